From an optimization exercise on the open Yosys and OpenROAD flow, aimed at small area; shortcuts taken in it are not production practice. At most, simulation tests tie the RTL to the original design; equivalence was not proved. The runs stand in the order in which they began. Some may have run side by side, so a run need not build on the results above it, and the first need not be the original design. Some runs may be left out. An edit can pass the tests and still lose a function that they never use. No functional check of the RTL was part of runs 1 to 5, 7 and 14. Power figures rest on the tool's default switching activity, not on a simulated workload.

## flow/run.sh

```bash
#!/bin/bash
# synth_recipe.tcl (not shown) runs the flow's synth.tcl, then flattens the netlist and writes it again
# the make line also repeats each setting of config.mk as NAME=value (left out here)
make -C /OpenROAD-flow-scripts/flow DESIGN_CONFIG=/design/flow/config.mk WORK_HOME=/design/flow/orfs CLKGATE_MAP_FILE= SYNTH_SCRIPT=/design/flow/synth_recipe.tcl finish
```

## flow/config.mk

```make
export PLATFORM = sky130hd
export DESIGN_NAME = ks_out_process
export DESIGN_NICKNAME = ks_out_process
export VERILOG_FILES = /design/flow/design.v
export SDC_FILE = /design/flow/constraint.sdc
export NUM_CORES = 4
export LEC_CHECK = 0
export CAP_MARGIN = 20
export CORE_MARGIN = 2
export CORE_UTILIZATION = 40
export PLACE_DENSITY = 0.6
export SLEW_MARGIN = 20
```

## flow/constraint.sdc

```tcl
create_clock -name core_clock -period 5.0 [get_ports {clk}]
set_input_delay 1.0000 -clock core_clock [delete_from_list [all_inputs] [get_ports {clk}]]
set_output_delay 1.0000 -clock core_clock [all_outputs]
set_load 0.01 [all_outputs]
```

## flow/design.v

```verilog
package ks_out_pkg;
  parameter int DEF_OP_W       = 32;
  parameter int DEF_LWE_COEF_W = 10;
  parameter int DEF_CORR_W     = 16;
  parameter int DEF_LBX          = 2;
  parameter int DEF_LWE_K        = 4;
  parameter int DEF_BATCH_PBS_NB = 3;
  parameter int DEF_USE_MEAN_COMP = 1;
  typedef enum logic [1:0] {
    COL_MASK,
    COL_LAST_MASK,
    COL_BODY,
    COL_DUMP
  } col_kind_e;
endpackage
`timescale 1ns/10ps
module ks_sync_fifo #(
  parameter int DEPTH = 2,
  parameter int WIDTH = 1
) (
  input  logic  clk,
  input  logic  s_rst_n,
  input  logic  flush_i,
  input  logic [WIDTH-1:0] in_data_i,
  input  logic  in_vld_i,
  output logic  in_rdy_o,
  output logic [WIDTH-1:0] out_data_o,
  output logic  out_vld_o,
  input  logic  out_rdy_i
);
  localparam int PTR_W = (DEPTH > 1) ? $clog2(DEPTH) : 1;
  localparam int CNT_W = $clog2(DEPTH + 1);
  logic [WIDTH-1:0] mem [DEPTH];
  logic [PTR_W-1:0] wr_ptr;
  logic [PTR_W-1:0] rd_ptr;
  logic [CNT_W-1:0] count;
  logic             wr_en;
  logic             rd_en;
  function automatic logic [PTR_W-1:0] ptr_next(input logic [PTR_W-1:0] ptr);
    ptr_next = (ptr == PTR_W'(DEPTH - 1)) ? '0 : ptr + 1'b1;
  endfunction
  assign in_rdy_o   = (count != CNT_W'(DEPTH));
  assign out_vld_o  = (count != '0);
  assign out_data_o = mem[rd_ptr];
  assign wr_en = in_vld_i & in_rdy_o;
  assign rd_en = out_vld_o & out_rdy_i;
  always_ff @(posedge clk) begin
    if (!s_rst_n || flush_i) begin
      wr_ptr <= '0;
      rd_ptr <= '0;
      count  <= '0;
    end else begin
      if (wr_en) begin
        wr_ptr <= ptr_next(wr_ptr);
      end
      if (rd_en) begin
        rd_ptr <= ptr_next(rd_ptr);
      end
      if (wr_en && !rd_en) begin
        count <= count + 1'b1;
      end else if (rd_en && !wr_en) begin
        count <= count - 1'b1;
      end
    end
  end
  always_ff @(posedge clk) begin
    if (wr_en) begin
      mem[wr_ptr] <= in_data_i;
    end
  end
endmodule
`timescale 1ns/10ps
module ks_lane_proc #(
  parameter int OP_W       = 32,
  parameter int LWE_COEF_W = 10,
  parameter int CORR_W     = 16,
  parameter int DEPTH      = 6
) (
  input  logic                  clk,
  input  logic                  s_rst_n,
  input  logic                  flush_i,
  input  logic                  wr_i,
  input  logic [OP_W-1:0]       data_i,
  input  logic                  last_pbs_i,
  input  logic                  mg_i,
  output logic                  mg_last_o,
  input  logic                  rd_i,
  output logic [LWE_COEF_W-1:0] rd_coef_o,
  output logic [CORR_W-1:0]     rd_corr_o,
  output logic                  rd_last_o
);
  localparam int ERR_W = OP_W - LWE_COEF_W;
  localparam int PTR_W = $clog2(DEPTH);
  logic [LWE_COEF_W-1:0] coef_q [DEPTH];
  logic [CORR_W-1:0]     corr_q [DEPTH];
  logic [DEPTH-1:0]      last_q;
  logic [PTR_W-1:0]      wr_ptr;
  logic [PTR_W-1:0]      mg_ptr;
  logic [PTR_W-1:0]      rd_ptr;
  logic [OP_W-1:0]       v;
  logic [OP_W-1:0]       v_rnd;
  function automatic logic [PTR_W-1:0] ptr_next(input logic [PTR_W-1:0] ptr);
    ptr_next = (ptr == PTR_W'(DEPTH - 1)) ? '0 : ptr + 1'b1;
  endfunction
  assign v     = '0 - data_i;
  assign v_rnd = v + (OP_W'(1) << (ERR_W - 1));
  always_ff @(posedge clk) begin
    if (!s_rst_n || flush_i) begin
      wr_ptr <= '0;
      mg_ptr <= '0;
      rd_ptr <= '0;
    end else begin
      if (wr_i) wr_ptr <= ptr_next(wr_ptr);
      if (mg_i) mg_ptr <= ptr_next(mg_ptr);
      if (rd_i) rd_ptr <= ptr_next(rd_ptr);
    end
  end
  always_ff @(posedge clk) begin
    for (int i = 0; i < DEPTH; i++) begin
      if (wr_i && wr_ptr == PTR_W'(i)) begin
        coef_q[i] <= v_rnd[OP_W-1 -: LWE_COEF_W];
        corr_q[i] <= v[CORR_W-1:0];
        last_q[i] <= last_pbs_i;
      end
    end
  end
  assign mg_last_o = last_q[mg_ptr];
  assign rd_coef_o = coef_q[rd_ptr];
  assign rd_corr_o = corr_q[rd_ptr];
  assign rd_last_o = last_q[rd_ptr];
endmodule
`timescale 1ns/10ps
module ks_out_process #(
  parameter int OP_W          = ks_out_pkg::DEF_OP_W,
  parameter int LWE_COEF_W    = ks_out_pkg::DEF_LWE_COEF_W,
  parameter int CORR_W        = ks_out_pkg::DEF_CORR_W,
  parameter int LBX           = ks_out_pkg::DEF_LBX,
  parameter int LWE_K         = ks_out_pkg::DEF_LWE_K,
  parameter int BATCH_PBS_NB  = ks_out_pkg::DEF_BATCH_PBS_NB,
  parameter int USE_MEAN_COMP = ks_out_pkg::DEF_USE_MEAN_COMP
) (
  input  logic                     clk,
  input  logic                     s_rst_n,
  input  logic [LBX-1:0][OP_W-1:0] mult_data_i,
  input  logic [LBX-1:0]           mult_avail_i,
  input  logic [LBX-1:0]           mult_last_pbs_i,
  input  logic [OP_W-1:0]          body_data_i,
  input  logic                     body_vld_i,
  output logic                     body_rdy_o,
  input  logic                     restart_i,
  output logic [LWE_COEF_W-1:0]    lwe_coef_o,
  output logic [CORR_W-1:0]        lwe_corr_o,
  output logic                     lwe_vld_o,
  input  logic                     lwe_rdy_i,
  output logic                     loop_done_o,
  output logic                     ksk_rd_inc_o,
  output logic                     body_wr_o,
  output logic [OP_W-1:0]          body_wr_data_o
);
  localparam int DEPTH0 = 6;
  localparam int DEPTH1 = 7;
  localparam int OCNT_W = 4;
  logic                  restart_q;
  logic                  ksk_inc_s0;
  logic [1:0]            set;
  logic                  col_end;
  logic                  in_mask;
  logic                  in_body;
  logic [2:0]            vis;
  logic [2:0]            lcnt0;
  logic [2:0]            lcnt1;
  logic                  mg_lane;
  logic                  mg_vld;
  logic                  mg0, mg1;
  logic                  mg_last0, mg_last1;
  logic [OCNT_W-1:0]     ocnt;
  logic                  take;
  logic                  rd_lane;
  logic                  rd_set;
  logic                  rd0, rd1;
  logic [LWE_COEF_W-1:0] rd_coef0, rd_coef1;
  logic [CORR_W-1:0]     rd_corr0, rd_corr1;
  logic                  rd_last0, rd_last1;
  logic                  rd_last;
  logic [OP_W-1:0]       body;
  logic                  body_vld;
  logic                  body_s0;
  logic                  body_s1;
  logic                  body_s2;
  logic [OP_W-1:0]       data_s0;
  logic [OP_W-1:0]       body_s1_data;
  logic [OP_W-1:0]       body_s2_data;
  always_ff @(posedge clk) begin
    if (!s_rst_n) begin
      restart_q    <= 1'b0;
      ksk_inc_s0   <= 1'b0;
      ksk_rd_inc_o <= 1'b0;
    end else begin
      restart_q    <= restart_i;
      ksk_inc_s0   <= mult_avail_i[LBX-1] & mult_last_pbs_i[LBX-1];
      ksk_rd_inc_o <= ksk_inc_s0;
    end
  end
  assign col_end = mult_avail_i[0] & mult_last_pbs_i[0];
  assign in_mask = mult_avail_i[0] & (set != 2'd2);
  assign in_body = mult_avail_i[0] & (set == 2'd2);
  always_ff @(posedge clk) begin
    if (!s_rst_n || restart_q) begin
      set <= 2'd0;
    end else if (col_end) begin
      set <= (set == 2'd2) ? 2'd0 : set + 2'd1;
    end
  end
  always_ff @(posedge clk) begin
    if (!s_rst_n) begin
      vis <= '0;
    end else begin
      vis <= {vis[1:0], in_mask};
    end
  end
  ks_lane_proc #(
    .OP_W       (OP_W),
    .LWE_COEF_W (LWE_COEF_W),
    .CORR_W     (CORR_W),
    .DEPTH      (DEPTH0)
  ) u_lane0 (
    .clk        (clk),
    .s_rst_n    (s_rst_n),
    .flush_i    (restart_q),
    .wr_i       (in_mask),
    .data_i     (mult_data_i[0]),
    .last_pbs_i (mult_last_pbs_i[0]),
    .mg_i       (mg0),
    .mg_last_o  (mg_last0),
    .rd_i       (rd0),
    .rd_coef_o  (rd_coef0),
    .rd_corr_o  (rd_corr0),
    .rd_last_o  (rd_last0)
  );
  ks_lane_proc #(
    .OP_W       (OP_W),
    .LWE_COEF_W (LWE_COEF_W),
    .CORR_W     (CORR_W),
    .DEPTH      (DEPTH1)
  ) u_lane1 (
    .clk        (clk),
    .s_rst_n    (s_rst_n),
    .flush_i    (restart_q),
    .wr_i       (in_mask),
    .data_i     (mult_data_i[1]),
    .last_pbs_i (mult_last_pbs_i[1]),
    .mg_i       (mg1),
    .mg_last_o  (mg_last1),
    .rd_i       (rd1),
    .rd_coef_o  (rd_coef1),
    .rd_corr_o  (rd_corr1),
    .rd_last_o  (rd_last1)
  );
  assign mg_vld = mg_lane ? (lcnt1 != '0) : (lcnt0 != '0);
  assign mg0    = mg_vld & ~mg_lane;
  assign mg1    = mg_vld &  mg_lane;
  always_ff @(posedge clk) begin
    if (!s_rst_n || restart_q) begin
      lcnt0   <= '0;
      lcnt1   <= '0;
      mg_lane <= 1'b0;
      ocnt    <= '0;
    end else begin
      lcnt0 <= lcnt0 + 3'(vis[2]) - 3'(mg0);
      lcnt1 <= lcnt1 + 3'(vis[2]) - 3'(mg1);
      if (mg_vld && (mg_lane ? mg_last1 : mg_last0)) begin
        mg_lane <= ~mg_lane;
      end
      ocnt <= ocnt + OCNT_W'(mg_vld) - OCNT_W'(take);
    end
  end
  assign lwe_vld_o = (ocnt != '0);
  assign take      = lwe_vld_o & lwe_rdy_i;
  assign rd0       = take & ~rd_lane;
  assign rd1       = take &  rd_lane;
  assign rd_last   = rd_lane ? rd_last1 : rd_last0;
  assign lwe_coef_o = rd_lane ? rd_coef1 : rd_coef0;
  assign lwe_corr_o = rd_lane ? rd_corr1 : rd_corr0;
  always_ff @(posedge clk) begin
    if (!s_rst_n || restart_q) begin
      rd_lane <= 1'b0;
      rd_set  <= 1'b0;
    end else if (take && rd_last) begin
      rd_lane <= ~rd_lane;
      if (rd_lane) rd_set <= ~rd_set;
    end
  end
  always_ff @(posedge clk) begin
    if (!s_rst_n) begin
      loop_done_o <= 1'b0;
    end else begin
      loop_done_o <= take & rd_last & rd_lane & rd_set;
    end
  end
  ks_sync_fifo #(
    .DEPTH  (2),
    .WIDTH  (OP_W)
  ) u_body_fifo (
    .clk        (clk),
    .s_rst_n    (s_rst_n),
    .flush_i    (restart_q),
    .in_data_i  (body_data_i),
    .in_vld_i   (body_vld_i),
    .in_rdy_o   (body_rdy_o),
    .out_data_o (body),
    .out_vld_o  (body_vld),
    .out_rdy_i  (body_s0)
  );
  always_ff @(posedge clk) begin
    if (!s_rst_n) begin
      body_s0   <= 1'b0;
      body_s1   <= 1'b0;
      body_s2   <= 1'b0;
      body_wr_o <= 1'b0;
    end else begin
      body_s0   <= in_body;
      body_s1   <= body_s0;
      body_s2   <= body_s1;
      body_wr_o <= body_s2;
    end
  end
  always_ff @(posedge clk) begin
    data_s0        <= mult_data_i[0];
    body_s1_data   <= body - data_s0;
    body_s2_data   <= body_s1_data;
    body_wr_data_o <= body_s2_data;
  end
endmodule
```

==> summary.md, run 1 <==
| Metric | Value |
|---|---|
| Die area | 0.0601 mm^2 |
| CTS buffer count | 61 |
| Crit path max fanout | 9 |
| Number of library cell types mapped by synthesis | 74 |
| Levels on crit path | 7 |
| Reg2Reg Capture Point | body_s1_data[28]$_DFF_P_ |
| Hold Fails Final Rpt | 0 |
| Critical Path Max Stage Delay | 0.78 ns |
| Fmax | 209 MHz |
| Core ar. | 0.0576 mm^2 |
| TritonRoute pass-1 iters | 7 |
| Power per Cell Area | 434 mW/mm^2 |
| EDFF count, synth | 415 |
| P_sw | 3010 uW |
| Max Transition Viols Final | 0 |
| First-pass GRT wire length | 84.7 mm |
| # rows | 88 |
| DRC viols | 0 |
| Worst setup margin | 0.219 ns |
| Flop pwr share | 0.471 |
| Register area share after synthesis | 0.688 |
| Antenna-violating nets left | 0 |
| HP Class | reg2reg |
| End of the critical path | lwe_corr_o[6] |
| Crit end category | primary output |
| Internal power | 9220 uW |
| # setup viols final | 0 |
| WL/cell | 20.4 um |
| HP Start | body_s2_data[1]$_DFF_P_ |
| Max-slew headroom | 0.315 |
| Clk pwr share | 0.382 |
| Status | complete, no violations |
| Clock Tree Buf Depth | 3 |
| RSZ-0062 raised after global routing | false |
| Ys Warns | 8 |
| Starting DRT DRC Count | 1,189 |
| Crit share post-route | 0.956 |
| Port bufs | 167 |
| Sw frac | 0.246 |
| Post-Syn Instances | 1,715 |
| Synth top area cells | edfxtp_1, dfxtp_1, ha_1, a22oi_1, xnor2_1 |
| Sink Count | 592 |
| Initial Util | 0.404 |
| Worst Setup SP | u_lane0.rd_ptr[2]$_SDFFE_PP0P_ |
| H-tree levels | 2 |
| CP Cell Sequence | inv_1, nor2_1, a21oi_1, o211ai_1, o21ai_0, o21ai_0, clkdlybuf4s50_1 |
| #FFs+latches synth | 592 |
| CTS tree | done |
| Via count | 14,500 |
| Max rail drop VDD | 0.321 mV |
| Post-CTS Resized | 0 |
| Comb power frac | 0.147 |
| HPWL after DPL | 36.0 mm |
| Die X | 245 um |
| Clk_skew | 0.0191 ns |
| Setup WS pre-CTS | 0.222 ns |
| Area growth, synth to finish | 21.2% |
| Worst Setup Path Type | reg2out |
| Data arrival, critical path | 3.78 ns |
| Antenna Cells | 0 |
| Vias per inst | 5.31 |
| Worst EP required | 4.00 ns |
| Post-CTS setup buffer count | 0 |
| Root Driver | clkbuf_16 |
| WP buf/inv | 2 |
| Mapped Nets | 1,873 |
| Primary FF master, synth | edfxtp_1 |
| Synth top area share | 0.536 |
| CTS Hold Bufs | 0 |
| Vias in the first global route | 14,400 |
| Initial antenna violation count | 0 |
| WL final | 55.8 mm |
| Total grt overflow | 0 |
| Pin count of the biggest net entering global routing | 34 |
| CP top delay family | compound AO/OA/AOI/OAI gates |
| Placer Congestion | 0.844 |
| P_leak | 0.00972 uW |
| IO Pins | 168 |
| Most used cell, CP | o21ai_0 |
| Power Total | 12,200 uW |
| Syn avg cell area | 13.6 um^2 |
| R2R depth | 11 |
| CTS clk-pin slew, worst paths | 0.06 ns |
| Max cap viols | 0 |
| Final #Nets | 2,075 |
| Fin Setup TNS | 0 ns |
| Total GRT Usage | 0.184 |
| Post-synthesis async set-or-reset flop share | 0 |
| Share of layout cells above drive strength 1 | 0.111 |
| Die H | 245 um |
| R2r setup slk | 1.04 ns |
| CP startpoint kind | flop |
| Clk Latency, worst-skew pair | 0.61 ns |
| Crit path max-delay cell type | nor2_1 |
| Post-Syn Area | 0.0233 mm^2 |
| Yosys top cell by area | edfxtp_1 |
| Worst slew pin tran | 1.03 ns |
| Fin crit period | 4.78 ns |
[power groups by stage]
| stage | logic, uW | registers [uW] | clock network [uW] |
|---|---|---|---|
| after floorplan | 910 | 5860 | 0 |
| after global placement | 1790 | 5860 | 0 |
| after detailed placement | 1820 | 5870 | 0 |
| after CTS | 1830 | 5760 | 4750 |
| after global routing | 1970 | 5790 | 4930 |
| final | 1800 | 5760 | 4670 |
[sequential cells by signal (all words and copies together) (netlist names), 4 cells and up, named ones only]
signal,cells
body_wr_data_o,32
u_lane1.last_q,7
u_lane0.coef_q,60
u_lane1.corr_q,112
u_lane0.last_q,6
data_s0,32
u_lane1.coef_q,70
u_body_fifo.mem,64
ocnt,4
u_lane0.corr_q,96
body_s2_data,32
body_s1_data,32
[cell usage in the layout, fill, tap and decap left out, drive strengths merged, types with 7 or more instances in the layout]
cell type / count
nor4: 16
a22o: 7
clkbuf: 90
xor2: 34
mux2: 31
edfxtp: 415
nand2: 78
nor2b: 12
and2: 27
xnor2: 66
nor2: 120
a31oi: 20
clkinv: 18
or3: 7
buf: 45
ha: 49
a21o: 16
nand4: 13
nand3: 31
nand2b: 14
clkdlybuf4s50: 167
and3: 11
dfxtp: 177
o22ai: 9
a22oi: 79
a21oi: 85
a211oi: 14
o211ai: 21
mux2i: 27
nor3: 37
inv: 72
a221oi: 16
o21ai: 70
[how the worst min path moves through the flow]
stage                                      end  slack [ns]  depth (start not counted)
global placement       body_s2_data[8]$_DFF_P_        0.31                          0
global route        body_wr_data_o[11]$_DFF_P_        0.33                          0
floorplan              body_s2_data[0]$_DFF_P_        0.31                          0
CTS                  body_wr_data_o[0]$_DFF_P_        0.33                          0
detailed placement   body_wr_data_o[0]$_DFF_P_        0.31                          0
finish               body_wr_data_o[1]$_DFF_P_        0.32                          0
[metrics by stage]
step	instances	instance area (um^2)	utilization	hold WS (ns)
after global routing	2732	28200	0.489	0.326
after detailed placement	2619	26000	0.452	0.312
after global placement	2619	26000	0.452	0.310
after floorplan	1715	23300	-	0.310
after CTS	2732	28200	0.489	0.327
final	2732	28200	0.489	0.325
[cells in the mapped netlist (13+ instances only)]
master and number:
nor2_1 120, nor3_1 36, nor4_1 13, edfxtp_1 415, a211oi_1 14, o21ai_0 67
nand2b_1 14, nand2_1 78, dfxtp_1 177, a221oi_1 16, mux2_2 31, xor2_1 34
a22oi_1 79, ha_1 49, xnor2_1 66, clkbuf_1 62, a21oi_1 85, and2_1 25
mux2i_1 27, o211ai_1 21, inv_1 65, nand3_1 31, a21o_1 16, a31oi_1 20
nand4_1 13
[area by class of cell]
class | instances | area (um^2)
Fill cell | 4901 | 29400
Sequential cell | 592 | 16000
Multi-Input combinational cell | 983 | 6810
Timing Repair Buffer | 212 | 2020
Clock buffer | 90 | 2000
Tap cell | 765 | 957
Inverter | 67 | 251
Clock inverter | 23 | 134
[kinds of logic (layout without fill, tap and decap cells)]
logic type                 count (synthesis)  after routing  share of synthesized area
xor gates and xnor gates                 100            100                     0.0377
muxes                                     62             62                     0.0305
DFF                                      592            592                      0.688
and+or+nand+nor                          393            393                     0.0851
AOI/OAI and AO/OA                        374            374                      0.106
adders and majority gates                 54             54                     0.0302
buffers and inverters                    140            392                     0.0226
[layer usage]
| metal | GRT usage | vias to the layer above | routed length (um) |
|---|---|---|---|
| met4 | 0.0542 | 0 | 1240 |
| met5 | 0 | - | 0 |
| met2 | 0.313 | 370 | 27800 |
| met3 | 0.0255 | 87 | 2830 |
| met1 | 0.245 | 7208 | 24000 |
| li1 | - | 6847 | - |
==> inputs of run 2 (changes only) <==
--- a/flow/config.mk
+++ b/flow/config.mk
@@ -8,5 +8,6 @@
 export CAP_MARGIN = 20
 export CORE_MARGIN = 2
 export CORE_UTILIZATION = 40
+export CTS_BUF_LIST = sky130_fd_sc_hd__clkbuf_4
 export PLACE_DENSITY = 0.6
 export SLEW_MARGIN = 20
==> summary.md, run 2 <==
| Metric | Value |
|---|---|
| Power per Cell Area | 416 mW/mm^2 (-4.0%) |
| Critical Path Max Stage Delay | 0.66 ns (-0.12 ns) |
| H-tree levels | 4 (+2) |
| Fmax | 206 MHz (-1.4%) |
| Synth cell count leaders | edfxtp_1, dfxtp_1, nor2_1 |
| Initial antenna violation count | 2 (+2) |
| Cell Count, Final, Fillers Out | 2,900 (+6.1%) |
| Data arrival, critical path | 3.85 ns (+0.07 ns) |
| Reg2Reg Capture Point | body_s1_data[28]$_DFF_P_ |
| CTS clk-pin slew, worst paths | 0.06 ns (about the same) |
| Hold Path Depth | 0 (unchanged) |
| Vias per inst | 5.22 (-1.7%) |
| CTS Hold Bufs | 0 (unchanged) |
| Post-Syn Area | 0.0233 mm^2 (unchanged) |
| HPWL after DPL | 36.0 mm (unchanged) |
| Final #Nets | 2,171 (+4.6%) |
| Mapped Nets | 1,873 (unchanged) |
| Synth top area share | 0.536 (unchanged) |
| Status | complete, no violations |
| EDFF count, synth | 415 (unchanged) |
| # setup viols final | 0 (unchanged) |
| Worst EP required | 4.00 ns (about the same) |
| Syn avg cell area | 13.6 um^2 (unchanged) |
| Total GRT Usage | 0.191 (+0.00652) |
| Largest Register | u_lane1.corr_q |
| Primary FF master, synth | edfxtp_1 |
| CTS tree | done |
| Die area | 0.0601 mm^2 (unchanged) |
| Antenna-violating nets left | 0 (unchanged) |
| Clk_skew | 0.0603 ns (+0.0412 ns) |
| Crit end category | primary output |
| Placer Congestion | 0.844 (unchanged) |
| # rows | 88 (unchanged) |
| Worst slew pin tran | 1.03 ns (+0.00400 ns) |
| Root Driver | clkbuf_4 |
| Crit path max fanout | 29 (+20) |
| IO Pins | 168 (unchanged) |
| Count leader, synth | edfxtp_1 |
| HP Start | body_s1_data[6]$_DFF_P_ |
| P_leak | 0.00982 uW (+1.1%) |
| Core ar. | 0.0576 mm^2 (unchanged) |
| Max Transition Viols Final | 0 (unchanged) |
| Ys Warns | 8 (unchanged) |
| Die H | 245 um (unchanged) |
| Post-synthesis async set-or-reset flop share | 0 (unchanged) |
| Die X | 245 um (unchanged) |
| Most frequent cells in the layout | edfxtp_1, clkbuf_4, dfxtp_1, clkdlybuf4s50_1, nor2_1 |
| Synth top area cells | edfxtp_1, dfxtp_1, ha_1, a22oi_1, xnor2_1 |
| Yosys top cell by area | edfxtp_1 |
| Fin Setup TNS | 0 ns (unchanged) |
| Worst Hold Path EP | body_s2_data[6]$_DFF_P_ |
| HP Class | reg2reg |
| GR Util met3 | 0.0501 (+0.0246) |
| Clk Latency, worst-skew pair | 1.01 ns (+0.40 ns) |
| Max cap viols | 0 (unchanged) |
| CP startpoint kind | flop |
| Largest register FFs | 112 (unchanged) |
| Area growth, synth to finish | 20.7% |
| Vias in the first global route | 15,300 (+6.3%) |
| GR Layer Usage met1 | 0.239 (-0.00555) |
| Max-slew headroom | 0.312 (-0.00266) |
| WL final | 57.0 mm (+2.0%) |
| First-pass GRT wire length | 86.4 mm (+2.0%) |
| Initial Util | 0.404 (unchanged) |
| Register area share after synthesis | 0.688 (unchanged) |
| Dpl cells | 2,619 (unchanged) |
| Most common cell after layout, fill and taps aside | edfxtp_1 |
| Max rail drop VDD | 0.263 mV (-18%) |
| Starting DRT DRC Count | 1,180 (-0.76%) |
| DRC viols | 0 (unchanged) |
| Pin count of the biggest net entering global routing | 34 (unchanged) |
| TritonRoute pass-1 iters | 5 (-2) |
| Crit path max-delay cell type | clkdlybuf4s50_1 |
| Total grt overflow | 0 (unchanged) |
| Port bufs | 167 (unchanged) |
| R2r setup slk | 1.11 ns (+0.07 ns) |
| Sink Count | 592 (unchanged) |
| Post-Syn Instances | 1,715 (unchanged) |
| Fin crit period | 4.85 ns (+0.0665 ns) |
| Via count | 15,100 (+4.4%) |
| Clock Tree Buf Depth | 3 (unchanged) |
| WL/cell | 19.6 um (-3.9%) |
| WHS | 0.322 ns (-0.00291 ns) |
| #FFs+latches synth | 592 (unchanged) |
| RSZ-0062 raised after global routing | false |
| Met2 Use GR | 0.313 (about the same) |
| Worst Setup Path Type | reg2out |
| Share of layout cells above drive strength 1 | 0.171 (+0.0601) |
| R2R depth | 11 (unchanged) |
| Number of library cell types mapped by synthesis | 74 (unchanged) |
| Largest regs | u_lane1.corr_q x112, u_lane0.corr_q x96, u_lane1.coef_q x70 |
| CP Cell Sequence | inv_1, buf_4, nor2_1, ha_1, buf_4, a22oi_1, o211ai_1, o21ai_0, o21ai_0, clkdlybuf4s50_1 |
| GR peak layer | met2 |
| Crit share post-route | 0.970 (+0.0133) |
| CTS buffer count | 156 (+160%) |
| Hold Fails Final Rpt | 0 (unchanged) |
run 2: cell type report:
class                   instances  area [um^2]
flip-flops and latches        592        16000
clock inverters                53          310
inverters                      67          253
clock buffers                 221         1660
repair buffers                213         2050
multi-input cells             983         6830
well taps                     765          957
fillers                      5039        29500
diodes                          6         15.0
run 2: timing repair:
item                                    4_1_cts  5_1_grt
setup buffers                                 0        1
pin swaps                                     0        0
gates resized for setup                       5        8
endpoints found under the setup margin       23       16
run 2: logic make-up after synthesis:
| logic type | Yosys count | synth area share |
|---|---|---|
| multiplexers | 62 | 0.0305 |
| adder cells (fa/ha/maj) | 54 | 0.0302 |
| flip-flops | 592 | 0.688 |
| AO/OA/AOI/OAI | 374 | 0.106 |
| AND/OR/NAND/NOR | 393 | 0.0851 |
| XOR/XNOR | 100 | 0.0377 |
| buffers and inverters | 140 | 0.0226 |
run 2: how the worst max path moves through the flow:
stage / from / to / slack (ns) / depth (start not counted)
3_5_place_dp: mult_data_i[5] / u_lane0.coef_q[5][7]$_DFFE_PP_ / 0.22 / 13
3_3_place_gp: mult_data_i[5] / u_lane0.coef_q[0][7]$_DFFE_PP_ / 0.28 / 13
5_1_grt: u_lane0.rd_ptr[0]$_SDFFE_PP0P_ / lwe_corr_o[6] / 0.003 / 10
4_1_cts: u_lane1.rd_ptr[0]$_SDFFE_PP0P_ / lwe_coef_o[5] / 0.04 / 8
6_report: u_lane0.rd_ptr[0]$_SDFFE_PP0P_ / lwe_corr_o[6] / 0.15 / 10
2_1_floorplan: mult_avail_i[0] / u_lane0.coef_q[2][0]$_DFFE_PP_ / 0.32 / 3
run 2: power breakdown:
group,switching [uW],internal (uW),leakage (uW)
registers,118,5640,0.00528
logic,1010,800,0.00338
clock network,1970,2160,0.00116
total,3100,8600,0.00982
run 2: stage by stage:
step | setup slack (ns) | area (um^2) | utilization | total power [uW]
after floorplan | 0.322 | 23300 | - | 6770
after detailed placement | 0.222 | 26000 | 0.452 | 7680
after CTS | 0.0389 | 28000 | 0.487 | 11900
after global placement | 0.278 | 26000 | 0.452 | 7650
after global routing | 0.00291 | 28100 | 0.488 | 12300
final | 0.152 | 28100 | 0.488 | 11700
run 2: critical path, delay by kind of cell, from the launching register on:
kind,cells,cell delay [ns]
adders and majority gates,1,0.14
AOI/OAI and AO/OA,4,1.00
buffers and inverters,4,1.28
and+or+nand+nor,1,0.15
DFF,1,0.33
run 2: per-layer routing:
| metal | share of wire | vias to the layer above | routed length (um) |
|---|---|---|---|
| li1 | - | 7136 | - |
| met1 | 0.43 | 7458 | 24400 |
| met2 | 0.49 | 448 | 27900 |
| met3 | 0.056 | 103 | 3170 |
| met4 | 0.026 | 0 | 1450 |
| met5 | 0 | - | 0 |
==> inputs of run 3 (changes only) <==
--- a/flow/config.mk
+++ b/flow/config.mk
@@ -7,7 +7,9 @@
 export LEC_CHECK = 0
 export CAP_MARGIN = 20
 export CORE_MARGIN = 2
-export CORE_UTILIZATION = 40
-export CTS_BUF_LIST = sky130_fd_sc_hd__clkbuf_4
-export PLACE_DENSITY = 0.6
+export CORE_UTILIZATION = 60
+export CTS_BUF_LIST = sky130_fd_sc_hd__clkbuf_8
+export CTS_CLUSTER_DIAMETER = 50
+export CTS_CLUSTER_SIZE = 20
+export PLACE_DENSITY = 0.7
 export SLEW_MARGIN = 20
==> summary.md, run 3 <==
| Metric | Value |
|---|---|
| P_leak | 0.00922 uW (-6.1%) |
| RSZ-0062 raised after global routing | false |
| Area growth, synth to finish | 15.3% |
| WHS | 0.329 ns (+0.00777 ns) |
| Die area | 0.0404 mm^2 (-33%) |
| Post-Syn Instances | 1,715 (unchanged) |
| Worst EP required | 4.00 ns (about the same) |
| Total grt overflow | 0 (unchanged) |
| DRC viols | 0 (unchanged) |
| Hold Fails Final Rpt | 0 (unchanged) |
| Worst setup margin | 0.395 ns (+0.243 ns) |
| H-tree levels | 2 (-2) |
| Syn avg cell area | 13.6 um^2 (unchanged) |
| Synth top area share | 0.536 (unchanged) |
| Placer Congestion | 0.863 (+2.3%) |
| Initial Util | 0.605 (+0.201) |
| Largest register FFs | 112 (unchanged) |
| Clk_skew | 0.0412 ns (-0.0191 ns) |
| Final #Nets | 2,065 (-4.9%) |
| Initial antenna violation count | 0 (-2) |
| Power per Cell Area | 385 mW/mm^2 (-7.6%) |
| Post-Syn Area | 0.0233 mm^2 (unchanged) |
| Fmax | 217 MHz (+5.3%) |
| First-pass GRT wire length | 78.9 mm (-8.8%) |
| Setup WS pre-CTS | 0.374 ns (+0.152 ns) |
| Count leader, synth | edfxtp_1 |
| Worst slew pin tran | 0.971 ns (-0.0609 ns) |
| Max rail drop VDD | 0.349 mV (+33%) |
| CTS buffer count | 47 (-70%) |
| Crit end category | primary output |
| HPWL after DPL | 33.6 mm (-6.6%) |
| # setup viols final | 0 (unchanged) |
| EDFF count, synth | 415 (unchanged) |
| Starting DRT DRC Count | 1,218 (+3.2%) |
| Antenna-violating nets left | 0 (unchanged) |
| Vias in the first global route | 14,300 (-7.1%) |
| # rows | 72 (-18%) |
| Max cap viols | 0 (unchanged) |
| Antenna Cells | 0 (-6) |
| WL/cell | 20.9 um (+6.4%) |
| Worst Setup Path Type | reg2out |
| Port bufs | 167 (unchanged) |
| Root Driver | clkbuf_8 |
| Die X | 201 um (-18%) |
| Synth top area cells | edfxtp_1, dfxtp_1, ha_1, a22oi_1, xnor2_1 |
| Fin Setup TNS | 0 ns (unchanged) |
| Via count | 14,500 (-4.4%) |
| Sink Count | 592 (unchanged) |
| WL final | 51.4 mm (-9.7%) |
| Die H | 201 um (-18%) |
| Max-slew headroom | 0.348 (+0.0359) |
| CTS tree | done |
| Post-layout util | 0.697 (+0.209) |
| Synth cell count leaders | edfxtp_1, dfxtp_1, nor2_1 |
| Max Transition Viols Final | 0 (unchanged) |
| Crit share post-route | 0.921 (-0.0486) |
| Pin count of the biggest net entering global routing | 56 (+65%) |
| Largest Register | u_lane1.corr_q |
| Post-CTS Resized | 0 (-5) |
| CP startpoint kind | flop |
| Largest regs | u_lane1.corr_q x112, u_lane0.corr_q x96, u_lane1.coef_q x70 |
| Fin crit period | 4.60 ns (-0.243 ns) |
| HP Class | reg2reg |
| Status | complete, no violations |
| TritonRoute pass-1 iters | 5 (unchanged) |
| Post-synthesis async set-or-reset flop share | 0 (unchanged) |
| Number of library cell types mapped by synthesis | 74 (unchanged) |
| Primary FF master, synth | edfxtp_1 |
| Register area share after synthesis | 0.688 (unchanged) |
| CTS clk-pin slew, worst paths | 0.11 ns (+0.05 ns) |
| #FFs+latches synth | 592 (unchanged) |
| Clock Tree Buf Depth | 3 (unchanged) |
| Area after DPL | 0.0257 mm^2 (-1.1%) |
| Most frequent cells in the layout | edfxtp_1, dfxtp_1, clkdlybuf4s50_1, nor2_1, a21oi_1 |
| Core ar. | 0.0385 mm^2 (-33%) |
| Yosys top cell by area | edfxtp_1 |
| Ys Warns | 8 (unchanged) |
| Mapped Nets | 1,873 (unchanged) |
| Clk Latency, worst-skew pair | 0.67 ns (-0.34 ns) |
| Post-CTS setup buffer count | 0 (unchanged) |
| CTS Hold Bufs | 0 (unchanged) |
| Filler Cell Count | 2,766 (-45%) |
| Fin area | 0.0268 mm^2 (-4.5%) |
| Total GRT Usage | 0.255 (+0.0643) |
| Crit path max fanout | 13 (-55%) |
| IO Pins | 168 (unchanged) |
| Share of layout cells above drive strength 1 | 0.100 (-0.0707) |
| Most common cell after layout, fill and taps aside | edfxtp_1 |
| Vias per inst | 5.88 (+13%) |
| Data arrival, critical path | 3.60 ns (-0.25 ns) |
-- run 3: cell families after synthesis --
group,Yosys count,synth area share
flip-flops,592,0.688
AND/OR/NAND/NOR,393,0.0851
AO/OA/AOI/OAI,374,0.106
buffers and inverters,140,0.0226
XOR/XNOR,100,0.0377
multiplexers,62,0.0305
adder cells (fa/ha/maj),54,0.0302
-- run 3: final timing paths --
| check | startpoint | to | slack [ns] | depth (start not counted) |
|---|---|---|---|---|
| min reg2reg | body_s1_data[23]$_DFF_P_ | body_s2_data[23]$_DFF_P_ | 0.33 | 0 |
| max reg2reg | flop | body_s1_data[28]$_DFF_P_ | 1.18 | 11 |
| min | body_s1_data[23]$_DFF_P_ | body_s2_data[23]$_DFF_P_ | 0.33 | 0 |
| max | u_lane1.rd_ptr[0]$_SDFFE_PP0P_ | lwe_corr_o[7] | 0.40 | 9 |
-- run 3: power breakdown --
group          switching, uW  internal [uW]  leakage, uW
registers                110           5630      0.00527
clock network           1680           1140     0.000548
logic                    963            795      0.00340
total                   2750           7570      0.00922
-- run 3: layout make-up --
class / instances / area (um^2) / share of cell area
clock inverter: 35 / 337 / 0.0126
timing repair buffer: 216 / 2070 / 0.0773
multi-input combinational: 983 / 6800 / 0.253
sequential: 592 / 16000 / 0.597
tap: 518 / 648 / 0.0242
inverter: 67 / 251 / 0.00938
clock buffer: 51 / 702 / 0.0262
-- run 3: per-layer routing --
| layer | up-vias | share of wire | track usage |
|---|---|---|---|
| li1 | 6786 | - | - |
| met2 | 486 | 0.47 | 0.409 |
| met1 | 7115 | 0.43 | 0.354 |
| met5 | - | 0 | 0 |
| met3 | 93 | 0.064 | 0.0456 |
| met4 | 0 | 0.030 | 0.0894 |
-- run 3: per-stage QoR --
step | total power (uW) | cells
after floorplan | 6770 | 1715
after global placement | 7570 | 2375
after detailed placement | 7610 | 2375
after CTS | 10400 | 2461
after global routing | 10700 | 2462
final | 10300 | 2462
-- run 3: worst max-delay path, cell delays in order (launching register included) --
cell,delay (ns)
dfxtp_1,0.63
and2_1,0.23
ha_1,0.29
buf_4,0.26
buf_4,0.27
a22oi_1,0.13
o2111ai_1,0.20
nand2_1,0.09
o21ai_0,0.23
clkdlybuf4s50_1,0.63
==> inputs of run 4 (changes only) <==
--- a/flow/config.mk
+++ b/flow/config.mk
@@ -8,8 +8,8 @@
 export CAP_MARGIN = 20
 export CORE_MARGIN = 2
 export CORE_UTILIZATION = 60
-export CTS_BUF_LIST = sky130_fd_sc_hd__clkbuf_8
-export CTS_CLUSTER_DIAMETER = 50
-export CTS_CLUSTER_SIZE = 20
+export CTS_BUF_LIST = sky130_fd_sc_hd__clkbuf_16
+export CTS_CLUSTER_DIAMETER = 60
+export CTS_CLUSTER_SIZE = 30
 export PLACE_DENSITY = 0.7
 export SLEW_MARGIN = 20
==> summary.md, run 4 <==
| Metric | Value |
|---|---|
| Die area | 0.0404 mm^2 (unchanged) |
| Die X | 201 um (unchanged) |
| WL final | 51.4 mm (-0.17%) |
| Post-CTS Resized | 0 (unchanged) |
| Post-CTS setup buffer count | 0 (unchanged) |
| TritonRoute pass-1 iters | 6 (+1) |
| Crit path max-delay cell type | clkdlybuf4s50_1 |
| CTS Hold Bufs | 0 (unchanged) |
| Most frequent cells in the layout | edfxtp_1, dfxtp_1, clkdlybuf4s50_1, nor2_1, a21oi_1 |
| Hold Fails Final Rpt | 0 (unchanged) |
| Largest register FFs | 112 (unchanged) |
| Critical Path Max Stage Delay | 0.63 ns (about the same) |
| Primary FF master, synth | edfxtp_1 |
| Worst EP required | 4.00 ns (about the same) |
| Vias per inst | 5.86 (-0.35%) |
| Met2 wire len | 24.4 mm (about the same) |
| Status | complete, no violations |
| Final #Nets | 2,055 (-0.48%) |
| Area growth, synth to finish | 16.4% |
| # setup viols final | 0 (unchanged) |
| Worst slew pin tran | 0.909 ns (-0.0618 ns) |
| Most common cell after layout, fill and taps aside | edfxtp_1 |
| WP buf/inv | 3 (unchanged) |
| HPWL after DPL | 33.6 mm (unchanged) |
| Synth cell count leaders | edfxtp_1, dfxtp_1, nor2_1 |
| HP Start | body_s2_data[19]$_DFF_P_ |
| First-pass GRT wire length | 79.0 mm (+0.18%) |
| Core ar. | 0.0385 mm^2 (unchanged) |
| # rows | 72 (unchanged) |
| Total GRT Usage | 0.255 (+0.000323) |
| Largest Register | u_lane1.corr_q |
| Crit end category | primary output |
| EDFF count, synth | 415 (unchanged) |
| Port bufs | 167 (unchanged) |
| RSZ-0062 raised after global routing | false |
| Total grt overflow | 0 (unchanged) |
| Yosys top cell by area | edfxtp_1 |
| Antenna-violating nets left | 0 (unchanged) |
| Largest regs | u_lane1.corr_q x112, u_lane0.corr_q x96, u_lane1.coef_q x70 |
| Top Layer Used | met4 |
| H-tree levels | 2 (unchanged) |
| Post-layout util | 0.704 (+0.00654) |
| CTS clk-pin slew, worst paths | 0.09 ns (-0.02 ns) |
| Most used cell, CP | buf_4 |
| Data arrival, critical path | 3.49 ns (-0.11 ns) |
| Max cap viols | 0 (unchanged) |
| Initial Util | 0.605 (unchanged) |
| Sink Count | 592 (unchanged) |
| Initial antenna violation count | 0 (unchanged) |
| CTS buffer count | 37 (-21%) |
| Share of layout cells above drive strength 1 | 0.0910 (-0.00931) |
| Filler Cell Count | 2,729 (-1.3%) |
| Root Driver | clkbuf_16 |
| HP Class | reg2reg |
| Clock Tree Buf Depth | 3 (unchanged) |
| Syn avg cell area | 13.6 um^2 (unchanged) |
| Pin count of the biggest net entering global routing | 56 (unchanged) |
| CP top delay family | buffers and inverters |
| Area of the multi-input gates | 0.00680 mm^2 (unchanged) |
| DRC viols | 0 (unchanged) |
| FF+latch area | 0.0160 mm^2 (unchanged) |
| Max rail drop VDD | 0.360 mV (+3.3%) |
| CP Cell Sequence | and2_1, ha_1, buf_4, buf_4, a22oi_1, o2111ai_1, nand2_1, o21ai_0, clkdlybuf4s50_1 |
| Worst Setup SP | u_lane1.rd_ptr[0]$_SDFFE_PP0P_ |
| WL/cell | 21.0 um (+0.69%) |
| Routed length on met3 | 3.34 mm (+1.0%) |
| P_leak | 0.00931 uW (+0.96%) |
| Clk_skew | 0.0287 ns (-0.0125 ns) |
| Starting DRT DRC Count | 1,124 (-7.7%) |
| Register area share after synthesis | 0.688 (unchanged) |
| CTS tree | done |
| Fmax | 223 MHz (+2.6%) |
| Antenna Cells | 0 (unchanged) |
| Count leader, synth | edfxtp_1 |
| Met1 wire length | 22.3 mm (+0.27%) |
| Clk Latency, worst-skew pair | 0.57 ns (-0.10 ns) |
| Post-Syn Instances | 1,715 (unchanged) |
| Fin crit period | 4.49 ns (-0.115 ns) |
| Placer Congestion | 0.863 (unchanged) |
| Max-slew headroom | 0.389 (+0.0415) |
| Post-Syn Area | 0.0233 mm^2 (unchanged) |
| Crit path max fanout | 13 (unchanged) |
| Power per Cell Area | 399 mW/mm^2 (+3.8%) |
| Crit share post-route | 0.898 (-0.0230) |
| #FFs+latches synth | 592 (unchanged) |
| Fin Setup TNS | 0 ns (unchanged) |
| Ys Warns | 8 (unchanged) |
| CP startpoint kind | flop |
| Synth top area share | 0.536 (unchanged) |
| Vias in the first global route | 14,200 (-0.50%) |
| Max Transition Viols Final | 0 (unchanged) |
| Via count | 14,300 (-1.2%) |
| Mapped Nets | 1,873 (unchanged) |
| Synth top area cells | edfxtp_1, dfxtp_1, ha_1, a22oi_1, xnor2_1 |
| Number of library cell types mapped by synthesis | 74 (unchanged) |
| IO Pins | 168 (unchanged) |
| Die H | 201 um (unchanged) |
| Worst Setup Path Type | reg2out |
| Post-synthesis async set-or-reset flop share | 0 (unchanged) |
## run 4: cell types whose count changed in the layout (fill, tap and decap cells not counted), moves of 2 or more
cell,previous run,this run
clkbuf_16,0,38
clkbuf_8,51,0
clkinv_1,1,3
clkinv_2,5,0
clkinv_8,1,4
clkinvlp_4,4,1
inv_1,71,68
inv_4,2,0
## run 4: per-layer routing
layer  vias to the layer above  GRT usage
met3                        69     0.0448
met2                       452      0.412
met5                         -          0
li1                       6764          -
met1                      7021      0.355
met4                         0     0.0836
## run 4: power by group
group	switching [uW]	total [uW]	internal [uW]
Clock	1710	3300	1590
Combinational	963	1760	795
Sequential	111	5740	5630
## run 4: layout make-up
type                            count  area share
Tap cell                          518      0.0239
Clock inverter                     27      0.0125
Clock buffer                       38      0.0351
Inverter                           67     0.00929
Timing Repair Buffer              216      0.0766
Multi-Input combinational cell    983       0.251
Sequential cell                   592       0.591
## run 4: kinds of logic (layout without fill, tap and decap cells)
family                     count (synthesis)  in the layout  share of synthesized area
buffers and inverters                    140            348                     0.0226
DFF                                      592            592                      0.688
AOI/OAI and AO/OA                        374            374                      0.106
muxes                                     62             62                     0.0305
adders and majority gates                 54             54                     0.0302
and+or+nand+nor                          393            393                     0.0851
xor gates and xnor gates                 100            100                     0.0377
## run 4: stage by stage
stage / area [um^2] / hold slack, ns / instances / total power (uW) / worst slack, ns
2_1_floorplan: 23300 / 0.310 / 1715 / 6770 / 0.322
3_3_place_gp: 25700 / 0.310 / 2375 / 7570 / 0.464
3_5_place_dp: 25700 / 0.312 / 2375 / 7610 / 0.374
4_1_cts: 27000 / 0.333 / 2440 / 10900 / 0.542
5_1_grt: 27100 / 0.337 / 2441 / 11200 / 0.382
6_report: 27100 / 0.329 / 2441 / 10800 / 0.510
## run 4: worst paths after layout
path	endpoint	slack (ns)	cells after the start
max reg2reg	body_s1_data[28]$_DFF_P_	1.11	12
max	lwe_corr_o[7]	0.51	9
min reg2reg	body_wr_data_o[19]$_DFF_P_	0.33	0
min	body_wr_data_o[19]$_DFF_P_	0.33	0
==> inputs of run 5 (changes only) <==
removed: flow/run.sh
--- a/flow/design.v
+++ b/flow/design.v
@@ -74,7 +74,8 @@
   parameter int OP_W       = 32,
   parameter int LWE_COEF_W = 10,
   parameter int CORR_W     = 16,
-  parameter int DEPTH      = 6
+  parameter int DEPTH      = 6,
+  parameter int HAS_LAST   = 1
 ) (
   input  logic                  clk,
   input  logic                  s_rst_n,
@@ -84,6 +85,7 @@
   input  logic                  last_pbs_i,
   input  logic                  mg_i,
   output logic                  mg_last_o,
+  input  logic                  rd_sel_i,
   input  logic                  rd_i,
   output logic [LWE_COEF_W-1:0] rd_coef_o,
   output logic [CORR_W-1:0]     rd_corr_o,
@@ -97,13 +99,24 @@
   logic [PTR_W-1:0]      wr_ptr;
   logic [PTR_W-1:0]      mg_ptr;
   logic [PTR_W-1:0]      rd_ptr;
-  logic [OP_W-1:0]       v;
-  logic [OP_W-1:0]       v_rnd;
+  logic                  low_zero;
+  logic                  round_up;
+  logic [LWE_COEF_W-1:0] coef;
+  logic [CORR_W-1:0]     corr;
   function automatic logic [PTR_W-1:0] ptr_next(input logic [PTR_W-1:0] ptr);
     ptr_next = (ptr == PTR_W'(DEPTH - 1)) ? '0 : ptr + 1'b1;
   endfunction
-  assign v     = '0 - data_i;
-  assign v_rnd = v + (OP_W'(1) << (ERR_W - 1));
+  assign low_zero = (data_i[ERR_W-2:0] == '0);
+  assign round_up = ~data_i[ERR_W-1] | low_zero;
+  always_comb begin
+    logic cy;
+    cy = round_up;
+    for (int i = 0; i < LWE_COEF_W; i++) begin
+      coef[i] = ~data_i[ERR_W + i] ^ cy;
+      cy      = cy & ~data_i[ERR_W + i];
+    end
+  end
+  assign corr     = data_i[CORR_W-1:0];
   always_ff @(posedge clk) begin
     if (!s_rst_n || flush_i) begin
       wr_ptr <= '0;
@@ -118,16 +131,36 @@
   always_ff @(posedge clk) begin
     for (int i = 0; i < DEPTH; i++) begin
       if (wr_i && wr_ptr == PTR_W'(i)) begin
-        coef_q[i] <= v_rnd[OP_W-1 -: LWE_COEF_W];
-        corr_q[i] <= v[CORR_W-1:0];
-        last_q[i] <= last_pbs_i;
+        coef_q[i] <= coef;
+        corr_q[i] <= corr;
+      end
+    end
+  end
+  if (HAS_LAST != 0) begin : gen_last
+    always_ff @(posedge clk) begin
+      for (int i = 0; i < DEPTH; i++) begin
+        if (wr_i && wr_ptr == PTR_W'(i)) begin
+          last_q[i] <= last_pbs_i;
+        end
+      end
+    end
+    assign mg_last_o = last_q[mg_ptr];
+    assign rd_last_o = last_q[rd_ptr];
+  end else begin : gen_no_last
+    assign last_q    = '0;
+    assign mg_last_o = 1'b0;
+    assign rd_last_o = 1'b0;
+  end
+  always_comb begin
+    rd_coef_o = '0;
+    rd_corr_o = '0;
+    for (int i = 0; i < DEPTH; i++) begin
+      if (rd_sel_i && rd_ptr == PTR_W'(i)) begin
+        rd_coef_o = rd_coef_o | coef_q[i];
+        rd_corr_o = rd_corr_o | corr_q[i];
       end
     end
   end
-  assign mg_last_o = last_q[mg_ptr];
-  assign rd_coef_o = coef_q[rd_ptr];
-  assign rd_corr_o = corr_q[rd_ptr];
-  assign rd_last_o = last_q[rd_ptr];
 endmodule
 `timescale 1ns/10ps
 module ks_out_process #(
@@ -170,6 +203,8 @@
   logic [2:0]            lcnt0;
   logic [2:0]            lcnt1;
   logic                  mg_lane;
+  logic [1:0]            mg_cnt;
+  logic [1:0]            rd_cnt;
   logic                  mg_vld;
   logic                  mg0, mg1;
   logic                  mg_last0, mg_last1;
@@ -182,12 +217,14 @@
   logic [CORR_W-1:0]     rd_corr0, rd_corr1;
   logic                  rd_last0, rd_last1;
   logic                  rd_last;
+  logic [CORR_W-1:0]     rd_corr;
   logic [OP_W-1:0]       body;
   logic                  body_vld;
   logic                  body_s0;
   logic                  body_s1;
   logic                  body_s2;
   logic [OP_W-1:0]       data_s0;
+  logic [OP_W-1:0]       body_diff;
   logic [OP_W-1:0]       body_s1_data;
   logic [OP_W-1:0]       body_s2_data;
   always_ff @(posedge clk) begin
@@ -222,7 +259,8 @@
     .OP_W       (OP_W),
     .LWE_COEF_W (LWE_COEF_W),
     .CORR_W     (CORR_W),
-    .DEPTH      (DEPTH0)
+    .DEPTH      (DEPTH0),
+    .HAS_LAST   (1)
   ) u_lane0 (
     .clk        (clk),
     .s_rst_n    (s_rst_n),
@@ -232,6 +270,7 @@
     .last_pbs_i (mult_last_pbs_i[0]),
     .mg_i       (mg0),
     .mg_last_o  (mg_last0),
+    .rd_sel_i   (~rd_lane),
     .rd_i       (rd0),
     .rd_coef_o  (rd_coef0),
     .rd_corr_o  (rd_corr0),
@@ -241,7 +280,8 @@
     .OP_W       (OP_W),
     .LWE_COEF_W (LWE_COEF_W),
     .CORR_W     (CORR_W),
-    .DEPTH      (DEPTH1)
+    .DEPTH      (DEPTH1),
+    .HAS_LAST   (0)
   ) u_lane1 (
     .clk        (clk),
     .s_rst_n    (s_rst_n),
@@ -251,6 +291,7 @@
     .last_pbs_i (mult_last_pbs_i[1]),
     .mg_i       (mg1),
     .mg_last_o  (mg_last1),
+    .rd_sel_i   (rd_lane),
     .rd_i       (rd1),
     .rd_coef_o  (rd_coef1),
     .rd_corr_o  (rd_corr1),
@@ -264,12 +305,20 @@
       lcnt0   <= '0;
       lcnt1   <= '0;
       mg_lane <= 1'b0;
+      mg_cnt  <= '0;
       ocnt    <= '0;
     end else begin
       lcnt0 <= lcnt0 + 3'(vis[2]) - 3'(mg0);
       lcnt1 <= lcnt1 + 3'(vis[2]) - 3'(mg1);
-      if (mg_vld && (mg_lane ? mg_last1 : mg_last0)) begin
-        mg_lane <= ~mg_lane;
+      if (mg_vld) begin
+        if (mg_lane ? (mg_cnt == '0) : mg_last0) begin
+          mg_lane <= ~mg_lane;
+        end
+        if (mg_lane) begin
+          if (mg_cnt != '0) mg_cnt <= mg_cnt - 2'd1;
+        end else if (!mg_last0) begin
+          mg_cnt <= mg_cnt + 2'd1;
+        end
       end
       ocnt <= ocnt + OCNT_W'(mg_vld) - OCNT_W'(take);
     end
@@ -278,16 +327,32 @@
   assign take      = lwe_vld_o & lwe_rdy_i;
   assign rd0       = take & ~rd_lane;
   assign rd1       = take &  rd_lane;
-  assign rd_last   = rd_lane ? rd_last1 : rd_last0;
-  assign lwe_coef_o = rd_lane ? rd_coef1 : rd_coef0;
-  assign lwe_corr_o = rd_lane ? rd_corr1 : rd_corr0;
+  assign rd_last   = rd_lane ? (rd_cnt == '0) : rd_last0;
+  assign lwe_coef_o = rd_coef1 | rd_coef0;
+  assign rd_corr    = rd_corr1 | rd_corr0;
+  always_comb begin
+    logic any;
+    any = 1'b0;
+    for (int i = 0; i < CORR_W; i++) begin
+      lwe_corr_o[i] = rd_corr[i] ^ any;
+      any = any | rd_corr[i];
+    end
+  end
   always_ff @(posedge clk) begin
     if (!s_rst_n || restart_q) begin
       rd_lane <= 1'b0;
       rd_set  <= 1'b0;
-    end else if (take && rd_last) begin
-      rd_lane <= ~rd_lane;
-      if (rd_lane) rd_set <= ~rd_set;
+      rd_cnt  <= '0;
+    end else if (take) begin
+      if (rd_last) begin
+        rd_lane <= ~rd_lane;
+        if (rd_lane) rd_set <= ~rd_set;
+      end
+      if (rd_lane) begin
+        if (rd_cnt != '0) rd_cnt <= rd_cnt - 2'd1;
+      end else if (!rd_last0) begin
+        rd_cnt <= rd_cnt + 2'd1;
+      end
     end
   end
   always_ff @(posedge clk) begin
@@ -324,9 +389,10 @@
       body_wr_o <= body_s2;
     end
   end
+  assign body_diff = body - data_s0;
   always_ff @(posedge clk) begin
     data_s0        <= mult_data_i[0];
-    body_s1_data   <= body - data_s0;
+    body_s1_data   <= body_diff;
     body_s2_data   <= body_s1_data;
     body_wr_data_o <= body_s2_data;
   end
==> flow/flow/run.sh (new file) <==
#!/bin/bash
# The standard layout (standard.sh), with two changes:
#  - the port buffers are plain buf_1 cells
#  - clock tree synthesis adds no dummy loads
set -euo pipefail
export BUFFER_PORTS_ARGS="-buffer_cell sky130_fd_sc_hd__buf_1"
export CTS_ARGS="-sink_clustering_enable -repair_clock_nets -sink_clustering_size 20 -sink_clustering_max_diameter 50 -buf_list sky130_fd_sc_hd__clkbuf_8 -dont_use_dummy_load"
bash standard.sh > standard.log 2>&1
==> flow/standard.sh (new file) <==
#!/bin/bash
# synth_recipe.tcl (not shown) runs the flow's synth.tcl, then flattens the netlist and writes it again
# the make line also repeats each setting of config.mk as NAME=value (left out here)
make -C /OpenROAD-flow-scripts/flow DESIGN_CONFIG=/design/flow/config.mk WORK_HOME=/design/flow/orfs CLKGATE_MAP_FILE= SYNTH_SCRIPT=/design/flow/synth_recipe.tcl "${@:-finish}"
--- a/flow/config.mk
+++ b/flow/config.mk
@@ -8,8 +8,8 @@
 export CAP_MARGIN = 20
 export CORE_MARGIN = 2
 export CORE_UTILIZATION = 60
-export CTS_BUF_LIST = sky130_fd_sc_hd__clkbuf_16
-export CTS_CLUSTER_DIAMETER = 60
-export CTS_CLUSTER_SIZE = 30
+export CTS_BUF_LIST = sky130_fd_sc_hd__clkbuf_8
+export CTS_CLUSTER_DIAMETER = 50
+export CTS_CLUSTER_SIZE = 20
 export PLACE_DENSITY = 0.7
 export SLEW_MARGIN = 20
==> summary.md, run 5 <==
| Metric | Value |
|---|---|
| Status | finished with violations |
| SO Faults | negative setup slack |
| Worst Setup Path Type | reg2out |
| Total grt overflow | 0 (unchanged) |
| Clk pwr share | 0.222 (-0.084) |
| DRC viols | 0 (unchanged) |
| Count leader, synth | edfxtp_1 |
| Crit path max-delay cell type | dfxtp_2 |
| Hold Fails Final Rpt | 0 (unchanged) |
| Crit share post-route | 1.10 (+0.203) |
| Root Driver | clkbuf_8 |
| # setup viols final | 4 (+4) |
| Initial antenna violation count | 2 (+2) |
| WHS | 0.272 ns (-0.0570 ns) |
| Vias per inst | 6.17 (+5.2%) |
| Comb power frac | 0.195 (+0.032) |
| Power per Cell Area | 396 mW/mm^2 (-0.69%) |
| Via count | 13,600 (-5.0%) |
| Die area | 0.0382 mm^2 (-5.4%) |
| Worst EP required | 4.00 ns (about the same) |
| First-pass GRT wire length | 78.9 mm (-0.14%) |
| CTS clk-pin slew, worst paths | 0.11 ns (+0.02 ns) |
| Flop pwr share | 0.583 (+0.052) |
| Yosys top cell by area | edfxtp_1 |
| Primary FF master, synth | edfxtp_1 |
| Crit end category | primary output |
| Data arrival, critical path | 4.50 ns (+1.01 ns) |
| Max cap viols | 0 (unchanged) |
| Setup WS pre-CTS | -0.120 ns (-0.494 ns) |
| Synth top area cells | edfxtp_1, dfxtp_1, ha_1, a222oi_1, mux2_2 |
| Post-Syn Instances | 1,490 (-13%) |
| Post-synthesis async set-or-reset flop share | 0 (unchanged) |
| WL/cell | 24.0 um (+14%) |
| Final #Nets | 1,924 (-6.4%) |
| Most frequent cells in the layout | edfxtp_1, dfxtp_1, buf_1, inv_1, buf_4 |
| P_sw | 2620 uW (-5.8%) |
| Starting DRT DRC Count | 1,476 (+31%) |
| Placer Congestion | 0.918 (+6.4%) |
| HP Class | reg2reg |
| P_leak | 0.00885 uW (-4.9%) |
| EDFF count, synth | 408 (-1.7%) |
| Synth top area share | 0.558 (+0.0218) |
| Initial Util | 0.604 (about the same) |
| #FFs+latches synth | 586 (-1.0%) |
| Largest Register | u_lane1.corr_q |
| Register area share after synthesis | 0.720 (+0.0316) |
| # rows | 70 (-2.8%) |
| Reg2Reg Capture Point | body_s1_data[21]$_DFF_P_ |
| Port bufs | 167 (unchanged) |
| Core ar. | 0.0363 mm^2 (-5.5%) |
| Synth cell count leaders | edfxtp_1, dfxtp_1, nor2_1 |
| CP startpoint kind | flop |
| Clk_skew | 0.0629 ns (+0.0342 ns) |
| Crit path max fanout | 5 (-8) |
| Critical Path Max Stage Delay | 0.34 ns (-0.29 ns) |
| Total GRT Usage | 0.278 (+0.0231) |
| Sw frac | 0.268 (+0.0101) |
| Fmax | 182 MHz (-18%) |
| Antenna-violating nets left | 0 (unchanged) |
| Fin crit period | 5.50 ns (+1.01 ns) |
| Die X | 195 um (-2.7%) |
| Fin Setup TNS | -1.36 ns (-1.36 ns) |
| Syn avg cell area | 14.7 um^2 (+8.7%) |
| Largest regs | u_lane1.corr_q x112, u_lane0.corr_q x96, u_lane1.coef_q x70 |
| RSZ-0062 raised after global routing | true |
| Mapped Nets | 1,676 (-11%) |
| Most used cell, CP | ha_4 |
| Internal power | 7170 uW (-11%) |
| Worst slew pin tran | 1.01 ns (+0.103 ns) |
| R2R depth | 10 (-2) |
| R2r setup slk | 1.42 ns (+0.31 ns) |
| CP Cell Sequence | buf_6, buf_8, nor2_2, a22oi_2, nor3_1, a221o_1, nor2_1, ha_2, ha_4, ha_4, ha_4, ha_4, ha_4, ha_4, ha_4, ha_4, ha_4, ha_4, ha_4, ha_4, ha_4, xnor2_4, buf_2 |
| Sink Count | 586 (-1.0%) |
| WL final | 53.0 mm (+3.2%) |
| IO Pins | 168 (unchanged) |
| Max Transition Viols Final | 0 (unchanged) |
| Worst setup margin | -0.504 ns (-1.01 ns) |
| Clock Tree Buf Depth | 3 (unchanged) |
| Power Total | 9800 uW (-9.3%) |
| Number of library cell types mapped by synthesis | 65 (-12%) |
| Worst Setup SP | u_lane0.rd_ptr[2]$_SDFFE_PP0P_ |
| Largest register FFs | 112 (unchanged) |
| TritonRoute pass-1 iters | 8 (+2) |
| CTS tree | done |
| Die H | 195 um (-2.7%) |
| CTS buffer count | 45 (+22%) |
| Share of layout cells above drive strength 1 | 0.136 (+0.0449) |
| Area growth, synth to finish | 12.5% |
| Ys Warns | 8 (unchanged) |
| HPWL after DPL | 36.3 mm (+8.2%) |
| End of the critical path | lwe_corr_o[15] |
| Pin count of the biggest net entering global routing | 33 (-41%) |
| Clk Latency, worst-skew pair | 0.64 ns (+0.07 ns) |
| Vias in the first global route | 13,300 (-6.2%) |
| Hold Path Depth | 0 (unchanged) |
| Max-slew headroom | 0.323 (-0.0661) |
| H-tree levels | 2 (unchanged) |
| Max rail drop VDD | 0.245 mV (-32%) |
| Most common cell after layout, fill and taps aside | edfxtp_1 |
| Post-Syn Area | 0.0220 mm^2 (-5.5%) |
==> run 5: cell count changes in the layout (fill, tap and decap cells not counted), sizes merged, moves of 28 or more <==
cell,delta
nor2,-33
a22oi,-37
a222oi,+39
buf,+206
xnor2,-35
ha,+28
o21ai,-38
clkdlybuf4s50,-167
==> run 5: final cells by class <==
| class | instances | area (um^2) |
|---|---|---|
| Antenna cell | 1 | 2.50 |
| Clock buffer | 45 | 619 |
| Fill cell | 2607 | 11600 |
| Inverter | 85 | 319 |
| Multi-Input combinational cell | 765 | 5980 |
| Sequential cell | 586 | 15800 |
| Tap cell | 468 | 586 |
| Timing Repair Buffer | 255 | 1380 |
==> run 5: worst max-delay path: cells and delay by family (launching register included) <==
kind	cells	cell delay (ns)
AOI/OAI and AO/OA	2	0.29
xor gates and xnor gates	1	0.11
adders and majority gates	14	2.27
buffers and inverters	3	0.40
DFF	1	0.34
and+or+nand+nor	3	0.48
==> run 5: per-layer routing <==
metal,GRT usage,vias to the layer above,routed length [um]
li1,-,6104,-
met1,0.373,6696,20800
met2,0.467,687,25800
met3,0.0480,104,4720
met4,0.0905,4,1690
met5,0,-,27
==> run 5: power groups by stage <==
stage | registers, uW | clock network (uW) | logic, uW
finish | 5710 | 2180 | 1910
floorplan | 5820 | 0 | 1080
global route | 5750 | 2380 | 2060
CTS | 5720 | 2240 | 1880
detailed placement | 5830 | 0 | 1770
global placement | 5820 | 0 | 1740
==> run 5: stage by stage <==
stage | area (um^2) | instances | util
2_1_floorplan | 22100 | 1490 | -
6_report | 24700 | 2205 | 0.680
3_3_place_gp | 23800 | 2154 | 0.655
5_1_grt | 24700 | 2204 | 0.680
4_1_cts | 24600 | 2201 | 0.677
3_5_place_dp | 23800 | 2154 | 0.655
==> run 5: worst min path at each step <==
stage | end | slack, ns | start
floorplan | body_s2_data[0]$_DFF_P_ | 0.31 | body_s1_data[0]$_DFF_P_
global placement | body_wr_data_o[0]$_DFF_P_ | 0.31 | body_s2_data[0]$_DFF_P_
detailed placement | body_s2_data[10]$_DFF_P_ | 0.31 | body_s1_data[10]$_DFF_P_
CTS | body_s2_data[31]$_DFF_P_ | 0.27 | body_s1_data[31]$_DFF_P_
global route | body_s2_data[31]$_DFF_P_ | 0.27 | body_s1_data[31]$_DFF_P_
finish | body_s2_data[31]$_DFF_P_ | 0.27 | body_s1_data[31]$_DFF_P_
==> run 5: cell families after synthesis <==
kind of cell | count (synthesis) | synth area share
DFF | 586 | 0.720
muxes | 44 | 0.0236
AOI/OAI and AO/OA | 284 | 0.0951
and+or+nand+nor | 306 | 0.0695
xor gates and xnor gates | 50 | 0.0199
adders and majority gates | 81 | 0.0475
buffers and inverters | 139 | 0.0244
==> run 5: repair_timing <==
| action | 4_1_cts | 5_1_grt |
|---|---|---|
| gates resized for setup | 35 | 15 |
| hold buffers | 0 | 0 |
| pin swaps | 6 | 15 |
| setup endpoints to repair | 6 | 6 |
| setup buffers | 2 | 2 |
==> inputs of run 6 (changes only) <==
--- a/flow/design.v
+++ b/flow/design.v
@@ -116,7 +116,7 @@
       cy      = cy & ~data_i[ERR_W + i];
     end
   end
-  assign corr     = data_i[CORR_W-1:0];
+  assign corr     = '0 - data_i[CORR_W-1:0];
   always_ff @(posedge clk) begin
     if (!s_rst_n || flush_i) begin
       wr_ptr <= '0;
@@ -330,14 +330,7 @@
   assign rd_last   = rd_lane ? (rd_cnt == '0) : rd_last0;
   assign lwe_coef_o = rd_coef1 | rd_coef0;
   assign rd_corr    = rd_corr1 | rd_corr0;
-  always_comb begin
-    logic any;
-    any = 1'b0;
-    for (int i = 0; i < CORR_W; i++) begin
-      lwe_corr_o[i] = rd_corr[i] ^ any;
-      any = any | rd_corr[i];
-    end
-  end
+  assign lwe_corr_o = rd_corr;
   always_ff @(posedge clk) begin
     if (!s_rst_n || restart_q) begin
       rd_lane <= 1'b0;
==> summary.md, run 6 <==
| Metric | Value |
|---|---|
| Ys Warns | 8 (unchanged) |
| # setup viols final | 0 (-4) |
| Initial antenna violation count | 0 (-2) |
| HPWL after DPL | 34.0 mm (-6.4%) |
| Max-slew headroom | 0.319 (-0.00437) |
| Largest Register | u_lane1.corr_q |
| Post-Syn Area | 0.0221 mm^2 (+0.65%) |
| Met1 wire length | 21.7 mm (+4.4%) |
| Top Layer Used | met4 |
| Clk Latency, worst-skew pair | 0.62 ns (-0.02 ns) |
| Sink Count | 586 (unchanged) |
| Die area | 0.0384 mm^2 (+0.64%) |
| Crit path max fanout | 26 (+21) |
| Fin Setup TNS | 0 ns (+1.36 ns) |
| Vias per inst | 6.15 (-0.26%) |
| Fin crit period | 4.39 ns (-1.11 ns) |
| EDFF count, synth | 408 (unchanged) |
| Via count | 13,400 (-1.3%) |
| Die H | 196 um (+0.32%) |
| #FFs+latches synth | 586 (unchanged) |
| Primary FF master, synth | edfxtp_1 |
| Setup WS pre-CTS | 0.487 ns (+0.607 ns) |
| Post-CTS Resized | 0 (-100%) |
| Area growth, synth to finish | 9.26% |
| Area of the multi-input gates | 0.00588 mm^2 (-1.8%) |
| Root Driver | clkbuf_8 |
| Die X | 196 um (+0.32%) |
| H-tree levels | 2 (unchanged) |
| Worst Setup Path Type | reg2out |
| CTS buffer count | 44 (-2.2%) |
| CTS clk-pin slew, worst paths | 0.10 ns (about the same) |
| First-pass GRT wire length | 77.9 mm (-1.3%) |
| Largest register FFs | 112 (unchanged) |
| Status | complete, no violations |
| Antenna-violating nets left | 0 (unchanged) |
| Fmax | 228 MHz (+25%) |
| Clock Tree Buf Depth | 3 (unchanged) |
| Vias in the first global route | 13,100 (-1.6%) |
| Synth top area share | 0.554 (-0.00360) |
| Worst slew pin tran | 1.02 ns (+0.00679 ns) |
| Synth top area cells | edfxtp_1, dfxtp_1, ha_1, a22oi_1, xnor2_1 |
| Clk_skew | 0.0603 ns (-0.00265 ns) |
| Worst EP required | 4.00 ns (about the same) |
| Number of library cell types mapped by synthesis | 63 (-3.1%) |
| IO Pins | 168 (unchanged) |
| Initial Util | 0.607 (+0.00246) |
| Routed length on met3 | 4.56 mm (-3.4%) |
| RSZ-0062 raised after global routing | false |
| WHS | 0.292 ns (+0.0201 ns) |
| Post-CTS setup buffer count | 0 (-2) |
| Total GRT Usage | 0.276 (-0.00228) |
| Pin count of the biggest net entering global routing | 40 (+21%) |
| CP startpoint kind | flop |
| Most frequent cells in the layout | edfxtp_1, dfxtp_1, buf_1, inv_1, nor2_1 |
| DRC viols | 0 (unchanged) |
| Max Transition Viols Final | 0 (unchanged) |
| WL final | 52.8 mm (-0.35%) |
| Post-Syn Instances | 1,518 (+1.9%) |
| Syn avg cell area | 14.6 um^2 (-1.2%) |
| Core ar. | 0.0364 mm^2 (+0.24%) |
| Max rail drop VDD | 0.294 mV (+20%) |
| Post-synthesis async set-or-reset flop share | 0 (unchanged) |
| Crit share post-route | 0.878 (-0.223) |
| Count leader, synth | edfxtp_1 |
| Power per Cell Area | 391 mW/mm^2 (-1.4%) |
| Most common cell after layout, fill and taps aside | edfxtp_1 |
| Total grt overflow | 0 (unchanged) |
| WL/cell | 24.2 um (+0.70%) |
| Share of layout cells above drive strength 1 | 0.0858 (-0.0502) |
| Antenna Cells | 0 (-1) |
| Met2 wire len | 25.3 mm (-1.9%) |
| P_leak | 0.00845 uW (-4.5%) |
| TritonRoute pass-1 iters | 7 (-1) |
| Filler Cell Count | 2,682 (+2.9%) |
| Max cap viols | 0 (unchanged) |
| Starting DRT DRC Count | 1,414 (-4.2%) |
| Port bufs | 167 (unchanged) |
| Synth cell count leaders | edfxtp_1, dfxtp_1, inv_1 |
| Crit end category | primary output |
| Placer Congestion | 0.877 (-4.4%) |
| Worst setup margin | 0.610 ns (+1.11 ns) |
| Largest regs | u_lane1.corr_q x112, u_lane0.corr_q x96, u_lane1.coef_q x70 |
| Final #Nets | 1,890 (-1.8%) |
| Data arrival, critical path | 3.39 ns (-1.11 ns) |
| Yosys top cell by area | edfxtp_1 |
| # rows | 70 (unchanged) |
| FF+latch area | 0.0158 mm^2 (about the same) |
| HP Class | reg2reg |
| Hold Fails Final Rpt | 0 (unchanged) |
| CTS Hold Bufs | 0 (unchanged) |
| Register area share after synthesis | 0.715 (-0.00464) |
| CTS tree | done |
| Mapped Nets | 1,692 (+0.95%) |
[run 6: worst paths after layout]
check	startpoint	end	slack, ns	cells past startpoint
setup / recovery	u_lane0.rd_ptr[0]$_SDFFE_PP0P_	lwe_corr_o[3]	0.61	7
hold / removal	body_s2_data[14]$_DFF_P_	body_wr_data_o[14]$_DFF_P_	0.29	0
setup reg to reg	flop	body_s1_data[31]$_DFF_P_	1.53	10
hold reg to reg	body_s2_data[14]$_DFF_P_	body_wr_data_o[14]$_DFF_P_	0.29	0
[run 6: worst max-delay path, stage by stage (launching register included)]
cell	delay (ns)
dfxtp_1	0.83
and2_1	0.23
ha_1	0.15
nor2b_4	0.82
a222oi_1	0.21
nand4_1	0.16
a211o_1	0.20
buf_1	0.18
[run 6: metrics by stage]
stage	area [um^2]	power (uW)	std cells	utilization
global route	24200	9850	2182	0.663
CTS	24200	9510	2182	0.663
detailed placement	23600	7420	2138	0.646
finish	24200	9450	2182	0.663
floorplan	22100	6800	1518	-
global placement	23500	7360	2137	0.646
[run 6: power breakdown]
group | total [uW] | leakage, uW | switching, uW | internal [uW]
registers | 5730 | 0.00522 | 144 | 5580
logic | 1570 | 0.00292 | 974 | 601
clock network | 2150 | 0.000316 | 1360 | 791
total | 9450 | 0.00845 | 2470 | 6970
[run 6: final cells by class]
class | instances | area share
Inverter | 89 | 0.0138
Sequential cell | 586 | 0.655
Clock buffer | 44 | 0.0251
Multi-Input combinational cell | 790 | 0.243
Tap cell | 468 | 0.0242
Timing Repair Buffer | 205 | 0.0391
[run 6: logic make-up after synthesis]
kind of cell,count (synthesis),synth area share
flops,586,0.715
simple gates,321,0.0732
compound gates,283,0.0945
buf+inv,142,0.0249
xor+xnor,71,0.0281
fa+ha+maj,69,0.0404
mux,46,0.0237
[run 6: metal layers]
metal  track usage  vias to the layer above
li1              -                     6107
met1         0.386                     6631
met2         0.453                      596
met3        0.0464                       84
met4        0.0760                        0
met5             0                        -
==> inputs of run 7 (changes only) <==
--- a/flow/design.v
+++ b/flow/design.v
@@ -116,7 +116,7 @@
       cy      = cy & ~data_i[ERR_W + i];
     end
   end
-  assign corr     = '0 - data_i[CORR_W-1:0];
+  assign corr     = data_i[CORR_W-1:0];
   always_ff @(posedge clk) begin
     if (!s_rst_n || flush_i) begin
       wr_ptr <= '0;
@@ -330,7 +330,21 @@
   assign rd_last   = rd_lane ? (rd_cnt == '0) : rd_last0;
   assign lwe_coef_o = rd_coef1 | rd_coef0;
   assign rd_corr    = rd_corr1 | rd_corr0;
-  assign lwe_corr_o = rd_corr;
+  always_comb begin
+    logic [CORR_W-1:0] pre;
+    pre = rd_corr;
+    for (int k = 1; k < CORR_W; k = k * 2) begin
+      for (int i = 0; i < CORR_W; i++) begin
+        if ((i / k) % 2 == 1) begin
+          pre[i] = pre[i] | pre[(i / k) * k - 1];
+        end
+      end
+    end
+    lwe_corr_o[0] = rd_corr[0];
+    for (int i = 1; i < CORR_W; i++) begin
+      lwe_corr_o[i] = rd_corr[i] ^ pre[i-1];
+    end
+  end
   always_ff @(posedge clk) begin
     if (!s_rst_n || restart_q) begin
       rd_lane <= 1'b0;
==> summary.md, run 7 <==
| Metric | Value |
|---|---|
| Status | complete, no violations |
| Fin area | 0.0245 mm^2 (+1.6%) |
| Die area | 0.0384 mm^2 (unchanged) |
| Most frequent cells in the layout | edfxtp_1, dfxtp_1, buf_1, inv_1 |
| WL final | 52.8 mm (about the same) |
| Max rail drop VDD | 0.306 mV (+4.2%) |
| Die H | 196 um (unchanged) |
| Pin count of the biggest net entering global routing | 33 (-18%) |
| Core ar. | 0.0364 mm^2 (unchanged) |
| Share of layout cells above drive strength 1 | 0.116 (+0.0307) |
| CTS buffer count | 48 (+9.1%) |
| Max Transition Viols Final | 0 (unchanged) |
| Total GRT Usage | 0.280 (+0.00373) |
| Vias in the first global route | 13,300 (+1.6%) |
| Worst Setup Path Type | reg2out |
| CTS clk-pin slew, worst paths | 0.11 ns (about the same) |
| Crit share post-route | 0.985 (+0.107) |
| #FFs+latches synth | 586 (unchanged) |
| Worst slew pin tran | 1.12 ns (+0.105 ns) |
| HPWL after DPL | 34.9 mm (+2.5%) |
| Hold Fails Final Rpt | 0 (unchanged) |
| Ys Warns | 8 (unchanged) |
| TritonRoute pass-1 iters | 5 (-2) |
| Die X | 196 um (unchanged) |
| Worst EP required | 4.00 ns (about the same) |
| Via count | 13,400 (+0.16%) |
| Placer Congestion | 0.937 (+6.8%) |
| Primary FF master, synth | edfxtp_1 |
| Largest Register | u_lane1.corr_q |
| Initial antenna violation count | 1 (+1) |
| P_leak | 0.00858 uW (+1.5%) |
| Worst setup margin | 0.0764 ns (-0.534 ns) |
| # rows | 70 (unchanged) |
| First-pass GRT wire length | 79.1 mm (+1.6%) |
| Antenna-violating nets left | 0 (unchanged) |
| P_sw | 2570 uW (+3.7%) |
| Setup WS pre-CTS | 0.206 ns (-0.281 ns) |
| Clk pwr share | 0.232 (+0.005) |
| Vias per inst | 6.12 (-0.43%) |
| Final #Nets | 1,904 (+0.74%) |
| Fin crit period | 4.92 ns (+0.534 ns) |
| Total grt overflow | 0 (unchanged) |
| Most common cell after layout, fill and taps aside | edfxtp_1 |
| Synth top area cells | edfxtp_1, dfxtp_1, ha_1, a22oi_1, mux2_2 |
| Sw frac | 0.265 (+0.00349) |
| Power per Cell Area | 394 mW/mm^2 (+0.79%) |
| Max-slew headroom | 0.250 (-0.0685) |
| Post-synthesis async set-or-reset flop share | 0 (unchanged) |
| WL/cell | 24.1 um (-0.61%) |
| R2r setup slk | 0.86 ns (-0.67 ns) |
| CTS Hold Bufs | 0 (unchanged) |
| Port bufs | 167 (unchanged) |
| Register area share after synthesis | 0.715 (unchanged) |
| Internal power | 7100 uW (+1.9%) |
| HP Class | reg2reg |
| Area growth, synth to finish | 11.0% |
| Data arrival, critical path | 3.92 ns (+0.53 ns) |
| Max cap viols | 0 (unchanged) |
| Largest regs | u_lane1.corr_q x112, u_lane0.corr_q x96, u_lane1.coef_q x70 |
| Sink Count | 586 (unchanged) |
| Count leader, synth | edfxtp_1 |
| Post-Syn Area | 0.0221 mm^2 (unchanged) |
| Post-layout util | 0.673 (+0.0103) |
| Crit end category | primary output |
| DRC viols | 0 (unchanged) |
| WHS | 0.306 ns (+0.0138 ns) |
| H-tree levels | 2 (unchanged) |
| Fmax | 203 MHz (-11%) |
| CTS tree | done |
| Comb power frac | 0.178 (+0.011) |
| Area after DPL | 0.0237 mm^2 (+0.61%) |
| Synth top area share | 0.554 (unchanged) |
| CP startpoint kind | flop |
| Yosys top cell by area | edfxtp_1 |
| Crit path max fanout | 4 (-85%) |
| RSZ-0062 raised after global routing | true |
| Power Total | 9670 uW (+2.4%) |
| Synth cell count leaders | edfxtp_1, dfxtp_1, nor2_1 |
| Root Driver | clkbuf_8 |
| IO Pins | 168 (unchanged) |
| Clk Latency, worst-skew pair | 0.62 ns (about the same) |
| Number of library cell types mapped by synthesis | 66 (+4.8%) |
| Post-Syn Instances | 1,502 (-1.1%) |
| Flop pwr share | 0.589 (-0.017) |
| Initial Util | 0.607 (unchanged) |
| Clk_skew | 0.0534 ns (-0.00686 ns) |
| Syn avg cell area | 14.7 um^2 (+1.1%) |
| Starting DRT DRC Count | 1,449 (+2.5%) |
| Largest register FFs | 112 (unchanged) |
| Clock Tree Buf Depth | 3 (unchanged) |
| # setup viols final | 0 (unchanged) |
| Mapped Nets | 1,678 (-0.83%) |
| EDFF count, synth | 408 (unchanged) |
## run 7: cell count changes in the layout (fill, tap and decap cells not counted), moves of 12 or more
cell / change
a22oi_1: +20
mux2i_1: +13
nand2_1: -12
xor2_1: -12
a221oi_1: -27
nand3_1: -13
buf_4: +26
## run 7: cell type report
class,count,area (um^2)
flip-flops and latches,586,15800
fillers,2614,11900
multi-input cells,774,5950
repair buffers,235,1210
clock buffers,48,661
well taps,468,586
inverters,83,312
diodes,1,2.50
## run 7: timing repair
item                       CTS  global route
pin swaps                    8             3
gates resized for setup     21            14
setup buffers                8             3
setup endpoints to repair    8             7
## run 7: layer usage
metal	wire, um	vias to the layer above	part of all wire	global-route usage
li1	-	6094	-	-
met1	21900	6613	0.41	0.384
met2	25000	640	0.47	0.450
met3	4560	93	0.086	0.0574
met4	1450	0	0.027	0.0965
met5	0	-	0	0
## run 7: through the flow
step	setup TNS [ns]	cells
floorplan	0	1502
global placement	0	2135
detailed placement	0	2136
CTS	0	2192
global route	-0.374	2195
finish	0	2195
## run 7: cells by family after synthesis
| family | share of synthesized area |
|---|---|
| muxes | 0.0342 |
| AOI/OAI and AO/OA | 0.0869 |
| DFF | 0.715 |
| adders and majority gates | 0.0415 |
| xor gates and xnor gates | 0.0226 |
| and+or+nand+nor | 0.0746 |
| buffers and inverters | 0.0251 |
## run 7: power groups by stage
stage / logic [uW] / clock network [uW] / registers, uW
floorplan: 1030 / 0 / 5810
global placement: 1630 / 0 / 5800
detailed placement: 1680 / 0 / 5810
CTS: 1710 / 2290 / 5700
global route: 1890 / 2460 / 5740
finish: 1720 / 2250 / 5700
## run 7: path summary, 6_finish.rpt
path / startpoint / to / depth (start not counted)
setup / recovery: u_lane1.rd_ptr[1]$_SDFFE_PP0P_ / lwe_corr_o[9] / 16
hold reg to reg: body_s1_data[25]$_DFF_P_ / body_s2_data[25]$_DFF_P_ / 0
setup reg to reg: flop / body_s1_data[30]$_DFF_P_ / 13
hold / removal: body_s1_data[25]$_DFF_P_ / body_s2_data[25]$_DFF_P_ / 0
## run 7: critical path: stages (launching register included)
cell	delay (ns)
dfxtp_2	0.34
and2_4	0.16
ha_4	0.15
and2_4	0.16
a222oi_1	0.29
nand4_1	0.15
nor2_2	0.13
ha_2	0.21
o2111a_1	0.17
nand4b_1	0.13
or4_4	0.56
buf_4	0.17
nor2_4	0.10
and2_1	0.14
ha_1	0.15
xnor2_1	0.11
buf_2	0.14
==> inputs of run 8 (changes only) <==
--- a/flow/design.v
+++ b/flow/design.v
@@ -116,7 +116,7 @@
       cy      = cy & ~data_i[ERR_W + i];
     end
   end
-  assign corr     = data_i[CORR_W-1:0];
+  assign corr     = '0 - data_i[CORR_W-1:0];
   always_ff @(posedge clk) begin
     if (!s_rst_n || flush_i) begin
       wr_ptr <= '0;
@@ -330,21 +330,7 @@
   assign rd_last   = rd_lane ? (rd_cnt == '0) : rd_last0;
   assign lwe_coef_o = rd_coef1 | rd_coef0;
   assign rd_corr    = rd_corr1 | rd_corr0;
-  always_comb begin
-    logic [CORR_W-1:0] pre;
-    pre = rd_corr;
-    for (int k = 1; k < CORR_W; k = k * 2) begin
-      for (int i = 0; i < CORR_W; i++) begin
-        if ((i / k) % 2 == 1) begin
-          pre[i] = pre[i] | pre[(i / k) * k - 1];
-        end
-      end
-    end
-    lwe_corr_o[0] = rd_corr[0];
-    for (int i = 1; i < CORR_W; i++) begin
-      lwe_corr_o[i] = rd_corr[i] ^ pre[i-1];
-    end
-  end
+  assign lwe_corr_o = rd_corr;
   always_ff @(posedge clk) begin
     if (!s_rst_n || restart_q) begin
       rd_lane <= 1'b0;
==> flow/config.mk (replaced) <==
export PLATFORM = sky130hd
export DESIGN_NAME = ks_out_process
export DESIGN_NICKNAME = ks_out_process
export VERILOG_FILES = /design/flow/design.v
export SDC_FILE = /design/flow/constraint.sdc
export NUM_CORES = 4
export LEC_CHECK = 0
export CAP_MARGIN = 0
export CORE_MARGIN = 2
export CORE_UTILIZATION = 60
export PLACE_DENSITY = 0.7
export SLEW_MARGIN = 0
==> summary.md, run 8 <==
| Metric | Value |
|---|---|
| Hold Fails Final Rpt | 0 (unchanged) |
| Synth cell count leaders | edfxtp_1, dfxtp_1, inv_1 |
| Area growth, synth to finish | 9.14% |
| H-tree levels | 2 (unchanged) |
| EDFF count, synth | 408 (unchanged) |
| Post-CTS setup buffer count | 0 (-8) |
| Synth top area cells | edfxtp_1, dfxtp_1, ha_1, a22oi_1, xnor2_1 |
| Largest regs | u_lane1.corr_q x112, u_lane0.corr_q x96, u_lane1.coef_q x70 |
| Mapped Nets | 1,692 (+0.83%) |
| Crit path max fanout | 26 (+22) |
| Fin crit period | 4.39 ns (-0.535 ns) |
| Root Driver | clkbuf_8 |
| First-pass GRT wire length | 77.4 mm (-2.1%) |
| Die area | 0.0384 mm^2 (unchanged) |
| Max-slew headroom | 0.250 (about the same) |
| # setup viols final | 0 (unchanged) |
| HP Class | reg2reg |
| Initial antenna violation count | 0 (-1) |
| Area of the multi-input gates | 0.00588 mm^2 (-1.2%) |
| WL/cell | 24.3 um (+0.89%) |
| Largest register FFs | 112 (unchanged) |
| CP startpoint kind | flop |
| CTS Hold Bufs | 0 (unchanged) |
| Antenna Cells | 0 (-1) |
| Crit end category | primary output |
| Port bufs | 167 (unchanged) |
| P_leak | 0.00844 uW (-1.6%) |
| Crit path max-delay cell type | nor2b_4 |
| IO Pins | 168 (unchanged) |
| Clk_skew | 0.0724 ns (+0.0190 ns) |
| Total grt overflow | 0 (unchanged) |
| Max Transition Viols Final | 0 (unchanged) |
| Max rail drop VDD | 0.299 mV (-2.5%) |
| Power Total | 9470 uW (-2.1%) |
| Worst Hold Path EP | body_wr_data_o[14]$_DFF_P_ |
| R2r setup slk | 1.52 ns (+0.66 ns) |
| CTS clk-pin slew, worst paths | 0.11 ns (about the same) |
| Internal power | 6970 uW (-1.9%) |
| Fin Setup TNS | 0 ns (unchanged) |
| Final #Nets | 1,889 (-0.79%) |
| Most frequent cells in the layout | edfxtp_1, dfxtp_1, buf_1, inv_1, nor2_1 |
| Syn avg cell area | 14.6 um^2 (-1.1%) |
| TritonRoute pass-1 iters | 5 (unchanged) |
| Number of library cell types mapped by synthesis | 63 (-4.5%) |
| Flop pwr share | 0.605 (+0.016) |
| Vias per inst | 6.15 (+0.46%) |
| CTS buffer count | 44 (-8.3%) |
| Die H | 196 um (unchanged) |
| DRC viols | 0 (unchanged) |
| Filler Cell Count | 2,689 (+2.9%) |
| Post-CTS Resized | 0 (-100%) |
| WL final | 53.0 mm (+0.25%) |
| Post-Syn Area | 0.0221 mm^2 (unchanged) |
| Data arrival, critical path | 3.39 ns (-0.53 ns) |
| Clock Tree Buf Depth | 3 (unchanged) |
| Clk pwr share | 0.229 (-0.003) |
| Max cap viols | 0 (unchanged) |
| Dpl cells | 2,137 (+0.047%) |
| Starting DRT DRC Count | 1,572 (+8.5%) |
| Core ar. | 0.0364 mm^2 (unchanged) |
| Crit share post-route | 0.878 (-0.107) |
| HPWL after DPL | 33.8 mm (-3.0%) |
| Power per Cell Area | 392 mW/mm^2 (-0.46%) |
| Cell Count, Final, Fillers Out | 2,181 (-0.64%) |
| Hold Path Depth | 0 (unchanged) |
| Total GRT Usage | 0.275 (-0.00483) |
| Synth top area share | 0.554 (unchanged) |
| # rows | 70 (unchanged) |
| Worst slew pin tran | 1.12 ns (-0.00280 ns) |
| CTS tree | done |
| P_sw | 2500 uW (-2.6%) |
| Ys Warns | 8 (unchanged) |
| Yosys top cell by area | edfxtp_1 |
| Worst EP required | 4.00 ns (about the same) |
| #FFs+latches synth | 586 (unchanged) |
| Pin count of the biggest net entering global routing | 40 (+21%) |
| Worst Setup Path Type | reg2out |
| R2R depth | 10 (-3) |
| HP Start | body_s2_data[14]$_DFF_P_ |
| Vias in the first global route | 13,000 (-2.2%) |
| Primary FF master, synth | edfxtp_1 |
| Worst Setup SP | u_lane0.rd_ptr[0]$_SDFFE_PP0P_ |
| Die X | 196 um (unchanged) |
| Status | complete, no violations |
| Antenna-violating nets left | 0 (unchanged) |
| Reg2Reg Capture Point | body_s1_data[31]$_DFF_P_ |
| WHS | 0.289 ns (-0.0169 ns) |
| Sink Count | 586 (unchanged) |
| Clk Latency, worst-skew pair | 0.62 ns (about the same) |
| Share of layout cells above drive strength 1 | 0.0852 (-0.0312) |
| Post-Syn Instances | 1,518 (+1.1%) |
| Sw frac | 0.264 (-0.00149) |
| Post-synthesis async set-or-reset flop share | 0 (unchanged) |
| Register area share after synthesis | 0.715 (unchanged) |
| Via count | 13,400 (-0.18%) |
| Initial Util | 0.607 (unchanged) |
| Fmax | 228 MHz (+12%) |
| Critical Path Max Stage Delay | 0.82 ns (+0.26 ns) |
| RSZ-0062 raised after global routing | false |
| Post-layout util | 0.662 (-0.0111) |
| Count leader, synth | edfxtp_1 |
| Comb power frac | 0.166 (-0.012) |
| Largest Register | u_lane1.corr_q |
| FF+latch area | 0.0158 mm^2 (about the same) |
| CP Cell Sequence | and2_1, ha_1, nor2b_4, a222oi_1, and3_1, nand3_1, buf_1 |
| Placer Congestion | 0.877 (-6.4%) |
| Most common cell after layout, fill and taps aside | edfxtp_1 |
## run 8: cell types whose count changed after synthesis, moves of 10 or more
cell / change
a221oi_1: +27
a22oi_1: -20
mux2i_1: -13
nand2_1: +12
nand3_1: +12
xor2_1: +12
and3_1: +10
## run 8: logic make-up (layout without fill, tap and decap cells)
family                     Yosys count  after routing  share of synthesized area
muxes                               46             46                     0.0237
AOI/OAI and AO/OA                  283            283                     0.0945
adders and majority gates           69             69                     0.0404
buffers and inverters              142            337                     0.0249
DFF                                586            586                      0.715
and+or+nand+nor                    321            321                     0.0732
xor gates and xnor gates            71             71                     0.0281
## run 8: worst max path at each step
stage	depth (start not counted)	endpoint
5_1_grt	7	lwe_corr_o[3]
3_3_place_gp	17	u_lane1.coef_q[0][9]$_DFFE_PP_
3_5_place_dp	17	u_lane1.coef_q[4][9]$_DFFE_PP_
4_1_cts	7	lwe_coef_o[1]
2_1_floorplan	3	u_lane0.coef_q[2][0]$_DFFE_PP_
6_report	7	lwe_coef_o[7]
## run 8: stage by stage
stage | instance area [um^2] | worst slack, ns
after floorplan | 22100 | 0.273
after global placement | 23500 | 0.613
after detailed placement | 23500 | 0.498
after CTS | 24100 | 0.587
after global routing | 24100 | 0.446
final | 24100 | 0.611
## run 8: critical path: cells and delay by family, from the launching register on
| family | cells | cell delay, ns |
|---|---|---|
| compound gates | 1 | 0.20 |
| fa+ha+maj | 1 | 0.14 |
| buf+inv | 1 | 0.26 |
| flops | 1 | 0.81 |
| simple gates | 4 | 1.35 |
## run 8: per-layer routing
metal | vias up | wire [um] | track usage | share of wire
met1 | 6587 | 21800 | 0.385 | 0.41
met4 | 0 | 1520 | 0.0940 | 0.029
met3 | 86 | 4800 | 0.0476 | 0.091
met2 | 644 | 24900 | 0.441 | 0.47
li1 | 6099 | - | - | -
met5 | - | 0 | 0 | 0
## run 8: power groups by stage
stage	clock (uW)	combinational, uW	sequential (uW)
6_report	2170	1570	5730
5_1_grt	2370	1720	5770
4_1_cts	2200	1580	5730
3_5_place_dp	0	1570	5840
3_3_place_gp	0	1530	5830
2_1_floorplan	0	985	5820
## run 8: cell type report
class | count | share of cell area
inverters | 89 | 0.0138
flip-flops and latches | 586 | 0.655
multi-input cells | 790 | 0.243
repair buffers | 204 | 0.0380
clock buffers | 44 | 0.0251
well taps | 468 | 0.0243
==> inputs of run 9 (changes only) <==
--- a/flow/config.mk
+++ b/flow/config.mk
@@ -8,5 +8,6 @@
 export CAP_MARGIN = 0
 export CORE_MARGIN = 2
 export CORE_UTILIZATION = 60
+export GPL_TIMING_DRIVEN = 0
 export PLACE_DENSITY = 0.7
 export SLEW_MARGIN = 0
==> summary.md, run 9 <==
| Metric | Value |
|---|---|
| Status | complete, no violations |
| Crit share post-route | 0.972 (+0.0940) |
| HP Start | body_s2_data[15]$_DFF_P_ |
| RSZ-0062 raised after global routing | false |
| Register area share after synthesis | 0.715 (unchanged) |
| Share of layout cells above drive strength 1 | 0.0941 (+0.00891) |
| CTS buffer count | 44 (unchanged) |
| Hold Fails Final Rpt | 0 (unchanged) |
| Worst setup margin | 0.141 ns (-0.470 ns) |
| Filler Cell Count | 2,688 (-0.037%) |
| TritonRoute pass-1 iters | 6 (+1) |
| Total grt overflow | 0 (unchanged) |
| Antenna Cells | 0 (unchanged) |
| Most frequent cells in the layout | edfxtp_1, dfxtp_1, buf_1, inv_1, nor2_1 |
| Fin crit period | 4.86 ns (+0.470 ns) |
| CTS clk-pin slew, worst paths | 0.11 ns (about the same) |
| Most common cell after layout, fill and taps aside | edfxtp_1 |
| Area growth, synth to finish | 10.8% |
| Number of library cell types mapped by synthesis | 63 (unchanged) |
| IO Pins | 168 (unchanged) |
| Worst EP required | 4.00 ns (about the same) |
| Die area | 0.0384 mm^2 (unchanged) |
| P_leak | 0.00862 uW (+2.2%) |
| Synth cell count leaders | edfxtp_1, dfxtp_1, inv_1 |
| Core ar. | 0.0364 mm^2 (unchanged) |
| Power Total | 9520 uW (+0.54%) |
| Area of the multi-input gates | 0.00586 mm^2 (-0.26%) |
| Post-Syn Area | 0.0221 mm^2 (unchanged) |
| WHS | 0.300 ns (+0.0101 ns) |
| Worst slew pin tran | 1.22 ns (+0.0972 ns) |
| Initial Util | 0.607 (unchanged) |
| CTS tree | done |
| WL/cell | 25.6 um (+5.3%) |
| Crit path max fanout | 10 (-62%) |
| Largest Register | u_lane1.corr_q |
| First-pass GRT wire length | 82.7 mm (+6.9%) |
| Pin count of the biggest net entering global routing | 30 (-25%) |
| Setup WS pre-CTS | 0.0155 ns (-0.483 ns) |
| Total GRT Usage | 0.299 (+0.0240) |
| Starting DRT DRC Count | 1,737 (+10%) |
| Die H | 196 um (unchanged) |
| Synth top area share | 0.554 (unchanged) |
| Mapped Nets | 1,692 (unchanged) |
| Synth top area cells | edfxtp_1, dfxtp_1, ha_1, a22oi_1, xnor2_1 |
| Clk_skew | 0.0570 ns (-0.0153 ns) |
| Port bufs | 167 (unchanged) |
| Max Transition Viols Final | 0 (unchanged) |
| Data arrival, critical path | 3.86 ns (+0.47 ns) |
| Post-Syn Instances | 1,518 (unchanged) |
| Clock Tree Buf Depth | 3 (unchanged) |
| Max-slew headroom | 0.185 (-0.0651) |
| FF+latch area | 0.0158 mm^2 (unchanged) |
| Crit end category | primary output |
| Post-CTS setup buffer count | 0 (unchanged) |
| Placer Congestion | 0.886 (+1.0%) |
| Max rail drop VDD | 0.264 mV (-12%) |
| Post-synthesis async set-or-reset flop share | 0 (unchanged) |
| Via count | 14,000 (+4.3%) |
| HPWL after DPL | 40.3 mm (+19%) |
| Power per Cell Area | 388 mW/mm^2 (-0.98%) |
| Max cap viols | 0 (unchanged) |
| Ys Warns | 8 (unchanged) |
| Root Driver | clkbuf_8 |
| Sink Count | 586 (unchanged) |
| Largest regs | u_lane1.corr_q x112, u_lane0.corr_q x96, u_lane1.coef_q x70 |
| #FFs+latches synth | 586 (unchanged) |
| DRC viols | 0 (unchanged) |
| H-tree levels | 2 (unchanged) |
| Die X | 196 um (unchanged) |
| Syn avg cell area | 14.6 um^2 (unchanged) |
| # setup viols final | 0 (unchanged) |
| Fin Setup TNS | 0 ns (unchanged) |
| # rows | 70 (unchanged) |
| Fmax | 206 MHz (-9.7%) |
| WL final | 57.3 mm (+8.2%) |
| Post-layout util | 0.672 (+0.0101) |
| Vias per inst | 6.24 (+1.5%) |
| Primary FF master, synth | edfxtp_1 |
| Clk Latency, worst-skew pair | 0.64 ns (+0.02 ns) |
| Final #Nets | 1,950 (+3.2%) |
| CP startpoint kind | flop |
| Initial antenna violation count | 0 (unchanged) |
| EDFF count, synth | 408 (unchanged) |
| Antenna-violating nets left | 0 (unchanged) |
| Worst Setup SP | u_lane0.rd_ptr[2]$_SDFFE_PP0P_ |
| CTS Hold Bufs | 0 (unchanged) |
| Yosys top cell by area | edfxtp_1 |
| Vias in the first global route | 13,400 (+2.9%) |
| Worst Setup Path Type | reg2out |
| Largest register FFs | 112 (unchanged) |
| HP Class | reg2reg |
| Count leader, synth | edfxtp_1 |
run 9: cell counts after synthesis:
No cell type changed its count.
run 9: cell families (layout without fill, tap and decap cells):
kind of cell / count (synthesis) / in the layout / share of synthesized area
compound gates: 283 / 283 / 0.0945
buf+inv: 142 / 398 / 0.0249
flops: 586 / 586 / 0.715
fa+ha+maj: 69 / 69 / 0.0404
xor+xnor: 71 / 71 / 0.0281
mux: 46 / 46 / 0.0237
simple gates: 321 / 321 / 0.0732
run 9: power breakdown:
part / internal [uW] / leakage, uW / switching (uW)
sequential: 5580 / 0.00522 / 120
combinational: 608 / 0.00309 / 1030
clock: 791 / 0.000316 / 1390
run 9: timing repair:
action / 4_1_cts / 5_1_grt
resized for setup: 6 / 2
pin swaps: 0 / 0
endpoints found under the setup margin: 12 / 4
run 9: final timing paths:
| check | to | slack (ns) | cells after the start |
|---|---|---|---|
| worst min-delay path | body_wr_data_o[15]$_DFF_P_ | 0.30 | 0 |
| worst min register to register | body_wr_data_o[15]$_DFF_P_ | 0.30 | 0 |
| worst max-delay path | lwe_coef_o[8] | 0.14 | 7 |
| worst max register to register | body_s1_data[31]$_DFF_P_ | 1.11 | 11 |
run 9: per-stage QoR:
stage / cells / cell area [um^2]
after floorplan: 1518 / 22100
after global placement: 2153 / 23300
after detailed placement: 2198 / 23900
after CTS: 2242 / 24500
after global routing: 2242 / 24500
final: 2242 / 24500
run 9: worst max-delay path, stage by stage (launching register included):
cell and delay (ns):
dfxtp_1 0.31, buf_2 0.22, nor4b_2 1.05, clkbuf_1 0.93, a22oi_1 0.15, and3_1 0.24
nand3_1 0.14, buf_1 0.17
run 9: final cells by class:
type	instances	area share
clock buffer	44	0.0247
buffer	53	0.00904
sequential	586	0.645
multi-input combinational	790	0.239
inverter	89	0.0136
tap	468	0.0239
timing repair buffer	212	0.0441
run 9: per-layer routing:
metal | global-route usage | up-vias | share of wire
met1 | 0.411 | 6868 | 0.40
met5 | 0 | - | 0
li1 | - | 6219 | -
met2 | 0.470 | 762 | 0.46
met3 | 0.0610 | 148 | 0.10
met4 | 0.127 | 0 | 0.039
==> inputs of run 10 (changes only) <==
==> flow/flow/run.sh (replaced) <==
#!/bin/bash
# The standard layout (standard.sh), with two changes:
#  - the port buffers are plain buf_1 cells
#  - clock tree synthesis adds no dummy loads
set -euo pipefail
export BUFFER_PORTS_ARGS="-buffer_cell sky130_fd_sc_hd__buf_1"
export CTS_ARGS="-sink_clustering_enable -repair_clock_nets -sink_clustering_size 16 -sink_clustering_max_diameter 45 -buf_list {sky130_fd_sc_hd__clkbuf_4 sky130_fd_sc_hd__clkbuf_8} -dont_use_dummy_load"
bash standard.sh > standard.log 2>&1
--- a/flow/config.mk
+++ b/flow/config.mk
@@ -8,6 +8,5 @@
 export CAP_MARGIN = 0
 export CORE_MARGIN = 2
 export CORE_UTILIZATION = 60
-export GPL_TIMING_DRIVEN = 0
 export PLACE_DENSITY = 0.7
 export SLEW_MARGIN = 0
==> summary.md, run 10 <==
| Metric | Value |
|---|---|
| RSZ-0062 raised after global routing | false |
| Max Transition Viols Final | 0 (unchanged) |
| Filler Cell Count | 2,652 (-1.3%) |
| Vias per inst | 6.18 (-1.0%) |
| WP buf/inv | 1 (-2) |
| Post-synthesis async set-or-reset flop share | 0 (unchanged) |
| Max-slew headroom | 0.263 (+0.0776) |
| Crit share post-route | 0.885 (-0.0866) |
| Number of library cell types mapped by synthesis | 63 (unchanged) |
| Fin Setup TNS | 0 ns (unchanged) |
| Power per Cell Area | 399 mW/mm^2 (+2.8%) |
| Worst Hold Path EP | body_s2_data[8]$_DFF_P_ |
| Total GRT Usage | 0.278 (-0.0209) |
| Core ar. | 0.0364 mm^2 (unchanged) |
| Max cap viols | 0 (unchanged) |
| CTS tree | done |
| Worst Setup Path Type | reg2out |
| Synth top area share | 0.554 (unchanged) |
| CP Cell Sequence | and2_1, ha_1, nor2b_4, a222oi_1, nand4_1, a211o_1, buf_1 |
| Most frequent cells in the layout | edfxtp_1, dfxtp_1, buf_1, inv_1, nor2_1 |
| Cell Count, Final, Fillers Out | 2,191 (-2.3%) |
| WL/cell | 24.3 um (-4.8%) |
| WHS | 0.290 ns (-0.00923 ns) |
| Ys Warns | 8 (unchanged) |
| Via count | 13,500 (-3.3%) |
| # setup viols final | 0 (unchanged) |
| CP startpoint kind | flop |
| Fmax | 226 MHz (+9.8%) |
| Status | complete, no violations |
| Most common cell after layout, fill and taps aside | edfxtp_1 |
| Initial Util | 0.607 (unchanged) |
| Data arrival, critical path | 3.43 ns (-0.43 ns) |
| CTS buffer count | 54 (+23%) |
| Die area | 0.0384 mm^2 (unchanged) |
| HPWL after DPL | 33.8 mm (-16%) |
| H-tree levels | 2 (unchanged) |
| WL final | 53.3 mm (-7.0%) |
| Worst setup margin | 0.574 ns (+0.433 ns) |
| Reg2Reg Capture Point | body_s1_data[31]$_DFF_P_ |
| Worst EP required | 4.00 ns (about the same) |
| Largest Register | u_lane1.corr_q |
| Max rail drop VDD | 0.292 mV (+11%) |
| Power Total | 9690 uW (+1.8%) |
| Pin count of the biggest net entering global routing | 40 (+33%) |
| Initial antenna violation count | 0 (unchanged) |
| Area growth, synth to finish | 9.76% |
| Starting DRT DRC Count | 1,465 (-16%) |
| Clk Latency, worst-skew pair | 0.67 ns (+0.03 ns) |
| # rows | 70 (unchanged) |
| TritonRoute pass-1 iters | 6 (unchanged) |
| Post-CTS Resized | 0 (-6) |
| P_leak | 0.00851 uW (-1.3%) |
| Root Driver | clkbuf_8 |
| Clk_skew | 0.0702 ns (+0.0132 ns) |
| Antenna-violating nets left | 0 (unchanged) |
| Synth cell count leaders | edfxtp_1, dfxtp_1, inv_1 |
| Crit path max fanout | 26 (+16) |
| Hold Path Depth | 0 (unchanged) |
| Post-Syn Instances | 1,518 (unchanged) |
| Largest register FFs | 112 (unchanged) |
| Register area share after synthesis | 0.715 (unchanged) |
| IO Pins | 168 (unchanged) |
| Post-Syn Area | 0.0221 mm^2 (unchanged) |
| CTS Hold Bufs | 0 (unchanged) |
| Vias in the first global route | 13,100 (-2.0%) |
| CTS clk-pin slew, worst paths | 0.09 ns (-0.02 ns) |
| Critical Path Max Stage Delay | 0.82 ns (-0.23 ns) |
| EDFF count, synth | 408 (unchanged) |
| Syn avg cell area | 14.6 um^2 (unchanged) |
| Die X | 196 um (unchanged) |
| Largest regs | u_lane1.corr_q x112, u_lane0.corr_q x96, u_lane1.coef_q x70 |
| Clock Tree Buf Depth | 3 (unchanged) |
| Total grt overflow | 0 (unchanged) |
| Count leader, synth | edfxtp_1 |
| HP Class | reg2reg |
| Post-CTS setup buffer count | 0 (unchanged) |
| DRC viols | 0 (unchanged) |
| Final #Nets | 1,899 (-2.6%) |
| Dpl cells | 2,137 (-2.8%) |
| Setup WS pre-CTS | 0.498 ns (+0.483 ns) |
| Die H | 196 um (unchanged) |
| Yosys top cell by area | edfxtp_1 |
| Crit path max-delay cell type | dfxtp_1 |
| Port bufs | 167 (unchanged) |
| R2R depth | 10 (-1) |
| Crit end category | primary output |
| Share of layout cells above drive strength 1 | 0.0905 (-0.00360) |
| Hold Fails Final Rpt | 0 (unchanged) |
| Placer Congestion | 0.877 (-1.0%) |
| Synth top area cells | edfxtp_1, dfxtp_1, ha_1, a22oi_1, xnor2_1 |
| Primary FF master, synth | edfxtp_1 |
| HP Start | body_s1_data[8]$_DFF_P_ |
| CP top delay family | simple AND/OR/NAND/NOR gates |
| #FFs+latches synth | 586 (unchanged) |
| Mapped Nets | 1,692 (unchanged) |
| Antenna Cells | 0 (unchanged) |
| Sink Count | 586 (unchanged) |
| Fin crit period | 4.43 ns (-0.433 ns) |
| Worst slew pin tran | 1.10 ns (-0.116 ns) |
| First-pass GRT wire length | 78.3 mm (-5.4%) |
| R2r setup slk | 1.54 ns (+0.43 ns) |
==> run 10: cell counts after synthesis <==
Identical to the previous run, type by type.
==> run 10: through the flow <==
| step | area [um^2] | utilization |
|---|---|---|
| after floorplan | 22100 | - |
| after global placement | 23500 | 0.646 |
| after detailed placement | 23500 | 0.646 |
| after CTS | 24300 | 0.666 |
| after global routing | 24300 | 0.666 |
| final | 24300 | 0.666 |
==> run 10: where the power goes <==
group	leakage, uW	internal (uW)	switching, uW
combinational	0.00290	596	975
clock	0.000388	957	1430
sequential	0.00522	5580	145
total	0.00851	7140	2550
==> run 10: cells by family (layout without fill, tap and decap cells) <==
family | Yosys count | after routing | synth area share
AND/OR/NAND/NOR | 321 | 321 | 0.0732
flip-flops | 586 | 586 | 0.715
AO/OA/AOI/OAI | 283 | 283 | 0.0945
XOR/XNOR | 71 | 71 | 0.0281
adder cells (fa/ha/maj) | 69 | 69 | 0.0404
multiplexers | 46 | 46 | 0.0237
buffers and inverters | 142 | 347 | 0.0249
==> run 10: worst max path at each step <==
| stage | from | endpoint | slack [ns] | cells past startpoint |
|---|---|---|---|---|
| after detailed placement | mult_data_i[32] | u_lane1.coef_q[4][9]$_DFFE_PP_ | 0.50 | 17 |
| after CTS | u_lane0.rd_ptr[0]$_SDFFE_PP0P_ | lwe_coef_o[1] | 0.56 | 7 |
| after floorplan | mult_avail_i[0] | u_lane0.coef_q[2][0]$_DFFE_PP_ | 0.27 | 3 |
| after global placement | mult_data_i[32] | u_lane1.coef_q[0][9]$_DFFE_PP_ | 0.61 | 17 |
| final | u_lane0.rd_ptr[0]$_SDFFE_PP0P_ | lwe_corr_o[3] | 0.57 | 7 |
| after global routing | u_lane1.rd_ptr[2]$_SDFFE_PP0P_ | lwe_coef_o[8] | 0.41 | 8 |
==> run 10: routing by layer <==
layer	vias to the layer above	part of all wire	global-route usage	wire length (um)
li1	6117	-	-	-
met1	6714	0.41	0.387	21700
met2	614	0.48	0.455	25500
met3	91	0.090	0.0464	4820
met4	0	0.024	0.0859	1280
met5	-	0	0	0
==> run 10: final cells by class <==
class,instances,area [um^2],share of cell area
flip-flops and latches,586,15800,0.652
multi-input cells,790,5880,0.242
repair buffers,204,917,0.0378
clock buffers,54,743,0.0306
well taps,468,586,0.0241
inverters,89,334,0.0138
==> inputs of run 11 (changes only) <==
==> flow/flow/run.sh (replaced) <==
#!/bin/bash
# The standard layout (standard.sh), with two changes:
#  - the port buffers are plain buf_1 cells
#  - clock tree synthesis adds no dummy loads
set -euo pipefail
export BUFFER_PORTS_ARGS="-buffer_cell sky130_fd_sc_hd__buf_1"
export CTS_ARGS="-sink_clustering_enable -repair_clock_nets -sink_clustering_size 20 -sink_clustering_max_diameter 50 -buf_list sky130_fd_sc_hd__clkbuf_8 -dont_use_dummy_load"
bash standard.sh > standard.log 2>&1
--- a/flow/config.mk
+++ b/flow/config.mk
@@ -7,6 +7,6 @@
 export LEC_CHECK = 0
 export CAP_MARGIN = 0
 export CORE_MARGIN = 2
-export CORE_UTILIZATION = 60
-export PLACE_DENSITY = 0.7
+export CORE_UTILIZATION = 70
+export PLACE_DENSITY = 0.8
 export SLEW_MARGIN = 0
==> summary.md, run 11 <==
| Metric | Value |
|---|---|
| # setup viols final | 0 (unchanged) |
| Worst setup margin | 0.572 ns (-0.00229 ns) |
| P_leak | 0.00844 uW (-0.79%) |
| Antenna Cells | 0 (unchanged) |
| Worst Setup Path Type | reg2out |
| Status | complete, no violations |
| Fin Setup TNS | 0 ns (unchanged) |
| Crit end category | primary output |
| CTS buffer count | 42 (-22%) |
| Area growth, synth to finish | 8.70% |
| Post-Syn Area | 0.0221 mm^2 (unchanged) |
| Share of layout cells above drive strength 1 | 0.0851 (-0.00541) |
| Area of the multi-input gates | 0.00587 mm^2 (about the same) |
| Port bufs | 167 (unchanged) |
| CTS Hold Bufs | 0 (unchanged) |
| Worst EP required | 4.00 ns (about the same) |
| Starting DRT DRC Count | 1,974 (+35%) |
| Die X | 182 um (-7.3%) |
| Vias per inst | 6.50 (+5.1%) |
| Register area share after synthesis | 0.715 (unchanged) |
| Number of library cell types mapped by synthesis | 63 (unchanged) |
| Core ar. | 0.0313 mm^2 (-14%) |
| Root Driver | clkbuf_8 |
| Largest regs | u_lane1.corr_q x112, u_lane0.corr_q x96, u_lane1.coef_q x70 |
| WL final | 51.5 mm (-3.4%) |
| Placer Congestion | 0.895 (+2.0%) |
| CP Cell Sequence | inv_1, ha_1, and2_1, buf_4, a222oi_1, inv_1, a221oi_1, nand3_1, buf_1 |
| CP top delay family | buffers and inverters |
| R2r setup slk | 1.21 ns (-0.33 ns) |
| Die H | 182 um (-7.3%) |
| Total GRT Usage | 0.314 (+0.0359) |
| Most used cell, CP | inv_1 |
| Mapped Nets | 1,692 (unchanged) |
| H-tree levels | 2 (unchanged) |
| Initial Util | 0.706 (+0.0993) |
| Setup WS pre-CTS | 0.598 ns (+0.0997 ns) |
| DRC viols | 0 (unchanged) |
| TritonRoute pass-1 iters | 6 (unchanged) |
| CP startpoint kind | flop |
| Via count | 13,800 (+1.6%) |
| Clock Tree Buf Depth | 3 (unchanged) |
| HPWL after DPL | 33.9 mm (+0.18%) |
| Post-Syn Instances | 1,518 (unchanged) |
| Worst Hold Path EP | body_s2_data[11]$_DFF_P_ |
| Reg2Reg Capture Point | body_s1_data[26]$_DFF_P_ |
| WL/cell | 24.3 um (about the same) |
| EDFF count, synth | 408 (unchanged) |
| Crit path max-delay cell type | dfxtp_1 |
| Synth top area share | 0.554 (unchanged) |
| Sink Count | 586 (unchanged) |
| Clk_skew | 0.0798 ns (+0.00953 ns) |
| RSZ-0062 raised after global routing | false |
| Power per Cell Area | 391 mW/mm^2 (-2.2%) |
| Initial antenna violation count | 0 (unchanged) |
| # rows | 65 (-7.1%) |
| Most common cell after layout, fill and taps aside | edfxtp_1 |
| Post-CTS Resized | 0 (unchanged) |
| Antenna-violating nets left | 0 (unchanged) |
| CTS tree | done |
| Crit share post-route | 0.886 (about the same) |
| CTS clk-pin slew, worst paths | 0.11 ns (+0.02 ns) |
| HP Class | reg2reg |
| Largest Register | u_lane1.corr_q |
| Most frequent cells in the layout | edfxtp_1, dfxtp_1, buf_1, inv_1, nor2_1 |
| Syn avg cell area | 14.6 um^2 (unchanged) |
| Pin count of the biggest net entering global routing | 33 (-18%) |
| Die area | 0.0330 mm^2 (-14%) |
| Yosys top cell by area | edfxtp_1 |
| Filler Cell Count | 1,921 (-28%) |
| Total grt overflow | 0 (unchanged) |
| Max rail drop VDD | 0.304 mV (+4.1%) |
| Post-synthesis async set-or-reset flop share | 0 (unchanged) |
| Data arrival, critical path | 3.43 ns (about the same) |
| Hold Fails Final Rpt | 0 (unchanged) |
| Max-slew headroom | 0.245 (-0.0182) |
| Fin crit period | 4.43 ns (+0.00229 ns) |
| First-pass GRT wire length | 77.6 mm (-0.95%) |
| Crit path max fanout | 17 (-35%) |
| Clk Latency, worst-skew pair | 0.61 ns (-0.06 ns) |
| Synth top area cells | edfxtp_1, dfxtp_1, ha_1, a22oi_1, xnor2_1 |
| Synth cell count leaders | edfxtp_1, dfxtp_1, inv_1 |
| Post-layout util | 0.768 (+0.101) |
| Largest register FFs | 112 (unchanged) |
| Worst slew pin tran | 1.12 ns (+0.0219 ns) |
| IO Pins | 168 (unchanged) |
| Fin area | 0.0240 mm^2 (-0.97%) |
| Max cap viols | 0 (unchanged) |
| Post-CTS setup buffer count | 0 (unchanged) |
| HP Start | body_s1_data[11]$_DFF_P_ |
| Fmax | 226 MHz (about the same) |
| Area after DPL | 0.0235 mm^2 (-0.30%) |
| Ys Warns | 8 (unchanged) |
| FF+latch area | 0.0158 mm^2 (unchanged) |
| Final #Nets | 1,891 (-0.42%) |
| Hold Path Depth | 0 (unchanged) |
| Vias in the first global route | 13,400 (+2.1%) |
| Primary FF master, synth | edfxtp_1 |
| Count leader, synth | edfxtp_1 |
| R2R depth | 10 (unchanged) |
| WP buf/inv | 4 (+3) |
| #FFs+latches synth | 586 (unchanged) |
| Critical Path Max Stage Delay | 0.72 ns (-0.10 ns) |
| Max Transition Viols Final | 0 (unchanged) |
run 11: cell count changes in the layout (fill, tap and decap cells not counted), moves of 2 or more:
cell / before / now
clkbuf_8: 54 / 42
buf_4: 36 / 41
nor2_1: 74 / 76
nor2_2: 4 / 2
run 11: layout make-up:
type / instances / area share
Multi-Input combinational cell: 790 / 0.244
Clock buffer: 42 / 0.0240
Timing Repair Buffer: 208 / 0.0389
Tap cell: 402 / 0.0209
Sequential cell: 586 / 0.658
Inverter: 89 / 0.0139
run 11: worst max-delay path by stage:
| stage | from | slack [ns] | endpoint | cells past startpoint |
|---|---|---|---|---|
| after floorplan | mult_avail_i[0] | 0.27 | u_lane0.coef_q[2][0]$_DFFE_PP_ | 3 |
| after global placement | mult_data_i[0] | 0.79 | u_lane0.coef_q[1][9]$_DFFE_PP_ | 17 |
| after detailed placement | mult_data_i[0] | 0.60 | u_lane0.coef_q[0][9]$_DFFE_PP_ | 17 |
| after CTS | u_lane1.rd_ptr[2]$_SDFFE_PP0P_ | 0.57 | lwe_corr_o[13] | 9 |
| after global routing | u_lane1.rd_ptr[2]$_SDFFE_PP0P_ | 0.38 | lwe_corr_o[2] | 9 |
| final | u_lane1.rd_ptr[2]$_SDFFE_PP0P_ | 0.57 | lwe_corr_o[1] | 9 |
run 11: where the power goes:
| group | switching, uW | total, uW | internal (uW) | leakage (uW) |
|---|---|---|---|---|
| sequential | 128 | 5710 | 5580 | 0.00522 |
| clock | 1340 | 2100 | 756 | 0.000302 |
| combinational | 984 | 1580 | 599 | 0.00292 |
run 11: stage by stage:
stage	hold slack, ns	power, uW	instances
floorplan	0.310	6800	1518
global placement	0.310	7320	2075
detailed placement	0.312	7390	2075
CTS	0.316	9420	2117
global route	0.318	9790	2117
finish	0.311	9390	2117
run 11: cell families (layout without fill, tap and decap cells):
| group | Yosys count | count (layout) | synth area share |
|---|---|---|---|
| compound gates | 283 | 283 | 0.0945 |
| xor+xnor | 71 | 71 | 0.0281 |
| fa+ha+maj | 69 | 69 | 0.0404 |
| buf+inv | 142 | 339 | 0.0249 |
| flops | 586 | 586 | 0.715 |
| mux | 46 | 46 | 0.0237 |
| simple gates | 321 | 321 | 0.0732 |
run 11: routing by layer:
layer  share of wire  vias up  GRT usage
li1                -     6098          -
met1            0.39     6597      0.448
met2            0.46      938      0.503
met3            0.12      118     0.0531
met4           0.031        0     0.0995
met5               0        -          0
==> inputs of run 12 (changes only) <==
==> flow/flow/run.sh (replaced) <==
#!/bin/bash
# The standard layout (standard.sh), with two changes:
#  - the port buffers are plain buf_1 cells
#  - clock tree synthesis adds no dummy loads
set -euo pipefail
export BUFFER_PORTS_ARGS="-buffer_cell sky130_fd_sc_hd__buf_1"
export CTS_ARGS="-sink_clustering_enable -repair_clock_nets -sink_clustering_size 25 -sink_clustering_max_diameter 40 -buf_list sky130_fd_sc_hd__clkbuf_8 -dont_use_dummy_load"
bash standard.sh > standard.log 2>&1
--- a/flow/config.mk
+++ b/flow/config.mk
@@ -7,6 +7,6 @@
 export LEC_CHECK = 0
 export CAP_MARGIN = 0
 export CORE_MARGIN = 2
-export CORE_UTILIZATION = 70
-export PLACE_DENSITY = 0.8
+export CORE_UTILIZATION = 60
+export PLACE_DENSITY = 0.7
 export SLEW_MARGIN = 0
==> summary.md, run 12 <==
| Metric | Value |
|---|---|
| Mapped Nets | 1,692 (unchanged) |
| Initial Util | 0.607 (-0.0993) |
| EDFF count, synth | 408 (unchanged) |
| IO Pins | 168 (unchanged) |
| HP Start | body_s1_data[14]$_DFF_P_ |
| CTS buffer count | 67 (+60%) |
| Largest Register | u_lane1.corr_q |
| Die X | 196 um (+7.8%) |
| Comb power frac | 0.158 (-0.011) |
| Count leader, synth | edfxtp_1 |
| Crit share post-route | 0.875 (-0.0105) |
| Vias in the first global route | 13,200 (-1.3%) |
| Number of library cell types mapped by synthesis | 63 (unchanged) |
| Fin crit period | 4.38 ns (-0.0525 ns) |
| Primary FF master, synth | edfxtp_1 |
| Max rail drop VDD | 0.300 mV (-1.4%) |
| Worst setup margin | 0.625 ns (+0.0525 ns) |
| Yosys top cell by area | edfxtp_1 |
| First-pass GRT wire length | 78.0 mm (+0.61%) |
| Largest register FFs | 112 (unchanged) |
| Sw frac | 0.260 (-0.00136) |
| Crit end category | primary output |
| CTS Hold Bufs | 0 (unchanged) |
| Setup WS pre-CTS | 0.498 ns (-0.0997 ns) |
| Fin Setup TNS | 0 ns (unchanged) |
| Clock Tree Buf Depth | 3 (unchanged) |
| Routed length on met3 | 4.86 mm (-19%) |
| Post-synthesis async set-or-reset flop share | 0 (unchanged) |
| DRC viols | 0 (unchanged) |
| Met2 wire len | 25.1 mm (+4.8%) |
| # rows | 70 (+7.7%) |
| Die area | 0.0384 mm^2 (+16%) |
| Placer Congestion | 0.877 (-1.9%) |
| WL/cell | 24.1 um (-0.76%) |
| Fmax | 229 MHz (+1.2%) |
| Max-slew headroom | 0.239 (-0.00518) |
| Antenna Cells | 0 (unchanged) |
| Clk pwr share | 0.267 (+0.044) |
| Post-CTS setup buffer count | 0 (unchanged) |
| Vias per inst | 6.15 (-5.3%) |
| Root Driver | clkbuf_8 |
| CTS clk-pin slew, worst paths | 0.08 ns (-0.03 ns) |
| Synth top area share | 0.554 (unchanged) |
| Post-Syn Area | 0.0221 mm^2 (unchanged) |
| Hold Fails Final Rpt | 0 (unchanged) |
| Met1 wire length | 21.6 mm (+8.3%) |
| Dpl cells | 2,137 (+3.0%) |
| Crit path max fanout | 26 (+9) |
| Flop pwr share | 0.575 (-0.033) |
| Sink Count | 586 (unchanged) |
| H-tree levels | 3 (+1) |
| Data arrival, critical path | 3.38 ns (-0.05 ns) |
| Worst Setup Path Type | reg2out |
| HPWL after DPL | 33.8 mm (-0.18%) |
| TritonRoute pass-1 iters | 7 (+1) |
| Die H | 196 um (+7.8%) |
| Area growth, synth to finish | 10.6% |
| Most frequent cells in the layout | edfxtp_1, dfxtp_1, buf_1, inv_1, nor2_1 |
| HP Class | reg2reg |
| Most common cell after layout, fill and taps aside | edfxtp_1 |
| Port bufs | 167 (unchanged) |
| Final #Nets | 1,912 (+1.1%) |
| Worst slew pin tran | 1.14 ns (+0.0132 ns) |
| Total GRT Usage | 0.279 (-0.0351) |
| Internal power | 7370 uW (+6.3%) |
| Worst Setup SP | u_lane0.rd_ptr[0]$_SDFFE_PP0P_ |
| Ys Warns | 8 (unchanged) |
| Post-CTS Resized | 0 (unchanged) |
| Initial antenna violation count | 0 (unchanged) |
| P_sw | 2590 uW (+5.6%) |
| CP startpoint kind | flop |
| Starting DRT DRC Count | 1,401 (-29%) |
| Via count | 13,600 (-1.4%) |
| Synth top area cells | edfxtp_1, dfxtp_1, ha_1, a22oi_1, xnor2_1 |
| Worst EP required | 4.00 ns (about the same) |
| RSZ-0062 raised after global routing | false |
| Syn avg cell area | 14.6 um^2 (unchanged) |
| Cell Count, Final, Fillers Out | 2,204 (+4.1%) |
| Total grt overflow | 0 (unchanged) |
| Largest regs | u_lane1.corr_q x112, u_lane0.corr_q x96, u_lane1.coef_q x70 |
| Post-Syn Instances | 1,518 (unchanged) |
| #FFs+latches synth | 586 (unchanged) |
| Register area share after synthesis | 0.715 (unchanged) |
| Clk_skew | 0.0865 ns (+0.00674 ns) |
| Synth cell count leaders | edfxtp_1, dfxtp_1, inv_1 |
| P_leak | 0.00860 uW (+1.9%) |
| Max cap viols | 0 (unchanged) |
| Status | complete, no violations |
| Max Transition Viols Final | 0 (unchanged) |
| # setup viols final | 0 (unchanged) |
| Core ar. | 0.0364 mm^2 (+16%) |
| Pin count of the biggest net entering global routing | 40 (+21%) |
| CTS tree | done |
| Top Layer Used | met4 |
| WL final | 53.2 mm (+3.3%) |
| Share of layout cells above drive strength 1 | 0.0974 (+0.0122) |
| Antenna-violating nets left | 0 (unchanged) |
| Power per Cell Area | 407 mW/mm^2 (+4.3%) |
| Clk Latency, worst-skew pair | 0.64 ns (+0.03 ns) |
run 12: cell counts after synthesis:
Identical to the previous run, type by type.
run 12: path summary, 6_finish.rpt:
kind,endpoint,slack [ns],depth (start not counted)
max,lwe_coef_o[7],0.62,7
min,body_s2_data[14]$_DFF_P_,0.29,0
max reg2reg,body_s1_data[31]$_DFF_P_,1.57,10
min reg2reg,body_s2_data[14]$_DFF_P_,0.29,0
run 12: power by group through the flow:
stage          registers, uW  logic [uW]  clock network, uW
2_1_floorplan           5820         985                  0
3_3_place_gp            5830        1530                  0
3_5_place_dp            5840        1570                  0
4_1_cts                 5740        1580               2710
5_1_grt                 5770        1730               2880
6_report                5730        1580               2660
run 12: layout make-up:
class	count	area [um^2]
repair buffers	204	917
inverters	89	334
flip-flops and latches	586	15800
well taps	468	586
clock buffers	67	922
fillers	2644	12000
multi-input cells	790	5880
run 12: logic make-up (layout without fill, tap and decap cells):
family / after synthesis / after routing / share of synthesized area
compound gates: 283 / 283 / 0.0945
xor+xnor: 71 / 71 / 0.0281
fa+ha+maj: 69 / 69 / 0.0404
buf+inv: 142 / 360 / 0.0249
flops: 586 / 586 / 0.715
mux: 46 / 46 / 0.0237
simple gates: 321 / 321 / 0.0732
run 12: through the flow:
step | instance area (um^2) | total power (uW) | utilization | hold slack, ns
2_1_floorplan | 22100 | 6800 | - | 0.310
3_3_place_gp | 23500 | 7360 | 0.646 | 0.310
3_5_place_dp | 23500 | 7410 | 0.646 | 0.312
4_1_cts | 24400 | 10000 | 0.671 | 0.286
5_1_grt | 24400 | 10400 | 0.671 | 0.293
6_report | 24400 | 9960 | 0.671 | 0.287
run 12: critical path: stages, from the launching register on:
cell,delay (ns)
dfxtp_1,0.81
and2_1,0.23
ha_1,0.14
nor2b_4,0.81
a222oi_1,0.20
and3_1,0.23
nand3_1,0.07
buf_1,0.27
run 12: per-layer routing:
layer | global-route usage | vias to the layer above
li1 | - | 6139
met1 | 0.381 | 6676
met2 | 0.445 | 659
met3 | 0.0590 | 90
met4 | 0.105 | 0
met5 | 0 | -
==> inputs of run 13 (changes only) <==
==> flow/flow/run.sh (replaced) <==
#!/bin/bash
# The standard layout (standard.sh), with two changes:
#  - the port buffers are plain buf_1 cells
#  - clock tree synthesis adds no dummy loads
set -euo pipefail
export BUFFER_PORTS_ARGS="-buffer_cell sky130_fd_sc_hd__buf_1"
export CTS_ARGS="-sink_clustering_enable -repair_clock_nets -sink_clustering_size 40 -sink_clustering_max_diameter 60 -buf_list sky130_fd_sc_hd__clkbuf_16 -dont_use_dummy_load"
bash standard.sh > standard.log 2>&1
==> summary.md, run 13 <==
| Metric | Value |
|---|---|
| Status | complete, no violations |
| Primary FF master, synth | edfxtp_1 |
| Syn avg cell area | 14.6 um^2 (unchanged) |
| P_leak | 0.00858 uW (-0.30%) |
| CTS tree | done |
| Register area share after synthesis | 0.715 (unchanged) |
| #FFs+latches synth | 586 (unchanged) |
| Fin Setup TNS | 0 ns (unchanged) |
| Post-Syn Area | 0.0221 mm^2 (unchanged) |
| Antenna-violating nets left | 0 (unchanged) |
| Placer Congestion | 0.877 (unchanged) |
| Core ar. | 0.0364 mm^2 (unchanged) |
| Vias per inst | 6.17 (+0.27%) |
| Crit path max-delay cell type | dfxtp_1 |
| RSZ-0062 raised after global routing | false |
| Sink Count | 586 (unchanged) |
| Final #Nets | 1,882 (-1.6%) |
| Root Driver | clkbuf_16 |
| Port bufs | 167 (unchanged) |
| HPWL after DPL | 33.8 mm (unchanged) |
| Synth top area cells | edfxtp_1, dfxtp_1, ha_1, a22oi_1, xnor2_1 |
| Most common cell after layout, fill and taps aside | edfxtp_1 |
| Clk_skew | 0.0570 ns (-0.0295 ns) |
| Clock Tree Buf Depth | 3 (unchanged) |
| Fin crit period | 4.31 ns (-0.0700 ns) |
| Fmax | 232 MHz (+1.6%) |
| Die area | 0.0384 mm^2 (unchanged) |
| Yosys top cell by area | edfxtp_1 |
| Largest register FFs | 112 (unchanged) |
| Total GRT Usage | 0.275 (-0.00372) |
| Die X | 196 um (unchanged) |
| Hold Fails Final Rpt | 0 (unchanged) |
| H-tree levels | 2 (-1) |
| Power Total | 10,000 uW (+0.88%) |
| First-pass GRT wire length | 77.5 mm (-0.68%) |
| Post-Syn Instances | 1,518 (unchanged) |
| Largest regs | u_lane1.corr_q x112, u_lane0.corr_q x96, u_lane1.coef_q x70 |
| WL final | 52.8 mm (-0.73%) |
| WP buf/inv | 1 (unchanged) |
| Crit path max fanout | 26 (unchanged) |
| CP startpoint kind | flop |
| Worst Setup Path Type | reg2out |
| Data arrival, critical path | 3.31 ns (-0.07 ns) |
| DRC viols | 0 (unchanged) |
| Max cap viols | 0 (unchanged) |
| Initial Util | 0.607 (unchanged) |
| Area after DPL | 0.0235 mm^2 (unchanged) |
| CTS buffer count | 37 (-45%) |
| Total grt overflow | 0 (unchanged) |
| Starting DRT DRC Count | 1,441 (+2.9%) |
| CP top delay family | simple AND/OR/NAND/NOR gates |
| Post-synthesis async set-or-reset flop share | 0 (unchanged) |
| WL/cell | 24.3 um (+0.64%) |
| Vias in the first global route | 13,000 (-1.8%) |
| Worst EP required | 4.00 ns (about the same) |
| Pin count of the biggest net entering global routing | 40 (unchanged) |
| Max-slew headroom | 0.255 (+0.0152) |
| Via count | 13,400 (-1.1%) |
| Worst slew pin tran | 1.12 ns (-0.0228 ns) |
| Clk Latency, worst-skew pair | 0.57 ns (-0.07 ns) |
| Share of layout cells above drive strength 1 | 0.0815 (-0.0159) |
| TritonRoute pass-1 iters | 9 (+2) |
| Number of library cell types mapped by synthesis | 63 (unchanged) |
| # setup viols final | 0 (unchanged) |
| CTS Hold Bufs | 0 (unchanged) |
| Synth cell count leaders | edfxtp_1, dfxtp_1, inv_1 |
| Post-CTS Resized | 0 (unchanged) |
| Power per Cell Area | 411 mW/mm^2 (+0.86%) |
| Largest Register | u_lane1.corr_q |
| WHS | 0.300 ns (+0.0128 ns) |
| Post-CTS setup buffer count | 0 (unchanged) |
| HP Class | reg2reg |
| CTS clk-pin slew, worst paths | 0.10 ns (+0.02 ns) |
| Initial antenna violation count | 0 (unchanged) |
| EDFF count, synth | 408 (unchanged) |
| Mapped Nets | 1,692 (unchanged) |
| Critical Path Max Stage Delay | 0.81 ns (about the same) |
| # rows | 70 (unchanged) |
| Crit end category | primary output |
| Area growth, synth to finish | 10.6% (about the same) |
| Synth top area share | 0.554 (unchanged) |
| Antenna Cells | 0 (unchanged) |
| IO Pins | 168 (unchanged) |
| Crit share post-route | 0.861 (-0.0140) |
| Fin area | 0.0245 mm^2 (about the same) |
| Most frequent cells in the layout | edfxtp_1, dfxtp_1, buf_1, inv_1, nor2_1 |
| Max rail drop VDD | 0.360 mV (+20%) |
| Max Transition Viols Final | 0 (unchanged) |
| Die H | 196 um (unchanged) |
| Ys Warns | 8 (unchanged) |
| Count leader, synth | edfxtp_1 |
| CP Cell Sequence | and2_1, ha_1, nor2b_4, a222oi_1, nand4_1, a211o_1, buf_1 |
## run 13: layer usage
layer / share of wire / global-route usage
met5: 0 / 0
met1: 0.41 / 0.386
met4: 0.029 / 0.0929
met3: 0.085 / 0.0462
met2: 0.47 / 0.443
## run 13: worst register-to-register path: stages, from the launching register on
cell	delay [ns]
dfxtp_1	0.31
buf_4	0.44
mux2_2	0.45
ha_1	0.39
nand3_1	0.16
or4b_1	0.55
o211ai_1	0.16
o21ai_0	0.24
a21oi_2	0.35
and4_1	0.24
nor3_1	0.05
## run 13: cell type report
| class | count | area (um^2) |
|---|---|---|
| inverters | 89 | 334 |
| fillers | 2629 | 12000 |
| multi-input cells | 790 | 5880 |
| clock buffers | 37 | 926 |
| repair buffers | 204 | 917 |
| well taps | 468 | 586 |
| flip-flops and latches | 586 | 15800 |
## run 13: logic make-up (layout without fill, tap and decap cells)
| kind of cell | after synthesis | in the layout | share of synthesized area |
|---|---|---|---|
| AOI/OAI and AO/OA | 283 | 283 | 0.0945 |
| xor gates and xnor gates | 71 | 71 | 0.0281 |
| adders and majority gates | 69 | 69 | 0.0404 |
| buffers and inverters | 142 | 330 | 0.0249 |
| DFF | 586 | 586 | 0.715 |
| muxes | 46 | 46 | 0.0237 |
| and+or+nand+nor | 321 | 321 | 0.0732 |
## run 13: power by group
| group | switching (uW) | internal, uW | total, uW |
|---|---|---|---|
| clock network | 1430 | 1320 | 2750 |
| logic | 975 | 596 | 1570 |
| registers | 145 | 5580 | 5730 |
| total | 2550 | 7500 | 10000 |
## run 13: path summary, 6_finish.rpt
| path | from | endpoint | slack [ns] | cells after the start |
|---|---|---|---|---|
| setup / recovery | u_lane0.rd_ptr[0]$_SDFFE_PP0P_ | lwe_corr_o[3] | 0.69 | 7 |
| hold / removal | body_s1_data[20]$_DFF_P_ | body_s2_data[20]$_DFF_P_ | 0.30 | 0 |
| hold reg to reg | body_s1_data[20]$_DFF_P_ | body_s2_data[20]$_DFF_P_ | 0.30 | 0 |
| setup reg to reg | flop | body_s1_data[31]$_DFF_P_ | 1.54 | 10 |
## run 13: metrics by stage
step                       util  std cells  setup slack [ns]
after global routing      0.671       2174             0.528
after detailed placement  0.646       2137             0.498
after CTS                 0.671       2174             0.673
after floorplan               -       1518             0.273
after global placement    0.646       2137             0.613
final                     0.671       2174             0.695
==> inputs of run 14 (changes only) <==
--- a/flow/design.v
+++ b/flow/design.v
@@ -201,7 +201,6 @@
   logic                  in_body;
   logic [2:0]            vis;
   logic [2:0]            lcnt0;
-  logic [2:0]            lcnt1;
   logic                  mg_lane;
   logic [1:0]            mg_cnt;
   logic [1:0]            rd_cnt;
@@ -297,19 +296,17 @@
     .rd_corr_o  (rd_corr1),
     .rd_last_o  (rd_last1)
   );
-  assign mg_vld = mg_lane ? (lcnt1 != '0) : (lcnt0 != '0);
+  assign mg_vld = mg_lane | (lcnt0 != '0);
   assign mg0    = mg_vld & ~mg_lane;
   assign mg1    = mg_vld &  mg_lane;
   always_ff @(posedge clk) begin
     if (!s_rst_n || restart_q) begin
       lcnt0   <= '0;
-      lcnt1   <= '0;
       mg_lane <= 1'b0;
       mg_cnt  <= '0;
       ocnt    <= '0;
     end else begin
       lcnt0 <= lcnt0 + 3'(vis[2]) - 3'(mg0);
-      lcnt1 <= lcnt1 + 3'(vis[2]) - 3'(mg1);
       if (mg_vld) begin
         if (mg_lane ? (mg_cnt == '0) : mg_last0) begin
           mg_lane <= ~mg_lane;
==> flow/flow/run.sh (replaced) <==
#!/bin/bash
# The standard layout (standard.sh), with two changes:
#  - the port buffers are plain buf_1 cells
#  - clock tree synthesis adds no dummy loads
set -euo pipefail
export BUFFER_PORTS_ARGS="-buffer_cell sky130_fd_sc_hd__buf_1"
export CTS_ARGS="-sink_clustering_enable -repair_clock_nets -sink_clustering_size 20 -sink_clustering_max_diameter 50 -buf_list sky130_fd_sc_hd__clkbuf_8 -dont_use_dummy_load"
bash standard.sh > standard.log 2>&1
==> summary.md, run 14 <==
| Metric | Value |
|---|---|
| Status | complete, no violations |
| Worst setup margin | 0.690 ns (-0.00445 ns) |
| Yosys top cell by area | edfxtp_1 |
| Worst slew pin tran | 1.05 ns (-0.0637 ns) |
| Placer Congestion | 0.871 (-0.73%) |
| Largest Register | u_lane1.corr_q |
| Sw frac | 0.262 (+0.00818) |
| Primary FF master, synth | edfxtp_1 |
| Dpl cells | 2,124 (-0.61%) |
| Crit path max-delay cell type | dfxtp_1 |
| First-pass GRT wire length | 79.0 mm (+2.0%) |
| HPWL after DPL | 34.1 mm (+0.92%) |
| P_leak | 0.00836 uW (-2.6%) |
| Flop pwr share | 0.607 (+0.037) |
| Comb power frac | 0.158 (+0.002) |
| Synth top area share | 0.556 (+0.00211) |
| RSZ-0062 raised after global routing | false |
| Port bufs | 167 (unchanged) |
| Post-Syn Area | 0.0220 mm^2 (-0.38%) |
| Most frequent cells in the layout | edfxtp_1, dfxtp_1, buf_1, inv_1, a22oi_1 |
| GR peak layer | met2 |
| GR Layer Usage met1 | 0.394 (+0.00839) |
| Synth top area cells | edfxtp_1, dfxtp_1, ha_1, a22oi_1, mux2_2 |
| Sink Count | 583 (-0.51%) |
| Vias per inst | 6.20 (+0.51%) |
| Worst Setup SP | rd_lane$_SDFFE_PP0P_ |
| Max cap viols | 0 (unchanged) |
| H-tree levels | 2 (unchanged) |
| Post-CTS Resized | 0 (unchanged) |
| IO Pins | 168 (unchanged) |
| Via count | 13,500 (+0.28%) |
| Initial Util | 0.606 (-0.000844) |
| Largest regs | u_lane1.corr_q x112, u_lane0.corr_q x96, u_lane1.coef_q x70 |
| CTS clk-pin slew, worst paths | 0.11 ns (about the same) |
| Initial antenna violation count | 1 (+1) |
| Reg2Reg Capture Point | body_s1_data[21]$_DFF_P_ |
| Cell Count, Final, Fillers Out | 2,169 (-0.23%) |
| Internal power | 6910 uW (-7.8%) |
| Vias in the first global route | 13,200 (+1.4%) |
| CP Cell Sequence | buf_4, nand2_1, nor3_2, buf_4, a22oi_1, and4_1, nand3_1, buf_1 |
| Share of layout cells above drive strength 1 | 0.0952 (+0.0138) |
| R2r setup slk | 1.55 ns (about the same) |
| WL/cell | 24.5 um (+0.96%) |
| Mapped Nets | 1,680 (-0.71%) |
| # setup viols final | 0 (unchanged) |
| Data arrival, critical path | 3.31 ns (about the same) |
| Fin Setup TNS | 0 ns (unchanged) |
| Max rail drop VDD | 0.249 mV (-31%) |
| Worst EP required | 4.00 ns (about the same) |
| Fmax | 232 MHz (-0.10%) |
| Post-CTS setup buffer count | 0 (unchanged) |
| R2R depth | 11 (+1) |
| Pin count of the biggest net entering global routing | 34 (-15%) |
| Max-slew headroom | 0.297 (+0.0426) |
| P_sw | 2460 uW (-3.8%) |
| Post-layout util | 0.661 (-0.00981) |
| CTS Hold Bufs | 0 (unchanged) |
| Synth cell count leaders | edfxtp_1, dfxtp_1, inv_1 |
| Die area | 0.0383 mm^2 (-0.37%) |
| Clk Latency, worst-skew pair | 0.64 ns (+0.07 ns) |
| DRC viols | 0 (unchanged) |
| Root Driver | clkbuf_8 |
| EDFF count, synth | 408 (unchanged) |
| End of the critical path | lwe_corr_o[15] |
| Clk pwr share | 0.234 (-0.040) |
| Total grt overflow | 0 (unchanged) |
| Critical Path Max Stage Delay | 0.54 ns (-0.27 ns) |
| Starting DRT DRC Count | 1,601 (+11%) |
| Antenna Cells | 0 (unchanged) |
| Clock Tree Buf Depth | 3 (unchanged) |
| Most used cell, CP | buf_4 |
| Count leader, synth | edfxtp_1 |
| Final #Nets | 1,874 (-0.43%) |
| Antenna-violating nets left | 0 (unchanged) |
| #FFs+latches synth | 583 (-0.51%) |
| TritonRoute pass-1 iters | 6 (-3) |
| Post-synthesis async set-or-reset flop share | 0 (unchanged) |
| Most common cell after layout, fill and taps aside | edfxtp_1 |
| Fin crit period | 4.31 ns (+0.00445 ns) |
| Register area share after synthesis | 0.715 (about the same) |
| Max Transition Viols Final | 0 (unchanged) |
| WHS | 0.315 ns (+0.0149 ns) |
| GR Util met3 | 0.0513 (+0.00505) |
| Worst Setup Path Type | reg2out |
| Core ar. | 0.0363 mm^2 (-0.24%) |
| Power per Cell Area | 390 mW/mm^2 (-5.2%) |
| HP Class | reg2reg |
| Clk_skew | 0.0811 ns (+0.0241 ns) |
| Crit share post-route | 0.862 (+0.000890) |
| Die X | 196 um (-0.19%) |
| Syn avg cell area | 14.6 um^2 (+0.22%) |
| Ys Warns | 8 (unchanged) |
| Filler Cell Count | 2,669 (+1.5%) |
| Largest register FFs | 112 (unchanged) |
| Die H | 196 um (-0.19%) |
| WL final | 53.2 mm (+0.73%) |
| Number of library cell types mapped by synthesis | 59 (-6.3%) |
| Met2 Use GR | 0.446 (+0.00356) |
| Total GRT Usage | 0.281 (+0.00566) |
| CTS buffer count | 45 (+22%) |
| Hold Fails Final Rpt | 0 (unchanged) |
| Post-Syn Instances | 1,509 (-0.59%) |
| Setup WS pre-CTS | 0.386 ns (-0.112 ns) |
| Area growth, synth to finish | 9.12% |
| CP startpoint kind | flop |
| Crit path max fanout | 20 (-23%) |
| # rows | 70 (unchanged) |
| CTS tree | done |
| Crit end category | primary output |
## run 14: worst min-delay path by stage
stage,start,to,slack [ns],depth (start not counted)
after CTS,body_s2_data[6]$_DFF_P_,body_wr_data_o[6]$_DFF_P_,0.32,0
after floorplan,body_s1_data[0]$_DFF_P_,body_s2_data[0]$_DFF_P_,0.31,0
after detailed placement,body_s1_data[13]$_DFF_P_,body_s2_data[13]$_DFF_P_,0.31,0
after global placement,body_s1_data[13]$_DFF_P_,body_s2_data[13]$_DFF_P_,0.31,0
final,body_s1_data[8]$_DFF_P_,body_s2_data[8]$_DFF_P_,0.31,0
after global routing,body_s2_data[6]$_DFF_P_,body_wr_data_o[6]$_DFF_P_,0.32,0
## run 14: final cells by class
cell class	instances	area [um^2]	share of cell area
Multi-Input combinational cell	786	5850	0.243
Clock buffer	45	619	0.0258
Inverter	80	300	0.0125
Timing Repair Buffer	207	927	0.0386
Sequential cell	583	15800	0.655
Tap cell	468	586	0.0244
## run 14: worst max-delay path, delay by kind of cell, from the launching register on
kind / cells / cell delay [ns]
and+or+nand+nor: 4 / 1.04
buffers and inverters: 3 / 0.95
DFF: 1 / 0.54
AOI/OAI and AO/OA: 1 / 0.15
## run 14: logic make-up (layout without fill, tap and decap cells)
kind of cell               after synthesis  in the layout  share of synthesized area
DFF                                    583            583                      0.715
AOI/OAI and AO/OA                      283            283                     0.0941
adders and majority gates               66             66                     0.0385
and+or+nand+nor                        312            312                     0.0723
buffers and inverters                  140            332                     0.0241
muxes                                   53             53                     0.0272
xor gates and xnor gates                72             72                     0.0286
## run 14: metrics by stage
stage | power (uW) | cell area, um^2
2_1_floorplan | 6700 | 22000
3_3_place_gp | 7240 | 23400
3_5_place_dp | 7280 | 23400
4_1_cts | 9430 | 24000
5_1_grt | 9760 | 24000
6_report | 9370 | 24000
## run 14: per-layer routing
layer  wire [um]  up-vias
met2       24700      783
met5          12        -
met1       21200     6507
li1            -     6076
met4        1480        2
met3        5800       85
## run 14: power by group through the flow
stage	clock network (uW)	registers (uW)	logic (uW)
CTS	2240	5700	1490
finish	2200	5690	1480
floorplan	0	5790	910
detailed placement	0	5810	1480
global placement	0	5790	1450
global route	2400	5730	1630
==> inputs of run 15 (changes only) <==
--- a/flow/design.v
+++ b/flow/design.v
@@ -42,17 +42,14 @@
   assign in_rdy_o   = (count != CNT_W'(DEPTH));
   assign out_vld_o  = (count != '0);
   assign out_data_o = mem[rd_ptr];
+  assign wr_ptr     = rd_ptr + PTR_W'(count);
   assign wr_en = in_vld_i & in_rdy_o;
   assign rd_en = out_vld_o & out_rdy_i;
   always_ff @(posedge clk) begin
     if (!s_rst_n || flush_i) begin
-      wr_ptr <= '0;
       rd_ptr <= '0;
       count  <= '0;
     end else begin
-      if (wr_en) begin
-        wr_ptr <= ptr_next(wr_ptr);
-      end
       if (rd_en) begin
         rd_ptr <= ptr_next(rd_ptr);
       end
==> summary.md, run 15 <==
| Metric | Value |
|---|---|
| Ys Warns | 8 (unchanged) |
| Final #Nets | 1,881 (+0.37%) |
| Number of library cell types mapped by synthesis | 65 (+10%) |
| First-pass GRT wire length | 75.5 mm (-4.5%) |
| Post-synthesis compound-gate area fraction | 0.0937 (-0.000462) |
| Largest Register | u_lane1.corr_q |
| Register area share after synthesis | 0.715 (about the same) |
| Worst EP required | 4.00 ns (about the same) |
| Largest regs | u_lane1.corr_q x112, u_lane0.corr_q x96, u_lane1.coef_q x70 |
| Area growth, synth to finish | 9.18% (about the same) |
| CTS clk-pin slew, worst paths | 0.10 ns (about the same) |
| CP top delay family | simple AND/OR/NAND/NOR gates |
| Crit path max fanout | 16 (-20%) |
| Status | complete, no violations |
| Post-Syn Instances | 1,512 (+0.20%) |
| IO Pins | 168 (unchanged) |
| Clock Tree Buf Depth | 3 (unchanged) |
| Worst slew pin tran | 1.10 ns (+0.0459 ns) |
| Worst setup margin | 0.602 ns (-0.0884 ns) |
| Most used cell, CP | and2_1 |
| Pin count of the biggest net entering global routing | 33 (-2.9%) |
| Critical Path Max Stage Delay | 0.54 ns (about the same) |
| R2R depth | 9 (-2) |
| Die X | 196 um (about the same) |
| P_leak | 0.00847 uW (+1.3%) |
| Fin Setup TNS | 0 ns (unchanged) |
| TritonRoute pass-1 iters | 7 (+1) |
| Root Driver | clkbuf_8 |
| Antenna-violating nets left | 0 (unchanged) |
| Clk Latency, worst-skew pair | 0.65 ns (about the same) |
| H-tree levels | 2 (unchanged) |
| Die H | 196 um (about the same) |
| WL/cell | 23.2 um (-5.4%) |
| Max rail drop VDD | 0.252 mV (+1.4%) |
| Antenna Cells | 0 (unchanged) |
| # rows | 70 (unchanged) |
| Area share of fa/ha/maj cells after synthesis | 0.0386 (+0.0000438) |
| Core ar. | 0.0363 mm^2 (unchanged) |
| Share of layout cells above drive strength 1 | 0.0907 (-0.00449) |
| FF+latch area | 0.0157 mm^2 (-0.13%) |
| CP Cell Sequence | and2_1, ha_1, and2_1, buf_4, a222oi_1, nand2_1, a221oi_1, nand3_1, buf_1 |
| Fin crit period | 4.40 ns (+0.0884 ns) |
| Sink Count | 582 (-0.17%) |
| Worst Setup Path Type | reg2out |
| Crit end category | primary output |
| Yosys top cell by area | edfxtp_1 |
| Area of the multi-input gates | 0.00580 mm^2 (-0.90%) |
| Max-slew headroom | 0.268 (-0.0289) |
| Power per Cell Area | 389 mW/mm^2 (-0.17%) |
| # setup viols final | 0 (unchanged) |
| Post-synthesis mux area share | 0.0259 (-0.00128) |
| Synth cell count leaders | edfxtp_1, dfxtp_1, nand2_1 |
| HP Class | reg2reg |
| Port bufs | 167 (unchanged) |
| Data arrival, critical path | 3.40 ns (+0.09 ns) |
| RSZ-0062 raised after global routing | false |
| CTS buffer count | 47 (+4.4%) |
| Vias per inst | 6.11 (-1.5%) |
| Starting DRT DRC Count | 1,418 (-11%) |
| Most common cell after layout, fill and taps aside | edfxtp_1 |
| Total grt overflow | 0 (unchanged) |
| Total GRT Usage | 0.266 (-0.0143) |
| #FFs+latches synth | 582 (-0.17%) |
| CTS tree | done |
| DRC viols | 0 (unchanged) |
| WL final | 50.5 mm (-5.1%) |
| XOR/XNOR share of the synthesized area | 0.0295 (+0.000829) |
| Largest family of logic cells by synthesized area | compound AO/OA/AOI/OAI gates |
| Simple logic cell fraction of the synthesized area | 0.0714 (-0.000884) |
| Max cap viols | 0 (unchanged) |
| Count leader, synth | edfxtp_1 |
| Initial antenna violation count | 0 (-1) |
| Post-synthesis async set-or-reset flop share | 0 (unchanged) |
| HPWL after DPL | 32.3 mm (-5.3%) |
| Max Transition Viols Final | 0 (unchanged) |
| CP startpoint kind | flop |
| Post-CTS Resized | 0 (unchanged) |
| Mapped Nets | 1,683 (+0.18%) |
| Post-Syn Area | 0.0220 mm^2 (-0.11%) |
| Placer Congestion | 0.839 (-3.7%) |
| Most frequent cells in the layout | edfxtp_1, dfxtp_1, buf_1, nand2_1, inv_1 |
| Hold Path Depth | 0 (unchanged) |
| Vias in the first global route | 13,100 (-0.62%) |
| Primary FF master, synth | edfxtp_1 |
| Post-CTS setup buffer count | 0 (unchanged) |
| Fmax | 227 MHz (-2.0%) |
| Via count | 13,300 (-1.1%) |
| Clk_skew | 0.0907 ns (+0.00958 ns) |
| CTS Hold Bufs | 0 (unchanged) |
| Initial Util | 0.605 (-0.000688) |
| Syn avg cell area | 14.6 um^2 (-0.31%) |
| Levels on crit path | 9 (+1) |
| EDFF count, synth | 408 (unchanged) |
| Synth top area cells | edfxtp_1, dfxtp_1, ha_1, a222oi_1, mux2_2 |
| Filler Cell Count | 2,628 (-1.5%) |
| Synth top area share | 0.557 (+0.000633) |
| Setup WS pre-CTS | 0.500 ns (+0.114 ns) |
| Hold Fails Final Rpt | 0 (unchanged) |
| Die area | 0.0382 mm^2 (-0.11%) |
| Crit path max-delay cell type | dfxtp_1 |
| WP buf/inv | 2 (-1) |
| Largest register FFs | 112 (unchanged) |
| Crit share post-route | 0.880 (+0.0177) |
run 15: cell types whose count changed after synthesis, sizes merged, moves of 8 or more:
| cell | change |
|---|---|
| buf | +13 |
| clkbuf | -9 |
| nand2 | +39 |
| a222oi | +13 |
| a21oi | -8 |
| a221oi | +14 |
| nand3 | -9 |
| a22oi | -44 |
| nor3 | -15 |
| o21ai | +11 |
run 15: cell families (layout without fill, tap and decap cells):
logic type / Yosys count / after routing
compound gates: 272 / 272
xor+xnor: 74 / 74
fa+ha+maj: 66 / 66
buf+inv: 140 / 336
flops: 582 / 582
mux: 51 / 51
simple gates: 327 / 327
run 15: final timing paths:
kind | startpoint | to | slack [ns]
setup / recovery | u_lane1.rd_ptr[1]$_SDFFE_PP0P_ | lwe_corr_o[11] | 0.60
hold / removal | body_s1_data[26]$_DFF_P_ | body_s2_data[26]$_DFF_P_ | 0.30
setup reg to reg | flop | body_s1_data[31]$_DFF_P_ | 1.30
hold reg to reg | body_s1_data[26]$_DFF_P_ | body_s2_data[26]$_DFF_P_ | 0.30
run 15: final cells by class:
class,instances,share of cell area
clock buffer,47,0.0269
inverter,76,0.0119
multi-input combinational,790,0.241
sequential,582,0.655
tap,468,0.0244
timing repair buffer,213,0.0405
run 15: report_power, final:
group,leakage (uW),internal [uW],switching (uW)
Clock,0.000338,841,1380
Combinational,0.00295,530,917
Sequential,0.00519,5560,122
run 15: stage by stage:
step	cell area (um^2)	util	std cells	power, uW	hold slack (ns)
floorplan	22000	-	1512	6690	0.310
global placement	23400	0.643	2129	7200	0.310
detailed placement	23400	0.643	2129	7240	0.312
CTS	24000	0.661	2176	9420	0.299
global route	24000	0.661	2176	9740	0.304
finish	24000	0.661	2176	9350	0.297
run 15: worst register-to-register path, stage by stage (launching register included):
cell and delay, ns:
dfxtp_1 0.91, mux2_2 0.44, ha_1 0.33, o211ai_1 0.20
a21oi_1 0.11, o31ai_2 0.38, a31oi_1 0.24, a211o_1 0.46
o31a_1 0.38, xnor2_1 0.13
run 15: metal layers:
| layer | vias to the layer above | part of all wire | GRT usage |
|---|---|---|---|
| li1 | 6065 | - | - |
| met1 | 6495 | 0.41 | 0.372 |
| met2 | 645 | 0.47 | 0.428 |
| met3 | 95 | 0.093 | 0.0444 |
| met4 | 0 | 0.030 | 0.0958 |
| met5 | - | 0 | 0 |
==> inputs of run 16 (changes only) <==
==> flow/flow/run.sh (replaced) <==
#!/bin/bash
# The standard layout (standard.sh), with two changes:
#  - the port buffers are plain buf_1 cells
#  - clock tree synthesis adds no dummy loads
set -euo pipefail
export BUFFER_PORTS_ARGS="-buffer_cell sky130_fd_sc_hd__buf_1"
export CTS_ARGS="-sink_clustering_enable -repair_clock_nets -sink_clustering_size 20 -sink_clustering_max_diameter 65 -buf_list sky130_fd_sc_hd__clkbuf_8 -dont_use_dummy_load"
export RECOVER_POWER=100
bash standard.sh > standard.log 2>&1
==> summary.md, run 16 <==
| Metric | Value |
|---|---|
| CTS tree | done |
| Worst Setup Path Type | reg2out |
| Post-CTS setup buffer count | 0 (unchanged) |
| P_leak | 0.00829 uW (-2.1%) |
| Via count | 13,300 (-0.26%) |
| Total GRT Usage | 0.265 (-0.00162) |
| Placer Congestion | 0.839 (unchanged) |
| Largest regs | u_lane1.corr_q x112, u_lane0.corr_q x96, u_lane1.coef_q x70 |
| Max rail drop VDD | 0.298 mV (+18%) |
| DRC viols | 0 (unchanged) |
| Largest register FFs | 112 (unchanged) |
| Power per Cell Area | 383 mW/mm^2 (-1.5%) |
| Root Driver | clkbuf_8 |
| Status | finished with violations |
| SO Faults | max-capacitance violations, max-slew violations |
| EDFF count, synth | 408 (unchanged) |
| First-pass GRT wire length | 75.1 mm (-0.58%) |
| Die H | 196 um (unchanged) |
| Share of layout cells above drive strength 1 | 0.0642 (-0.0265) |
| Number of library cell types mapped by synthesis | 65 (unchanged) |
| Fin Setup TNS | 0 ns (unchanged) |
| Antenna Cells | 0 (unchanged) |
| Worst Setup SP | u_lane1.rd_ptr[1]$_SDFFE_PP0P_ |
| HP Class | reg2reg |
| Max-slew headroom | -1.14 (-1.41) |
| Die X | 196 um (unchanged) |
| CTS Hold Bufs | 0 (unchanged) |
| Max cap viols | 16 (+16) |
| Total grt overflow | 0 (unchanged) |
| # setup viols final | 0 (unchanged) |
| CTS clk-pin slew, worst paths | 0.12 ns (+0.02 ns) |
| Crit end category | primary output |
| Data arrival, critical path | 3.60 ns (+0.20 ns) |
| Most frequent cells in the layout | edfxtp_1, dfxtp_1, buf_1, nand2_1, inv_1 |
| Worst setup margin | 0.402 ns (-0.200 ns) |
| HPWL after DPL | 32.3 mm (unchanged) |
| Pin count of the biggest net entering global routing | 33 (unchanged) |
| #FFs+latches synth | 582 (unchanged) |
| Crit path max fanout | 16 (unchanged) |
| Ys Warns | 8 (unchanged) |
| Worst slew pin tran | 3.20 ns (+2.11 ns) |
| Worst EP required | 4.00 ns (about the same) |
| CP startpoint kind | flop |
| Clk Latency, worst-skew pair | 0.62 ns (-0.03 ns) |
| H-tree levels | 2 (unchanged) |
| Starting DRT DRC Count | 1,542 (+8.7%) |
| Most common cell after layout, fill and taps aside | edfxtp_1 |
| Post-Syn Area | 0.0220 mm^2 (unchanged) |
| Final #Nets | 1,870 (-0.58%) |
| Yosys top cell by area | edfxtp_1 |
| Post-CTS Resized | 0 (unchanged) |
| RSZ-0062 raised after global routing | false |
| Crit share post-route | 0.920 (+0.0400) |
| Synth cell count leaders | edfxtp_1, dfxtp_1, nand2_1 |
| Initial Util | 0.605 (unchanged) |
| Hold Fails Final Rpt | 0 (unchanged) |
| Port bufs | 167 (unchanged) |
| Fin crit period | 4.60 ns (+0.200 ns) |
| Largest Register | u_lane1.corr_q |
| Count leader, synth | edfxtp_1 |
| Synth top area cells | edfxtp_1, dfxtp_1, ha_1, a222oi_1, mux2_2 |
| Fin area | 0.0237 mm^2 (-1.3%) |
| Primary FF master, synth | edfxtp_1 |
| R2r setup slk | 0.95 ns (-0.35 ns) |
| Max Transition Viols Final | 447 (+447) |
| Syn avg cell area | 14.6 um^2 (unchanged) |
| Clk_skew | 0.0555 ns (-0.0351 ns) |
| Register area share after synthesis | 0.715 (unchanged) |
| Initial antenna violation count | 0 (unchanged) |
| # rows | 70 (unchanged) |
| Post-synthesis async set-or-reset flop share | 0 (unchanged) |
| WL final | 50.4 mm (-0.25%) |
| Vias in the first global route | 13,000 (-0.73%) |
| Sink Count | 582 (unchanged) |
| Die area | 0.0382 mm^2 (unchanged) |
| Power Total | 9090 uW (-2.7%) |
| Area growth, synth to finish | 7.80% |
| Antenna-violating nets left | 0 (unchanged) |
| Area after DPL | 0.0234 mm^2 (unchanged) |
| HP Start | body_s2_data[21]$_DFF_P_ |
| Post-layout util | 0.653 (-0.00836) |
| IO Pins | 168 (unchanged) |
| Mapped Nets | 1,683 (unchanged) |
| Post-Syn Instances | 1,512 (unchanged) |
| Fmax | 217 MHz (-4.3%) |
| Synth top area share | 0.557 (unchanged) |
| TritonRoute pass-1 iters | 6 (-1) |
| Clock Tree Buf Depth | 3 (unchanged) |
| Setup WS pre-CTS | 0.500 ns (unchanged) |
| Vias per inst | 6.13 (+0.24%) |
| Core ar. | 0.0363 mm^2 (unchanged) |
| CTS buffer count | 36 (-23%) |
| WL/cell | 23.3 um (+0.26%) |
[run 16: cell counts after synthesis]
Identical to the previous run, type by type.
[run 16: layer usage]
layer	GRT usage	vias to the layer above	share of wire
li1	-	6044	-
met1	0.370	6528	0.42
met2	0.426	607	0.47
met3	0.0425	86	0.086
met4	0.0958	0	0.028
met5	0	-	0
[run 16: through the flow]
stage / hold slack, ns / cells
2_1_floorplan: 0.310 / 1512
3_3_place_gp: 0.310 / 2129
3_5_place_dp: 0.312 / 2129
4_1_cts: 0.314 / 2165
5_1_grt: 0.321 / 2165
6_report: 0.313 / 2165
[run 16: cells by family after synthesis]
logic type               synth area share
AO/OA/AOI/OAI                      0.0937
multiplexers                       0.0259
buffers and inverters              0.0259
adder cells (fa/ha/maj)            0.0386
XOR/XNOR                           0.0295
flip-flops                          0.715
AND/OR/NAND/NOR                    0.0714
[run 16: worst paths after layout]
| check | cells past startpoint | end |
|---|---|---|
| worst max-delay path | 9 | lwe_corr_o[11] |
| worst min-delay path | 0 | body_wr_data_o[21]$_DFF_P_ |
| worst max register to register | 10 | body_s1_data[28]$_DFF_P_ |
| worst min register to register | 0 | body_wr_data_o[21]$_DFF_P_ |
[run 16: critical path: stages, from the launching register on]
cell	delay [ns]
dfxtp_1	0.57
and2_0	0.29
ha_1	0.20
and2_0	0.43
buf_4	0.38
a222oi_1	0.37
nand2_1	0.10
a221oi_1	0.26
nand3_1	0.21
buf_1	0.18
[run 16: area by class of cell]
type / count / area [um^2]
Timing Repair Buffer: 213 / 901
Sequential cell: 582 / 15700
Fill cell: 2694 / 12600
Inverter: 76 / 285
Tap cell: 468 / 586
Clock buffer: 36 / 495
Multi-Input combinational cell: 790 / 5720
[run 16: power by group]
part,internal (uW),switching (uW),leakage (uW)
registers,5560,121,0.00519
logic,521,911,0.00284
clock network,655,1320,0.000259
==> inputs of run 17 (changes only) <==
--- a/flow/flow/run.sh
+++ b/flow/flow/run.sh
@@ -5,5 +5,4 @@
 set -euo pipefail
 export BUFFER_PORTS_ARGS="-buffer_cell sky130_fd_sc_hd__buf_1"
 export CTS_ARGS="-sink_clustering_enable -repair_clock_nets -sink_clustering_size 20 -sink_clustering_max_diameter 65 -buf_list sky130_fd_sc_hd__clkbuf_8 -dont_use_dummy_load"
-export RECOVER_POWER=100
 bash standard.sh > standard.log 2>&1
==> summary.md, run 17 <==
| Metric | Value |
|---|---|
| Share of layout cells above drive strength 1 | 0.0849 (+0.0206) |
| Post-CTS Resized | 0 (unchanged) |
| CTS clk-pin slew, worst paths | 0.12 ns (about the same) |
| CTS tree | done |
| Filler Cell Count | 2,648 (-1.7%) |
| Starting DRT DRC Count | 1,453 (-5.8%) |
| Largest Register | u_lane1.corr_q |
| # rows | 70 (unchanged) |
| # setup viols final | 0 (unchanged) |
| Fin Setup TNS | 0 ns (unchanged) |
| Synth top area share | 0.557 (unchanged) |
| Die area | 0.0382 mm^2 (unchanged) |
| Count leader, synth | edfxtp_1 |
| Pin count of the biggest net entering global routing | 33 (unchanged) |
| Area growth, synth to finish | 8.49% |
| Comb power frac | 0.159 (+0.002) |
| Total grt overflow | 0 (unchanged) |
| Dpl cells | 2,129 (unchanged) |
| Post-Syn Instances | 1,512 (unchanged) |
| Post-CTS setup buffer count | 0 (unchanged) |
| WL final | 50.3 mm (-0.21%) |
| Max-slew headroom | 0.264 (+1.41) |
| Antenna-violating nets left | 0 (unchanged) |
| Clk pwr share | 0.217 (about the same) |
| WL/cell | 23.2 um (-0.21%) |
| Syn avg cell area | 14.6 um^2 (unchanged) |
| Port bufs | 167 (unchanged) |
| Total GRT Usage | 0.265 (unchanged) |
| Fmax | 225 MHz (+3.6%) |
| Worst setup margin | 0.562 ns (+0.160 ns) |
| Post-Syn Area | 0.0220 mm^2 (unchanged) |
| Cell Count, Final, Fillers Out | 2,165 (unchanged) |
| Fin crit period | 4.44 ns (-0.160 ns) |
| Sink Count | 582 (unchanged) |
| Setup WS pre-CTS | 0.500 ns (unchanged) |
| CP startpoint kind | flop |
| Max rail drop VDD | 0.296 mV (-0.58%) |
| IO Pins | 168 (unchanged) |
| Clock Tree Buf Depth | 3 (unchanged) |
| Worst Setup SP | u_lane1.rd_ptr[1]$_SDFFE_PP0P_ |
| Most common cell after layout, fill and taps aside | edfxtp_1 |
| RSZ-0062 raised after global routing | false |
| Vias in the first global route | 13,000 (unchanged) |
| Max Transition Viols Final | 0 (-100%) |
| Synth cell count leaders | edfxtp_1, dfxtp_1, nand2_1 |
| TritonRoute pass-1 iters | 9 (+3) |
| CTS buffer count | 36 (unchanged) |
| Hold Fails Final Rpt | 0 (unchanged) |
| Antenna Cells | 0 (unchanged) |
| Crit path max fanout | 16 (unchanged) |
| EDFF count, synth | 408 (unchanged) |
| HP Start | body_s2_data[21]$_DFF_P_ |
| Flop pwr share | 0.624 (about the same) |
| Initial antenna violation count | 0 (unchanged) |
| Largest register FFs | 112 (unchanged) |
| Worst EP required | 4.00 ns (about the same) |
| CTS Hold Bufs | 0 (unchanged) |
| Largest regs | u_lane1.corr_q x112, u_lane0.corr_q x96, u_lane1.coef_q x70 |
| Yosys top cell by area | edfxtp_1 |
| Sw frac | 0.259 (+0.000335) |
| Core ar. | 0.0363 mm^2 (unchanged) |
| Die X | 196 um (unchanged) |
| P_sw | 2360 uW (+0.22%) |
| First-pass GRT wire length | 75.1 mm (unchanged) |
| P_leak | 0.00839 uW (+1.2%) |
| WHS | 0.312 ns (-0.000728 ns) |
| Primary FF master, synth | edfxtp_1 |
| Root Driver | clkbuf_8 |
| Worst Setup Path Type | reg2out |
| Most frequent cells in the layout | edfxtp_1, dfxtp_1, buf_1, nand2_1, inv_1 |
| Post-synthesis async set-or-reset flop share | 0 (unchanged) |
| Worst slew pin tran | 1.10 ns (-2.10 ns) |
| Vias per inst | 6.12 (-0.15%) |
| DRC viols | 0 (unchanged) |
| Crit end category | primary output |
| Internal power | 6740 uW (about the same) |
| Status | complete, no violations |
| Data arrival, critical path | 3.44 ns (-0.16 ns) |
| Initial Util | 0.605 (unchanged) |
| Ys Warns | 8 (unchanged) |
| Synth top area cells | edfxtp_1, dfxtp_1, ha_1, a222oi_1, mux2_2 |
| #FFs+latches synth | 582 (unchanged) |
| Via count | 13,200 (-0.15%) |
| HPWL after DPL | 32.3 mm (unchanged) |
| Die H | 196 um (unchanged) |
| Crit share post-route | 0.888 (-0.0320) |
| Area after DPL | 0.0234 mm^2 (unchanged) |
| Register area share after synthesis | 0.715 (unchanged) |
| Final #Nets | 1,870 (unchanged) |
| HP Class | reg2reg |
| Number of library cell types mapped by synthesis | 65 (unchanged) |
| Placer Congestion | 0.839 (unchanged) |
| H-tree levels | 2 (unchanged) |
| Clk Latency, worst-skew pair | 0.62 ns (about the same) |
| Fin area | 0.0239 mm^2 (+0.64%) |
| Max cap viols | 0 (-16) |
| Mapped Nets | 1,683 (unchanged) |
| Power per Cell Area | 381 mW/mm^2 (-0.55%) |
| Clk_skew | 0.0555 ns (-0.0000656 ns) |
-- run 17: worst paths after layout --
path	end	slack [ns]	cells after the start
setup / recovery	lwe_corr_o[12]	0.56	9
hold / removal	body_wr_data_o[21]$_DFF_P_	0.31	0
hold reg to reg	body_wr_data_o[21]$_DFF_P_	0.31	0
setup reg to reg	body_s1_data[30]$_DFF_P_	1.25	10
-- run 17: cell type report --
class | count | area [um^2] | area share
inverters | 76 | 285 | 0.0120
clock buffers | 36 | 495 | 0.0208
repair buffers | 213 | 972 | 0.0407
multi-input cells | 790 | 5800 | 0.243
well taps | 468 | 586 | 0.0245
flip-flops and latches | 582 | 15700 | 0.659
-- run 17: power groups by stage --
| stage | combinational, uW | clock, uW | sequential [uW] |
|---|---|---|---|
| 6_report | 1450 | 1980 | 5680 |
| 5_1_grt | 1590 | 2170 | 5720 |
| 4_1_cts | 1450 | 2030 | 5680 |
| 3_5_place_dp | 1450 | 0 | 5790 |
| 3_3_place_gp | 1410 | 0 | 5780 |
| 2_1_floorplan | 905 | 0 | 5790 |
-- run 17: worst max-delay path, stage by stage (launching register included) --
cell,delay [ns]
dfxtp_1,0.56
and2_1,0.28
ha_1,0.20
and2_1,0.33
buf_4,0.32
a222oi_1,0.41
nand2_1,0.10
a221oi_1,0.26
nand3_1,0.18
buf_1,0.18
-- run 17: through the flow --
stage                     total power, uW   util
final                                9100  0.657
after global routing                 9480  0.657
after CTS                            9170  0.657
after detailed placement             7240  0.643
after global placement               7200  0.643
after floorplan                      6690      -
-- run 17: logic make-up after synthesis --
family	share of synthesized area
fa+ha+maj	0.0386
simple gates	0.0714
flops	0.715
compound gates	0.0937
mux	0.0259
buf+inv	0.0259
xor+xnor	0.0295
-- run 17: layer usage --
metal,global-route usage,share of wire,wire [um],vias up
met3,0.0425,0.095,4770,95
met2,0.426,0.47,23500,660
met1,0.370,0.41,20500,6452
met4,0.0958,0.030,1500,0
met5,0,0,0,-
li1,-,-,-,6038
==> inputs of run 18 (changes only) <==
--- a/flow/design.v
+++ b/flow/design.v
@@ -376,9 +376,9 @@
       body_wr_o <= body_s2;
     end
   end
-  assign body_diff = body - data_s0;
+  assign body_diff = body + data_s0 + OP_W'(1);
   always_ff @(posedge clk) begin
-    data_s0        <= mult_data_i[0];
+    data_s0        <= ~mult_data_i[0];
     body_s1_data   <= body_diff;
     body_s2_data   <= body_s1_data;
     body_wr_data_o <= body_s2_data;
==> summary.md, run 18 <==
| Metric | Value |
|---|---|
| Status | complete, no violations |
| Antenna Cells | 0 (unchanged) |
| Levels on crit path | 9 (unchanged) |
| H-tree levels | 2 (unchanged) |
| Largest regs | u_lane1.corr_q x112, u_lane0.corr_q x96, u_lane1.coef_q x70 |
| WL final | 52.1 mm (+3.6%) |
| CTS buffer count | 37 (+2.8%) |
| Antenna-violating nets left | 0 (unchanged) |
| Initial antenna violation count | 0 (unchanged) |
| # rows | 69 (-1.4%) |
| Register area share after synthesis | 0.721 (+0.00636) |
| Pin count of the biggest net entering global routing | 33 (unchanged) |
| # setup viols final | 0 (unchanged) |
| Primary FF master, synth | edfxtp_1 |
| CP Cell Sequence | and2_1, ha_1, and2_1, buf_4, a222oi_1, nand2_1, a221oi_1, nand3_1, buf_1 |
| Die X | 195 um (-0.43%) |
| Via count | 13,400 (+0.88%) |
| R2R depth | 8 (-2) |
| Root Driver | clkbuf_8 |
| Filler Cell Count | 2,559 (-3.4%) |
| Final #Nets | 1,850 (-1.1%) |
| DRC viols | 0 (unchanged) |
| Area share of fa/ha/maj cells after synthesis | 0.0389 (+0.000343) |
| Mapped Nets | 1,663 (-1.2%) |
| Syn avg cell area | 14.6 um^2 (+0.45%) |
| Number of library cell types mapped by synthesis | 61 (-6.2%) |
| TritonRoute pass-1 iters | 6 (-3) |
| Die area | 0.0379 mm^2 (-0.86%) |
| Largest family of logic cells by synthesized area | compound AO/OA/AOI/OAI gates |
| Post-synthesis compound-gate area fraction | 0.0885 (-0.00519) |
| Post-CTS Resized | 0 (unchanged) |
| Initial Util | 0.612 (+0.00631) |
| Largest register FFs | 112 (unchanged) |
| #FFs+latches synth | 582 (unchanged) |
| Crit path max fanout | 20 (+4) |
| Max Transition Viols Final | 0 (unchanged) |
| R2r setup slk | 1.43 ns (+0.18 ns) |
| Post-Syn Area | 0.0218 mm^2 (-0.88%) |
| End of the critical path | lwe_corr_o[10] |
| Worst slew pin tran | 1.28 ns (+0.172 ns) |
| HPWL after DPL | 34.9 mm (+8.1%) |
| Max cap viols | 0 (unchanged) |
| Post-CTS setup buffer count | 0 (unchanged) |
| CTS clk-pin slew, worst paths | 0.11 ns (about the same) |
| Clk_skew | 0.0458 ns (-0.00969 ns) |
| CTS tree | done |
| Share of layout cells above drive strength 1 | 0.0829 (-0.00197) |
| Post-Syn Instances | 1,492 (-1.3%) |
| WP buf/inv | 2 (unchanged) |
| HP Class | reg2reg |
| Hold Fails Final Rpt | 0 (unchanged) |
| Yosys top cell by area | edfxtp_1 |
| RSZ-0062 raised after global routing | false |
| First-pass GRT wire length | 77.3 mm (+3.0%) |
| Synth cell count leaders | edfxtp_1, dfxtp_1, nand2_1 |
| Crit share post-route | 0.924 (+0.0363) |
| Max rail drop VDD | 0.257 mV (-13%) |
| Data arrival, critical path | 3.62 ns (+0.18 ns) |
| Max-slew headroom | 0.149 (-0.114) |
| XOR/XNOR share of the synthesized area | 0.0285 (-0.000943) |
| Post-synthesis mux area share | 0.0246 (-0.00126) |
| Port bufs | 167 (unchanged) |
| Worst EP required | 4.00 ns (about the same) |
| Simple logic cell fraction of the synthesized area | 0.0753 (+0.00391) |
| Core ar. | 0.0357 mm^2 (-1.9%) |
| Synth top area cells | edfxtp_1, dfxtp_1, ha_1, a222oi_1, xnor2_1 |
| Fin Setup TNS | 0 ns (unchanged) |
| Most common cell after layout, fill and taps aside | edfxtp_1 |
| Post-layout util | 0.665 (+0.00836) |
| Critical Path Max Stage Delay | 0.97 ns (+0.41 ns) |
| Most frequent cells in the layout | edfxtp_1, dfxtp_1, buf_1, nand2_1, inv_1 |
| Worst Setup SP | u_lane1.rd_ptr[0]$_SDFFE_PP0P_ |
| Crit path max-delay cell type | and2_1 |
| Worst setup margin | 0.380 ns (-0.181 ns) |
| IO Pins | 168 (unchanged) |
| WL/cell | 24.4 um (+4.9%) |
| Placer Congestion | 0.895 (+6.7%) |
| Total GRT Usage | 0.275 (+0.0102) |
| P_leak | 0.00826 uW (-1.5%) |
| Die H | 195 um (-0.43%) |
| Vias per inst | 6.25 (+2.2%) |
| CP startpoint kind | flop |
| Largest Register | u_lane1.corr_q |
| Fin crit period | 4.62 ns (+0.181 ns) |
| Post-synthesis async set-or-reset flop share | 0 (unchanged) |
| Clk Latency, worst-skew pair | 0.58 ns (-0.04 ns) |
| Most used cell, CP | and2_1 |
| Sink Count | 582 (unchanged) |
| CTS Hold Bufs | 0 (unchanged) |
| EDFF count, synth | 408 (unchanged) |
| Fmax | 216 MHz (-3.9%) |
| Worst Setup Path Type | reg2out |
| Crit end category | primary output |
| Clock Tree Buf Depth | 3 (unchanged) |
| Total grt overflow | 0 (unchanged) |
| Reg2Reg Capture Point | body_s1_data[30]$_DFF_P_ |
| Area growth, synth to finish | 8.74% |
| Power per Cell Area | 387 mW/mm^2 (+1.4%) |
| Hold Path Depth | 0 (unchanged) |
| Ys Warns | 8 (unchanged) |
| CP top delay family | simple AND/OR/NAND/NOR gates |
| Setup WS pre-CTS | 0.512 ns (+0.0120 ns) |
| Synth top area share | 0.562 (+0.00495) |
| Count leader, synth | edfxtp_1 |
| Vias in the first global route | 13,000 (+0.56%) |
| Starting DRT DRC Count | 1,453 (unchanged) |
run 18: changes by cell type after synthesis, sizes merged, moves of 9 or more:
cell,previous run,this run
nand3,28,38
a221oi,36,26
a21oi,50,65
xor2,29,18
nand2,105,93
buf,20,5
a22oi,24,33
a22o,17,6
run 18: metal layers:
layer  GRT usage  wire [um]  vias up
met4       0.108       1970        0
met2       0.446      24700      683
met1       0.375      20800     6589
li1            -          -     5994
met5           0          0        -
met3      0.0463       4640       96
run 18: logic make-up after synthesis:
family / after synthesis
XOR/XNOR: 71
flip-flops: 582
buffers and inverters: 131
AO/OA/AOI/OAI: 262
multiplexers: 46
adder cells (fa/ha/maj): 66
AND/OR/NAND/NOR: 334
run 18: worst min path at each step:
stage / start / to / slack [ns]
finish: body_s1_data[23]$_DFF_P_ / body_s2_data[23]$_DFF_P_ / 0.33
global route: body_s1_data[24]$_DFF_P_ / body_s2_data[24]$_DFF_P_ / 0.34
detailed placement: body_s1_data[1]$_DFF_P_ / body_s2_data[1]$_DFF_P_ / 0.31
global placement: body_s1_data[28]$_DFF_P_ / body_s2_data[28]$_DFF_P_ / 0.31
CTS: body_s2_data[4]$_DFF_P_ / body_wr_data_o[4]$_DFF_P_ / 0.33
floorplan: body_s1_data[0]$_DFF_P_ / body_s2_data[0]$_DFF_P_ / 0.31
run 18: worst register-to-register path: cells and delay by family, from the launching register on:
| family | cells | cell delay [ns] |
|---|---|---|
| buffers and inverters | 1 | 0.44 |
| AO/OA/AOI/OAI | 3 | 1.17 |
| multiplexers | 1 | 0.40 |
| AND/OR/NAND/NOR | 1 | 0.16 |
| adder cells (fa/ha/maj) | 1 | 0.44 |
| flip-flops | 1 | 0.72 |
| XOR/XNOR | 1 | 0.16 |
run 18: cell type report:
class / count / area [um^2] / share of cell area
clock buffers: 37 / 509 / 0.0215
flip-flops and latches: 582 / 15700 / 0.664
repair buffers: 205 / 912 / 0.0385
inverters: 74 / 278 / 0.0117
well taps: 461 / 577 / 0.0243
multi-input cells: 779 / 5700 / 0.241
run 18: power breakdown:
part           internal (uW)  switching, uW
Sequential              5560            142
Clock                    672           1320
Combinational            534            942
run 18: stage by stage:
step           instances  area [um^2]  hold slack [ns]  total power [uW]
2_1_floorplan       1492        21800            0.310              6680
3_3_place_gp        2101        23200            0.311              7240
3_5_place_dp        2101        23200            0.312              7290
4_1_cts             2138        23700            0.333              9220
5_1_grt             2138        23700            0.340              9550
6_report            2138        23700            0.330              9170
==> inputs of run 19 (changes only) <==
--- a/flow/design.v
+++ b/flow/design.v
@@ -101,8 +101,21 @@
   logic [LWE_COEF_W-1:0] coef;
   logic [CORR_W-1:0]     corr;
   function automatic logic [PTR_W-1:0] ptr_next(input logic [PTR_W-1:0] ptr);
-    ptr_next = (ptr == PTR_W'(DEPTH - 1)) ? '0 : ptr + 1'b1;
+    if (DEPTH == 6 && PTR_W == 3) begin
+      ptr_next = {ptr[1:0], ~ptr[2]};
+    end else if (DEPTH == 7 && PTR_W == 3) begin
+      ptr_next = {ptr[1:0], ptr[2] ^ ptr[1]};
+    end else begin
+      ptr_next = (ptr == PTR_W'(DEPTH - 1)) ? '0 : ptr + 1'b1;
+    end
+  endfunction
+  function automatic logic [PTR_W-1:0] ptr_at(input int i);
+    logic [PTR_W-1:0] p;
+    p = (DEPTH == 7 && PTR_W == 3) ? PTR_W'(1) : '0;
+    for (int k = 0; k < i; k++) p = ptr_next(p);
+    ptr_at = p;
   endfunction
+  localparam logic [PTR_W-1:0] PTR_FIRST = ptr_at(0);
   assign low_zero = (data_i[ERR_W-2:0] == '0);
   assign round_up = ~data_i[ERR_W-1] | low_zero;
   always_comb begin
@@ -116,9 +129,9 @@
   assign corr     = '0 - data_i[CORR_W-1:0];
   always_ff @(posedge clk) begin
     if (!s_rst_n || flush_i) begin
-      wr_ptr <= '0;
-      mg_ptr <= '0;
-      rd_ptr <= '0;
+      wr_ptr <= PTR_FIRST;
+      mg_ptr <= PTR_FIRST;
+      rd_ptr <= PTR_FIRST;
     end else begin
       if (wr_i) wr_ptr <= ptr_next(wr_ptr);
       if (mg_i) mg_ptr <= ptr_next(mg_ptr);
@@ -127,7 +140,7 @@
   end
   always_ff @(posedge clk) begin
     for (int i = 0; i < DEPTH; i++) begin
-      if (wr_i && wr_ptr == PTR_W'(i)) begin
+      if (wr_i && wr_ptr == ptr_at(i)) begin
         coef_q[i] <= coef;
         corr_q[i] <= corr;
       end
@@ -136,13 +149,19 @@
   if (HAS_LAST != 0) begin : gen_last
     always_ff @(posedge clk) begin
       for (int i = 0; i < DEPTH; i++) begin
-        if (wr_i && wr_ptr == PTR_W'(i)) begin
+        if (wr_i && wr_ptr == ptr_at(i)) begin
           last_q[i] <= last_pbs_i;
         end
       end
     end
-    assign mg_last_o = last_q[mg_ptr];
-    assign rd_last_o = last_q[rd_ptr];
+    always_comb begin
+      mg_last_o = 1'b0;
+      rd_last_o = 1'b0;
+      for (int i = 0; i < DEPTH; i++) begin
+        if (mg_ptr == ptr_at(i)) mg_last_o = mg_last_o | last_q[i];
+        if (rd_ptr == ptr_at(i)) rd_last_o = rd_last_o | last_q[i];
+      end
+    end
   end else begin : gen_no_last
     assign last_q    = '0;
     assign mg_last_o = 1'b0;
@@ -152,7 +171,7 @@
     rd_coef_o = '0;
     rd_corr_o = '0;
     for (int i = 0; i < DEPTH; i++) begin
-      if (rd_sel_i && rd_ptr == PTR_W'(i)) begin
+      if (rd_sel_i && rd_ptr == ptr_at(i)) begin
         rd_coef_o = rd_coef_o | coef_q[i];
         rd_corr_o = rd_corr_o | corr_q[i];
       end
==> summary.md, run 19 <==
| Metric | Value |
|---|---|
| Count leader, synth | edfxtp_1 |
| Most common cell after layout, fill and taps aside | edfxtp_1 |
| Worst EP required | 4.00 ns (about the same) |
| Max rail drop VDD | 0.328 mV (+28%) |
| Initial Util | 0.608 (-0.00340) |
| Post-Syn Area | 0.0216 mm^2 (-0.80%) |
| RSZ-0062 raised after global routing | false |
| WL final | 49.1 mm (-5.8%) |
| CTS clk-pin slew, worst paths | 0.11 ns (about the same) |
| Status | complete, no violations |
| Crit path max fanout | 13 (-35%) |
| Post-CTS setup buffer count | 0 (unchanged) |
| Cell Count, Final, Fillers Out | 2,101 (-1.7%) |
| Starting DRT DRC Count | 1,258 (-13%) |
| Final #Nets | 1,808 (-2.3%) |
| HP Class | reg2reg |
| Area growth, synth to finish | 8.88% |
| WL/cell | 23.4 um (-4.1%) |
| Simple logic cell fraction of the synthesized area | 0.0646 (-0.0107) |
| Clk_skew | 0.0398 ns (-0.00595 ns) |
| Crit share post-route | 0.820 (-0.104) |
| Largest register FFs | 112 (unchanged) |
| Root Driver | clkbuf_8 |
| Via count | 12,800 (-3.9%) |
| Worst Setup Path Type | reg2out |
| EDFF count, synth | 408 (unchanged) |
| CTS buffer count | 37 (unchanged) |
| Primary FF master, synth | edfxtp_1 |
| Crit end category | primary output |
| Register area share after synthesis | 0.727 (+0.00580) |
| Die area | 0.0376 mm^2 (-0.78%) |
| Ys Warns | 8 (unchanged) |
| Synth top area share | 0.566 (+0.00452) |
| Die X | 194 um (-0.39%) |
| Max-slew headroom | 0.267 (+0.117) |
| Post-synthesis mux area share | 0.0195 (-0.00512) |
| CTS Hold Bufs | 0 (unchanged) |
| Max cap viols | 0 (unchanged) |
| Synth top area cells | edfxtp_1, dfxtp_1, ha_1, a221oi_1, a22oi_1 |
| CP startpoint kind | flop |
| Number of library cell types mapped by synthesis | 64 (+4.9%) |
| Core ar. | 0.0356 mm^2 (-0.24%) |
| Largest regs | u_lane1.corr_q x112, u_lane0.corr_q x96, u_lane1.coef_q x70 |
| Largest Register | u_lane1.corr_q |
| Max Transition Viols Final | 0 (unchanged) |
| Dpl cells | 2,063 (-1.8%) |
| Initial antenna violation count | 1 (+1) |
| Total GRT Usage | 0.259 (-0.0161) |
| Placer Congestion | 0.864 (-3.5%) |
| Port bufs | 167 (unchanged) |
| Hold Fails Final Rpt | 0 (unchanged) |
| Fmax | 244 MHz (+13%) |
| Most frequent cells in the layout | edfxtp_1, dfxtp_1, buf_1, nand2_1, inv_1 |
| Mapped Nets | 1,618 (-2.7%) |
| Total grt overflow | 0 (unchanged) |
| XOR/XNOR share of the synthesized area | 0.0271 (-0.00139) |
| Antenna-violating nets left | 0 (unchanged) |
| Post-Syn Instances | 1,451 (-2.7%) |
| Syn avg cell area | 14.9 um^2 (+2.0%) |
| WHS | 0.325 ns (-0.00557 ns) |
| Die H | 194 um (-0.39%) |
| Post-layout util | 0.662 (-0.00285) |
| DRC viols | 0 (unchanged) |
| Worst slew pin tran | 1.10 ns (-0.179 ns) |
| Synth cell count leaders | edfxtp_1, dfxtp_1, nand2_1 |
| HPWL after DPL | 30.6 mm (-12%) |
| Clock Tree Buf Depth | 3 (unchanged) |
| Fin Setup TNS | 0 ns (unchanged) |
| Post-synthesis async set-or-reset flop share | 0 (unchanged) |
| Vias per inst | 6.11 (-2.2%) |
| Sink Count | 582 (unchanged) |
| Clk Latency, worst-skew pair | 0.61 ns (+0.03 ns) |
| Data arrival, critical path | 3.10 ns (-0.52 ns) |
| TritonRoute pass-1 iters | 6 (unchanged) |
| Power per Cell Area | 385 mW/mm^2 (-0.37%) |
| #FFs+latches synth | 582 (unchanged) |
| Filler Cell Count | 2,580 (+0.82%) |
| Fin crit period | 4.10 ns (-0.519 ns) |
| # rows | 69 (unchanged) |
| Vias in the first global route | 12,400 (-4.7%) |
| Largest family of logic cells by synthesized area | compound AO/OA/AOI/OAI gates |
| Share of layout cells above drive strength 1 | 0.0830 (+0.0000913) |
| First-pass GRT wire length | 72.9 mm (-5.7%) |
| CTS tree | done |
| Pin count of the biggest net entering global routing | 33 (unchanged) |
| P_leak | 0.00821 uW (-0.60%) |
| H-tree levels | 2 (unchanged) |
| Post-synthesis compound-gate area fraction | 0.105 (+0.0166) |
| Post-CTS Resized | 0 (unchanged) |
| IO Pins | 168 (unchanged) |
| Fin area | 0.0236 mm^2 (-0.67%) |
| Yosys top cell by area | edfxtp_1 |
| Area share of fa/ha/maj cells after synthesis | 0.0369 (-0.00200) |
| Area after DPL | 0.0230 mm^2 (-0.70%) |
| # setup viols final | 0 (unchanged) |
## run 19: worst paths after layout
check / slack [ns] / cells after the start / startpoint / to
hold / removal: 0.32 / 0 / body_s1_data[14]$_DFF_P_ / body_s2_data[14]$_DFF_P_
hold reg to reg: 0.32 / 0 / body_s1_data[14]$_DFF_P_ / body_s2_data[14]$_DFF_P_
setup / recovery: 0.90 / 8 / rd_lane$_SDFFE_PP0P_ / lwe_coef_o[8]
setup reg to reg: 1.42 / 11 / flop / body_s1_data[28]$_DFF_P_
## run 19: layout make-up
cell class                      instances  area [um^2]  area share
Timing Repair Buffer                  200          875      0.0371
Antenna cell                            1         2.50    0.000106
Tap cell                              461          577      0.0245
Inverter                               63          236      0.0100
Sequential cell                       582        15700       0.668
Clock buffer                           37          509      0.0216
Multi-Input combinational cell        757         5620       0.239
## run 19: logic make-up after synthesis
| group | count (synthesis) |
|---|---|
| AOI/OAI and AO/OA | 295 |
| muxes | 38 |
| buffers and inverters | 112 |
| DFF | 582 |
| adders and majority gates | 62 |
| and+or+nand+nor | 295 |
| xor gates and xnor gates | 67 |
## run 19: metrics by stage
| stage | total power, uW | setup WS, ns |
|---|---|---|
| 2_1_floorplan | 6650 | 0.757 |
| 3_3_place_gp | 7150 | 0.777 |
| 3_5_place_dp | 7190 | 0.578 |
| 4_1_cts | 9140 | 0.880 |
| 5_1_grt | 9450 | 0.726 |
| 6_report | 9070 | 0.899 |
## run 19: layer usage
layer / track usage / vias to the layer above / wire length [um]
li1: - / 5900 / -
met1: 0.366 / 6275 / 20600
met2: 0.421 / 594 / 23100
met3: 0.0346 / 74 / 4280
met4: 0.0856 / 0 / 1130
met5: 0 / - / 0
## run 19: critical path: stages, from the launching register on
cell and delay, ns:
dfxtp_1 0.57, nand2_1 0.29, nor2_2 0.61, buf_4 0.34
a22oi_1 0.12, nand2_1 0.14, a221oi_1 0.05, nand3_1 0.16
buf_1 0.22
## run 19: where the power goes
group          leakage [uW]  total [uW]  internal (uW)  switching [uW]
sequential          0.00518        5670           5550             125
clock              0.000266        2000            672            1330
combinational       0.00276        1390            515             879
==> inputs of run 20 (changes only) <==
==> flow/flow/run.sh (replaced) <==
#!/bin/bash
# The standard layout (standard.sh), with two changes:
#  - the port buffers are plain buf_1 cells
#  - clock tree synthesis adds no dummy loads
set -euo pipefail
export BUFFER_PORTS_ARGS="-buffer_cell sky130_fd_sc_hd__buf_1"
export CTS_ARGS="-sink_clustering_enable -repair_clock_nets -sink_clustering_size 20 -sink_clustering_max_diameter 75 -buf_list sky130_fd_sc_hd__clkbuf_8 -dont_use_dummy_load"
bash standard.sh > standard.log 2>&1
==> summary.md, run 20 <==
| Metric | Value |
|---|---|
| Largest Register | u_lane1.corr_q |
| WL/cell | 23.3 um (-0.19%) |
| # setup viols final | 0 (unchanged) |
| Core ar. | 0.0356 mm^2 (unchanged) |
| HP Class | reg2reg |
| Worst Setup Path Type | reg2out |
| Port bufs | 167 (unchanged) |
| Crit share post-route | 0.828 (+0.00736) |
| TritonRoute pass-1 iters | 8 (+2) |
| Worst EP required | 4.00 ns (about the same) |
| Mapped Nets | 1,618 (unchanged) |
| Ys Warns | 8 (unchanged) |
| Initial antenna violation count | 2 (+1) |
| Status | complete, no violations |
| Die area | 0.0376 mm^2 (unchanged) |
| CP top delay family | simple AND/OR/NAND/NOR gates |
| Reg2Reg Capture Point | body_s1_data[28]$_DFF_P_ |
| P_leak | 0.00820 uW (-0.18%) |
| Fin area | 0.0235 mm^2 (-0.12%) |
| R2R depth | 11 (unchanged) |
| Yosys top cell by area | edfxtp_1 |
| Most frequent cells in the layout | edfxtp_1, dfxtp_1, buf_1, nand2_1, inv_1 |
| Hold Fails Final Rpt | 0 (unchanged) |
| Hold Path Depth | 0 (unchanged) |
| Post-CTS setup buffer count | 0 (unchanged) |
| Clk_skew | 0.0323 ns (-0.00750 ns) |
| Max cap viols | 0 (unchanged) |
| Sink Count | 582 (unchanged) |
| Total grt overflow | 0 (unchanged) |
| Data arrival, critical path | 3.14 ns (+0.04 ns) |
| Syn avg cell area | 14.9 um^2 (unchanged) |
| Most common cell after layout, fill and taps aside | edfxtp_1 |
| IO Pins | 168 (unchanged) |
| CTS Hold Bufs | 0 (unchanged) |
| Max rail drop VDD | 0.353 mV (+7.5%) |
| Final #Nets | 1,806 (-0.11%) |
| Synth top area cells | edfxtp_1, dfxtp_1, ha_1, a221oi_1, a22oi_1 |
| Die H | 194 um (unchanged) |
| Fin crit period | 4.14 ns (+0.0368 ns) |
| WL final | 48.9 mm (-0.28%) |
| CP startpoint kind | flop |
| Register area share after synthesis | 0.727 (unchanged) |
| Share of layout cells above drive strength 1 | 0.0819 (-0.00112) |
| Post-Syn Instances | 1,451 (unchanged) |
| Primary FF master, synth | edfxtp_1 |
| Post-Syn Area | 0.0216 mm^2 (unchanged) |
| Vias per inst | 6.10 (-0.19%) |
| Root Driver | clkbuf_8 |
| Placer Congestion | 0.864 (unchanged) |
| Max-slew headroom | 0.257 (-0.00943) |
| Starting DRT DRC Count | 1,410 (+12%) |
| Worst slew pin tran | 1.11 ns (+0.0141 ns) |
| Number of library cell types mapped by synthesis | 64 (unchanged) |
| Synth top area share | 0.566 (unchanged) |
| Count leader, synth | edfxtp_1 |
| Fin Setup TNS | 0 ns (unchanged) |
| Area growth, synth to finish | 8.75% |
| CTS buffer count | 35 (-5.4%) |
| # rows | 69 (unchanged) |
| Clk Latency, worst-skew pair | 0.59 ns (-0.02 ns) |
| Fmax | 242 MHz (-0.89%) |
| Area after DPL | 0.0230 mm^2 (unchanged) |
| Via count | 12,800 (-0.28%) |
| WP buf/inv | 2 (unchanged) |
| Worst Hold Path EP | body_s2_data[14]$_DFF_P_ |
| CTS tree | done |
| HPWL after DPL | 30.6 mm (unchanged) |
| Vias in the first global route | 12,500 (+0.15%) |
| Power Total | 9020 uW (-0.62%) |
| Crit path max fanout | 13 (unchanged) |
| Crit path max-delay cell type | nor2_2 |
| Largest register FFs | 112 (unchanged) |
| CP Cell Sequence | nand2_1, nor2_2, buf_4, a22oi_1, nand2_1, a221oi_1, nand3_1, buf_1 |
| #FFs+latches synth | 582 (unchanged) |
| Synth cell count leaders | edfxtp_1, dfxtp_1, nand2_1 |
| Initial Util | 0.608 (unchanged) |
| Post-synthesis async set-or-reset flop share | 0 (unchanged) |
| Largest regs | u_lane1.corr_q x112, u_lane0.corr_q x96, u_lane1.coef_q x70 |
| R2r setup slk | 1.43 ns (about the same) |
| CTS clk-pin slew, worst paths | 0.12 ns (about the same) |
| Critical Path Max Stage Delay | 0.62 ns (about the same) |
| H-tree levels | 2 (unchanged) |
| Crit end category | primary output |
| DRC viols | 0 (unchanged) |
| Power per Cell Area | 383 mW/mm^2 (-0.50%) |
| Total GRT Usage | 0.257 (-0.00140) |
| RSZ-0062 raised after global routing | false |
| Pin count of the biggest net entering global routing | 33 (unchanged) |
| First-pass GRT wire length | 72.8 mm (-0.14%) |
| Die X | 194 um (unchanged) |
| Most used cell, CP | nand2_1 |
| Max Transition Viols Final | 0 (unchanged) |
| Clock Tree Buf Depth | 3 (unchanged) |
| Post-CTS Resized | 0 (unchanged) |
| EDFF count, synth | 408 (unchanged) |
| HP Start | body_s1_data[14]$_DFF_P_ |
| Antenna-violating nets left | 0 (unchanged) |
## run 20: cell counts after synthesis
No cell type changed its count.
## run 20: how the worst max path moves through the flow
stage                                           to                 start  cells past startpoint  slack [ns]
floorplan           u_lane0.coef_q[0][0]$_DFFE_PP_       mult_avail_i[0]                      2        0.76
detailed placement  u_lane0.coef_q[3][9]$_DFFE_PP_        mult_data_i[0]                     16        0.58
global placement    u_lane0.coef_q[1][9]$_DFFE_PP_        mult_data_i[0]                     16        0.78
CTS                                  lwe_corr_o[0]  rd_lane$_SDFFE_PP0P_                      8        0.86
finish                               lwe_coef_o[8]  rd_lane$_SDFFE_PP0P_                      8        0.86
global route                         lwe_coef_o[8]  rd_lane$_SDFFE_PP0P_                      8        0.70
## run 20: area by class of cell
type	count	area, um^2
sequential	582	15700
multi-input combinational	757	5620
timing repair buffer	200	875
fill	2581	12000
inverter	63	236
clock buffer	35	482
antenna	1	2.50
tap	461	577
## run 20: worst reg2reg max path: cells and delay by family (launching register included)
| kind | cells | cell delay, ns |
|---|---|---|
| muxes | 1 | 0.29 |
| DFF | 1 | 0.71 |
| adders and majority gates | 2 | 0.62 |
| xor gates and xnor gates | 1 | 0.16 |
| and+or+nand+nor | 1 | 0.25 |
| buffers and inverters | 1 | 0.06 |
| AOI/OAI and AO/OA | 5 | 1.38 |
## run 20: logic make-up after synthesis
group	synth area share
flops	0.727
mux	0.0195
compound gates	0.105
xor+xnor	0.0271
buf+inv	0.0196
simple gates	0.0646
fa+ha+maj	0.0369
## run 20: metrics by stage
stage / instances / setup WS [ns] / util / hold WS (ns)
floorplan: 1451 / 0.757 / - / 0.310
finish: 2099 / 0.862 / 0.661 / 0.327
CTS: 2098 / 0.864 / 0.661 / 0.324
detailed placement: 2063 / 0.578 / 0.648 / 0.312
global placement: 2063 / 0.777 / 0.648 / 0.310
global route: 2098 / 0.705 / 0.661 / 0.336
## run 20: power by group
group	internal (uW)	switching, uW	leakage [uW]
Clock	638	1310	0.000252
Sequential	5550	125	0.00518
Combinational	515	881	0.00276
Total	6700	2320	0.00820
## run 20: routing by layer
layer	share of wire	routed length, um	track usage
met3	0.088	4320	0.0386
met2	0.47	23100	0.421
met5	0.00018	9	0
met1	0.41	20300	0.363
met4	0.024	1160	0.0763
==> inputs of run 21 (changes only) <==
==> flow/flow/run.sh (replaced) <==
#!/bin/bash
# The standard layout (standard.sh), with two changes:
#  - the port buffers are plain buf_1 cells
#  - clock tree synthesis adds no dummy loads
#  - before global routing, cells off the critical paths are sized down
#    (flow/recover.tcl)
set -euo pipefail
export BUFFER_PORTS_ARGS="-buffer_cell sky130_fd_sc_hd__buf_1"
export CTS_ARGS="-sink_clustering_enable -repair_clock_nets -sink_clustering_size 20 -sink_clustering_max_diameter 65 -buf_list sky130_fd_sc_hd__clkbuf_8 -dont_use_dummy_load"
export PRE_GLOBAL_ROUTE_TCL="$PWD/flow/recover.tcl"
bash standard.sh > standard.log 2>&1
==> flow/flow/recover.tcl (new file) <==
# before global routing: size down cells off the critical paths, then
# repair the slew and capacitance limits that this may break
set_dont_use $::env(DONT_USE_CELLS)
estimate_parasitics -placement
repair_timing -recover_power 100 -verbose
repair_design -verbose
detailed_placement
==> summary.md, run 21 <==
| Metric | Value |
|---|---|
| Largest register FFs | 112 (unchanged) |
| #FFs+latches synth | 582 (unchanged) |
| Crit end category | primary output |
| GR peak layer | met2 |
| Clock Tree Buf Depth | 3 (unchanged) |
| TritonRoute pass-1 iters | 8 (unchanged) |
| Share of layout cells above drive strength 1 | 0.0800 (-0.00186) |
| Pin count of the biggest net entering global routing | 30 (-9.1%) |
| CP startpoint kind | flop |
| Fin crit period | 4.10 ns (-0.0384 ns) |
| EDFF count, synth | 408 (unchanged) |
| Fin Setup TNS | 0 ns (unchanged) |
| Worst slew pin tran | 1.09 ns (-0.0193 ns) |
| Mapped Nets | 1,618 (unchanged) |
| Post-CTS setup buffer count | 0 (unchanged) |
| Synth top area cells | edfxtp_1, dfxtp_1, ha_1, a221oi_1, a22oi_1 |
| Area growth, synth to finish | 9.44% |
| DRC viols | 0 (unchanged) |
| Power per Cell Area | 383 mW/mm^2 (about the same) |
| HPWL after DPL | 30.6 mm (unchanged) |
| Clk pwr share | 0.221 (+0.005) |
| Fmax | 244 MHz (+0.94%) |
| Met2 Use GR | 0.425 (+0.00344) |
| Largest Register | u_lane1.corr_q |
| Placer Congestion | 0.864 (unchanged) |
| RSZ-0062 raised after global routing | false |
| Total grt overflow | 0 (unchanged) |
| P_leak | 0.00828 uW (+1.0%) |
| Most common cell after layout, fill and taps aside | edfxtp_1 |
| Port bufs | 167 (unchanged) |
| Via count | 12,900 (+0.84%) |
| Worst EP required | 4.00 ns (about the same) |
| Max Transition Viols Final | 0 (unchanged) |
| Register area share after synthesis | 0.727 (unchanged) |
| Post-Syn Area | 0.0216 mm^2 (unchanged) |
| Max rail drop VDD | 0.329 mV (-6.8%) |
| Root Driver | clkbuf_8 |
| # setup viols final | 0 (unchanged) |
| Post-CTS Resized | 0 (unchanged) |
| Die area | 0.0376 mm^2 (unchanged) |
| WL final | 49.3 mm (+0.86%) |
| Data arrival, critical path | 3.10 ns (-0.04 ns) |
| GR Layer Usage met1 | 0.368 (+0.00545) |
| IO Pins | 168 (unchanged) |
| Sw frac | 0.257 (+0.000560) |
| Primary FF master, synth | edfxtp_1 |
| Flop pwr share | 0.625 (-0.004) |
| Die X | 194 um (unchanged) |
| CTS tree | done |
| CTS clk-pin slew, worst paths | 0.12 ns (about the same) |
| Yosys top cell by area | edfxtp_1 |
| Post-synthesis async set-or-reset flop share | 0 (unchanged) |
| Crit share post-route | 0.820 (-0.00768) |
| Filler Cell Count | 2,571 (-0.39%) |
| GR Util met3 | 0.0383 (-0.000348) |
| Vias per inst | 6.11 (+0.21%) |
| Clk Latency, worst-skew pair | 0.61 ns (+0.02 ns) |
| Synth top area share | 0.566 (unchanged) |
| Die H | 194 um (unchanged) |
| P_sw | 2340 uW (+0.87%) |
| Post-layout util | 0.666 (+0.00422) |
| Max cap viols | 0 (unchanged) |
| Syn avg cell area | 14.9 um^2 (unchanged) |
| Sink Count | 582 (unchanged) |
| CTS Hold Bufs | 0 (unchanged) |
| Initial antenna violation count | 1 (-1) |
| Initial Util | 0.608 (unchanged) |
| Number of library cell types mapped by synthesis | 64 (unchanged) |
| Worst Setup Path Type | reg2out |
| Final #Nets | 1,819 (+0.72%) |
| First-pass GRT wire length | 73.3 mm (+0.77%) |
| Post-Syn Instances | 1,451 (unchanged) |
| Vias in the first global route | 12,500 (+0.34%) |
| Crit path max fanout | 13 (unchanged) |
| Total GRT Usage | 0.261 (+0.00302) |
| Clk_skew | 0.0430 ns (+0.0106 ns) |
| WL/cell | 23.4 um (+0.24%) |
| Most frequent cells in the layout | edfxtp_1, dfxtp_1, buf_1, nand2_1, inv_1 |
| Synth cell count leaders | edfxtp_1, dfxtp_1, nand2_1 |
| Status | complete, no violations |
| Antenna-violating nets left | 0 (unchanged) |
| Hold Fails Final Rpt | 0 (unchanged) |
| HP Class | reg2reg |
| Starting DRT DRC Count | 1,330 (-5.7%) |
| Largest regs | u_lane1.corr_q x112, u_lane0.corr_q x96, u_lane1.coef_q x70 |
| Count leader, synth | edfxtp_1 |
| Core ar. | 0.0356 mm^2 (unchanged) |
| Ys Warns | 8 (unchanged) |
| CTS buffer count | 37 (+5.7%) |
| H-tree levels | 2 (unchanged) |
| Max-slew headroom | 0.272 (+0.0146) |
| Internal power | 6740 uW (+0.57%) |
| Comb power frac | 0.154 (about the same) |
| # rows | 69 (unchanged) |
-- run 21: cell type report --
| type | instances | area, um^2 | share of cell area |
|---|---|---|---|
| multi-input combinational | 757 | 5540 | 0.234 |
| tap | 461 | 577 | 0.0244 |
| clock buffer | 37 | 509 | 0.0215 |
| timing repair buffer | 211 | 1070 | 0.0454 |
| antenna | 1 | 2.50 | 0.000106 |
| inverter | 63 | 236 | 0.00999 |
| sequential | 582 | 15700 | 0.665 |
-- run 21: kinds of logic (layout without fill, tap and decap cells) --
logic type	count (synthesis)	in the layout	share of synthesized area
DFF	582	582	0.727
AOI/OAI and AO/OA	295	295	0.105
and+or+nand+nor	295	295	0.0646
buffers and inverters	112	311	0.0196
xor gates and xnor gates	67	67	0.0271
adders and majority gates	62	62	0.0369
muxes	38	38	0.0195
other	0	1	0
-- run 21: power by group through the flow --
stage	registers [uW]	logic [uW]	clock network, uW
2_1_floorplan	5780	872	0
3_3_place_gp	5780	1380	0
3_5_place_dp	5790	1400	0
4_1_cts	5680	1410	2050
5_1_grt	5710	1540	2210
6_report	5670	1400	2010
-- run 21: worst paths after layout --
check,endpoint,cells past startpoint,slack (ns),startpoint
worst max-delay path,lwe_coef_o[8],8,0.90,rd_lane$_SDFFE_PP0P_
worst min-delay path,body_s2_data[14]$_DFF_P_,0,0.33,body_s1_data[14]$_DFF_P_
worst max register to register,body_s1_data[28]$_DFF_P_,11,0.98,flop
worst min register to register,body_s2_data[14]$_DFF_P_,0,0.33,body_s1_data[14]$_DFF_P_
-- run 21: through the flow --
| step | hold slack, ns | power, uW | setup slack, ns | instances | area, um^2 |
|---|---|---|---|---|---|
| after global placement | 0.310 | 7150 | 0.777 | 2063 | 23000 |
| after global routing | 0.334 | 9460 | 0.722 | 2111 | 23700 |
| after floorplan | 0.310 | 6650 | 0.757 | 1451 | 21600 |
| after detailed placement | 0.312 | 7190 | 0.578 | 2063 | 23000 |
| final | 0.329 | 9070 | 0.901 | 2112 | 23700 |
| after CTS | 0.322 | 9140 | 0.880 | 2100 | 23600 |
-- run 21: critical path, stage by stage, from the launching register on --
cell and delay, ns:
dfxtp_1 0.57, nand2_1 0.29, nor2_2 0.61, buf_4 0.34, a22oi_1 0.12, nand2_1 0.14, a221oi_1 0.05, nand3_1 0.16
buf_1 0.22
-- run 21: layer usage --
layer  share of wire  up-vias
met2            0.47      580
met3           0.091       76
met1            0.41     6337
met5               0        -
met4           0.024        0
li1                -     5921

static timing again, ports no longer ideal:
The flow's constraints put no driver on any port. The routed layouts listed below were extracted and timed again, unchanged, in two steps.
Step 1: set_driving_cell puts a clkbuf_16 on clk and a buf_2 on each other input, an assumption about the parent block.
Step 2 moves the port delays by t, midway between the first and last clock arrival at a register: inputs arrive t later, outputs are due t later. That takes back most of the time a late clock gives input paths.
a / b / c = ideal ports / drivers / drivers and shift; a / b = the first two.
run | t (ns) | setup slack, ns | worst hold slack (ns) | clock arrival spread, ns | cell pins on the clock port's net
run 1 | 0.666 | 0.219 / 0.161 / 0.133 | 0.325 / 0.325 / 0.325 | 0.031 / 0.030 | 1
run 2 | 1.033 | 0.152 / 0.096 / 0.171 | 0.322 / 0.322 / 0.322 | 0.064 / 0.064 | 1
run 3 | 0.698 | 0.395 / 0.344 / 0.332 | 0.329 / 0.329 / 0.329 | 0.042 / 0.042 | 1
run 4 | 0.615 | 0.510 / 0.452 / 0.328 | 0.329 / 0.329 / 0.329 | 0.031 / 0.031 | 1
run 5 | 0.655 | -0.504 / -0.558 / 0.097 | 0.272 / 0.272 / 0.272 | 0.080 / 0.080 | 1
run 6 | 0.641 | 0.610 / 0.556 / 0.430 | 0.292 / 0.292 / 0.292 | 0.061 / 0.061 | 1
run 7 | 0.660 | 0.076 / 0.028 / 0.186 | 0.306 / 0.306 / 0.306 | 0.093 / 0.093 | 1
run 8 | 0.641 | 0.611 / 0.556 / 0.418 | 0.289 / 0.289 / 0.289 | 0.076 / 0.076 | 1
run 9 | 0.672 | 0.141 / 0.090 / -0.077 | 0.300 / 0.300 / 0.300 | 0.071 / 0.071 | 1
run 10 | 0.682 | 0.574 / 0.524 / 0.401 | 0.290 / 0.290 / 0.290 | 0.070 / 0.070 | 1
run 11 | 0.614 | 0.572 / 0.522 / 0.585 | 0.311 / 0.311 / 0.311 | 0.088 / 0.088 | 1
run 12 | 0.645 | 0.625 / 0.573 / 0.420 | 0.287 / 0.287 / 0.287 | 0.087 / 0.086 | 1
run 13 | 0.598 | 0.695 / 0.636 / 0.397 | 0.300 / 0.300 / 0.300 | 0.057 / 0.058 | 1
run 14 | 0.656 | 0.690 / 0.638 / 0.331 | 0.315 / 0.315 / 0.315 | 0.087 / 0.087 | 1
run 15 | 0.665 | 0.602 / 0.550 / 0.452 | 0.297 / 0.297 / 0.297 | 0.102 / 0.102 | 1
run 16 | 0.640 | 0.402 / 0.352 / 0.332 | 0.313 / 0.313 / 0.313 | 0.056 / 0.056 | 1
run 17 | 0.641 | 0.562 / 0.512 / 0.427 | 0.312 / 0.312 / 0.312 | 0.056 / 0.055 | 1
run 18 | 0.607 | 0.380 / 0.331 / 0.491 | 0.330 / 0.330 / 0.330 | 0.054 / 0.053 | 1
run 19 | 0.644 | 0.899 / 0.850 / 0.595 | 0.325 / 0.325 / 0.325 | 0.048 / 0.048 | 1
run 20 | 0.623 | 0.862 / 0.814 / 0.565 | 0.327 / 0.327 / 0.327 | 0.045 / 0.045 | 1
run 21 | 0.645 | 0.901 / 0.851 / 0.462 | 0.329 / 0.329 / 0.329 | 0.049 / 0.049 | 1
Met with ideal ports but missed after step 2: setup timing in run 9. The setup slack of run 21, which loses most, moves by -0.050 ns with the drivers and by -0.439 ns with both steps.
